Background: an optimization exercise with open tools, aiming at small area. Do not read the settings as production practice.
The RTL was checked by simulation tests, not by an equivalence proof against the original design.
The runs stand in the order in which they began. Some may have run side by side, so a run need not build on the results above it, and the first need not be the original design.
Not every run is shown, and edits may drop behaviour that the tests do not exercise.
Power and IR drop assume default switching activity.

$ cat design/flow/run.sh
#!/bin/bash
# synth_recipe.tcl (not shown) runs the flow's synth.tcl, then flattens the netlist and writes it again
# the make line also repeats each setting of config.mk as NAME=value (left out here)
make -C /OpenROAD-flow-scripts/flow DESIGN_CONFIG=/design/flow/config.mk WORK_HOME=/design/flow/orfs CLKGATE_MAP_FILE= SYNTH_SCRIPT=/design/flow/synth_recipe.tcl finish
$ cat design/flow/config.mk
export PLATFORM = sky130hd
export DESIGN_NAME = branch_predictor
export DESIGN_NICKNAME = branch_predictor
export VERILOG_FILES = /design/flow/design.v
export SDC_FILE = /design/flow/constraint.sdc
export NUM_CORES = 4
export LEC_CHECK = 0
export CAP_MARGIN = 20
export CORE_MARGIN = 2
export CORE_UTILIZATION = 40
export SLEW_MARGIN = 20
$ cat design/flow/constraint.sdc
create_clock -name core_clock -period 8.0 [get_ports {CLK}]
set_input_delay 1.6000 -clock core_clock [delete_from_list [all_inputs] [get_ports {CLK}]]
set_output_delay 1.6000 -clock core_clock [all_outputs]
set_load 0.01 [all_outputs]
$ cat design/flow/design.v
`default_nettype none
package cpu_types_pkg;
  typedef logic [31:0] word_t;
  localparam int BTB_ENTRIES_DEFAULT  = 16;
  localparam int BTB_CTR_BITS_DEFAULT = 2;
endpackage
`default_nettype wire
`default_nettype none
module sat_counter #(
  parameter int WIDTH = 2
) (
  input  wire logic             CLK,
  input  wire logic             RST,
  input  wire logic             inc,
  input  wire logic             dec,
  input  wire logic             load,
  input  wire logic [WIDTH-1:0] load_val,
  output logic      [WIDTH-1:0] count
);
  localparam logic [WIDTH-1:0] c_max = '1;
  localparam logic [WIDTH-1:0] c_one = WIDTH'(1);
  logic [WIDTH-1:0] r_count;
  always_ff @(posedge CLK) begin
    if (RST) begin
      r_count <= '0;
    end else if (load) begin
      r_count <= load_val;
    end else if (inc) begin
      if (r_count != c_max) r_count <= r_count + c_one;
    end else if (dec) begin
      if (r_count != '0) r_count <= r_count - c_one;
    end
  end
  assign count = r_count;
endmodule
`default_nettype wire
`default_nettype none
import cpu_types_pkg::*;
module branch_predictor #(
  parameter int ENTRIES  = BTB_ENTRIES_DEFAULT,
  parameter int CTR_BITS = BTB_CTR_BITS_DEFAULT
) (
  input  wire logic        CLK,
  input  wire logic        RST,
  input  logic [31:0] pc,
  output logic             hit,
  output logic             pred_taken,
  output logic [31:0] pred_target,
  input  wire logic        upd_en,
  input  logic [31:0] upd_pc,
  input  wire logic        upd_taken,
  input  logic [31:0] upd_target,
  input  wire logic        flush_tbl,
  output logic             mispredict,
  output logic [31:0] upd_cnt,
  output logic [31:0] miss_cnt
);
  localparam int IDXW = $clog2(ENTRIES);
  localparam int TAGW = 30 - IDXW;
  localparam logic [CTR_BITS-1:0] c_weak_taken = CTR_BITS'(1) << (CTR_BITS - 1);
  logic              r_valid  [ENTRIES];
  logic [TAGW-1:0]   r_tag    [ENTRIES];
  logic [29:0]       r_target [ENTRIES];
  logic [CTR_BITS-1:0] w_ctr [ENTRIES];
  logic [31:0]          r_upd_cnt;
  logic [31:0]          r_miss_cnt;
  logic [IDXW-1:0] w_l_idx;
  logic [TAGW-1:0] w_l_tag;
  logic [29:0]     w_l_tgt;
  logic            w_l_hit;
  logic            w_l_taken;
  assign w_l_idx   = pc[IDXW+1:2];
  assign w_l_tag   = pc[31:IDXW+2];
  assign w_l_tgt   = r_target[w_l_idx];
  assign w_l_hit   = r_valid[w_l_idx] && (r_tag[w_l_idx] == w_l_tag);
  assign w_l_taken = w_l_hit && w_ctr[w_l_idx][CTR_BITS-1];
  assign hit         = w_l_hit;
  assign pred_taken  = w_l_taken;
  assign pred_target = w_l_taken ? {w_l_tgt, 2'b00} : pc + 32'd4;
  logic [IDXW-1:0] w_u_idx;
  logic [TAGW-1:0] w_u_tag;
  logic [29:0]     w_u_tgt;
  logic            w_u_hit;
  logic            w_u_taken;
  logic [31:0]        w_u_target;
  logic            w_mispredict;
  assign w_u_idx    = upd_pc[IDXW+1:2];
  assign w_u_tag    = upd_pc[31:IDXW+2];
  assign w_u_tgt    = r_target[w_u_idx];
  assign w_u_hit    = r_valid[w_u_idx] && (r_tag[w_u_idx] == w_u_tag);
  assign w_u_taken  = w_u_hit && w_ctr[w_u_idx][CTR_BITS-1];
  assign w_u_target = w_u_taken ? {w_u_tgt, 2'b00} : upd_pc + 32'd4;
  assign w_mispredict = upd_en &&
                        ((w_u_taken != upd_taken) ||
                         (upd_taken && (w_u_target != upd_target)));
  assign mispredict = w_mispredict;
  logic w_wr;
  logic w_hit_wr;
  logic w_alloc;
  assign w_wr     = upd_en && !flush_tbl;
  assign w_hit_wr = w_wr && w_u_hit;
  assign w_alloc  = w_wr && !w_u_hit && upd_taken;
  always_ff @(posedge CLK) begin
    if (RST) begin
      for (int i = 0; i < ENTRIES; i++) begin
        r_valid[i]  <= 1'b0;
        r_tag[i]    <= '0;
        r_target[i] <= '0;
      end
    end else if (flush_tbl) begin
      for (int i = 0; i < ENTRIES; i++) r_valid[i] <= 1'b0;
    end else if (w_alloc) begin
      r_valid[w_u_idx]  <= 1'b1;
      r_tag[w_u_idx]    <= w_u_tag;
      r_target[w_u_idx] <= upd_target[31:2];
    end else if (w_hit_wr && upd_taken) begin
      r_target[w_u_idx] <= upd_target[31:2];
    end
  end
  generate
    for (genvar gi = 0; gi < ENTRIES; gi++) begin : g_ctr
      logic w_sel;
      assign w_sel = (w_u_idx == IDXW'(gi));
      sat_counter #(
        .WIDTH (CTR_BITS)
      ) u_ctr (
        .CLK      (CLK),
        .RST      (RST),
        .inc      (w_hit_wr && upd_taken && w_sel),
        .dec      (w_hit_wr && !upd_taken && w_sel),
        .load     (w_alloc && w_sel),
        .load_val (c_weak_taken),
        .count    (w_ctr[gi])
      );
    end
  endgenerate
  always_ff @(posedge CLK) begin
    if (RST) begin
      r_upd_cnt  <= '0;
      r_miss_cnt <= '0;
    end else begin
      if (upd_en && (r_upd_cnt != '1))  r_upd_cnt  <= r_upd_cnt + 32'd1;
      if (w_mispredict && (r_miss_cnt != '1)) r_miss_cnt <= r_miss_cnt + 32'd1;
    end
  end
  assign upd_cnt  = r_upd_cnt;
  assign miss_cnt = r_miss_cnt;
endmodule
`default_nettype wire
==> notes.md, run 1 <==
Worst setup path:
- The maximum fanout encountered on the critical timing path is 27.
- The kind of critical path is primary input to output port.
- The critical path arrival is 6.17 ns.
- Among all stages on the critical path, the largest delay is contributed by or4_4.
- Counting cells, the worst reg-to-reg path comes to 14.
- The endpoint of the lowest-slack register-to-register path is r_miss_cnt[11].
- The cell occurring most often along the worst timing path is buf_4.
- The required time of the critical path is 6.40 ns.
- The reg-to-reg startpoint is r_tag[14][8].
- The register-to-register path setup slack is 3.08 ns.
- The critical path goes through buf_8, buf_12, buf_4, nor2b_1, a22oi_1, a21o_1, a221oi_1, a31oi_1, or4_4, nor4b_2, buf_4, mux2i_1, nor3_1, and4_1, buf_4, nor2b_1, clkdlybuf4s50_1.
- The worst stage delay on the critical path is 0.67 ns.
- The worst setup path is launched from a primary input.
- The type of element capturing the critical path is an output port.

Routing:
- For this run, the detailed router's first-pass iteration total came to 5.
- The remaining routing DRC violations is 0.
- The overall routed net length is 194000 um.
- The detail-routed via count per cell is 6.19.
- The count of nets left with antenna violations once routing finished came out at 0.
- The detail-routed net length per standard cell is 31.7 um.
- The number of DRC markers in iteration 0 is 5183.
- For this block, the via count after detailed routing is 37900.

Yosys:
- Synthesis produced a netlist with a net count of 4166.
- Summing the areas of all and, or, nand and nor instances in the mapped netlist gives 15.7% of the synthesized area.
- For this run, the leading register cell type out of synthesis is edfxtp_1.
- After synthesis, flip-flops and latches occupy 52.2% of the total area.
- The Yosys step of the flow raised 3 warnings.
- The number of different library cells in the post-synthesis netlist is 70.
- By area, the combinational part of the netlist is dominated by multiplexers.
- The share of the synthesized area in compound gates (AO/OA/AOI/OAI) is 3.56%.
- Dividing the synthesized area by the synthesized cell count gives 13.8 um^2.
- The share of flip-flops with an asynchronous set or reset after synthesis is 0%.
- The synthesized netlist devotes 0.224% of its cell area to adder and majority cells.
- Summing every instance area after synthesis gives 0.0559 mm^2.
- The synthesized design contains 896 enable-type register cells.
- The number of register bits inferred by synthesis is 1008.
- Of the total synthesized cell area, the portion taken by XOR and XNOR cells is 2.23%.
- The multiplexer share of the synthesized area is 22.8%.
- The cell count after synthesis is 4055.

Timing:
- For the finished layout, the period the worst path requires is 7.77 ns.
- Based on the critical path, the design can be clocked at up to 129 MHz.
- The largest clock skew in the final design is 0.0495 ns.
- The measured slew at the worst slew-check pin is 1.20 ns.
- The setup TNS is 0 ns.
- The max-slew violation total from the final report is 0.
- Setup repair after global routing left no endpoint under its margin.
- The number of hold-slack violations in the final timing report is 0.
- Dividing the final minimum period by the clock period gives 97.1%.
- Headroom to the max-slew limit came out at 20.3%.
- The final number of setup-violating endpoints is 0.

Layout:
- The number of filler instances in the final layout is 12200.
- The top cell types in the final layout, fill and taps aside, are edfxtp_1, mux4_2, and2_1, and3_1, clkdlybuf4s50_1.
- Cells with a size suffix above 1 make up 23.5% of the layout.
- Leaving out fill and tap cells, the most frequent cell in the layout is edfxtp_1.
- The final instance count without filler cells is 6121.
- The synthesis-to-finish area growth is 14.5%.
- The final non-filler cell area is 0.0639 mm^2.
- After the last flow step, the layout net total stands at 4254.

Floorplanning:
- During I/O placement, the number of pins put on the boundary was 200.
- The standard cell core area is 0.139 mm^2.
- The die covers 0.143 mm^2.
- The floorplan has 137 rows.
- The floorplan step set the die height to 378 um.
- The effective utilization at floorplan is 40.2%.
- The width of the die is 378 um.

Placed design:
- The placed instances occupy a cell area of 0.0604 mm^2.
- Counting tap cells, the placed design contains a total of 5904 instances.
- The port buffer count is 197.
- Detailed placement finished with a half-perimeter wire length of 118000 um.
- At the end of routability-driven placement, the weighted congestion stood at 0.880.

Global route:
- The number of global-route vias before repair is 37600.
- The initial antenna violation count was 24.
- The wire length of the first global-routing pass is 277000 um.
- Entering global routing, the biggest net connects 278 pins.
- For this run, global-route usage on met2 was measured as 41.8%.
- The overall overflow remaining after global route is 0.
- The routing usage on met3 is 6.87%.
- The overall track demand over capacity in global routing is 27.2%.
- The layer flagged by global routing as most heavily used is met2.
- Global routing consumed, on the met1 layer, 37.7% of the routing resources.

Clock tree:
- Counting the buffers created by CTS gives 113.
- The worst-skew pair later-pin latency is 0.77 ns.
- Post-CTS timing repair inserted 0 buffers for setup.
- TritonCTS built the clock tree.
- CTS saw 1008 sinks.
- In this run the deepest clock path goes through 3 buffers.
- The tree is rooted in a clkbuf_16.
- The H-tree generated during clock tree synthesis spans 3 levels.
- Clock-pin slew was measured on the worst setup and hold paths at 0.06 ns.

Job:
- Across the run, the number of max-cap violations was 0.

Power:
- The leakage power is 23.2 nW.
- The maximum vdd drop is 0.000177 V.
- Dividing total power by cell area gives a power density of 201 mW/mm^2.

Worst hold path:
- The path type of the worst min-delay path is flip-flop to flip-flop.
- The startpoint of the lowest-slack hold path is r_valid[13].
- Along the worst hold path, the cell count comes to 1.
- The worst min-delay path endpoint is r_valid[13].

Status:
- The run finished with no timing, DRC or antenna violations.
-- final cells by class --
type / instances / area [um^2] / area share (%)
clock buffer: 146 / 3040 / 4.75
sequential: 1008 / 29100 / 45.6
tap: 1876 / 2350 / 3.67
antenna: 10 / 25.0 / 0.0391
inverter: 22 / 82.6 / 0.129
multi-input combinational: 2601 / 25000 / 39.1
timing repair buffer: 397 / 3780 / 5.91
clock inverter: 61 / 498 / 0.779
-- report_power, final --
part | total (mW) | leakage, nW | switching [mW] | internal (mW)
clock network | 5.09 | 1.75 | 2.25 | 2.84
registers | 6.10 | 9.42 | 0.126 | 5.97
logic | 1.65 | 12.0 | 0.941 | 0.710
-- sequential cells by signal (all words and copies together) (netlist names) --
register             flops
g_ctr.u_ctr.r_count     32
r_miss_cnt              32
r_tag                  416
r_target               480
r_upd_cnt               32
r_valid                 16
-- critical path, delay by kind of cell --
kind / cells / cell delay, ns
AO/OA/AOI/OAI: 4 / 0.87
buffers and inverters: 6 / 1.74
multiplexers: 1 / 0.19
AND/OR/NAND/NOR: 6 / 1.67
-- per-layer routing --
metal  vias to the layer above  routed length (um)  share of wire [%]
met5                         -                  79              0.041
li1                      15900                   -                  -
met2                      2208               88200                 45
met4                        12                6270                3.2
met1                     19500               76900                 40
met3                       333               22600                 12
-- how the worst max path moves through the flow --
stage	startpoint	end	slack, ns	depth (start not counted)
4_1_cts	upd_pc[3]	mispredict	0.23	17
2_1_floorplan	pc[2]	pred_target[22]	0.70	15
3_3_place_gp	upd_pc[3]	mispredict	0.31	17
3_5_place_dp	upd_pc[3]	mispredict	0.27	17
5_1_grt	upd_pc[3]	mispredict	0.01	18
6_report	upd_pc[3]	mispredict	0.23	17
-- cells by family after synthesis --
| group | count (synthesis) |
|---|---|
| simple gates | 1533 |
| fa+ha+maj | 10 |
| xor+xnor | 142 |
| buf+inv | 446 |
| flops | 1008 |
| mux | 631 |
| compound gates | 285 |
-- metrics by stage --
step,hold slack [ns],power (mW),utilization [%],setup slack (ns)
after floorplan,0.438,7.13,-,0.696
after global placement,0.450,7.81,43.4,0.309
after detailed placement,0.461,7.83,43.4,0.273
after CTS,0.475,12.9,46.0,0.235
after global routing,0.498,13.2,46.0,0.0109
final,0.482,12.8,46.0,0.234
-- what timing repair did --
item                                    CTS  global route
hold buffers                              0             0
resized for setup                         0             2
endpoints found under the setup margin    0             1
-- cells in the mapped netlist, types with 11 or more instances --
library cell,instances,area [um^2]
edfxtp_1,896,26900
mux4_2,509,11500
nand2_1,110,413
mux2_2,29,327
o22ai_1,11,68.8
buf_2,35,175
buf_4,12,90.1
a21o_1,39,293
inv_1,19,71.3
nor2_1,179,672
a21oi_1,75,375
nand4_1,33,206
nor3_1,73,365
or3_1,14,87.6
nand3_1,65,325
mux2i_1,87,871
buf_1,52,195
and2_1,513,3210
nor4_1,33,206
o21ai_0,29,145
o22a_1,16,140
xnor2_1,71,622
xor2_1,71,622
clkbuf_1,314,1180
or2_2,15,93.8
a22o_1,13,114
dfxtp_1,112,2240
a22oi_1,21,158
and3_1,417,2610
nor2b_1,38,238
==> inputs of run 2 (changes only) <==
==> design/flow/design.v (replaced) <==
`default_nettype none
package cpu_types_pkg;
  typedef logic [31:0] word_t;
  localparam int BTB_ENTRIES_DEFAULT  = 16;
  localparam int BTB_CTR_BITS_DEFAULT = 2;
endpackage
`default_nettype wire
`default_nettype none
module sat_counter #(
  parameter int WIDTH = 2
) (
  input  wire logic             CLK,
  input  wire logic             RST,
  input  wire logic             inc,
  input  wire logic             dec,
  input  wire logic             load,
  input  wire logic [WIDTH-1:0] load_val,
  output logic      [WIDTH-1:0] count
);
  localparam logic [WIDTH-1:0] c_max = '1;
  localparam logic [WIDTH-1:0] c_one = WIDTH'(1);
  logic [WIDTH-1:0] r_count;
  always_ff @(posedge CLK) begin
    if (RST) begin
      r_count <= '0;
    end else if (load) begin
      r_count <= load_val;
    end else if (inc) begin
      if (r_count != c_max) r_count <= r_count + c_one;
    end else if (dec) begin
      if (r_count != '0) r_count <= r_count - c_one;
    end
  end
  assign count = r_count;
endmodule
`default_nettype wire
`default_nettype none
module branch_predictor (
  input  wire logic        CLK,
  input  wire logic        RST,
  input  logic [31:0]      pc,
  output logic             hit,
  output logic             pred_taken,
  output logic [31:0]      pred_target,
  input  wire logic        upd_en,
  input  logic [31:0]      upd_pc,
  input  wire logic        upd_taken,
  input  logic [31:0]      upd_target,
  input  wire logic        flush_tbl,
  output logic             mispredict,
  output logic [31:0]      upd_cnt,
  output logic [31:0]      miss_cnt
);
  logic [15:0] r_valid;
  logic [25:0] r_tag [16];
  logic [29:0] r_tgt [16];
  logic [1:0]  r_ctr [16];
  logic [31:0] r_upd_cnt;
  logic [31:0] r_miss_cnt;
  logic [3:0]  l_idx;
  logic        l_hit, l_taken;
  logic [29:0] l_tgt;
  assign l_idx   = pc[5:2];
  assign l_hit   = r_valid[l_idx] && (r_tag[l_idx] == pc[31:6]);
  assign l_taken = l_hit && r_ctr[l_idx][1];
  assign l_tgt   = r_tgt[l_idx];
  assign hit         = l_hit;
  assign pred_taken  = l_taken;
  assign pred_target = l_taken ? {l_tgt, 2'b00} : pc + 32'd4;
  logic [3:0]  u_idx;
  logic        u_hit, u_taken;
  logic [1:0]  u_ctr;
  assign u_idx   = upd_pc[5:2];
  assign u_hit   = r_valid[u_idx] && (r_tag[u_idx] == upd_pc[31:6]);
  assign u_ctr   = r_ctr[u_idx];
  assign u_taken = u_hit && u_ctr[1];
  assign mispredict = upd_en &&
                      (u_taken ? (!upd_taken || (r_tgt[u_idx] != upd_target[31:2]) ||
                                  (upd_target[1:0] != 2'b00))
                               : upd_taken);
  logic [1:0] u_ctr_new;
  always_comb begin
    if (!u_hit)             u_ctr_new = 2'b10;
    else if (upd_taken)     u_ctr_new = (u_ctr == 2'b11) ? 2'b11 : u_ctr + 2'b01;
    else                    u_ctr_new = (u_ctr == 2'b00) ? 2'b00 : u_ctr - 2'b01;
  end
  always_ff @(posedge CLK) begin
    for (int i = 0; i < 16; i++) begin
      if (upd_en && upd_taken && (u_idx == 4'(i))) begin
        r_tag[i] <= upd_pc[31:6];
        r_tgt[i] <= upd_target[31:2];
      end
      if (upd_en && (u_hit || upd_taken) && (u_idx == 4'(i)))
        r_ctr[i] <= u_ctr_new;
    end
  end
  always_ff @(posedge CLK) begin
    for (int i = 0; i < 16; i++) begin
      if (RST || flush_tbl)
        r_valid[i] <= 1'b0;
      else if (upd_en && upd_taken && (u_idx == 4'(i)))
        r_valid[i] <= 1'b1;
    end
  end
  always_ff @(posedge CLK) begin
    if (RST) begin
      r_upd_cnt  <= '0;
      r_miss_cnt <= '0;
    end else begin
      if (upd_en && (r_upd_cnt != '1))      r_upd_cnt  <= r_upd_cnt + 32'd1;
      if (mispredict && (r_miss_cnt != '1)) r_miss_cnt <= r_miss_cnt + 32'd1;
    end
  end
  assign upd_cnt  = r_upd_cnt;
  assign miss_cnt = r_miss_cnt;
endmodule
`default_nettype wire
==> run 2 against run 1 <==
  * Now fails the layout checks on negative setup slack
  * Cell count fell by 6.3%
  * Sequential share of layout area rose by 5.7 points
  * Core utilization is 2.7 points higher
  * Register-to-register slack better by 0.45 ns
  * Non-clock buffer count rose by 184
  * Clock skew down 0.0065 ns
  * Flip-flop and latch count stayed put
  * Global-route usage rose by 9.7 points
  * Clock-buffer cell count shrank 18
  * Routed wire length increased by 20%
  * Combinational power down 13%
==> notes.md, run 2 <==
Status:
- The flow ran to the end, but the layout failed its checks.
- The violated checks flagged are negative setup slack.

Timing:
- The measured slew at the worst slew-check pin was 1.25 ns (+0.0584 ns).
- The fraction of the cycle the final worst path needs is 102% (+4.8 points).
- The setup TNS is -0.147 ns (-0.147 ns).
- The final worst setup slack is -0.147 ns (-0.381 ns).
- The timing-limited maximum frequency is 123 MHz (-4.7%).
- The number of hold-slack violations in the final timing report is 0 (unchanged).
- The final hold slack is 0.486 ns (+0.00405 ns).
- The minimum period implied by the final worst setup slack came to 8.15 ns (+0.381 ns).
- The worst relative slew slack is 16.4% (-3.9 points).
- The final number of setup-violating endpoints was 1 (+1).
- The max-slew violation total from the final report is 0 (unchanged).
- Setup repair after global routing left no endpoint under its margin.
- The largest clock skew in the final design is 0.0430 ns (-0.00655 ns).

Worst setup path:
- The required time of the critical path was 6.40 ns (about the same).
- The maximum fanout encountered on the critical timing path is 46 (+70%).
- The startpoint identified for the worst register-to-register timing path is r_tag[7][0].
- The critical path launch point type is a primary input.
- The endpoint identified for the worst register-to-register timing path is r_miss_cnt[22].
- The count of cells along the worst register-to-register path came to 13 (-1).
- The critical path in this run is classified as primary input to output port.
- The worst setup path is captured at an output port.
- The critical path arrival is 6.55 ns (+0.38 ns).
- The register-to-register path setup slack is 3.53 ns (+0.45 ns).

Routing:
- The post-route antenna net violation count is 0 (unchanged).
- The overall routed net length is 232000 um (+20%).
- The met2 wire length is 94300 um (+7.0%).
- The routed length on met1 is 81800 um (+6.3%).
- The total number of vias is 41000 (+8.0%).
- The detail-routed net length per standard cell is 40.5 um (+28%).
- The number of DRC markers in iteration 0 is 8088 (+56%).
- The met3 routed wirelength is 38700 um (+71%).
- The number of detailed-route iterations in the first pass is 9 (+4).
- The detail-routed via count per cell was 7.14 (+15%).
- The remaining routing DRC violations was 0 (unchanged).
- The highest metal layer with signal wires is met5.

Layout:
- The post-layout net count is 4192 (-1.5%).
- The flip-flop count of the largest register after layout was 480 (unchanged).
- The fraction of final layout cells with drive strength greater than 1 is 17.5% (-6.0 points).
- In the layout the commonest cells are edfxtp_1, buf_4, a22oi_1, clkdlybuf4s50_1, nand2_1.
- The library cell used most frequently in the layout, excluding fill and tap cells, is edfxtp_1.
- The number of filler instances in the final layout is 10300 (-16%).
- The synthesis-to-finish area growth is 20.6%.
- The largest register by flop count is r_tgt.
- The final instance count without filler cells is 5734 (-6.3%).
- The largest registers in the layout are r_tgt (480), r_tag (416).

Yosys:
- The main combinational cell family by area after synthesis is compound AO/OA/AOI/OAI gates.
- The fraction of the mapped netlist area in adder cells is 0.157% (-0.067 points).
- The number of register bits inferred by synthesis was 1008 (unchanged).
- The number of different library cells in the post-synthesis netlist is 84 (+20%).
- The count of flip-flops with a built-in enable after synthesis came to 928 (+3.6%).
- The multiplexer share of the synthesized area is 5.79% (-17 points).
- In the post-synthesis netlist, the biggest area contributors are edfxtp_1, a22oi_1, dfxtp_1.
- The library cell with the largest summed area after synthesis is edfxtp_1.
- Yosys instantiated no cell more often than edfxtp_1.
- The synthesized cell area was 0.0477 mm^2 (-15%).
- Among all flip-flop cells after synthesis, the most frequent one is edfxtp_1.
- The share of the synthesized area in compound gates (AO/OA/AOI/OAI) is 17.1% (+14 points).
- The share of flip-flops with an asynchronous set or reset after synthesis came to 0% (unchanged).
- The synthesized net count is 3810 (-8.5%).
- The average cell area after synthesis is 12.9 um^2 (-6.5%).
- The fraction of synthesized cell area in xor and xnor cells is 2.08% (-0.15 points).
- The total number of yosys warnings is 4 (+1).
- The cell count after synthesis came to 3703 (-8.7%).
- The sequential element share of the synthesized area is 61.8% (+9.6 points).
- The post-synthesis simple-gate area fraction is 9.93% (-5.8 points).
- Ranked by instance count, the synthesized netlist is headed by edfxtp_1, a22oi_1, clkbuf_1.
- The share of Yosys cell area claimed by the top area cell type was 58.4% (+10 points).

Power:
- The internal power component came to 9.19 mW (-3.5%).
- The maximum vdd drop was 0.000161 V (-8.9%).
- The clock power share is 41.3% (+1.7 points).
- The portion of total power attributed to sequential cells is 47.2% (-0.3 points).
- The switching power total was 3.20 mW (-3.5%).
- The total power divided by cell area came to 215 mW/mm^2 (+7.3%).
- The leakage power is 19.2 nW (-17%).
- The switching power share of the total is 25.8% (about the same).
- The relative contribution of combinational cells to total power came to 11.5% (-1.4 points).

Clock tree:
- The number of buffers added by the clock tree synthesis step is 107 (-5.3%).
- TritonCTS built the clock tree.
- The hold buffer count at cts is 0 (unchanged).
- The worst-skew pair later-pin latency is 0.74 ns (-0.03 ns).
- The clock tree buffer depth was 3 (unchanged).
- The clock transition time at the flip-flop clock pins of the worst setup and hold paths came to 0.06 ns (about the same).
- The cell sitting at the root of the clock tree is a clkbuf_16.
- The number of sinks on the clock net is 1008 (unchanged).
- The maximum level of the CTS H-tree is 3 (unchanged).

Placed design:
- The port buffer count is 197 (unchanged).
- The half-perimeter wire length after placement is 151000 um (+28%).
- The cell count after placement came to 5511 (-6.7%).
- The placer congestion estimate was 1.04 (+18%).

Floorplanning:
- The I/O pin count was 200 (unchanged).
- The number of rows created at floorplan came to 126 (-8.0%).
- The die extent in y came to 349 um (-7.5%).
- The width of the die is 349 um (-7.5%).
- The standard cell core area came to 0.118 mm^2 (-15%).
- The die area is 0.122 mm^2 (-14%).
- The effective utilization at floorplan was 40.4% (+0.21 points).

Worst hold path:
- The number of instances on the worst hold path is 1 (unchanged).
- For hold timing, the worst endpoint is r_valid[6].
- The path type of the worst min-delay path is flip-flop to flip-flop.
- In this run the most critical hold path is launched from r_valid[6].

Global route:
- The initial antenna violation count is 27 (+13%).
- The number of global-route vias before repair is 37900 (+0.80%).
- The pin count of the biggest net entering global routing is 80 (-71%).
- The overall overflow remaining after global route is 0 (unchanged).
- The wire length of the first global-routing pass was 312000 um (+13%).
- The overall track demand over capacity in global routing is 36.9% (+9.7 points).

Job:
- The number of max-cap violations came to 0 (unchanged).
run 2: changes by cell type in the layout (fill, tap and decap cells not counted), moves of 79 or more:
cell / before / now
mux4_2: 509 / 17
o21ai_0: 29 / 113
buf_4: 179 / 349
and3_1: 412 / 39
a221oi_1: 6 / 85
and2_1: 509 / 28
a22oi_1: 21 / 321
run 2: worst max-delay path by stage:
stage                   start        endpoint  slack (ns)  cells after the start
finish              upd_pc[2]      mispredict       -0.15                     14
global route            pc[2]  pred_target[5]        0.02                     18
CTS                     pc[2]  pred_target[5]        0.03                     18
detailed placement      pc[2]  pred_target[2]       -0.27                     18
global placement        pc[2]  pred_target[2]       -0.34                     18
floorplan           upd_pc[5]     r_tag[1][0]        1.04                      6
run 2: through the flow:
stage                     instance area (um^2)  total power [mW]  utilization [%]  worst slack (ns)
after global placement                   53800              7.28             45.5            -0.339
after CTS                                57400              12.3             48.6            0.0270
after global routing                     57500              12.6             48.7            0.0161
final                                    57500              12.4             48.7            -0.147
after floorplan                          47700              6.53                -              1.04
after detailed placement                 53800              7.28             45.5            -0.271
run 2: timing repair:
item	4_1_cts	5_1_grt
gates resized for setup	8	11
pin swaps	1	3
setup buffers	0	1
hold endpoints to repair	0	0
setup endpoints to repair	33	30
run 2: kinds of logic (layout without fill, tap and decap cells):
kind of cell,Yosys count,in the layout
other cells,0,20
flops,1008,1008
fa+ha+maj,6,6
compound gates,1115,1115
xor+xnor,113,113
buf+inv,346,821
simple gates,870,870
mux,245,245
run 2: metal layers:
| layer | vias to the layer above | global-route usage (%) |
|---|---|---|
| met1 | 20200 | 47.1 |
| met5 | - | 2.52 |
| met4 | 25 | 22.9 |
| met3 | 948 | 15.1 |
| li1 | 15800 | - |
| met2 | 3980 | 51.7 |
run 2: layout make-up:
| cell class | instances | area (um^2) | area share [%] |
|---|---|---|---|
| clock buffer | 128 | 2790 | 4.85 |
| clock inverter | 74 | 779 | 1.36 |
| tap | 1536 | 1920 | 3.34 |
| inverter | 38 | 143 | 0.248 |
| sequential | 1008 | 29500 | 51.2 |
| antenna | 20 | 50.0 | 0.0870 |
| multi-input combinational | 2349 | 17000 | 29.6 |
| timing repair buffer | 581 | 5310 | 9.23 |
run 2: power groups by stage:
stage	Clock, mW	Sequential, mW	Combinational, mW
after floorplan	0	5.94	0.582
after global placement	0	5.95	1.33
after detailed placement	0	5.95	1.33
after CTS	5.13	5.84	1.34
after global routing	5.33	5.84	1.42
final	5.12	5.84	1.43
run 2: critical path, cell delays in order:
cell and delay (ns):
buf_6 0.37, inv_1 0.19, buf_12 0.25, nand2_1 0.60
o22ai_1 0.14, nor4bb_1 0.95, nor3_1 0.10, nand4b_1 0.22
nor3b_1 0.27, buf_4 0.23, and4bb_2 0.38, mux2_2 0.44
and2_1 0.19, clkdlybuf4s50_1 0.47
==> inputs of run 3 (changes only) <==
--- a/design/flow/design.v
+++ b/design/flow/design.v
@@ -35,6 +35,56 @@
 endmodule
 `default_nettype wire
 `default_nettype none
+module bp_aoi222 (
+  input  wire logic a1, a2, b1, b2, c1, c2,
+  output logic      y
+);
+  assign y = ~((a1 & a2) | (b1 & b2) | (c1 & c2));
+endmodule
+module bp_nand2 (
+  input  wire logic a, b,
+  output logic      y
+);
+  assign y = ~(a & b);
+endmodule
+module bp_nand3 (
+  input  wire logic a, b, c,
+  output logic      y
+);
+  assign y = ~(a & b & c);
+endmodule
+module bp_nor2 (
+  input  wire logic a, b,
+  output logic      y
+);
+  assign y = ~(a | b);
+endmodule
+module bp_hold (
+  input  wire logic q, wn, d, w,
+  output logic      y
+);
+  assign y = (q & wn) | (d & w);
+endmodule
+module bp_rd16 (
+  input  wire logic [15:0] s,
+  input  wire logic [15:0] d,
+  output logic             yn
+);
+  logic [5:0] t;
+  logic       g0, g1;
+  for (genvar j = 0; j < 5; j++) begin : g_aoi
+    bp_aoi222 u_aoi (
+      .a1(s[3*j]),   .a2(d[3*j]),
+      .b1(s[3*j+1]), .b2(d[3*j+1]),
+      .c1(s[3*j+2]), .c2(d[3*j+2]),
+      .y (t[j])
+    );
+  end
+  bp_nand2 u_n15 (.a(s[15]), .b(d[15]), .y(t[5]));
+  bp_nand3 u_g0  (.a(t[0]), .b(t[1]), .c(t[2]), .y(g0));
+  bp_nand3 u_g1  (.a(t[3]), .b(t[4]), .c(t[5]), .y(g1));
+  bp_nor2  u_o   (.a(g0), .b(g1), .y(yn));
+endmodule
 module branch_predictor (
   input  wire logic        CLK,
   input  wire logic        RST,
@@ -57,25 +107,57 @@
   logic [1:0]  r_ctr [16];
   logic [31:0] r_upd_cnt;
   logic [31:0] r_miss_cnt;
-  logic [3:0]  l_idx;
+  logic [15:0] c_tag  [26];
+  logic [15:0] c_tgt  [30];
+  logic [15:0] c_ctr  [2];
+  always_comb begin
+    for (int i = 0; i < 16; i++) begin
+      for (int k = 0; k < 26; k++) c_tag[k][i] = r_tag[i][k];
+      for (int k = 0; k < 30; k++) c_tgt[k][i] = r_tgt[i][k];
+      for (int k = 0; k < 2;  k++) c_ctr[k][i] = r_ctr[i][k];
+    end
+  end
+  logic [15:0] l_sel;
+  logic        l_valid_n, l_dir_n;
+  logic [25:0] l_tag_n;
+  logic [29:0] l_tgt_n;
   logic        l_hit, l_taken;
-  logic [29:0] l_tgt;
-  assign l_idx   = pc[5:2];
-  assign l_hit   = r_valid[l_idx] && (r_tag[l_idx] == pc[31:6]);
-  assign l_taken = l_hit && r_ctr[l_idx][1];
-  assign l_tgt   = r_tgt[l_idx];
+  assign l_sel = 16'b1 << pc[5:2];
+  bp_rd16 u_l_valid (.s(l_sel), .d(r_valid),  .yn(l_valid_n));
+  bp_rd16 u_l_dir   (.s(l_sel), .d(c_ctr[1]), .yn(l_dir_n));
+  for (genvar k = 0; k < 26; k++) begin : g_l_tag
+    bp_rd16 u_rd (.s(l_sel), .d(c_tag[k]), .yn(l_tag_n[k]));
+  end
+  for (genvar k = 0; k < 30; k++) begin : g_l_tgt
+    bp_rd16 u_rd (.s(l_sel), .d(c_tgt[k]), .yn(l_tgt_n[k]));
+  end
+  assign l_hit   = !l_valid_n && (l_tag_n == ~pc[31:6]);
+  assign l_taken = l_hit && !l_dir_n;
   assign hit         = l_hit;
   assign pred_taken  = l_taken;
-  assign pred_target = l_taken ? {l_tgt, 2'b00} : pc + 32'd4;
-  logic [3:0]  u_idx;
+  assign pred_target = l_taken ? {~l_tgt_n, 2'b00} : pc + 32'd4;
+  logic [15:0] u_sel;
+  logic        u_valid_n;
+  logic [1:0]  u_ctr_n;
+  logic [25:0] u_tag_n;
+  logic [29:0] u_tgt_n;
   logic        u_hit, u_taken;
   logic [1:0]  u_ctr;
-  assign u_idx   = upd_pc[5:2];
-  assign u_hit   = r_valid[u_idx] && (r_tag[u_idx] == upd_pc[31:6]);
-  assign u_ctr   = r_ctr[u_idx];
+  assign u_sel = 16'b1 << upd_pc[5:2];
+  bp_rd16 u_u_valid (.s(u_sel), .d(r_valid),  .yn(u_valid_n));
+  bp_rd16 u_u_ctr1  (.s(u_sel), .d(c_ctr[1]), .yn(u_ctr_n[1]));
+  bp_rd16 u_u_ctr0  (.s(u_sel), .d(c_ctr[0]), .yn(u_ctr_n[0]));
+  for (genvar k = 0; k < 26; k++) begin : g_u_tag
+    bp_rd16 u_rd (.s(u_sel), .d(c_tag[k]), .yn(u_tag_n[k]));
+  end
+  for (genvar k = 0; k < 30; k++) begin : g_u_tgt
+    bp_rd16 u_rd (.s(u_sel), .d(c_tgt[k]), .yn(u_tgt_n[k]));
+  end
+  assign u_ctr   = ~u_ctr_n;
+  assign u_hit   = !u_valid_n && (u_tag_n == ~upd_pc[31:6]);
   assign u_taken = u_hit && u_ctr[1];
   assign mispredict = upd_en &&
-                      (u_taken ? (!upd_taken || (r_tgt[u_idx] != upd_target[31:2]) ||
+                      (u_taken ? (!upd_taken || (u_tgt_n != ~upd_target[31:2]) ||
                                   (upd_target[1:0] != 2'b00))
                                : upd_taken);
   logic [1:0] u_ctr_new;
@@ -84,21 +166,40 @@
     else if (upd_taken)     u_ctr_new = (u_ctr == 2'b11) ? 2'b11 : u_ctr + 2'b01;
     else                    u_ctr_new = (u_ctr == 2'b00) ? 2'b00 : u_ctr - 2'b01;
   end
+  logic [15:0] w_dat, w_dat_n, w_ctr, w_ctr_n;
+  assign w_dat   = {16{upd_en & upd_taken}} & u_sel;
+  assign w_dat_n = ~w_dat;
+  assign w_ctr   = {16{upd_en & (u_hit | upd_taken)}} & u_sel;
+  assign w_ctr_n = ~w_ctr;
+  logic [25:0] d_tag [16];
+  logic [29:0] d_tgt [16];
+  logic [1:0]  d_ctr [16];
+  for (genvar i = 0; i < 16; i++) begin : g_ent
+    for (genvar k = 0; k < 26; k++) begin : g_tag
+      bp_hold u_h (.q(r_tag[i][k]), .wn(w_dat_n[i]), .d(upd_pc[k+6]), .w(w_dat[i]),
+                   .y(d_tag[i][k]));
+    end
+    for (genvar k = 0; k < 30; k++) begin : g_tgt
+      bp_hold u_h (.q(r_tgt[i][k]), .wn(w_dat_n[i]), .d(upd_target[k+2]), .w(w_dat[i]),
+                   .y(d_tgt[i][k]));
+    end
+    for (genvar k = 0; k < 2; k++) begin : g_ctr
+      bp_hold u_h (.q(r_ctr[i][k]), .wn(w_ctr_n[i]), .d(u_ctr_new[k]), .w(w_ctr[i]),
+                   .y(d_ctr[i][k]));
+    end
+  end
   always_ff @(posedge CLK) begin
     for (int i = 0; i < 16; i++) begin
-      if (upd_en && upd_taken && (u_idx == 4'(i))) begin
-        r_tag[i] <= upd_pc[31:6];
-        r_tgt[i] <= upd_target[31:2];
-      end
-      if (upd_en && (u_hit || upd_taken) && (u_idx == 4'(i)))
-        r_ctr[i] <= u_ctr_new;
+      r_tag[i] <= d_tag[i];
+      r_tgt[i] <= d_tgt[i];
+      r_ctr[i] <= d_ctr[i];
     end
   end
   always_ff @(posedge CLK) begin
     for (int i = 0; i < 16; i++) begin
       if (RST || flush_tbl)
         r_valid[i] <= 1'b0;
-      else if (upd_en && upd_taken && (u_idx == 4'(i)))
+      else if (w_dat[i])
         r_valid[i] <= 1'b1;
     end
   end
--- a/design/flow/config.mk
+++ b/design/flow/config.mk
@@ -7,5 +7,7 @@
 export LEC_CHECK = 0
 export CAP_MARGIN = 20
 export CORE_MARGIN = 2
-export CORE_UTILIZATION = 40
+export CORE_UTILIZATION = 55
+export SETUP_SLACK_MARGIN = 0.1
 export SLEW_MARGIN = 20
+export SYNTH_HIERARCHICAL = 1
==> run 3 against run 2 <==
  * Now clean on timing, DRC and antenna
  * Fmax is 4.0% higher
  * Non-clock buffer count decreased by 194
  * Sequential power is 14% higher
  * Worst setup slack better by 0.31 ns
  * Cell count shrank 8.9%
  * Register-to-register slack better by 0.51 ns
  * First-iteration DRC count increased by 24%
  * Clock skew down 0.023 ns
  * Combinational power increased by 39%
  * Via count up 3.5%
  * Critical path type unchanged
  * Critical endpoint unchanged
==> notes.md, run 3 <==
Layout:
- The final non-filler cell area was 0.0489 mm^2 (-15%).
- More flip-flops sit in one register than any other, and that register is r_tgt.
- The post-layout net count was 4287 (+2.3%).
- The largest registers in the layout are r_tgt (480), r_tag (416).
- The final instance count without filler cells is 5221 (-8.9%).
- The number of filler instances in the final layout is 5585 (-46%).
- The share of the core filled with cells is 67.1% (+18 points).
- The flip-flop count of the largest register after layout is 480 (unchanged).
- The fraction of final layout cells with drive strength greater than 1 was 10.1% (-7.4 points).
- Leaving out fill and tap cells, the most frequent cells in the layout are dfxtp_1, a22o_1, a222oi_1, nand3_1, nor2_1.
- The library cell used most frequently in the layout, excluding fill and tap cells, is dfxtp_1.
- The synthesis-to-finish area growth came to 20.6% (about the same).

Yosys:
- The count of flip-flops with a built-in enable after synthesis is 0 (-100%).
- The cell count after synthesis is 3720 (+0.46%).
- The number of register bits inferred by synthesis was 1008 (unchanged).
- The share of Yosys cell area claimed by the top area cell type is 49.7% (-8.7 points).
- The library cell with the largest summed area after synthesis is dfxtp_1.
- The synthesized cell area was 0.0406 mm^2 (-15%).
- The sequential element share of the synthesized area is 49.7% (-12 points).
- The share of flip-flops with an asynchronous set or reset after synthesis came to 0% (unchanged).
- The number of different library cells in the post-synthesis netlist is 41 (-51%).
- The synthesized net count was 3829 (+0.50%).
- The average cell area after synthesis was 10.9 um^2 (-15%).
- Among all cell types in the netlist, the one instantiated most often is dfxtp_1.
- For this run, the leading register cell type out of synthesis is dfxtp_1.
- By area the synthesized netlist is led by dfxtp_1, a22o_1, a222oi_1.
- The total number of yosys warnings is 22 (+18).
- After synthesis, the most frequently instantiated cells are dfxtp_1, a22o_1, a222oi_1.

Routing:
- The detail-routed net length per standard cell is 35.2 um (-13%).
- The number of detailed-route iterations in the first pass is 14 (+5).
- The number of DRC markers in iteration 0 was 10000 (+24%).
- The post-route antenna net violation count came to 0 (unchanged).
- The detail-routed via count per cell is 8.12 (+14%).
- The total number of vias is 42400 (+3.5%).
- The remaining routing DRC violations came to 0 (unchanged).
- The overall routed net length is 184000 um (-21%).

Global route:
- The initial antenna violation count is 7 (-74%).
- The pin count of the biggest net entering global routing is 72 (-10%).
- The overall overflow remaining after global route came to 0 (unchanged).
- The overall track demand over capacity in global routing came to 46.5% (+9.6 points).
- The wire length of the first global-routing pass came to 265000 um (-15%).
- The number of global-route vias before repair is 40700 (+7.4%).

Power:
- The leakage power came to 18.8 nW (-1.7%).
- The relative contribution of combinational cells to total power is 14.7% (+3.2 points).
- The switching power share of the total came to 27.3% (+1.5 points).
- The switching power total was 3.68 mW (+15%).
- The maximum vdd drop is 0.000230 V (+43%).
- The clock power share was 35.8% (-5.5 points).
- The total power divided by cell area came to 276 mW/mm^2 (+28%).
- The portion of total power attributed to sequential cells was 49.5% (+2.3 points).
- The internal power component is 9.81 mW (+6.8%).

Placed design:
- The half-perimeter wire length after placement is 108000 um (-29%).
- The port buffer count is 197 (unchanged).
- The placer congestion estimate came to 0.955 (-8.3%).
- The worst setup slack before clock tree synthesis is -0.113 ns (+0.158 ns).
- The cell area after placement is 0.0456 mm^2 (-15%).
- The cell count after placement is 5032 (-8.7%).

Timing:
- Setup repair after global routing left no endpoint under its margin.
- The minimum period implied by the final worst setup slack is 7.83 ns (-0.312 ns).
- The worst relative slew slack is 14.8% (-1.6 points).
- The measured slew at the worst slew-check pin came to 1.28 ns (+0.0231 ns).
- The final number of setup-violating endpoints came to 0 (-1).
- The final hold slack is 0.489 ns (+0.00244 ns).
- The fraction of the cycle the final worst path needs is 97.9% (-3.9 points).
- The largest clock skew in the final design is 0.0201 ns (-0.0229 ns).
- The final worst setup slack is 0.165 ns (+0.312 ns).
- The timing-limited maximum frequency is 128 MHz (+4.0%).
- The max-slew violation total from the final report was 0 (unchanged).
- The number of hold-slack violations in the final timing report came to 0 (unchanged).

Worst setup path:
- The worst stage delay on the critical path is 0.69 ns (-0.26 ns).
- The critical path arrival is 6.23 ns (-0.32 ns).
- The required time of the critical path is 6.40 ns (about the same).
- The signal on the critical path passes through clkdlybuf4s50_1, nor2b_1, nand2_1, clkinv_2, buf_12, buf_4, a222oi_1, nand3_1, nor2_1, xnor2_1, nor3_1, nand4_1, nor4_2, buf_4, a31o_2, inv_2, clkdlybuf4s50_1.
- The critical path launch point type is a primary input.
- The endpoint identified for the worst register-to-register timing path is r_miss_cnt[26].
- The register-to-register path setup slack is 4.04 ns (+0.51 ns).
- The count of cells along the worst register-to-register path is 13 (unchanged).
- The critical path's slowest cell is clkdlybuf4s50_1.
- The type of element capturing the critical path is an output port.
- Tracing the worst setup path back leads to its startpoint at upd_pc[5].
- The reg-to-reg startpoint is r_tag[0][20].
- The kind of critical path is primary input to output port.
- The maximum fanout encountered on the critical timing path is 21 (-54%).

Clock tree:
- TritonCTS built the clock tree.
- The worst-skew pair later-pin latency was 0.67 ns (-0.07 ns).
- The hold buffer count at cts came to 0 (unchanged).
- The clock transition time at the flip-flop clock pins of the worst setup and hold paths is 0.06 ns (about the same).
- The tree is rooted in a clkbuf_16.
- The number of buffers added by the clock tree synthesis step is 103 (-3.7%).
- The number of sinks on the clock net is 1008 (unchanged).
- The clock tree buffer depth came to 3 (unchanged).
- The number of setup buffers added after CTS was 0 (unchanged).
- The maximum level of the CTS H-tree is 3 (unchanged).

Worst hold path:
- The path class of the tightest hold or removal check is flip-flop to flip-flop.
- The worst min-delay path endpoint is r_valid[1].
- The startpoint identified for the worst hold timing path is r_valid[1].
- The number of instances on the worst hold path was 1 (unchanged).

Floorplanning:
- The die extent in y is 276 um (-21%).
- The effective utilization at floorplan is 55.6% (+15 points).
- The standard cell core area is 0.0730 mm^2 (-38%).
- The width of the die came to 276 um (-21%).
- The number of rows created at floorplan is 99 (-21%).
- The die area came to 0.0760 mm^2 (-38%).
- The I/O pin count came to 200 (unchanged).

Status:
- The run finished with no timing, DRC or antenna violations.

Job:
- The number of max-cap violations is 0 (unchanged).
==> run 3: cell count changes in the layout (fill, tap and decap cells not counted), moves of 82 or more <==
cell	previous run	this run
edfxtp_1	928	0
mux2i_1	151	6
a22oi_1	321	0
a222oi_1	46	585
o22ai_1	82	0
dfxtp_1	80	1008
buf_4	349	161
o21ai_0	113	10
a21oi_1	141	53
a22o_1	65	928
a221oi_1	85	0
nand3_1	128	279
==> run 3: per-module statistics from Yosys (local to each module, per instance), excerpt <==
module            cells inside  flops+latches  area (um^2)  copies in the design
branch_predictor          1739           1008        24600                     1
bp_aoi222                    1              0         10.0                   585
bp_hold                      1              0         8.76                   928
bp_nand3                     1              0         5.00                   234
bp_nand2                     1              0         3.75                   117
bp_nor2                      1              0         3.75                   117
==> run 3: per-stage QoR <==
stage | power, mW | setup TNS [ns]
after floorplan | 7.85 | 0
after global placement | 8.50 | -0.134
after detailed placement | 8.64 | -0.593
after CTS | 13.4 | 0
after global routing | 13.9 | 0
final | 13.5 | 0
==> run 3: how the worst max path moves through the flow <==
| stage | end | slack [ns] | depth (start not counted) |
|---|---|---|---|
| 2_1_floorplan | pred_target[18] | 0.15 | 16 |
| 3_3_place_gp | pred_target[7] | -0.07 | 17 |
| 3_5_place_dp | pred_target[7] | -0.11 | 17 |
| 4_1_cts | pred_target[5] | 0.15 | 19 |
| 5_1_grt | mispredict | 0.10 | 17 |
| 6_report | mispredict | 0.17 | 17 |
==> run 3: area by class of cell <==
class	count	area [um^2]	area share (%)
antenna	3	7.51	0.0153
clock buffer	160	3100	6.33
clock inverter	26	254	0.519
inverter	65	267	0.545
multi-input combinational	2613	20200	41.3
sequential	1008	20200	41.2
tap	959	1200	2.45
timing repair buffer	387	3740	7.63
==> run 3: logic make-up (layout without fill, tap and decap cells) <==
kind of cell	count (synthesis)	in the layout	synth area share [%]
buffers and inverters	99	638	1.02
and+or+nand+nor	837	837	9.70
other	0	3	0
adders and majority gates	9	9	0.271
DFF	1008	1008	49.7
AOI/OAI and AO/OA	1616	1616	36.0
xor gates and xnor gates	138	138	2.98
muxes	13	13	0.339
==> run 3: layer usage <==
| metal | vias up | track usage [%] | wire [um] |
|---|---|---|---|
| li1 | 17000 | - | - |
| met1 | 20300 | 59.6 | 64000 |
| met2 | 4130 | 66.5 | 74800 |
| met3 | 977 | 15.3 | 30500 |
| met4 | 8 | 31.2 | 14300 |
| met5 | - | 0 | 64 |
==> run 3: timing repair <==
action	in CTS	in global routing
endpoints found under the setup margin	32	34
pin swaps	1	1
resized for setup	5	9
cloned	0	0
==> run 3: power by group through the flow <==
stage	registers (mW)	clock network [mW]	logic, mW
6_report	6.67	4.83	1.99
3_5_place_dp	6.73	0	1.92
4_1_cts	6.63	4.81	1.93
2_1_floorplan	6.53	0	1.31
3_3_place_gp	6.64	0	1.86
5_1_grt	6.77	5.02	2.09
==> run 3: critical path, delay by kind of cell <==
kind,cells,cell delay (ns)
AND/OR/NAND/NOR,7,1.82
AO/OA/AOI/OAI,2,0.72
XOR/XNOR,1,0.12
buffers and inverters,7,1.95
==> inputs of run 4 (changes only) <==
--- a/design/flow/config.mk
+++ b/design/flow/config.mk
@@ -8,6 +8,8 @@
 export CAP_MARGIN = 20
 export CORE_MARGIN = 2
 export CORE_UTILIZATION = 55
+export CTS_CLUSTER_DIAMETER = 80
+export CTS_CLUSTER_SIZE = 30
 export SETUP_SLACK_MARGIN = 0.1
 export SLEW_MARGIN = 20
 export SYNTH_HIERARCHICAL = 1
==> run 4 against run 3 <==
  * Critical path depth unchanged
  * Clock power decreased by 36%
  * Worst setup slack improved by 0.051 ns
  * Clock-buffer cell count decreased by 110
  * Clock skew increased by 0.016 ns
  * First-iteration DRC count decreased by 4.0%
  * Via count decreased by 1.0%
  * Synthesized cell count unchanged
  * Largest power group unchanged
  * Cell area decreased by 3.5%
  * Critical path type unchanged
  * Routed wire length decreased by 1.0%
  * Sequential share of layout area increased by 1.5 points
  * Cell count decreased by 1.9%
==> notes.md, run 4 <==
Status:
- The run finished with no timing, DRC or antenna violations.

Yosys:
- The cell count after synthesis came to 3720 (unchanged).
- The synthesized net count came to 3829 (unchanged).
- The number of register bits inferred by synthesis was 1008 (unchanged).
- The number of different library cells in the post-synthesis netlist is 41 (unchanged).
- The share of flip-flops with an asynchronous set or reset after synthesis is 0% (unchanged).
- The sequential element share of the synthesized area is 49.7% (unchanged).
- The average cell area after synthesis is 10.9 um^2 (unchanged).
- The most used flip-flop cell after synthesis is dfxtp_1.
- The total number of yosys warnings is 22 (unchanged).
- The most frequent cell after synthesis is dfxtp_1.
- The synthesized cell area is 0.0406 mm^2 (unchanged).
- Of all cell types, the one taking the most synthesized area is dfxtp_1.
- By area the synthesized netlist is led by dfxtp_1, a22o_1, a222oi_1.
- The count of flip-flops with a built-in enable after synthesis was 0 (unchanged).
- The share of Yosys cell area claimed by the top area cell type is 49.7% (unchanged).
- The commonest cells after synthesis are dfxtp_1, a22o_1, a222oi_1.

Clock tree:
- The worst-skew pair later-pin latency came to 0.67 ns (about the same).
- The CTS tree is built.
- The clock tree buffer depth is 3 (unchanged).
- The maximum level of the CTS H-tree is 2 (-1).
- The CTS root buffer is clkbuf_16.
- The number of sinks on the clock net was 1008 (unchanged).
- The number of buffers added by the clock tree synthesis step was 47 (-54%).
- The clock transition time at the flip-flop clock pins of the worst setup and hold paths was 0.11 ns (+0.05 ns).
- The number of setup buffers added after CTS is 0 (unchanged).

Floorplanning:
- The number of rows created at floorplan is 99 (unchanged).
- The I/O pin count is 200 (unchanged).
- The width of the die came to 276 um (unchanged).
- The die area is 0.0760 mm^2 (unchanged).
- The die extent in y is 276 um (unchanged).
- The standard cell core area is 0.0730 mm^2 (unchanged).
- The effective utilization at floorplan is 55.6% (unchanged).

Timing:
- The fraction of the cycle the final worst path needs is 97.3% (-0.64 points).
- Setup repair after global routing left no endpoint under its margin.
- The final number of setup-violating endpoints came to 0 (unchanged).
- The timing-limited maximum frequency was 128 MHz (+0.66%).
- The minimum period implied by the final worst setup slack is 7.78 ns (-0.0511 ns).
- The number of hold-slack violations in the final timing report came to 0 (unchanged).
- The worst relative slew slack is 14.7% (-0.082 points).
- The measured slew at the worst slew-check pin is 1.28 ns (+0.00123 ns).
- The largest clock skew in the final design is 0.0363 ns (+0.0162 ns).
- The max-slew violation total from the final report was 0 (unchanged).

Layout:
- The fraction of final layout cells with drive strength greater than 1 was 8.52% (-1.6 points).
- The library cell used most frequently in the layout, excluding fill and tap cells, is dfxtp_1.
- The largest registers in the layout are r_tgt (480), r_tag (416).
- The flip-flop count of the largest register after layout came to 480 (unchanged).
- In the layout the commonest cells are dfxtp_1, a22o_1, a222oi_1, nand3_1, nor2_1.
- The final instance count without filler cells was 5120 (-1.9%).
- The post-layout net count is 4231 (-1.3%).
- The synthesis-to-finish area growth is 16.3%.
- The largest register by flop count is r_tgt.

Routing:
- The detail-routed via count per cell came to 8.19 (+0.91%).
- The number of DRC markers in iteration 0 was 9633 (-4.0%).
- The overall routed net length came to 182000 um (-1.0%).
- The number of detailed-route iterations in the first pass is 13 (-1).
- The total number of vias was 41900 (-1.0%).
- The detail-routed net length per standard cell is 35.5 um (+0.94%).
- The post-route antenna net violation count was 0 (unchanged).
- The remaining routing DRC violations was 0 (unchanged).

Global route:
- The initial antenna violation count was 8 (+1).
- The overall track demand over capacity in global routing is 46.0% (-0.48 points).
- The number of global-route vias before repair came to 40200 (-1.4%).
- The pin count of the biggest net entering global routing is 72 (unchanged).
- The overall overflow remaining after global route is 0 (unchanged).
- The wire length of the first global-routing pass is 263000 um (-0.98%).

Worst setup path:
- The critical path launch point type is a primary input.
- STA classifies the critical path endpoint as an output port.
- Broken down by cell family, the worst path's largest delay share belongs to buffers and inverters.
- The required time of the critical path is 6.40 ns (about the same).
- The critical path arrival is 6.18 ns (-0.05 ns).
- The kind of critical path is primary input to output port.
- The number of buffer and inverter stages on the critical path is 7 (unchanged).
- The signal on the critical path passes through clkdlybuf4s50_1, nor2b_1, nand2_1, clkinv_2, buf_12, buf_4, a222oi_1, nand3_1, nor2_1, xnor2_1, nor3_1, nand4_1, nor4_2, buf_4, a31o_2, inv_2, clkdlybuf4s50_1.
- The maximum fanout encountered on the critical timing path is 21 (unchanged).
- The worst stage delay on the critical path is 0.68 ns (about the same).
- For this design, the slowest cell found on the critical path is clkdlybuf4s50_1.

Power:
- The maximum vdd drop is 0.000220 V (-4.4%).
- The total power came to 11.7 mW (-13%).
- The leakage power was 18.0 nW (-4.6%).
- The total power divided by cell area is 248 mW/mm^2 (-9.9%).

Placed design:
- The half-perimeter wire length after placement is 108000 um (unchanged).
- The placer congestion estimate is 0.955 (unchanged).
- The cell count after placement is 5032 (unchanged).
- The port buffer count is 197 (unchanged).

Job:
- The number of max-cap violations is 0 (unchanged).

Worst hold path:
- The path type of the worst min-delay path is flip-flop to flip-flop.
==> run 4: cell counts after synthesis <==
No cell type changed its count.
==> run 4: cell families after synthesis <==
kind of cell	count (synthesis)	synth area share, %
AOI/OAI and AO/OA	1616	36.0
xor gates and xnor gates	138	2.98
adders and majority gates	9	0.271
buffers and inverters	99	1.02
DFF	1008	49.7
muxes	13	0.339
and+or+nand+nor	837	9.70
==> run 4: layer usage <==
| metal | global-route usage [%] | vias to the layer above | part of all wire (%) |
|---|---|---|---|
| li1 | - | 16900 | - |
| met1 | 59.8 | 20100 | 36 |
| met2 | 65.9 | 4004 | 41 |
| met3 | 14.5 | 933 | 16 |
| met4 | 29.8 | 8 | 7.6 |
| met5 | 0 | - | 0.029 |
==> run 4: worst register-to-register path, stage by stage (launching register included) <==
cell and delay, ns:
dfxtp_1 0.34, a222oi_1 0.59, nand3_1 0.19, nor2_1 0.17, xnor2_1 0.09, nor4_1 0.30, buf_4 0.17, nand4_1 0.07
buf_4 0.20, o31a_1 0.30, a31o_2 0.27, buf_4 0.29, nor4_1 0.45, mux2_2 0.37
==> run 4: path summary, 6_finish.rpt <==
path                      from  slack [ns]  cells past startpoint             end
setup / recovery     upd_pc[5]        0.22                     17      mispredict
hold / removal     r_ctr[1][0]        0.50                      1     r_ctr[1][0]
setup reg to reg  r_tag[0][20]        4.05                     13  r_miss_cnt[26]
hold reg to reg    r_ctr[1][0]        0.50                      1     r_ctr[1][0]
==> run 4: power by group <==
part	internal [mW]	switching, mW
Sequential	5.93	0.731
Combinational	1.09	0.894
Clock	1.26	1.82
==> run 4: per-stage QoR <==
stage	TNS, ns	setup slack [ns]	hold WS, ns	instance area [um^2]	util [%]
2_1_floorplan	0	0.147	0.455	40600	-
3_3_place_gp	-0.134	-0.0690	0.467	45600	62.5
3_5_place_dp	-0.593	-0.113	0.471	45600	62.5
4_1_cts	0	0.146	0.499	47200	64.7
5_1_grt	0	0.0848	0.523	47200	64.7
6_report	0	0.216	0.501	47200	64.7
==> run 4: Yosys stat by module (local to each module, per instance), excerpt <==
| module | times used | flops+latches |
|---|---|---|
| bp_nor2 | 117 | 0 |
| bp_nand2 | 117 | 0 |
| bp_aoi222 | 585 | 0 |
| bp_nand3 | 234 | 0 |
| branch_predictor | 1 | 1008 |
| bp_hold | 928 | 0 |
==> run 4: timing repair <==
item | CTS | global route
pin swaps | 1 | 3
setup endpoints to repair | 32 | 34
resized for setup | 5 | 9
hold buffers | 0 | 0
==> run 4: layout make-up <==
| type | instances | area, um^2 |
|---|---|---|
| inverter | 65 | 268 |
| multi-input combinational | 2613 | 20200 |
| tap | 959 | 1200 |
| sequential | 1008 | 20200 |
| clock inverter | 32 | 370 |
| fill | 5708 | 25800 |
| timing repair buffer | 387 | 3740 |
| antenna | 6 | 15.0 |
| clock buffer | 50 | 1230 |
==> inputs of run 5 (changes only) <==
==> design/flow/flow/run.sh (new file) <==
#!/bin/bash
# Standard layout, with the port buffers made from the smallest plain buffer
# instead of the delay buffer the default choice picks.
set -euo pipefail
export BUFFER_PORTS_ARGS="-buffer_cell sky130_fd_sc_hd__buf_1"
bash standard.sh > standard.log 2>&1
==> design/flow/standard.sh (new file) <==
#!/bin/bash
# synth_recipe.tcl (not shown) runs the flow's synth.tcl, then flattens the netlist and writes it again
# the make line also repeats each setting of config.mk as NAME=value (left out here)
make -C /OpenROAD-flow-scripts/flow DESIGN_CONFIG=/design/flow/config.mk WORK_HOME=/design/flow/orfs CLKGATE_MAP_FILE= SYNTH_SCRIPT=/design/flow/synth_recipe.tcl "${@:-finish}"
--- a/design/flow/config.mk
+++ b/design/flow/config.mk
@@ -5,11 +5,11 @@
 export SDC_FILE = /design/flow/constraint.sdc
 export NUM_CORES = 4
 export LEC_CHECK = 0
-export CAP_MARGIN = 20
+export CAP_MARGIN = 0
 export CORE_MARGIN = 2
 export CORE_UTILIZATION = 55
 export CTS_CLUSTER_DIAMETER = 80
 export CTS_CLUSTER_SIZE = 30
 export SETUP_SLACK_MARGIN = 0.1
-export SLEW_MARGIN = 20
+export SLEW_MARGIN = 0
 export SYNTH_HIERARCHICAL = 1
removed: design/flow/run.sh
==> run 5 against run 4 <==
  * Die area is the same
  * Critical path depth is the same
  * Critical path type unchanged
  * First-iteration DRC count grew 5.7%
  * Flip-flop and latch count unchanged
  * Synthesized area stayed put
  * Core utilization down 2.1 points
  * Critical endpoint is now pred_target[8]
  * Worst setup slack worse by 0.084 ns
  * Sequential power about the same
  * Clock power is 4% higher
==> notes.md, run 5 <==
Timing:
- The fraction of the cycle the final worst path needs was 98.4% (+1.1 points).
- The final number of setup-violating endpoints is 0 (unchanged).
- The timing-limited maximum frequency is 127 MHz (-1.1%).
- Setup repair after global routing left no endpoint under its margin.
- The measured slew at the worst slew-check pin is 1.28 ns (+0.00580 ns).
- The number of hold-slack violations in the final timing report is 0 (unchanged).
- The final worst setup slack is 0.132 ns (-0.0843 ns).
- The largest clock skew in the final design is 0.0330 ns (-0.00332 ns).
- The worst relative slew slack is 14.3% (-0.39 points).
- The max-slew violation total from the final report is 0 (unchanged).
- The minimum period implied by the final worst setup slack is 7.87 ns (+0.0843 ns).
- The setup TNS is 0 ns (unchanged).

Routing:
- The post-route antenna net violation count is 0 (unchanged).
- The total number of vias is 42100 (+0.47%).
- The number of detailed-route iterations in the first pass is 14 (+1).
- The detail-routed net length per standard cell is 36.9 um (+3.8%).
- The number of DRC markers in iteration 0 is 10200 (+5.7%).
- The detail-routed via count per cell is 8.28 (+1.0%).
- The overall routed net length is 188000 um (+3.3%).
- The remaining routing DRC violations is 0 (unchanged).

Worst setup path:
- STA classifies the critical path startpoint as a primary input.
- STA classifies the critical path endpoint as an output port.
- The kind of critical path is primary input to output port.
- The critical path arrival is 6.27 ns (+0.09 ns).
- The maximum fanout encountered on the critical timing path was 34 (+62%).
- The required time of the critical path is 6.40 ns (about the same).
- The count of cells along the worst register-to-register path is 11 (-2).

Global route:
- The number of global-route vias before repair is 39500 (-1.5%).
- The overall track demand over capacity in global routing came to 47.0% (+1.0 points).
- The initial antenna violation count is 22 (+14).
- The wire length of the first global-routing pass came to 265000 um (+0.79%).
- The overall overflow remaining after global route is 0 (unchanged).
- The pin count of the biggest net entering global routing is 72 (unchanged).

Placed design:
- The port buffer count came to 197 (unchanged).
- The half-perimeter wire length after placement is 104000 um (-3.7%).
- The placer congestion estimate is 0.937 (-1.9%).
- The cell count after placement is 4988 (-0.87%).
- The worst setup slack before clock tree synthesis is 0.208 ns (+0.322 ns).

Yosys:
- The synthesized net count was 3829 (unchanged).
- dfxtp_1 is the most common cell in the netlist.
- The cell count after synthesis is 3720 (unchanged).
- The largest total area in the synthesized netlist belongs to dfxtp_1.
- The number of register bits inferred by synthesis was 1008 (unchanged).
- After synthesis, the most frequently instantiated cells are dfxtp_1, a22o_1, a222oi_1.
- The share of Yosys cell area claimed by the top area cell type came to 49.7% (unchanged).
- By area the synthesized netlist is led by dfxtp_1, a22o_1, a222oi_1.
- The share of flip-flops with an asynchronous set or reset after synthesis is 0% (unchanged).
- The dominant register cell in the synthesized netlist is dfxtp_1.
- The number of different library cells in the post-synthesis netlist was 41 (unchanged).
- The average cell area after synthesis is 10.9 um^2 (unchanged).
- The total number of yosys warnings is 22 (unchanged).
- The count of flip-flops with a built-in enable after synthesis is 0 (unchanged).
- The synthesized cell area is 0.0406 mm^2 (unchanged).
- The sequential element share of the synthesized area is 49.7% (unchanged).

Floorplanning:
- The effective utilization at floorplan is 55.6% (unchanged).
- The die area was 0.0760 mm^2 (unchanged).
- The width of the die is 276 um (unchanged).
- The I/O pin count was 200 (unchanged).
- The die extent in y is 276 um (unchanged).
- The standard cell core area is 0.0730 mm^2 (unchanged).
- The number of rows created at floorplan was 99 (unchanged).

Layout:
- The largest registers in the layout are r_tgt (480), r_tag (416).
- The post-layout net count was 4191 (-0.95%).
- The largest register by flop count is r_tgt.
- The final instance count without filler cells is 5091 (-0.57%).
- The most common cell after layout, fill and taps aside is dfxtp_1.
- The flip-flop count of the largest register after layout is 480 (unchanged).
- The fraction of final layout cells with drive strength greater than 1 came to 7.58% (-0.94 points).
- The share of the core filled with cells is 62.6% (-2.1 points).
- From synthesis to final layout, the design area changed by 12.5%.
- Leaving out fill and tap cells, the most frequent cells in the layout are dfxtp_1, a22o_1, a222oi_1, nand3_1, nor2_1.

Power:
- The maximum vdd drop is 0.000203 V (-7.7%).
- The total power divided by cell area came to 258 mW/mm^2 (+3.8%).
- The leakage power is 17.2 nW (-4.1%).

Clock tree:
- The hold buffer count at cts was 0 (unchanged).
- The clock tree buffer depth is 3 (unchanged).
- TritonCTS built the clock tree.
- The worst-skew pair later-pin latency came to 0.70 ns (+0.03 ns).
- The clock transition time at the flip-flop clock pins of the worst setup and hold paths was 0.11 ns (about the same).
- The CTS root buffer is clkbuf_16.
- The maximum level of the CTS H-tree is 2 (unchanged).
- The number of sinks on the clock net is 1008 (unchanged).
- The number of buffers added by the clock tree synthesis step is 48 (+2.1%).

Worst hold path:
- The number of instances on the worst hold path is 2 (+1).
- The path type of the worst min-delay path is flip-flop to flip-flop.

Job:
- The number of max-cap violations was 0 (unchanged).

Status:
- The flow ran to the end and the layout has no timing, DRC or antenna violations.
## run 5: cell count changes in the layout (fill, tap and decap cells not counted), sizes merged
cell / delta
diode: +10
inv: -15
clkdlybuf4s50: -192
dlymetal6s2s: -1
clkbuf: -1
clkinvlp: +3
clkinv: +13
bufinv: +1
buf: +153
## run 5: per-layer routing
metal	GRT usage (%)	wire, um	vias up	part of all wire (%)
li1	-	-	16800	-
met1	59.5	64900	20200	35
met2	67.9	77500	4069	41
met3	15.2	30200	1089	16
met4	32.4	15000	8	8.0
met5	0	59	-	0.031
## run 5: logic make-up after synthesis
family / count (synthesis) / synth area share [%]
compound gates: 1616 / 36.0
xor+xnor: 138 / 2.98
fa+ha+maj: 9 / 0.271
buf+inv: 99 / 1.02
flops: 1008 / 49.7
mux: 13 / 0.339
simple gates: 837 / 9.70
## run 5: what timing repair did
item                                    4_1_cts  5_1_grt
endpoints found under the setup margin        0       32
setup buffers                                 0        3
gates resized for setup                       0        2
## run 5: report_power, final
part           internal [mW]  switching (mW)
Combinational           1.04           0.887
Clock                   1.31            1.88
Sequential              5.93           0.732
## run 5: worst max-delay path: stages
cell	delay [ns]
buf_1	0.36
inv_1	0.15
ha_1	0.29
and2_4	0.40
a222oi_1	0.49
nand3_1	0.20
nor2_1	0.35
xnor2_1	0.15
nor4_2	0.38
nand4_1	0.25
nor4_1	0.44
nor2b_4	0.27
buf_12	0.15
buf_12	0.16
nor2_1	0.06
a21oi_1	0.32
buf_1	0.22
## run 5: stage by stage
step	area [um^2]	hold WS (ns)	power [mW]
floorplan	40600	0.455	7.85
global placement	43900	0.466	8.43
detailed placement	43900	0.474	8.57
CTS	45600	0.495	11.6
global route	45700	0.518	12.1
finish	45700	0.495	11.8
## run 5: worst paths after layout
kind	endpoint	start	slack, ns
worst min-delay path	r_miss_cnt[27]	r_miss_cnt[27]	0.49
worst max register to register	r_miss_cnt[5]	r_tgt[3][23]	3.95
worst max-delay path	pred_target[8]	pc[2]	0.13
worst min register to register	r_miss_cnt[27]	r_miss_cnt[27]	0.49
## run 5: final cells by class
cell class	count	area, um^2
Clock buffer	50	1240
Antenna cell	16	40.0
Clock inverter	34	443
Tap cell	959	1200
Inverter	65	284
Multi-Input combinational cell	2613	20200
Sequential cell	1008	20200
Timing Repair Buffer	346	2100
Fill cell	6008	27300
## run 5: modules after synthesis (local to each module, per instance), a selection
module | copies in the design | area (um^2) | flip-flops and latches | cells
branch_predictor | 1 | 24600 | 1008 | 1739
bp_nand3 | 234 | 5.00 | 0 | 1
bp_nor2 | 117 | 3.75 | 0 | 1
bp_aoi222 | 585 | 10.0 | 0 | 1
bp_hold | 928 | 8.76 | 0 | 1
bp_nand2 | 117 | 3.75 | 0 | 1
==> inputs of run 6 (changes only) <==
--- a/design/flow/config.mk
+++ b/design/flow/config.mk
@@ -10,6 +10,6 @@
 export CORE_UTILIZATION = 55
 export CTS_CLUSTER_DIAMETER = 80
 export CTS_CLUSTER_SIZE = 30
-export SETUP_SLACK_MARGIN = 0.1
+export SETUP_SLACK_MARGIN = 0.5
 export SLEW_MARGIN = 0
 export SYNTH_HIERARCHICAL = 1
==> run 6 against run 5 <==
  * Die area is the same
  * Sequential power is essentially flat
  * Critical path depth shrank 2
  * Clock-buffer cell count grew 2
  * Flip-flop and latch count is the same
  * Via count shrank 1.3%
==> notes.md, run 6 <==
Yosys:
- The sequential element share of the synthesized area is 49.7% (unchanged).
- The average cell area after synthesis came to 10.9 um^2 (unchanged).
- For this run, the leading register cell type out of synthesis is dfxtp_1.
- The share of Yosys cell area claimed by the top area cell type is 49.7% (unchanged).
- The count of flip-flops with a built-in enable after synthesis is 0 (unchanged).
- The library cell with the largest summed area after synthesis is dfxtp_1.
- The cell count after synthesis was 3720 (unchanged).
- The number of register bits inferred by synthesis is 1008 (unchanged).
- By area the synthesized netlist is led by dfxtp_1, a22o_1, a222oi_1.
- The synthesized net count is 3829 (unchanged).
- The synthesized cell area is 0.0406 mm^2 (unchanged).
- The most frequent cell after synthesis is dfxtp_1.
- The total number of yosys warnings was 22 (unchanged).
- The number of different library cells in the post-synthesis netlist is 41 (unchanged).
- After synthesis, the most frequently instantiated cells are dfxtp_1, a22o_1, a222oi_1.
- The share of flip-flops with an asynchronous set or reset after synthesis is 0% (unchanged).

Global route:
- The wire length of the first global-routing pass is 259000 um (-2.1%).
- The initial antenna violation count is 10 (-55%).
- The number of global-route vias before repair is 39700 (+0.31%).
- The overall overflow remaining after global route was 0 (unchanged).
- The overall track demand over capacity in global routing is 45.6% (-1.4 points).
- The pin count of the biggest net entering global routing came to 72 (unchanged).

Timing:
- The measured slew at the worst slew-check pin came to 1.25 ns (-0.0320 ns).
- The max-slew violation total from the final report was 0 (unchanged).
- The final hold slack is 0.497 ns (+0.00202 ns).
- The largest clock skew in the final design is 0.0354 ns (+0.00241 ns).
- The worst relative slew slack is 16.5% (+2.2 points).
- Setup repair after global routing left no endpoint under its margin.
- The number of hold-slack violations in the final timing report is 0 (unchanged).
- The setup TNS is 0 ns (unchanged).
- The final number of setup-violating endpoints is 0 (unchanged).
- The fraction of the cycle the final worst path needs is 94.0% (-4.4 points).
- The timing-limited maximum frequency was 133 MHz (+4.6%).
- The minimum period implied by the final worst setup slack came to 7.52 ns (-0.348 ns).

Floorplanning:
- The effective utilization at floorplan was 55.6% (unchanged).
- The standard cell core area is 0.0730 mm^2 (unchanged).
- The number of rows created at floorplan is 99 (unchanged).
- The die extent in y was 276 um (unchanged).
- The I/O pin count was 200 (unchanged).
- The width of the die is 276 um (unchanged).
- The die area was 0.0760 mm^2 (unchanged).

Worst setup path:
- The type of element capturing the critical path is an output port.
- The critical path launch point type is a primary input.
- The required time of the critical path is 6.40 ns (about the same).
- The critical path is of the primary input to output port type.
- The maximum fanout encountered on the critical timing path is 21 (-38%).
- The critical path arrival came to 5.92 ns (-0.35 ns).

Routing:
- The detail-routed via count per cell is 8.20 (-0.97%).
- The post-route antenna net violation count is 0 (unchanged).
- The total number of vias is 41600 (-1.3%).
- The overall routed net length is 182000 um (-2.8%).
- The remaining routing DRC violations is 0 (unchanged).
- The number of detailed-route iterations in the first pass was 11 (-3).
- The detail-routed net length per standard cell is 35.9 um (-2.5%).
- The number of DRC markers in iteration 0 came to 9390 (-7.8%).

Layout:
- The fraction of final layout cells with drive strength greater than 1 is 7.42% (-0.16 points).
- Compared with the post-synthesis result, the final layout area differs by 11.7%.
- The flip-flop count of the largest register after layout is 480 (unchanged).
- The post-layout net count is 4188 (-0.072%).
- The most common cell after layout, fill and taps aside is dfxtp_1.
- The largest registers in the layout are r_tgt (480), r_tag (416).
- The final instance count without filler cells is 5075 (-0.31%).
- The largest register by flop count is r_tgt.
- The number of filler instances in the final layout is 6002 (-0.10%).
- Leaving out fill and tap cells, the most frequent cells in the layout are dfxtp_1, a22o_1, a222oi_1, nand3_1, nor2_1.
- The share of the core filled with cells is 62.1% (-0.46 points).

Power:
- The internal power component is 8.17 mW (-1.3%).
- The switching power total is 3.40 mW (-2.9%).
- The total power is 11.6 mW (-1.8%).
- The maximum vdd drop came to 0.000267 V (+32%).
- The total power divided by cell area is 255 mW/mm^2 (-1.1%).
- The clock power share came to 25.8% (-1.3 points).
- The relative contribution of combinational cells to total power came to 16.6% (+0.3 points).
- The leakage power is 17.1 nW (-0.63%).
- The switching power share of the total came to 29.4% (-0.34 points).
- The portion of total power attributed to sequential cells was 57.6% (+1.0 points).

Clock tree:
- The number of buffers added by the clock tree synthesis step was 45 (-6.3%).
- The maximum level of the CTS H-tree came to 2 (unchanged).
- The number of setup buffers added after CTS is 0 (unchanged).
- The clock transition time at the flip-flop clock pins of the worst setup and hold paths is 0.09 ns (-0.02 ns).
- The clock tree buffer depth is 3 (unchanged).
- The root buffer cell chosen for the clock tree is clkbuf_16.
- The number of sinks on the clock net was 1008 (unchanged).
- TritonCTS built the clock tree.
- The worst-skew pair later-pin latency is 0.66 ns (-0.04 ns).

Placed design:
- The half-perimeter wire length after placement is 106000 um (+1.7%).
- The cell count after placement is 4990 (+0.040%).
- The placer congestion estimate is 0.951 (+1.4%).
- The port buffer count is 197 (unchanged).

Worst hold path:
- The min-delay analysis places its worst path in the category flip-flop to flip-flop.

Job:
- The number of max-cap violations is 0 (unchanged).

Status:
- The run finished with no timing, DRC or antenna violations.
-- run 6: modules after synthesis, one instance, submodules excluded, excerpt --
module	flops+latches	cell area, um^2
bp_nand3	0	5.00
bp_nor2	0	3.75
bp_aoi222	0	10.0
bp_nand2	0	3.75
bp_hold	0	8.76
branch_predictor	1008	24600
-- run 6: critical path, cell delays in order --
cell,delay [ns]
buf_1,0.28
nor2b_1,0.15
nand2_1,0.12
clkinv_2,0.50
buf_4,0.47
a222oi_1,0.38
nand3_1,0.22
nor2_1,0.19
xnor2_1,0.16
nor4_1,0.56
nand4_1,0.36
nor4_1,0.47
a31o_2,0.25
inv_2,0.07
buf_1,0.13
-- run 6: power groups by stage --
stage	logic [mW]	clock network (mW)	registers, mW
after floorplan	1.31	0	6.53
after global placement	1.78	0	6.64
after detailed placement	1.85	0	6.72
after CTS	1.85	2.97	6.61
after global routing	2.01	3.14	6.75
final	1.92	2.99	6.66
-- run 6: logic make-up after synthesis --
family	after synthesis	synth area share, %
fa+ha+maj	9	0.271
simple gates	837	9.70
xor+xnor	138	2.98
flops	1008	49.7
mux	13	0.339
buf+inv	99	1.02
compound gates	1616	36.0
-- run 6: layout make-up --
| type | count | area (um^2) | share of cell area (%) |
|---|---|---|---|
| multi-input combinational | 2614 | 20200 | 44.6 |
| sequential | 1008 | 20200 | 44.5 |
| timing repair buffer | 345 | 1940 | 4.29 |
| clock buffer | 52 | 1200 | 2.66 |
| tap | 959 | 1200 | 2.65 |
| clock inverter | 25 | 294 | 0.649 |
| inverter | 65 | 284 | 0.626 |
| antenna | 7 | 17.5 | 0.0386 |
-- run 6: worst paths after layout --
check	start	endpoint	slack [ns]	depth (start not counted)
min	r_ctr[7][0]	r_ctr[7][0]	0.50	1
max reg2reg	r_tag[6][12]	r_miss_cnt[20]	3.98	12
min reg2reg	r_ctr[7][0]	r_ctr[7][0]	0.50	1
max	upd_pc[4]	mispredict	0.48	15
-- run 6: repair_timing --
item,CTS,global route
gates resized for setup,4,3
hold buffers,0,0
cloned,0,1
setup endpoints to repair,2,25
-- run 6: routing by layer --
layer,wire (um),global-route usage [%],vias to the layer above,share of wire (%)
met4,13700,30.2,8,7.5
met3,29700,15.6,923,16
met2,75000,66.1,3941,41
met5,49,0,-,0.027
met1,63900,57.4,20000,35
li1,-,-,16800,-
-- run 6: stage by stage --
stage          setup WS, ns  area (um^2)
2_1_floorplan          1.01        40600
3_3_place_gp          0.445        43800
3_5_place_dp          0.387        43800
4_1_cts               0.654        45300
5_1_grt               0.513        45300
6_report              0.480        45300
==> inputs of run 7 (changes only) <==
--- a/design/flow/config.mk
+++ b/design/flow/config.mk
@@ -10,6 +10,6 @@
 export CORE_UTILIZATION = 55
 export CTS_CLUSTER_DIAMETER = 80
 export CTS_CLUSTER_SIZE = 30
-export SETUP_SLACK_MARGIN = 0.5
+export SETUP_SLACK_MARGIN = 0.3
 export SLEW_MARGIN = 0
 export SYNTH_HIERARCHICAL = 1
==> run 7 against run 6 <==
  * Still clean on timing, DRC and antenna
  * Clock skew increased by 0.0018 ns
  * Flip-flop and latch count unchanged
  * First-iteration DRC count increased by 0.86%
  * Die area unchanged
  * Clock power about the same
  * Total power about the same
  * Worst setup slack got worse by 0.033 ns
  * Sequential power about the same
  * Critical path type unchanged
  * Critical endpoint unchanged
==> notes.md, run 7 <==
Yosys:
- Among all flip-flop cells after synthesis, the most frequent one is dfxtp_1.
- The post-synthesis simple-gate area fraction is 9.70% (unchanged).
- The synthesized net count was 3829 (unchanged).
- The number of register bits inferred by synthesis is 1008 (unchanged).
- By instance count, the leading cell after synthesis is dfxtp_1.
- The average cell area after synthesis was 10.9 um^2 (unchanged).
- The library cell with the largest summed area after synthesis is dfxtp_1.
- By area the synthesized netlist is led by dfxtp_1, a22o_1, a222oi_1.
- The share of flip-flops with an asynchronous set or reset after synthesis is 0% (unchanged).
- The sequential element share of the synthesized area is 49.7% (unchanged).
- The number of different library cells in the post-synthesis netlist is 41 (unchanged).
- The fraction of synthesized cell area in xor and xnor cells came to 2.98% (unchanged).
- The main combinational cell family by area after synthesis is compound AO/OA/AOI/OAI gates.
- The cell count after synthesis is 3720 (unchanged).
- The multiplexer share of the synthesized area is 0.339% (unchanged).
- The synthesized cell area is 0.0406 mm^2 (unchanged).
- The count of flip-flops with a built-in enable after synthesis is 0 (unchanged).
- The share of Yosys cell area claimed by the top area cell type came to 49.7% (unchanged).
- The total number of yosys warnings was 22 (unchanged).
- The share of the synthesized area in compound gates (AO/OA/AOI/OAI) is 36.0% (unchanged).
- After synthesis, the most frequently instantiated cells are dfxtp_1, a22o_1, a222oi_1.
- The fraction of the mapped netlist area in adder cells is 0.271% (unchanged).

Clock tree:
- The clock tree buffer depth was 3 (unchanged).
- The number of sinks on the clock net is 1008 (unchanged).
- The worst-skew pair later-pin latency was 0.66 ns (about the same).
- In this run the clock root is driven by a clkbuf_16.
- The hold buffer count at cts is 0 (unchanged).
- The count of instances resized after the clock tree is built is 0 (-4).
- The number of buffers added by the clock tree synthesis step is 45 (unchanged).
- The number of setup buffers added after CTS is 0 (unchanged).
- The maximum level of the CTS H-tree is 2 (unchanged).
- TritonCTS built the clock tree.
- The clock transition time at the flip-flop clock pins of the worst setup and hold paths is 0.09 ns (about the same).

Layout:
- The library cell used most frequently in the layout, excluding fill and tap cells, is dfxtp_1.
- The area occupied by multi-input gates is 0.0202 mm^2 (-0.11%).
- The number of filler instances in the final layout is 6004 (+0.033%).
- The final non-filler cell area is 0.0453 mm^2 (about the same).
- The largest register by flop count is r_tgt.
- In the final layout, the registers with the most flip-flops are r_tgt (480), r_tag (416).
- The synthesis-to-finish area growth came to 11.6% (about the same).
- In the layout the commonest cells are dfxtp_1, a22o_1, a222oi_1, nand3_1, nor2_1.
- The fraction of final layout cells with drive strength greater than 1 is 7.38% (-0.047 points).
- The flip-flop count of the largest register after layout is 480 (unchanged).
- The post-layout net count was 4187 (-0.024%).
- The storage element area is 0.0202 mm^2 (unchanged).

Placed design:
- The cell area after placement is 0.0438 mm^2 (unchanged).
- The placer congestion estimate is 0.951 (unchanged).
- The half-perimeter wire length after placement is 106000 um (unchanged).
- The port buffer count came to 197 (unchanged).

Worst setup path:
- The kind of critical path is primary input to output port.
- The required time of the critical path is 6.40 ns (about the same).
- The type of element capturing the critical path is an output port.
- Traced cell by cell, the critical path runs through buf_1, nor2_1, nand2_1, clkinv_2, buf_4, a222oi_1, nand3_1, nor2_1, xnor2_1, nor4_1, buf_4, nand2_1, buf_4, nor3_1, a31o_2, inv_2, buf_1.
- Grouping stages by cell kind, the critical path spends the most delay in buffers and inverters.
- STA classifies the critical path startpoint as a primary input.
- The number of buffer and inverter stages on the critical path is 7 (+2).
- The critical path arrival was 5.95 ns (+0.03 ns).
- The worst stage delay on the critical path is 0.85 ns (+0.29 ns).
- The slowest stage of the critical path belongs to the cell nor4_1.
- The cell occurring most often along the worst timing path is buf_4.
- The maximum fanout encountered on the critical timing path is 24 (+14%).

Global route:
- The overall overflow remaining after global route is 0 (unchanged).
- The initial antenna violation count is 11 (+1).
- The wire length of the first global-routing pass is 259000 um (about the same).
- The overall track demand over capacity in global routing came to 45.6% (about the same).
- The number of global-route vias before repair is 39700 (+0.13%).
- The pin count of the biggest net entering global routing is 72 (unchanged).

Timing:
- The number of hold-slack violations in the final timing report is 0 (unchanged).
- The measured slew at the worst slew-check pin is 1.24 ns (-0.00985 ns).
- The minimum period implied by the final worst setup slack is 7.55 ns (+0.0335 ns).
- The largest clock skew in the final design is 0.0372 ns (+0.00177 ns).
- The fraction of the cycle the final worst path needs is 94.4% (+0.42 points).
- The timing-limited maximum frequency is 132 MHz (-0.44%).
- The final number of setup-violating endpoints is 0 (unchanged).
- The setup TNS came to 0 ns (unchanged).
- The worst relative slew slack is 16.9% (+0.35 points).
- The max-slew violation total from the final report is 0 (unchanged).
- Setup repair after global routing left no endpoint under its margin.

Routing:
- The detail-routed net length per standard cell is 35.8 um (-0.25%).
- The total number of vias is 41700 (+0.23%).
- The detail-routed via count per cell came to 8.22 (+0.27%).
- The number of DRC markers in iteration 0 came to 9471 (+0.86%).
- The overall routed net length is 182000 um (-0.28%).
- The post-route antenna net violation count is 0 (unchanged).
- The remaining routing DRC violations was 0 (unchanged).
- The number of detailed-route iterations in the first pass is 12 (+1).

Power:
- The leakage power is 17.1 nW (about the same).
- The switching power total came to 3.39 mW (-0.26%).
- The total power divided by cell area is 255 mW/mm^2 (about the same).
- The relative contribution of combinational cells to total power is 16.6% (about the same).
- The portion of total power attributed to sequential cells was 57.6% (about the same).
- The maximum vdd drop is 0.000268 V (+0.19%).
- The switching power share of the total is 29.3% (-0.053 points).
- The clock power share is 25.8% (about the same).
- The total power is 11.6 mW (about the same).
- The internal power component came to 8.17 mW (about the same).

Floorplanning:
- The die area came to 0.0760 mm^2 (unchanged).
- The effective utilization at floorplan is 55.6% (unchanged).
- The I/O pin count is 200 (unchanged).
- The standard cell core area was 0.0730 mm^2 (unchanged).
- The die extent in y came to 276 um (unchanged).
- The width of the die is 276 um (unchanged).
- The number of rows created at floorplan is 99 (unchanged).

Status:
- The run finished with no timing, DRC or antenna violations.

Job:
- The number of max-cap violations is 0 (unchanged).

Worst hold path:
- The worst hold path belongs to the class flip-flop to flip-flop.
[run 7: cell families (layout without fill, tap and decap cells)]
| logic type | count (synthesis) | count (layout) |
|---|---|---|
| compound gates | 1616 | 1616 |
| xor+xnor | 138 | 138 |
| fa+ha+maj | 9 | 9 |
| buf+inv | 99 | 487 |
| flops | 1008 | 1008 |
| mux | 13 | 13 |
| other cells | 0 | 6 |
| simple gates | 837 | 837 |
[run 7: per-module statistics from Yosys (local to each module, per instance), excerpt]
module            cell area, um^2  copies in the design
bp_nand2                     3.75                   117
bp_hold                      8.76                   928
bp_aoi222                    10.0                   585
bp_nand3                     5.00                   234
bp_nor2                      3.75                   117
branch_predictor            24600                     1
[run 7: final timing paths]
check	startpoint	slack (ns)	cells after the start	endpoint
worst max-delay path	upd_pc[3]	0.45	17	mispredict
worst min-delay path	r_ctr[7][0]	0.50	1	r_ctr[7][0]
worst max register to register	r_tag[3][25]	3.81	13	r_miss_cnt[20]
worst min register to register	r_ctr[7][0]	0.50	1	r_ctr[7][0]
[run 7: final cells by class]
type                    instances  share of cell area (%)
clock buffers                  52                    2.66
flip-flops and latches       1008                    44.5
clock inverters                25                   0.649
inverters                      65                   0.627
diodes                          6                  0.0331
multi-input cells            2613                    44.6
repair buffers                345                    4.29
well taps                     959                    2.65
[run 7: power by group through the flow]
stage                     clock network [mW]  logic (mW)  registers (mW)
final                                   2.98        1.91            6.66
after detailed placement                   0        1.85            6.72
after global routing                    3.13        2.01            6.75
after global placement                     0        1.78            6.64
after floorplan                            0        1.31            6.53
after CTS                               2.97        1.85            6.61
[run 7: stage by stage]
stage | hold slack (ns) | setup WS (ns) | util, % | cells
CTS | 0.498 | 0.329 | 62.1 | 5067
finish | 0.498 | 0.447 | 62.1 | 5073
global route | 0.514 | 0.362 | 62.1 | 5072
floorplan | 0.455 | 1.01 | - | 3720
global placement | 0.467 | 0.445 | 60.0 | 4990
detailed placement | 0.473 | 0.387 | 60.0 | 4990
[run 7: layer usage]
layer	vias up	track usage, %	wire length, um
li1	16800	-	-
met1	20000	57.2	63900
met2	4013	66.4	74900
met3	953	15.7	29400
met4	10	29.8	13600
met5	-	0.877	69
==> inputs of run 8 (changes only) <==
--- a/design/flow/config.mk
+++ b/design/flow/config.mk
@@ -7,7 +7,7 @@
 export LEC_CHECK = 0
 export CAP_MARGIN = 0
 export CORE_MARGIN = 2
-export CORE_UTILIZATION = 55
+export CORE_UTILIZATION = 60
 export CTS_CLUSTER_DIAMETER = 80
 export CTS_CLUSTER_SIZE = 30
 export SETUP_SLACK_MARGIN = 0.3
==> run 8 against run 7 <==
  * Clock power grew 2%
  * Core utilization grew 5.5 points
  * Largest power group unchanged
  * Flip-flop and latch count is the same
  * Largest cell class unchanged
==> notes.md, run 8 <==
Routing:
- The detail-routed net length per standard cell is 36.2 um (+1.1%).
- The remaining routing DRC violations is 0 (unchanged).
- The number of DRC markers in iteration 0 is 10800 (+14%).
- The number of detailed-route iterations in the first pass is 13 (+1).
- The overall routed net length is 181000 um (-0.67%).
- The post-route antenna net violation count is 0 (unchanged).
- The total number of vias came to 42300 (+1.5%).
- The detail-routed via count per cell is 8.49 (+3.3%).

Clock tree:
- The number of buffers added by the clock tree synthesis step is 45 (unchanged).
- The clock transition time at the flip-flop clock pins of the worst setup and hold paths is 0.10 ns (about the same).
- The worst-skew pair later-pin latency came to 0.67 ns (about the same).
- In this run the clock root is driven by a clkbuf_16.
- TritonCTS built the clock tree.
- The clock tree buffer depth is 3 (unchanged).
- The number of sinks on the clock net is 1008 (unchanged).
- The maximum level of the CTS H-tree came to 2 (unchanged).

Placed design:
- The half-perimeter wire length after placement is 104000 um (-1.0%).
- The cell area after placement is 0.0436 mm^2 (-0.31%).
- The port buffer count came to 197 (unchanged).
- The placer congestion estimate is 0.958 (+0.79%).
- The cell count after placement is 4891 (-2.0%).

Worst setup path:
- The worst setup path is of the primary input to output port kind.
- The maximum fanout encountered on the critical timing path is 56 (+130%).
- The worst register-to-register path begins at r_tag[6][20].
- The required time of the critical path came to 6.40 ns (about the same).
- STA classifies the critical path endpoint as an output port.
- The critical path arrival is 6.10 ns (+0.15 ns).
- The critical path launch point is pc[3].
- The critical path launch point type is a primary input.

Layout:
- The synthesis-to-finish area growth is 11.7% (about the same).
- The number of filler instances in the final layout came to 5266 (-12%).
- The flip-flop count of the largest register after layout came to 480 (unchanged).
- The fraction of final layout cells with drive strength greater than 1 is 7.32% (-0.059 points).
- The final non-filler cell area is 0.0453 mm^2 (about the same).
- The register with the most flip-flops in the final layout is r_tgt.
- The final instance count without filler cells was 4984 (-1.8%).
- The post-layout net count came to 4180 (-0.17%).
- The top cell types in the final layout, fill and taps aside, are dfxtp_1, a22o_1, a222oi_1, nand3_1, nor2_1.
- In the final layout, the registers with the most flip-flops are r_tgt (480), r_tag (416).
- The library cell used most frequently in the layout, excluding fill and tap cells, is dfxtp_1.

Timing:
- The measured slew at the worst slew-check pin is 1.29 ns (+0.0447 ns).
- The number of hold-slack violations in the final timing report is 0 (unchanged).
- The worst relative slew slack came to 14.2% (-2.7 points).
- The minimum period implied by the final worst setup slack came to 7.70 ns (+0.145 ns).
- The timing-limited maximum frequency is 130 MHz (-1.9%).
- The largest clock skew in the final design was 0.0305 ns (-0.00667 ns).
- The final number of setup-violating endpoints is 0 (unchanged).
- The max-slew violation total from the final report was 0 (unchanged).
- The setup TNS is 0 ns (unchanged).
- The fraction of the cycle the final worst path needs is 96.2% (+1.8 points).
- Setup repair after global routing left no endpoint under its margin.

Yosys:
- By area the synthesized netlist is led by dfxtp_1, a22o_1, a222oi_1.
- The share of flip-flops with an asynchronous set or reset after synthesis is 0% (unchanged).
- The cell count after synthesis is 3720 (unchanged).
- The average cell area after synthesis is 10.9 um^2 (unchanged).
- The sequential element share of the synthesized area was 49.7% (unchanged).
- The count of flip-flops with a built-in enable after synthesis is 0 (unchanged).
- The commonest cells after synthesis are dfxtp_1, a22o_1, a222oi_1.
- The fraction of synthesized cell area in xor and xnor cells is 2.98% (unchanged).
- The fraction of the mapped netlist area in adder cells is 0.271% (unchanged).
- The most frequent cell after synthesis is dfxtp_1.
- The share of the synthesized area in compound gates (AO/OA/AOI/OAI) is 36.0% (unchanged).
- The total number of yosys warnings is 22 (unchanged).
- The synthesized net count is 3829 (unchanged).
- The share of Yosys cell area claimed by the top area cell type came to 49.7% (unchanged).
- The number of register bits inferred by synthesis is 1008 (unchanged).
- The multiplexer share of the synthesized area is 0.339% (unchanged).
- The synthesized cell area is 0.0406 mm^2 (unchanged).
- The main combinational cell family by area after synthesis is compound AO/OA/AOI/OAI gates.
- The number of different library cells in the post-synthesis netlist is 41 (unchanged).
- The library cell with the largest summed area after synthesis is dfxtp_1.
- The post-synthesis simple-gate area fraction came to 9.70% (unchanged).
- In the synthesized netlist the dominant register cell turns out to be dfxtp_1.

Power:
- The maximum vdd drop is 0.000210 V (-22%).
- The leakage power is 17.1 nW (about the same).
- The total power divided by cell area is 257 mW/mm^2 (+0.58%).
- The total power was 11.6 mW (+0.61%).

Job:
- The number of max-cap violations came to 0 (unchanged).

Floorplanning:
- The die extent in y was 264 um (-4.2%).
- The standard cell core area is 0.0670 mm^2 (-8.1%).
- The number of rows created at floorplan is 95 (-4.0%).
- The effective utilization at floorplan is 60.5% (+4.9 points).
- The die area was 0.0697 mm^2 (-8.2%).
- The width of the die is 264 um (-4.2%).
- The I/O pin count was 200 (unchanged).

Status:
- The flow ran to the end and the layout has no timing, DRC or antenna violations.

Global route:
- The wire length of the first global-routing pass came to 259000 um (about the same).
- The initial antenna violation count is 10 (-1).
- The number of global-route vias before repair is 40500 (+2.1%).
- The overall overflow remaining after global route is 0 (unchanged).
- The pin count of the biggest net entering global routing is 72 (unchanged).
- The overall track demand over capacity in global routing is 48.9% (+3.3 points).

Worst hold path:
- The worst hold path begins at r_ctr[9][0].
- The path type of the worst min-delay path is flip-flop to flip-flop.
[run 8: cell counts after synthesis]
Identical to the previous run, type by type.
[run 8: logic make-up (layout without fill, tap and decap cells)]
kind of cell             Yosys count  after routing
XOR/XNOR                         138            138
AO/OA/AOI/OAI                   1616           1616
other                              0             11
multiplexers                      13             13
adder cells (fa/ha/maj)            9              9
flip-flops                      1008           1008
buffers and inverters             99            476
AND/OR/NAND/NOR                  837            840
[run 8: worst max-delay path: stages]
cell	delay, ns
buf_1	0.36
ha_1	0.31
ha_1	0.20
and2_4	0.59
buf_4	0.44
a222oi_1	0.15
nand3_1	0.13
nor2_1	0.07
nor4_1	0.39
nand4_1	0.22
nor4_2	0.39
nor2b_4	0.23
buf_12	0.30
mux2i_1	0.43
buf_1	0.20
[run 8: area by class of cell]
| class | instances | area (um^2) | share of cell area [%] |
|---|---|---|---|
| Multi-Input combinational cell | 2616 | 20200 | 44.6 |
| Sequential cell | 1008 | 20200 | 44.5 |
| Timing Repair Buffer | 335 | 1960 | 4.31 |
| Clock buffer | 49 | 1180 | 2.61 |
| Tap cell | 873 | 1090 | 2.41 |
| Clock inverter | 27 | 388 | 0.856 |
| Inverter | 65 | 264 | 0.582 |
| Antenna cell | 11 | 27.5 | 0.0607 |
[run 8: report_power, final]
part / total (mW) / internal, mW / switching, mW
clock: 3.05 / 1.29 / 1.76
combinational: 1.92 / 1.03 / 0.883
sequential: 6.66 / 5.93 / 0.730
total: 11.6 / 8.25 / 3.38
[run 8: what timing repair did]
item                                   4_1_cts  5_1_grt
endpoints found under the hold margin        0        0
setup endpoints to repair                    0       30
resized for setup                            0       10
hold buffers                                 0        0
setup buffers                                0        3
[run 8: layer usage]
| metal | track usage [%] | vias up | share of wire [%] |
|---|---|---|---|
| li1 | - | 16800 | - |
| met1 | 62.3 | 20100 | 34 |
| met2 | 69.5 | 4277 | 40 |
| met3 | 16.6 | 1137 | 17 |
| met4 | 34.1 | 6 | 8.3 |
| met5 | 0 | - | 0.021 |
[run 8: per-module statistics from Yosys, one instance, submodules excluded, excerpt]
module	flip-flops and latches	copies in the design	cells	cell area [um^2]
bp_aoi222	0	585	1	10.0
bp_nand2	0	117	1	3.75
bp_hold	0	928	1	8.76
branch_predictor	1008	1	1739	24600
bp_nor2	0	117	1	3.75
bp_nand3	0	234	1	5.00
[run 8: worst paths after layout]
| kind | cells after the start | slack [ns] | endpoint |
|---|---|---|---|
| setup / recovery | 15 | 0.30 | pred_target[9] |
| setup reg to reg | 12 | 3.82 | r_miss_cnt[26] |
| hold / removal | 1 | 0.50 | r_ctr[9][0] |
| hold reg to reg | 1 | 0.50 | r_ctr[9][0] |
[run 8: stage by stage]
stage | util, % | setup WS [ns] | hold WS [ns]
2_1_floorplan | - | 1.01 | 0.455
3_3_place_gp | 65.1 | 0.420 | 0.469
3_5_place_dp | 65.1 | 0.331 | 0.475
4_1_cts | 67.5 | 0.301 | 0.498
5_1_grt | 67.6 | 0.300 | 0.524
6_report | 67.6 | 0.302 | 0.498
==> inputs of run 9 (changes only) <==
--- a/design/flow/design.v
+++ b/design/flow/design.v
@@ -65,6 +65,25 @@
 );
   assign y = (q & wn) | (d & w);
 endmodule
+module bp_ha (
+  input  wire logic a, b,
+  output logic      s, c
+);
+  assign s = a ^ b;
+  assign c = a & b;
+endmodule
+module bp_and2 (
+  input  wire logic a, b,
+  output logic      y
+);
+  assign y = a & b;
+endmodule
+module bp_xnor2 (
+  input  wire logic a, b,
+  output logic      y
+);
+  assign y = ~(a ^ b);
+endmodule
 module bp_rd16 (
   input  wire logic [15:0] s,
   input  wire logic [15:0] d,
@@ -203,13 +222,29 @@
         r_valid[i] <= 1'b1;
     end
   end
+  logic [32:0] uc_c;
+  logic [31:0] uc_s;
+  assign uc_c[0] = upd_en & ~(&r_upd_cnt);
+  for (genvar k = 0; k < 32; k++) begin : g_uc
+    bp_ha u_ha (.a(r_upd_cnt[k]), .b(uc_c[k]), .s(uc_s[k]), .c(uc_c[k+1]));
+  end
+  logic [32:0] mc_p;
+  logic [31:0] mc_t, mc_x;
+  assign mc_p[0] = ~(&r_miss_cnt);
+  for (genvar k = 0; k < 32; k++) begin : g_mc
+    if (k < 31) begin : g_p
+      bp_and2 u_p (.a(mc_p[k]), .b(r_miss_cnt[k]), .y(mc_p[k+1]));
+    end
+    bp_nand2 u_t (.a(mispredict), .b(mc_p[k]), .y(mc_t[k]));
+    bp_xnor2 u_x (.a(r_miss_cnt[k]), .b(mc_t[k]), .y(mc_x[k]));
+  end
   always_ff @(posedge CLK) begin
     if (RST) begin
       r_upd_cnt  <= '0;
       r_miss_cnt <= '0;
     end else begin
-      if (upd_en && (r_upd_cnt != '1))      r_upd_cnt  <= r_upd_cnt + 32'd1;
-      if (mispredict && (r_miss_cnt != '1)) r_miss_cnt <= r_miss_cnt + 32'd1;
+      r_upd_cnt  <= uc_s;
+      r_miss_cnt <= mc_x;
     end
   end
   assign upd_cnt  = r_upd_cnt;
--- a/design/flow/config.mk
+++ b/design/flow/config.mk
@@ -7,7 +7,7 @@
 export LEC_CHECK = 0
 export CAP_MARGIN = 0
 export CORE_MARGIN = 2
-export CORE_UTILIZATION = 60
+export CORE_UTILIZATION = 55
 export CTS_CLUSTER_DIAMETER = 80
 export CTS_CLUSTER_SIZE = 30
 export SETUP_SLACK_MARGIN = 0.3
==> run 9 against run 8 <==
  * Worst hold slack improved by 0.0014 ns
  * Cell area up 1.0%
  * Critical path depth is the same
  * Largest cell class unchanged
  * Sequential share of layout area decreased by 0.44 points
  * Combinational power about the same
  * Largest power group unchanged
  * Sequential power hardly changed
  * Synthesized area is 0.31% lower
  * Global-route usage decreased by 3.3 points
==> notes.md, run 9 <==
Status:
- The flow ran to the end and the layout has no timing, DRC or antenna violations.

Global route:
- The overall overflow remaining after global route came to 0 (unchanged).
- The overall track demand over capacity in global routing is 45.6% (-3.3 points).
- The wire length of the first global-routing pass is 258000 um (-0.68%).
- The pin count of the biggest net entering global routing came to 66 (-8.3%).
- The initial antenna violation count was 14 (+4).
- The number of global-route vias before repair is 39200 (-3.3%).

Routing:
- The number of detailed-route iterations in the first pass is 14 (+1).
- The overall routed net length is 181000 um (about the same).
- The detail-routed via count per cell is 8.22 (-3.2%).
- The detail-routed net length per standard cell is 36.3 um (+0.11%).
- The number of DRC markers in iteration 0 is 9689 (-10%).
- The remaining routing DRC violations was 0 (unchanged).
- The total number of vias is 40900 (-3.4%).
- The post-route antenna net violation count is 0 (unchanged).

Worst hold path:
- The path type of the worst min-delay path is flip-flop to flip-flop.

Timing:
- The fraction of the cycle the final worst path needs is 96.5% (+0.26 points).
- The final worst setup slack is 0.281 ns (-0.0209 ns).
- The number of hold-slack violations in the final timing report is 0 (unchanged).
- The worst relative slew slack is 12.5% (-1.7 points).
- The max-slew violation total from the final report is 0 (unchanged).
- Setup repair after global routing left no endpoint under its margin.
- The final number of setup-violating endpoints came to 0 (unchanged).
- The largest clock skew in the final design is 0.0445 ns (+0.0140 ns).
- The measured slew at the worst slew-check pin was 1.30 ns (+0.0155 ns).
- The timing-limited maximum frequency is 130 MHz (-0.27%).
- The minimum period implied by the final worst setup slack was 7.72 ns (+0.0209 ns).

Worst setup path:
- Walking the worst path, the cells encountered are buf_1, inv_1, ha_1, and2_4, buf_4, a222oi_1, nand3_1, nor2_1, xnor2_1, nor3_1, nand3_1, nor3_4, buf_12, mux2i_1, buf_1.
- The largest individual stage delay along the critical path comes from the cell nor3_1.
- The critical path is of the primary input to output port type.
- The worst stage delay on the critical path came to 0.58 ns (about the same).
- The maximum fanout encountered on the critical timing path is 33 (-41%).
- The critical path arrival is 6.12 ns (+0.02 ns).
- The required time of the critical path was 6.40 ns (about the same).
- The worst setup path is captured at an output port.
- The critical path launch point type is a primary input.

Layout:
- In the layout the commonest cells are dfxtp_1, a22o_1, a222oi_1, nand3_1, buf_1.
- The most common cell after layout, fill and taps aside is dfxtp_1.
- The post-layout net count came to 4119 (-1.5%).
- The fraction of final layout cells with drive strength greater than 1 is 7.91% (+0.59 points).
- The largest register by flop count is r_tgt.
- The share of the core filled with cells is 62.7% (-4.9 points).
- The flip-flop count of the largest register after layout was 480 (unchanged).
- Compared with the post-synthesis result, the final layout area differs by 13.1%.
- The largest registers in the layout are r_tgt (480), r_tag (416).

Yosys:
- The synthesized cell area came to 0.0405 mm^2 (-0.31%).
- The number of register bits inferred by synthesis was 1008 (unchanged).
- The fraction of the mapped netlist area in adder cells is 1.20% (+0.93 points).
- The total number of yosys warnings is 22 (unchanged).
- The most common cell in the synthesized netlist is dfxtp_1.
- The share of the synthesized area in compound gates (AO/OA/AOI/OAI) came to 34.9% (-1.0 points).
- The library cell with the largest summed area after synthesis is dfxtp_1.
- The count of flip-flops with a built-in enable after synthesis was 0 (unchanged).
- The sequential element share of the synthesized area is 49.9% (+0.16 points).
- In the synthesized netlist, the cells that appear most often are dfxtp_1, a22o_1, a222oi_1.
- The share of Yosys cell area claimed by the top area cell type is 49.9% (+0.16 points).
- In the post-synthesis netlist, the biggest area contributors are dfxtp_1, a22o_1, a222oi_1.
- The cell count after synthesis is 3594 (-3.4%).
- The share of flip-flops with an asynchronous set or reset after synthesis was 0% (unchanged).
- The number of different library cells in the post-synthesis netlist was 34 (-17%).
- The synthesized net count was 3733 (-2.5%).
- The main combinational cell family by area after synthesis is compound AO/OA/AOI/OAI gates.
- The multiplexer share of the synthesized area is 0.742% (+0.40 points).
- The most used flip-flop cell after synthesis is dfxtp_1.
- The fraction of synthesized cell area in xor and xnor cells is 3.05% (+0.074 points).
- The post-synthesis simple-gate area fraction came to 9.67% (-0.032 points).
- The average cell area after synthesis came to 11.3 um^2 (+3.2%).

Clock tree:
- The number of buffers added by the clock tree synthesis step was 45 (unchanged).
- The worst-skew pair later-pin latency is 0.67 ns (about the same).
- The number of sinks on the clock net is 1008 (unchanged).
- The clock transition time at the flip-flop clock pins of the worst setup and hold paths came to 0.09 ns (about the same).
- TritonCTS built the clock tree.
- The clock tree buffer depth is 3 (unchanged).
- In this run the clock root is driven by a clkbuf_16.
- The maximum level of the CTS H-tree is 2 (unchanged).

Placed design:
- The placer congestion estimate came to 0.957 (-0.11%).
- The half-perimeter wire length after placement was 104000 um (-0.46%).
- The worst setup slack before clock tree synthesis is -0.0726 ns (-0.403 ns).
- The port buffer count is 197 (unchanged).

Floorplanning:
- The die extent in y is 275 um (+4.2%).
- The I/O pin count came to 200 (unchanged).
- The die area was 0.0758 mm^2 (+8.6%).
- The effective utilization at floorplan is 55.5% (-5.1 points).
- The standard cell core area is 0.0730 mm^2 (+8.8%).
- The width of the die is 275 um (+4.2%).
- The number of rows created at floorplan is 99 (+4.2%).

Job:
- The number of max-cap violations is 0 (unchanged).

Power:
- The leakage power was 17.3 nW (+1.1%).
- The maximum vdd drop is 0.000233 V (+11%).
- The total power divided by cell area is 252 mW/mm^2 (-1.9%).
run 9: layer usage:
| layer | vias up | track usage [%] | share of wire (%) |
|---|---|---|---|
| met3 | 958 | 15.2 | 17 |
| met5 | - | 0.940 | 0.10 |
| met1 | 19700 | 58.7 | 35 |
| met2 | 3841 | 65.6 | 41 |
| li1 | 16400 | - | - |
| met4 | 12 | 28.7 | 7.3 |
run 9: logic make-up after synthesis:
kind of cell,Yosys count
adders and majority gates,39
DFF,1008
and+or+nand+nor,796
muxes,30
buffers and inverters,47
xor gates and xnor gates,141
AOI/OAI and AO/OA,1533
run 9: path summary, 6_finish.rpt:
path / start / to / slack (ns) / cells after the start
min: r_valid[15] / r_valid[15] / 0.50 / 1
min reg2reg: r_valid[15] / r_valid[15] / 0.50 / 1
max reg2reg: r_upd_cnt[23] / r_upd_cnt[31] / 0.76 / 36
max: pc[2] / pred_target[16] / 0.28 / 15
run 9: area by class of cell:
cell class                      instances  area [um^2]
Fill cell                            5933        27200
Multi-Input combinational cell       2539        20400
Sequential cell                      1008        20200
Timing Repair Buffer                  364         2380
Tap cell                              959         1200
Clock buffer                           50         1170
Clock inverter                         24          294
Inverter                               22          100
Antenna cell                            9         22.5
run 9: per-stage QoR:
stage | instances | setup TNS (ns) | cell area, um^2 | total power [mW] | hold slack [ns]
global placement | 4881 | -0.125 | 44200 | 8.43 | 0.465
global route | 4968 | 0 | 45800 | 11.9 | 0.512
CTS | 4955 | 0 | 45600 | 11.4 | 0.501
floorplan | 3594 | 0 | 40500 | 7.86 | 0.455
detailed placement | 4881 | -0.0726 | 44200 | 8.58 | 0.474
finish | 4975 | 0 | 45800 | 11.5 | 0.500
run 9: timing repair:
action / CTS / global route
setup endpoints to repair: 0 / 2
setup buffers: 0 / 11
hold endpoints to repair: 0 / 0
hold buffers: 0 / 0
gates resized for setup: 0 / 4
run 9: Yosys stat by module (local to each module, per instance), a selection:
module	cells inside	area [um^2]
bp_hold	1	8.76
bp_nor2	1	3.75
bp_nand2	1	3.75
bp_aoi222	1	10.0
bp_ha	1	12.5
bp_xnor2	1	8.76
bp_and2	1	6.26
bp_nand3	1	5.00
branch_predictor	1486	23400
run 9: power breakdown:
| part | total (mW) | leakage [nW] | internal, mW | switching, mW |
|---|---|---|---|---|
| Clock | 2.92 | 0.707 | 1.18 | 1.74 |
| Combinational | 1.93 | 8.25 | 1.05 | 0.878 |
| Sequential | 6.66 | 8.37 | 5.93 | 0.733 |
| Total | 11.5 | 17.3 | 8.16 | 3.36 |
run 9: worst max-delay path, delay by kind of cell:
| family | cells | cell delay, ns |
|---|---|---|
| AO/OA/AOI/OAI | 1 | 0.38 |
| adder cells (fa/ha/maj) | 1 | 0.27 |
| multiplexers | 1 | 0.54 |
| XOR/XNOR | 1 | 0.13 |
| buffers and inverters | 5 | 1.24 |
| AND/OR/NAND/NOR | 6 | 1.91 |
==> inputs of run 10 (changes only) <==
--- a/design/flow/design.v
+++ b/design/flow/design.v
@@ -65,25 +65,6 @@
 );
   assign y = (q & wn) | (d & w);
 endmodule
-module bp_ha (
-  input  wire logic a, b,
-  output logic      s, c
-);
-  assign s = a ^ b;
-  assign c = a & b;
-endmodule
-module bp_and2 (
-  input  wire logic a, b,
-  output logic      y
-);
-  assign y = a & b;
-endmodule
-module bp_xnor2 (
-  input  wire logic a, b,
-  output logic      y
-);
-  assign y = ~(a ^ b);
-endmodule
 module bp_rd16 (
   input  wire logic [15:0] s,
   input  wire logic [15:0] d,
@@ -222,29 +203,13 @@
         r_valid[i] <= 1'b1;
     end
   end
-  logic [32:0] uc_c;
-  logic [31:0] uc_s;
-  assign uc_c[0] = upd_en & ~(&r_upd_cnt);
-  for (genvar k = 0; k < 32; k++) begin : g_uc
-    bp_ha u_ha (.a(r_upd_cnt[k]), .b(uc_c[k]), .s(uc_s[k]), .c(uc_c[k+1]));
-  end
-  logic [32:0] mc_p;
-  logic [31:0] mc_t, mc_x;
-  assign mc_p[0] = ~(&r_miss_cnt);
-  for (genvar k = 0; k < 32; k++) begin : g_mc
-    if (k < 31) begin : g_p
-      bp_and2 u_p (.a(mc_p[k]), .b(r_miss_cnt[k]), .y(mc_p[k+1]));
-    end
-    bp_nand2 u_t (.a(mispredict), .b(mc_p[k]), .y(mc_t[k]));
-    bp_xnor2 u_x (.a(r_miss_cnt[k]), .b(mc_t[k]), .y(mc_x[k]));
-  end
   always_ff @(posedge CLK) begin
     if (RST) begin
       r_upd_cnt  <= '0;
       r_miss_cnt <= '0;
     end else begin
-      r_upd_cnt  <= uc_s;
-      r_miss_cnt <= mc_x;
+      if (upd_en && (r_upd_cnt != '1))      r_upd_cnt  <= r_upd_cnt + 32'd1;
+      if (mispredict && (r_miss_cnt != '1)) r_miss_cnt <= r_miss_cnt + 32'd1;
     end
   end
   assign upd_cnt  = r_upd_cnt;
--- a/design/flow/config.mk
+++ b/design/flow/config.mk
@@ -8,8 +8,9 @@
 export CAP_MARGIN = 0
 export CORE_MARGIN = 2
 export CORE_UTILIZATION = 55
-export CTS_CLUSTER_DIAMETER = 80
-export CTS_CLUSTER_SIZE = 30
+export CTS_BUF_LIST = sky130_fd_sc_hd__clkbuf_8
+export CTS_CLUSTER_DIAMETER = 50
+export CTS_CLUSTER_SIZE = 16
 export SETUP_SLACK_MARGIN = 0.3
 export SLEW_MARGIN = 0
 export SYNTH_HIERARCHICAL = 1
==> run 10 against run 9 <==
  * Largest power group unchanged
  * Highest routed layer unchanged
  * Global-route usage rose by 0.36 points
  * Fmax rose by 1.6%
  * Routed wire length rose by 0.91%
  * Largest cell class unchanged
==> notes.md, run 10 <==
Layout:
- The flip-flop count of the largest register after layout is 480 (unchanged).
- The largest registers in the layout are r_tgt (480), r_tag (416).
- The library cells used most frequently in the layout, excluding fill and tap cells, are dfxtp_1, a22o_1, a222oi_1, nand3_1, nor2_1.
- The final non-filler cell area is 0.0462 mm^2 (+1.0%).
- From synthesis to final layout, the design area changed by 13.9%.
- The largest register by flop count is r_tgt.
- The share of the core filled with cells is 63.4% (+0.64 points).
- The post-layout net count is 4245 (+3.1%).
- The final instance count without filler cells came to 5191 (+4.3%).
- The library cell used most frequently in the layout, excluding fill and tap cells, is dfxtp_1.
- The fraction of final layout cells with drive strength greater than 1 is 9.76% (+1.8 points).

Yosys:
- The count of flip-flops with a built-in enable after synthesis is 0 (unchanged).
- The sequential element share of the synthesized area was 49.7% (-0.16 points).
- The share of flip-flops with an asynchronous set or reset after synthesis came to 0% (unchanged).
- The dominant register cell in the synthesized netlist is dfxtp_1.
- The library cell with the largest summed area after synthesis is dfxtp_1.
- Yosys instantiated no cell more often than dfxtp_1.
- The average cell area after synthesis was 10.9 um^2 (-3.1%).
- The total number of yosys warnings is 22 (unchanged).
- The number of register bits inferred by synthesis came to 1008 (unchanged).
- The synthesized cell area is 0.0406 mm^2 (+0.31%).
- The cell count after synthesis is 3720 (+3.5%).
- The number of different library cells in the post-synthesis netlist is 41 (+21%).
- Ranked by total cell area, the synthesized netlist is headed by dfxtp_1, a22o_1, a222oi_1.
- The synthesized net count is 3829 (+2.6%).
- The share of Yosys cell area claimed by the top area cell type is 49.7% (-0.16 points).
- By count the netlist is led by dfxtp_1, a22o_1, a222oi_1.

Global route:
- The overall track demand over capacity in global routing came to 45.9% (+0.36 points).
- The number of global-route vias before repair came to 40100 (+2.3%).
- The initial antenna violation count is 12 (-2).
- The overall overflow remaining after global route is 0 (unchanged).
- The wire length of the first global-routing pass is 261000 um (+1.3%).
- The pin count of the biggest net entering global routing was 72 (+9.1%).

Power:
- The total power divided by cell area is 268 mW/mm^2 (+6.5%).
- The leakage power is 17.6 nW (+1.8%).
- The total power is 12.4 mW (+7.6%).
- The maximum vdd drop is 0.000204 V (-12%).

Clock tree:
- The number of setup buffers added after CTS came to 0 (unchanged).
- The maximum level of the CTS H-tree was 3 (+1).
- Clock tree synthesis selected as its root buffer the cell clkbuf_8.
- The worst-skew pair later-pin latency was 0.80 ns (+0.13 ns).
- The count of instances resized after the clock tree is built was 0 (unchanged).
- The number of sinks on the clock net is 1008 (unchanged).
- The number of buffers added by the clock tree synthesis step was 103 (+130%).
- The clock tree buffer depth was 3 (unchanged).
- The clock transition time at the flip-flop clock pins of the worst setup and hold paths was 0.07 ns (-0.02 ns).
- The CTS tree is built.
- The hold buffer count at cts is 0 (unchanged).

Job:
- The number of max-cap violations was 0 (unchanged).

Floorplanning:
- The number of rows created at floorplan is 99 (unchanged).
- The width of the die is 276 um (+0.15%).
- The effective utilization at floorplan is 55.6% (+0.17 points).
- The standard cell core area came to 0.0730 mm^2 (unchanged).
- The I/O pin count came to 200 (unchanged).
- The die extent in y came to 276 um (+0.15%).
- The die area is 0.0760 mm^2 (+0.31%).

Status:
- The run finished with no timing, DRC or antenna violations.

Worst hold path:
- The path type of the worst min-delay path is flip-flop to flip-flop.
- The path with the worst hold slack has its endpoint at r_ctr[5][0].
- The startpoint of the lowest-slack hold path is r_ctr[5][0].
- The number of instances on the worst hold path is 1 (unchanged).

Placed design:
- The port buffer count is 197 (unchanged).
- The cell area after placement is 0.0438 mm^2 (-0.88%).
- The half-perimeter wire length after placement is 106000 um (+1.5%).
- The worst setup slack before clock tree synthesis was 0.387 ns (+0.459 ns).
- The cell count after placement is 4990 (+2.2%).
- The placer congestion estimate is 0.951 (-0.67%).

Timing:
- The setup TNS is 0 ns (unchanged).
- The fraction of the cycle the final worst path needs is 94.9% (-1.6 points).
- Setup repair after global routing left no endpoint under its margin.
- The timing-limited maximum frequency is 132 MHz (+1.6%).
- The final worst setup slack came to 0.405 ns (+0.124 ns).
- The largest clock skew in the final design came to 0.0446 ns (+0.000141 ns).
- The worst relative slew slack is 17.5% (+5.0 points).
- The number of hold-slack violations in the final timing report came to 0 (unchanged).
- The final number of setup-violating endpoints was 0 (unchanged).
- The measured slew at the worst slew-check pin is 1.24 ns (-0.0657 ns).
- The minimum period implied by the final worst setup slack was 7.59 ns (-0.124 ns).
- The max-slew violation total from the final report was 0 (unchanged).
- The final hold slack is 0.494 ns (-0.00620 ns).

Worst setup path:
- The count of cells along the worst register-to-register path is 13 (-64%).
- STA classifies the critical path startpoint as a primary input.
- The worst stage delay on the critical path is 0.44 ns (-0.14 ns).
- Traced cell by cell, the critical path runs through clkbuf_2, ha_1, ha_1, nor2b_4, buf_4, buf_4, a222oi_1, nand3_1, nor2_1, nor4_1, nand4_1, nor4_2, nor2b_4, buf_12, mux2i_2, buf_1.
- The required time of the critical path is 6.40 ns (about the same).
- The endpoint of the lowest-slack register-to-register path is r_miss_cnt[20].
- The type of element capturing the critical path is an output port.
- The register-to-register path setup slack is 3.81 ns (+3.05 ns).
- The maximum fanout encountered on the critical timing path is 38 (+15%).
- The reg-to-reg startpoint is r_tag[3][25].
- The slowest stage of the critical path is the mux2i_2 cell.
- The critical path arrival is 5.99 ns (-0.13 ns).
- The kind of critical path is primary input to output port.

Routing:
- The overall routed net length is 182000 um (+0.91%).
- The total number of vias is 41900 (+2.4%).
- The post-route antenna net violation count is 0 (unchanged).
- The number of DRC markers in iteration 0 was 9262 (-4.4%).
- The detail-routed via count per cell was 8.07 (-1.8%).
- The remaining routing DRC violations was 0 (unchanged).
- The number of detailed-route iterations in the first pass came to 12 (-2).
- The detail-routed net length per standard cell is 35.1 um (-3.3%).
[run 10: changes by cell type in the layout (fill, tap and decap cells not counted), sizes merged, moves of 22 or more]
cell | previous run | this run
mux2i | 30 | 7
xor2 | 24 | 46
clkbuf | 51 | 120
xnor2 | 117 | 92
and2 | 45 | 17
ha | 38 | 8
buf | 363 | 341
clkinv | 27 | 50
inv | 14 | 69
nor2 | 136 | 197
nor2b | 67 | 16
a21oi | 0 | 53
[run 10: worst max path at each step]
| stage | startpoint | to | slack, ns |
|---|---|---|---|
| after floorplan | pc[4] | pred_target[18] | 1.01 |
| after global placement | pc[2] | pred_target[7] | 0.44 |
| after detailed placement | pc[2] | pred_target[7] | 0.39 |
| after CTS | pc[2] | pred_target[7] | 0.34 |
| after global routing | pc[2] | pred_target[7] | 0.41 |
| final | pc[2] | pred_target[7] | 0.41 |
[run 10: cell families after synthesis]
family,count (synthesis),share of synthesized area (%)
flip-flops,1008,49.7
buffers and inverters,99,1.02
AND/OR/NAND/NOR,837,9.70
AO/OA/AOI/OAI,1616,36.0
multiplexers,13,0.339
XOR/XNOR,138,2.98
adder cells (fa/ha/maj),9,0.271
[run 10: area by class of cell]
class	count	area [um^2]
inverters	65	284
clock buffers	116	1600
multi-input cells	2613	20200
clock inverters	74	816
repair buffers	345	1940
fillers	5945	26700
well taps	959	1200
flip-flops and latches	1008	20200
diodes	11	27.5
[run 10: per-module statistics from Yosys, one instance, submodules excluded, a selection]
module            times used  cell area (um^2)
branch_predictor           1             24600
bp_aoi222                585              10.0
bp_hold                  928              8.76
bp_nand3                 234              5.00
bp_nand2                 117              3.75
bp_nor2                  117              3.75
[run 10: report_power, final]
part           internal [mW]  leakage [nW]  total, mW  switching [mW]
combinational           1.03          8.03       1.91           0.880
sequential              5.93          8.37       6.66           0.730
clock                   1.75          1.24       3.82            2.07
[run 10: metal layers]
metal,GRT usage (%),up-vias,share of wire (%)
li1,-,16900,-
met1,58.0,20100,36
met2,66.4,3871,41
met3,15.6,951,16
met4,30.5,10,7.6
met5,0,-,0.098
[run 10: worst max-delay path, delay by kind of cell]
family,cells,cell delay (ns)
AND/OR/NAND/NOR,7,1.76
adder cells (fa/ha/maj),2,0.46
buffers and inverters,5,1.53
multiplexers,1,0.44
AO/OA/AOI/OAI,1,0.15
==> inputs of run 11 (changes only) <==
==> design/flow/flow/run.sh (replaced) <==
#!/bin/bash
# Standard layout, with two changes: the port buffers are made from the
# smallest plain buffer instead of the delay buffer the default choice picks,
# and after global routing's repair the paths with spare slack are sized down.
set -euo pipefail
export BUFFER_PORTS_ARGS="-buffer_cell sky130_fd_sc_hd__buf_1"
export RECOVER_POWER=100
bash standard.sh > standard.log 2>&1
--- a/design/flow/config.mk
+++ b/design/flow/config.mk
@@ -8,9 +8,8 @@
 export CAP_MARGIN = 0
 export CORE_MARGIN = 2
 export CORE_UTILIZATION = 55
-export CTS_BUF_LIST = sky130_fd_sc_hd__clkbuf_8
-export CTS_CLUSTER_DIAMETER = 50
-export CTS_CLUSTER_SIZE = 16
+export CTS_CLUSTER_DIAMETER = 80
+export CTS_CLUSTER_SIZE = 30
 export SETUP_SLACK_MARGIN = 0.3
 export SLEW_MARGIN = 0
 export SYNTH_HIERARCHICAL = 1
==> run 11 against run 10 <==
  * The layout now fails its checks (max-capacitance violations, max-slew violations, negative setup slack)
  * Worst hold slack improved by 0.0067 ns
  * Register-to-register slack got worse by 1.0 ns
  * Via count decreased by 0.66%
  * First-iteration DRC count increased by 0.22%
  * Synthesized cell count unchanged
  * Cell count decreased by 2.2%
  * Fmax decreased by 8.0%
  * Non-clock buffer count unchanged
  * Critical path depth decreased by 7
  * Largest power group unchanged
  * Highest routed layer unchanged
==> notes.md, run 11 <==
Routing:
- The post-route antenna net violation count is 0 (unchanged).
- The number of detailed-route iterations in the first pass is 11 (-1).
- The highest metal layer with signal wires is met5.
- The detail-routed via count per cell is 8.20 (+1.6%).
- The met2 wire length is 74800 um (about the same).
- The number of DRC markers in iteration 0 was 9282 (+0.22%).
- The met3 routed wirelength came to 29100 um (+2.9%).
- The remaining routing DRC violations is 0 (unchanged).
- The total number of vias is 41600 (-0.66%).
- The detail-routed net length per standard cell came to 35.8 um (+2.0%).
- The overall routed net length came to 182000 um (-0.32%).
- The routed length on met1 is 63900 um (-1.5%).

Global route:
- The pin count of the biggest net entering global routing is 72 (unchanged).
- The initial antenna violation count is 11 (-1).
- The wire length of the first global-routing pass is 259000 um (-0.65%).
- The overall overflow remaining after global route was 0 (unchanged).
- The overall track demand over capacity in global routing is 45.6% (-0.34 points).
- The number of global-route vias before repair is 39700 (-0.96%).

Floorplanning:
- The number of rows created at floorplan came to 99 (unchanged).
- The standard cell core area is 0.0730 mm^2 (unchanged).
- The I/O pin count was 200 (unchanged).
- The width of the die was 276 um (unchanged).
- The effective utilization at floorplan is 55.6% (unchanged).
- The die extent in y is 276 um (unchanged).
- The die area was 0.0760 mm^2 (unchanged).

Yosys:
- The share of Yosys cell area claimed by the top area cell type is 49.7% (unchanged).
- Yosys instantiated no cell more often than dfxtp_1.
- Ranked by instance count, the synthesized netlist is headed by dfxtp_1, a22o_1, a222oi_1.
- The average cell area after synthesis is 10.9 um^2 (unchanged).
- The count of flip-flops with a built-in enable after synthesis came to 0 (unchanged).
- The number of different library cells in the post-synthesis netlist was 41 (unchanged).
- The share of flip-flops with an asynchronous set or reset after synthesis is 0% (unchanged).
- Sorting the synthesized cells by area gives the leading types as dfxtp_1, a22o_1, a222oi_1.
- The dominant register cell in the synthesized netlist is dfxtp_1.
- The number of register bits inferred by synthesis is 1008 (unchanged).
- dfxtp_1 takes more of the synthesized area than any other cell.
- The synthesized net count is 3829 (unchanged).
- The cell count after synthesis was 3720 (unchanged).
- The sequential element share of the synthesized area came to 49.7% (unchanged).
- The total number of yosys warnings is 22 (unchanged).
- The synthesized cell area came to 0.0406 mm^2 (unchanged).

Layout:
- Ranked by flip-flop count, first place goes to r_tgt.
- In the layout the commonest cells are dfxtp_1, a22o_1, a222oi_1, nand3_1, nor2_1.
- The number of filler instances in the final layout is 6034 (+1.5%).
- The post-layout net count was 4187 (-1.4%).
- The share of the core filled with cells came to 61.9% (-1.5 points).
- The most common cell after layout, fill and taps aside is dfxtp_1.
- The fraction of final layout cells with drive strength greater than 1 is 6.79% (-3.0 points).
- Compared with the post-synthesis result, the final layout area differs by 11.2%.
- In the final layout, the registers with the most flip-flops are r_tgt (480), r_tag (416).
- The flip-flop count of the largest register after layout is 480 (unchanged).

Timing:
- Setup repair after global routing left no endpoint under its margin.
- The measured slew at the worst slew-check pin is 4.71 ns (+3.47 ns).
- The fraction of the cycle the final worst path needs is 103% (+8.3 points).
- The number of hold-slack violations in the final timing report is 0 (unchanged).
- The setup TNS is -21.35 ns (-21.35 ns).
- The final worst setup slack came to -0.257 ns (-0.662 ns).
- The timing-limited maximum frequency is 121 MHz (-8.0%).
- The minimum period implied by the final worst setup slack is 8.26 ns (+0.662 ns).
- The final hold slack is 0.500 ns (+0.00666 ns).
- The final number of setup-violating endpoints was 210 (+210).
- The worst relative slew slack is -214% (-230 points).
- The largest clock skew in the final design is 0.0360 ns (-0.00866 ns).
- The max-slew violation total from the final report is 1365 (+1365).

Clock tree:
- The maximum level of the CTS H-tree is 2 (-1).
- CTS placed an instance of clkbuf_16 at the clock tree root.
- The number of buffers added by the clock tree synthesis step came to 45 (-56%).
- The clock tree buffer depth is 3 (unchanged).
- The clock transition time at the flip-flop clock pins of the worst setup and hold paths is 0.10 ns (+0.03 ns).
- The number of sinks on the clock net is 1008 (unchanged).
- The CTS tree is built.
- The number of setup buffers added after CTS came to 0 (unchanged).
- The worst-skew pair later-pin latency is 0.66 ns (-0.14 ns).
- The hold buffer count at cts is 0 (unchanged).

Worst setup path:
- The worst register-to-register path begins at r_tag[3][25].
- The required time of the critical path is 8.56 ns (+2.16 ns).
- The register-to-register path setup slack is 2.80 ns (-1.01 ns).
- The maximum fanout encountered on the critical timing path is 57 (+50%).
- The critical path launch point is upd_pc[3].
- The worst register-to-register path ends at r_miss_cnt[20].
- The worst stage delay on the critical path is 2.61 ns (+2.17 ns).
- The slowest stage of the critical path is the nand2_1 cell.
- By startpoint and endpoint, the worst setup path is classified as primary input to flip-flop.
- STA classifies the critical path endpoint as a flip-flop.
- The worst setup path is launched from a primary input.
- The critical path goes through clkbuf_1, nor2b_1, nand2_1, inv_2, clkbuf_2, nand2_1, clkinv_2, clkbuf_2, a22o_1.
- The count of cells along the worst register-to-register path was 13 (unchanged).
- The critical path arrival is 8.82 ns (+2.83 ns).

Power:
- The leakage power is 16.9 nW (-4.4%).
- The maximum vdd drop was 0.000267 V (+31%).
- The total power divided by cell area was 256 mW/mm^2 (-4.5%).
- The total power was 11.6 mW (-6.7%).

Worst hold path:
- The path type of the worst min-delay path is flip-flop to flip-flop.
- The number of instances on the worst hold path is 1 (unchanged).
- The worst min-delay path endpoint is r_ctr[7][0].
- The startpoint of the lowest-slack hold path is r_ctr[7][0].

Status:
- A clean result was blocked by max-capacitance violations, max-slew violations, negative setup slack.
- The flow ran to the end, but the layout failed its checks.

Placed design:
- The port buffer count is 197 (unchanged).
- The placer congestion estimate is 0.951 (unchanged).
- The half-perimeter wire length after placement was 106000 um (unchanged).

Job:
- The number of max-cap violations is 30 (+30).
run 11: cell counts after synthesis:
No cell type changed its count.
run 11: logic make-up after synthesis:
logic type / after synthesis / synth area share (%)
DFF: 1008 / 49.7
adders and majority gates: 9 / 0.271
and+or+nand+nor: 837 / 9.70
muxes: 13 / 0.339
buffers and inverters: 99 / 1.02
xor gates and xnor gates: 138 / 2.98
AOI/OAI and AO/OA: 1616 / 36.0
run 11: stage by stage:
step	cell area (um^2)	cells	setup WS [ns]
after floorplan	40600	3720	1.01
after global placement	43800	4990	0.445
after detailed placement	43800	4990	0.387
after CTS	45300	5067	0.329
after global routing	45100	5072	0.184
final	45100	5075	-0.257
run 11: timing repair:
action	in CTS	in global routing
setup endpoints to repair	0	30
hold endpoints to repair	0	0
resized for setup	0	5
run 11: critical path, delay by kind of cell:
kind | cells | cell delay, ns
AND/OR/NAND/NOR | 3 | 3.03
buffers and inverters | 5 | 3.75
AO/OA/AOI/OAI | 1 | 0.32
run 11: power by group:
part	internal [mW]	switching (mW)	leakage, nW
Sequential	5.93	0.732	8.37
Clock	1.21	1.77	0.733
Combinational	1.03	0.879	7.76
run 11: per-layer routing:
metal / up-vias / global-route usage [%]
li1: 16800 / -
met1: 20000 / 57.2
met2: 3872 / 66.4
met3: 932 / 15.7
met4: 10 / 29.8
met5: - / 0.877
run 11: worst max-delay path by stage:
stage / endpoint / cells after the start
floorplan: pred_target[18] / 16
global placement: pred_target[7] / 15
detailed placement: pred_target[7] / 15
CTS: pred_target[7] / 15
global route: r_tgt[4][23] / 10
finish: r_tgt[2][23] / 9
run 11: cell type report:
type | instances | area [um^2] | area share (%)
multi-input cells | 2613 | 20100 | 44.5
well taps | 959 | 1200 | 2.66
diodes | 8 | 20.0 | 0.0443
repair buffers | 345 | 1860 | 4.13
flip-flops and latches | 1008 | 20200 | 44.7
clock buffers | 52 | 1200 | 2.67
inverters | 65 | 282 | 0.624
clock inverters | 25 | 294 | 0.651
run 11: modules after synthesis (local to each module, per instance), a selection:
module            cells inside  flops+latches  times used
bp_hold                      1              0         928
bp_nand3                     1              0         234
bp_nor2                      1              0         117
branch_predictor          1739           1008           1
bp_aoi222                    1              0         585
bp_nand2                     1              0         117
==> inputs of run 12 (changes only) <==
==> design/flow/flow/run.sh (replaced) <==
#!/bin/bash
# Standard layout, with the port buffers made from the smallest plain buffer
# instead of the delay buffer the default choice picks.
set -euo pipefail
export BUFFER_PORTS_ARGS="-buffer_cell sky130_fd_sc_hd__buf_1"
bash standard.sh > standard.log 2>&1
--- a/design/flow/config.mk
+++ b/design/flow/config.mk
@@ -7,9 +7,10 @@
 export LEC_CHECK = 0
 export CAP_MARGIN = 0
 export CORE_MARGIN = 2
-export CORE_UTILIZATION = 55
+export CORE_UTILIZATION = 50
 export CTS_CLUSTER_DIAMETER = 80
 export CTS_CLUSTER_SIZE = 30
+export PLACE_DENSITY = 0.68
 export SETUP_SLACK_MARGIN = 0.3
 export SLEW_MARGIN = 0
 export SYNTH_HIERARCHICAL = 1
==> run 12 against run 11 <==
  * The run now finishes clean
  * Register-to-register slack improved by 1.1 ns
  * Cell area increased by 1.0%
  * Largest cell class is now multi-input combinational cells
  * Non-clock buffer count increased by 19
  * Global-route usage decreased by 5.3 points
  * Die area increased by 9.9%
  * Synthesized area unchanged
  * Clock skew increased by 0.0052 ns
  * Flip-flop and latch count unchanged
  * Critical path depth increased by 8
  * Routed wire length decreased by 3.2%
  * Critical path type is now primary input to output port
==> notes.md, run 12 <==
Floorplanning:
- The I/O pin count is 200 (unchanged).
- The width of the die is 289 um (+4.8%).
- The die extent in y is 289 um (+4.8%).
- The die area was 0.0835 mm^2 (+9.9%).
- The number of rows created at floorplan is 104 (+5.1%).
- The effective utilization at floorplan is 50.5% (-5.2 points).
- The standard cell core area is 0.0804 mm^2 (+10%).

Layout:
- The library cell used most frequently in the layout, excluding fill and tap cells, is dfxtp_1.
- The post-layout net count came to 4206 (+0.45%).
- The final non-filler cell area is 0.0456 mm^2 (+1.0%).
- The library cells used most frequently in the layout, excluding fill and tap cells, are dfxtp_1, a22o_1, a222oi_1, nand3_1, nor2_1.
- Counting flops per register, the top entry is r_tgt.
- The share of the core filled with cells was 56.7% (-5.2 points).
- The flip-flop count of the largest register after layout is 480 (unchanged).
- The fraction of final layout cells with drive strength greater than 1 is 7.74% (+0.95 points).
- The final instance count without filler cells is 5187 (+2.2%).
- The area growth from synthesis to layout is 12.4%.
- The largest registers in the layout are r_tgt (480), r_tag (416).

Power:
- The relative contribution of combinational cells to total power is 16.4% (-0.2 points).
- The leakage power is 17.2 nW (+2.2%).
- The total power divided by cell area is 253 mW/mm^2 (-0.97%).
- The internal power component is 8.19 mW (+0.29%).
- The switching power share of the total was 29.1% (-0.17 points).
- The portion of total power attributed to sequential cells is 57.4% (-0.2 points).
- The total power is 11.6 mW (about the same).
- The clock power share came to 26.1% (+0.3 points).
- The maximum vdd drop is 0.000208 V (-22%).
- The switching power total was 3.37 mW (-0.52%).

Clock tree:
- The clock transition time at the flip-flop clock pins of the worst setup and hold paths is 0.11 ns (about the same).
- The worst-skew pair later-pin latency is 0.68 ns (+0.02 ns).
- The number of buffers added by the clock tree synthesis step is 45 (unchanged).
- The hold buffer count at cts was 0 (unchanged).
- The number of setup buffers added after CTS is 0 (unchanged).
- The maximum level of the CTS H-tree is 2 (unchanged).
- The count of instances resized after the clock tree is built is 0 (unchanged).
- TritonCTS built the clock tree.
- The CTS root buffer is clkbuf_16.
- The clock tree buffer depth is 3 (unchanged).
- The number of sinks on the clock net is 1008 (unchanged).

Worst setup path:
- The critical path arrival came to 5.92 ns (-2.90 ns).
- The worst setup path is launched from a primary input.
- The type of element capturing the critical path is an output port.
- The critical path is of the primary input to output port type.
- The maximum fanout encountered on the critical timing path is 33 (-42%).
- The required time of the critical path is 6.40 ns (-2.16 ns).

Timing:
- The number of hold-slack violations in the final timing report is 0 (unchanged).
- The timing-limited maximum frequency is 133 MHz (+9.7%).
- The worst relative slew slack came to 20.1% (+230 points).
- The largest clock skew in the final design is 0.0412 ns (+0.00522 ns).
- The fraction of the cycle the final worst path needs was 94.1% (-9.2 points).
- The minimum period implied by the final worst setup slack was 7.52 ns (-0.733 ns).
- Setup repair after global routing left no endpoint under its margin.
- The setup TNS is 0 ns (+21.35 ns).
- The final number of setup-violating endpoints came to 0 (-100%).
- The max-slew violation total from the final report is 0 (-100%).
- The final worst setup slack came to 0.476 ns (+0.733 ns).
- The measured slew at the worst slew-check pin came to 1.20 ns (-3.51 ns).
- The final hold slack is 0.502 ns (+0.00125 ns).

Yosys:
- The largest total area in the synthesized netlist belongs to dfxtp_1.
- The count of flip-flops with a built-in enable after synthesis is 0 (unchanged).
- The number of register bits inferred by synthesis was 1008 (unchanged).
- The cell count after synthesis is 3720 (unchanged).
- Counting instances in the post-synthesis netlist gives the leading cell types as dfxtp_1, a22o_1, a222oi_1.
- The total number of yosys warnings came to 22 (unchanged).
- The average cell area after synthesis came to 10.9 um^2 (unchanged).
- The sequential element share of the synthesized area was 49.7% (unchanged).
- Sorting the synthesized cells by area gives the leading types as dfxtp_1, a22o_1, a222oi_1.
- The share of flip-flops with an asynchronous set or reset after synthesis came to 0% (unchanged).
- The synthesized net count is 3829 (unchanged).
- The dominant register cell in the synthesized netlist is dfxtp_1.
- The synthesized cell area is 0.0406 mm^2 (unchanged).
- The share of Yosys cell area claimed by the top area cell type is 49.7% (unchanged).
- The most common cell in the synthesized netlist is dfxtp_1.
- The number of different library cells in the post-synthesis netlist is 41 (unchanged).

Placed design:
- The placer congestion estimate is 0.948 (-0.22%).
- The half-perimeter wire length after placement is 104000 um (-1.2%).
- The worst setup slack before clock tree synthesis is 0.509 ns (+0.123 ns).
- The cell count after placement was 5110 (+2.4%).
- The port buffer count came to 197 (unchanged).
- The cell area after placement is 0.0441 mm^2 (+0.67%).

Global route:
- The pin count of the biggest net entering global routing is 72 (unchanged).
- The overall track demand over capacity in global routing came to 40.3% (-5.3 points).
- The wire length of the first global-routing pass is 252000 um (-2.8%).
- The number of global-route vias before repair is 37600 (-5.3%).
- The initial antenna violation count is 8 (-3).
- The overall overflow remaining after global route came to 0 (unchanged).

Routing:
- The number of DRC markers in iteration 0 is 9094 (-2.0%).
- The overall routed net length came to 176000 um (-3.2%).
- The number of detailed-route iterations in the first pass came to 13 (+2).
- The detail-routed via count per cell came to 7.83 (-4.5%).
- The total number of vias is 40600 (-2.4%).
- The post-route antenna net violation count is 0 (unchanged).
- The remaining routing DRC violations came to 0 (unchanged).
- The detail-routed net length per standard cell came to 33.9 um (-5.3%).

Status:
- The flow ran to the end and the layout has no timing, DRC or antenna violations.

Job:
- The number of max-cap violations is 0 (-100%).

Worst hold path:
- The path type of the worst min-delay path is flip-flop to flip-flop.
run 12: cell counts after synthesis:
Identical to the previous run, type by type.
run 12: power by group through the flow:
| stage | clock network (mW) | registers [mW] | logic (mW) |
|---|---|---|---|
| floorplan | 0 | 6.53 | 1.31 |
| global placement | 0 | 6.68 | 1.80 |
| detailed placement | 0 | 6.70 | 1.84 |
| CTS | 3.01 | 6.60 | 1.84 |
| global route | 3.18 | 6.74 | 2.00 |
| finish | 3.02 | 6.64 | 1.90 |
run 12: area by class of cell:
class                      count  area, um^2
antenna                        5        12.5
tap                         1060        1330
clock inverter                21         288
sequential                  1008       20200
inverter                      65         284
multi-input combinational   2613       20200
fill                        7042       34800
timing repair buffer         364        2110
clock buffer                  51        1230
run 12: cell families (layout without fill, tap and decap cells):
family / Yosys count / count (layout) / synth area share (%)
AOI/OAI and AO/OA: 1616 / 1616 / 36.0
DFF: 1008 / 1008 / 49.7
and+or+nand+nor: 837 / 837 / 9.70
xor gates and xnor gates: 138 / 138 / 2.98
buffers and inverters: 99 / 501 / 1.02
muxes: 13 / 13 / 0.339
adders and majority gates: 9 / 9 / 0.271
other: 0 / 5 / 0
run 12: final timing paths:
check / startpoint / end / slack, ns / cells after the start
min: r_ctr[15][0] / r_ctr[15][0] / 0.50 / 1
max: pc[2] / pred_target[21] / 0.48 / 17
min reg2reg: r_ctr[15][0] / r_ctr[15][0] / 0.50 / 1
max reg2reg: r_tag[0][20] / r_miss_cnt[20] / 3.85 / 12
run 12: layer usage:
metal  track usage (%)  vias to the layer above  wire length (um)
met5              2.33                        -               334
met4              22.2                       14             11700
met3              13.3                      819             27500
met2              59.3                     3602             72300
met1              51.8                    19400             64000
li1                  -                    16800                 -
run 12: critical path, cell delays in order:
cell and delay (ns):
clkbuf_2 0.20, ha_1 0.29, ha_1 0.20, and2_4 0.34, a222oi_1 0.40, nand3_1 0.15
nor2_1 0.21, xnor2_1 0.11, nor4_1 0.53, nand4_1 0.18, nor4_1 0.48, nor2b_4 0.38
buf_12 0.24, nor2_1 0.07, a21oi_1 0.18, buf_4 0.17, buf_1 0.15
run 12: modules after synthesis, one instance, submodules excluded, excerpt:
module,flops+latches,copies in the design
bp_nand2,0,117
bp_nor2,0,117
branch_predictor,1008,1
bp_hold,0,928
bp_aoi222,0,585
bp_nand3,0,234
==> inputs of run 13 (changes only) <==
--- a/design/flow/config.mk
+++ b/design/flow/config.mk
@@ -7,10 +7,9 @@
 export LEC_CHECK = 0
 export CAP_MARGIN = 0
 export CORE_MARGIN = 2
-export CORE_UTILIZATION = 50
-export CTS_CLUSTER_DIAMETER = 80
-export CTS_CLUSTER_SIZE = 30
-export PLACE_DENSITY = 0.68
+export CORE_UTILIZATION = 55
+export CTS_CLUSTER_DIAMETER = 70
+export CTS_CLUSTER_SIZE = 36
 export SETUP_SLACK_MARGIN = 0.3
 export SLEW_MARGIN = 0
 export SYNTH_HIERARCHICAL = 1
==> run 13 against run 12 <==
  * Fmax down 0.96%
  * Flip-flop and latch count unchanged
  * Worst hold slack improved by 0.0021 ns
  * Clock skew is 0.0085 ns higher
  * Synthesized area did not move
  * Die area fell by 9.0%
  * Largest cell class unchanged
==> notes.md, run 13 <==
Clock tree:
- The worst-skew pair later-pin latency is 0.69 ns (about the same).
- The clock transition time at the flip-flop clock pins of the worst setup and hold paths is 0.10 ns (about the same).
- The number of sinks on the clock net is 1008 (unchanged).
- The number of buffers added by the clock tree synthesis step is 49 (+8.9%).
- The number of setup buffers added after CTS was 0 (unchanged).
- The CTS tree is built.
- CTS placed an instance of clkbuf_16 at the clock tree root.
- The maximum level of the CTS H-tree is 2 (unchanged).
- The clock tree buffer depth is 3 (unchanged).
- The hold buffer count at cts was 0 (unchanged).

Status:
- The run finished with no timing, DRC or antenna violations.

Routing:
- The number of detailed-route iterations in the first pass came to 11 (-2).
- The detail-routed via count per cell is 8.18 (+4.5%).
- The number of DRC markers in iteration 0 came to 9073 (-0.23%).
- The overall routed net length is 181000 um (+3.2%).
- The post-route antenna net violation count is 0 (unchanged).
- The total number of vias came to 41600 (+2.5%).
- The detail-routed net length per standard cell is 35.6 um (+5.2%).
- The remaining routing DRC violations came to 0 (unchanged).

Worst setup path:
- The kind of critical path is primary input to output port.
- The required time of the critical path was 6.40 ns (about the same).
- The type of element capturing the critical path is an output port.
- The critical path goes through buf_1, nor2b_1, nand2_1, clkinv_2, buf_4, a222oi_1, nand3_1, nor2_1, xnor2_1, nor4_1, nand4_1, nor4_1, a31o_2, inv_2, buf_1.
- The number of buffer and inverter stages on the critical path is 5 (+1).
- The critical path arrival came to 6.00 ns (+0.08 ns).
- The critical path launch point type is a primary input.
- Among cell families on the critical path, the largest total delay comes from simple AND/OR/NAND/NOR gates.
- For this design, the slowest cell found on the critical path is nor4_1.
- The maximum fanout encountered on the critical timing path was 21 (-36%).
- The worst stage delay on the critical path is 0.60 ns (+0.07 ns).

Placed design:
- The port buffer count is 197 (unchanged).
- The placer congestion estimate is 0.951 (+0.22%).
- The half-perimeter wire length after placement is 106000 um (+1.2%).
- The worst setup slack before clock tree synthesis is 0.387 ns (-0.123 ns).
- The cell area after placement is 0.0438 mm^2 (-0.67%).

Layout:
- The final non-filler cell area came to 0.0456 mm^2 (about the same).
- The post-layout net count is 4191 (-0.36%).
- The fraction of final layout cells with drive strength greater than 1 is 7.77% (+0.026 points).
- The number of filler instances in the final layout is 5951 (-15%).
- The synthesis-to-finish area growth is 12.4% (about the same).
- The flip-flop count of the largest register after layout was 480 (unchanged).
- The most common cell after layout, fill and taps aside is dfxtp_1.
- In the final layout, the registers with the most flip-flops are r_tgt (480), r_tag (416).
- Ranked by flip-flop count, first place goes to r_tgt.
- The top cell types in the final layout, fill and taps aside, are dfxtp_1, a22o_1, a222oi_1, nand3_1, nor2_1.

Timing:
- Setup repair after global routing left no endpoint under its margin.
- The timing-limited maximum frequency is 132 MHz (-0.96%).
- The measured slew at the worst slew-check pin is 1.24 ns (+0.0378 ns).
- The final number of setup-violating endpoints was 0 (unchanged).
- The setup TNS is 0 ns (unchanged).
- The max-slew violation total from the final report is 0 (unchanged).
- The minimum period implied by the final worst setup slack is 7.60 ns (+0.0730 ns).
- The worst relative slew slack came to 17.6% (-2.5 points).
- The fraction of the cycle the final worst path needs came to 95.0% (+0.91 points).
- The number of hold-slack violations in the final timing report is 0 (unchanged).
- The final hold slack is 0.504 ns (+0.00210 ns).
- The final worst setup slack was 0.403 ns (-0.0730 ns).
- The largest clock skew in the final design was 0.0497 ns (+0.00850 ns).

Floorplanning:
- The die extent in y is 276 um (-4.6%).
- The width of the die is 276 um (-4.6%).
- The I/O pin count is 200 (unchanged).
- The number of rows created at floorplan came to 99 (-4.8%).
- The die area came to 0.0760 mm^2 (-9.0%).
- The effective utilization at floorplan was 55.6% (+5.2 points).
- The standard cell core area was 0.0730 mm^2 (-9.3%).

Yosys:
- The count of flip-flops with a built-in enable after synthesis is 0 (unchanged).
- The library cell with the largest summed area after synthesis is dfxtp_1.
- The total number of yosys warnings came to 22 (unchanged).
- The share of Yosys cell area claimed by the top area cell type came to 49.7% (unchanged).
- After synthesis, the most frequently instantiated cells are dfxtp_1, a22o_1, a222oi_1.
- The share of flip-flops with an asynchronous set or reset after synthesis is 0% (unchanged).
- The synthesized cell area is 0.0406 mm^2 (unchanged).
- The sequential element share of the synthesized area is 49.7% (unchanged).
- The average cell area after synthesis is 10.9 um^2 (unchanged).
- The most common cell in the synthesized netlist is dfxtp_1.
- The dominant register cell in the synthesized netlist is dfxtp_1.
- The number of register bits inferred by synthesis is 1008 (unchanged).
- After synthesis, the cell types taking the most area are dfxtp_1, a22o_1, a222oi_1.
- The cell count after synthesis is 3720 (unchanged).
- The synthesized net count is 3829 (unchanged).
- The number of different library cells in the post-synthesis netlist is 41 (unchanged).

Worst hold path:
- The path type of the worst min-delay path is flip-flop to flip-flop.

Global route:
- The initial antenna violation count is 9 (+1).
- The pin count of the biggest net entering global routing is 72 (unchanged).
- The number of global-route vias before repair was 39600 (+5.3%).
- The overall overflow remaining after global route was 0 (unchanged).
- The overall track demand over capacity in global routing is 45.5% (+5.2 points).
- The wire length of the first global-routing pass is 259000 um (+2.7%).

Power:
- The total power divided by cell area is 260 mW/mm^2 (+2.5%).
- The total power is 11.9 mW (+2.6%).
- The leakage power was 17.3 nW (+0.22%).
- The maximum vdd drop is 0.000313 V (+51%).

Job:
- The number of max-cap violations came to 0 (unchanged).
-- run 13: routing by layer --
metal | GRT usage (%) | wire [um]
met5 | 0.251 | 37
met4 | 28.8 | 13400
met3 | 15.1 | 29100
met2 | 66.3 | 74600
met1 | 57.8 | 64200
-- run 13: repair_timing --
action,CTS,global route
endpoints found under the setup margin,0,30
resized for setup,0,6
endpoints found under the hold margin,0,0
-- run 13: final timing paths --
path	slack (ns)	start	cells after the start	end
max	0.40	upd_pc[3]	15	mispredict
min	0.50	r_ctr[2][0]	1	r_ctr[2][0]
max reg2reg	3.87	r_tag[9][25]	13	r_miss_cnt[20]
min reg2reg	0.50	r_ctr[2][0]	1	r_ctr[2][0]
-- run 13: power by group --
| part | total (mW) | switching, mW | internal [mW] |
|---|---|---|---|
| Combinational | 1.92 | 0.883 | 1.03 |
| Clock | 3.29 | 1.95 | 1.33 |
| Sequential | 6.66 | 0.730 | 5.93 |
| Total | 11.9 | 3.57 | 8.29 |
-- run 13: logic make-up (layout without fill, tap and decap cells) --
group,count (synthesis),count (layout),share of synthesized area [%]
AO/OA/AOI/OAI,1616,1616,36.0
flip-flops,1008,1008,49.7
AND/OR/NAND/NOR,837,837,9.70
XOR/XNOR,138,138,2.98
buffers and inverters,99,500,1.02
multiplexers,13,13,0.339
adder cells (fa/ha/maj),9,9,0.271
other,0,8,0
-- run 13: Yosys stat by module (local to each module, per instance), a selection --
module | flip-flops and latches | cell area (um^2)
branch_predictor | 1008 | 24600
bp_nor2 | 0 | 3.75
bp_aoi222 | 0 | 10.0
bp_nand3 | 0 | 5.00
bp_nand2 | 0 | 3.75
bp_hold | 0 | 8.76
-- run 13: through the flow --
step,instances,util (%)
after floorplan,3720,-
after global placement,4990,60.0
after CTS,5080,62.5
after detailed placement,4990,60.0
after global routing,5083,62.5
final,5088,62.6
-- run 13: layout make-up --
class,count,area (um^2),area share (%)
Clock inverter,38,541,1.18
Tap cell,959,1200,2.63
Antenna cell,8,20.0,0.0439
Sequential cell,1008,20200,44.2
Multi-Input combinational cell,2613,20200,44.2
Timing Repair Buffer,345,1940,4.26
Inverter,65,284,0.622
Clock buffer,52,1280,2.80

## afterwards: timing with drivers on the ports
Ports are ideal in the flow. The routed layouts listed here were re-timed in OpenROAD.
Step 1: set_driving_cell puts a clkbuf_16 on CLK and a buf_2 on each other input, an assumption about the parent block.
Step 2 also shifts input and output timing later by t, the mid clock arrival at the registers, as if the neighbouring blocks saw the same clock.
a / b / c = ideal ports / drivers / drivers and shift; a / b = the first two.
run | t (ns) | setup WS [ns] | worst setup path after step 2 | worst slew at a driven data input, ns
run 1 | 0.820 | 0.234 / 0.183 / 0.183 | input to output | 0.21
run 2 | 0.798 | -0.147 / -0.188 / -0.188 | input to output | 0.16
run 3 | 0.734 | 0.165 / 0.102 / 0.102 | input to output | 0.14
run 4 | 0.729 | 0.216 / 0.166 / 0.166 | input to output | 0.13
run 5 | 0.756 | 0.132 / 0.106 / 0.106 | input to output | 0.15
run 6 | 0.726 | 0.480 / 0.378 / 0.378 | input to output | 0.17
run 7 | 0.724 | 0.447 / 0.321 / 0.321 | input to output | 0.18
run 8 | 0.722 | 0.302 / 0.268 / 0.268 | input to output | 0.14
run 9 | 0.710 | 0.281 / 0.248 / -0.082 | input to register | 0.17
run 10 | 0.849 | 0.405 / 0.343 / 0.343 | input to output | 0.17
run 11 | 0.722 | -0.257 / -0.283 / -1.005 | input to register | 0.18
run 12 | 0.724 | 0.476 / 0.366 / 0.366 | input to output | 0.17
run 13 | 0.739 | 0.403 / 0.300 / 0.300 | input to output | 0.19
With both steps, setup timing fails in run 9, where it was met with ideal ports. For run 11, which loses most, drivers alone change the setup slack by -0.026 ns; drivers and shift together by -0.748 ns.
